Source: an optimization exercise on an open RTL-to-GDS flow (aim: small area, a short achievable clock period and few clock cycles per item). Production flows keep margins and buffers that such runs may drop.
Where RTL was checked, it was by simulation tests only, not by an equivalence proof against the original.
Runs are listed by start time; runs that overlapped did not see each other's results, and the first one shown may already differ from the original design.
The series may have gaps, and a smaller design here may also do less where the tests do not look.
Function not checked in runs 2 and 6 to 10: the RTL went through the layout flow alone.
Power is estimated from default activity; no workload was simulated.

[design/flow/design.v]
package pfs_pkg;
    localparam int DEF_MAX_WIDTH  = 4096;
    localparam int DEF_MAX_HEIGHT = 4096;
    localparam int CFG_W          = 13;
    localparam int POS_W          = 12;
    localparam int CH_W           = 8;
    localparam int SUM_W          = 10;
    localparam int QUEUE_DEPTH    = 4;
    localparam logic [CFG_W-1:0] WIDTH_RESET   = CFG_W'(640);
    localparam logic [SUM_W-1:0] DARK_SUM_INIT = SUM_W'(256 * 3);
    localparam logic [CH_W-1:0]  CH_MAX_VAL    = CH_W'(255);
    typedef enum logic [1:0] {
        RK_BRIGHTEST = 2'd0,
        RK_DARKEST   = 2'd1,
        RK_CH_MAX    = 2'd2,
        RK_CH_MIN    = 2'd3
    } t_report_kind;
    typedef enum logic {
        BK_RUN,
        BK_REPORT
    } t_back_state;
    typedef struct packed {
        logic [CH_W-1:0] red;
        logic [CH_W-1:0] green;
        logic [CH_W-1:0] blue;
        logic            end_of_frame;
    } t_pix;
    typedef struct packed {
        t_report_kind     report_kind;
        logic [POS_W-1:0] pos_x;
        logic [POS_W-1:0] pos_y;
        logic [CH_W-1:0]  val_r;
        logic [CH_W-1:0]  val_g;
        logic [CH_W-1:0]  val_b;
        logic             last_of_run;
    } t_report;
    typedef struct packed {
        logic [POS_W-1:0] x;
        logic [POS_W-1:0] y;
        logic [CH_W-1:0]  r;
        logic [CH_W-1:0]  g;
        logic [CH_W-1:0]  b;
    } t_pix_rec;
    typedef struct packed {
        t_pix_rec         pix;
        logic [SUM_W-1:0] sum;
        logic             eof;
    } t_work;
endpackage
import pfs_pkg::*;
module pfs_front #(
    parameter int MAX_WIDTH  = pfs_pkg::DEF_MAX_WIDTH,
    parameter int MAX_HEIGHT = pfs_pkg::DEF_MAX_HEIGHT
) (
    input  logic                      i_clk,
    input  logic                      i_rst_n,
    input  logic                      i_cfg_we,
    input  logic [pfs_pkg::CFG_W-1:0] i_cfg_wdata,
    input  logic                      i_pix_valid,
    output logic                      o_pix_ready,
    input  pfs_pkg::t_pix             i_pix,
    input  logic                      i_q_full,
    output logic                      o_q_push,
    output pfs_pkg::t_work            o_q_data
);
    localparam int CW = (MAX_WIDTH > 1) ? $clog2(MAX_WIDTH) : 1;
    localparam int RW = (MAX_HEIGHT > 1) ? $clog2(MAX_HEIGHT) : 1;
    localparam int WW = (CW + 1 > CFG_W) ? CW + 1 : CFG_W;
    localparam logic [WW-1:0] W_MAX    = WW'(MAX_WIDTH);
    localparam logic [RW-1:0] ROW_LAST = RW'(MAX_HEIGHT - 1);
    logic [CFG_W-1:0] r_image_width;
    logic [CW-1:0]    r_col, n_col;
    logic [RW-1:0]    r_row, n_row;
    logic [WW-1:0]    w_ext, w_eff, col_inc;
    logic             accept;
    assign o_pix_ready = !i_q_full;
    assign accept      = i_pix_valid && o_pix_ready;
    assign o_q_push    = accept;
    always_comb begin
        o_q_data.pix.x = POS_W'(r_col);
        o_q_data.pix.y = POS_W'(r_row);
        o_q_data.pix.r = i_pix.red;
        o_q_data.pix.g = i_pix.green;
        o_q_data.pix.b = i_pix.blue;
        o_q_data.sum   = SUM_W'(i_pix.red) + SUM_W'(i_pix.green) + SUM_W'(i_pix.blue);
        o_q_data.eof   = i_pix.end_of_frame;
    end
    always_comb begin
        w_ext = WW'(r_image_width);
        priority if (w_ext == '0) begin
            w_eff = WW'(1);
        end else if (w_ext > W_MAX) begin
            w_eff = W_MAX;
        end else begin
            w_eff = w_ext;
        end
        col_inc = WW'(r_col) + WW'(1);
        n_col   = r_col;
        n_row   = r_row;
        if (accept) begin
            priority if (i_pix.end_of_frame) begin
                n_col = '0;
                n_row = '0;
            end else if (col_inc >= w_eff) begin
                n_col = '0;
                if (r_row != ROW_LAST) begin
                    n_row = r_row + RW'(1);
                end
            end else begin
                n_col = CW'(col_inc);
            end
        end
    end
    always_ff @(posedge i_clk) begin
        if (!i_rst_n) begin
            r_image_width <= WIDTH_RESET;
            r_col         <= '0;
            r_row         <= '0;
        end else begin
            if (i_cfg_we) begin
                r_image_width <= i_cfg_wdata;
            end
            r_col <= n_col;
            r_row <= n_row;
        end
    end
endmodule
import pfs_pkg::*;
module pfs_queue (
    input  logic           i_clk,
    input  logic           i_rst_n,
    input  logic           i_push,
    input  pfs_pkg::t_work i_data,
    output logic           o_full,
    input  logic           i_pop,
    output logic           o_empty,
    output pfs_pkg::t_work o_head
);
    localparam int QA = $clog2(QUEUE_DEPTH);
    logic [SUM_W+2*POS_W+3*CH_W:0] r_mem [0:QUEUE_DEPTH-1];
    logic [QA-1:0] r_wr_ptr, r_rd_ptr;
    logic [QA:0]   r_count;
    assign o_full  = (r_count == (QA+1)'(QUEUE_DEPTH));
    assign o_empty = (r_count == '0);
    assign o_head  = r_mem[r_rd_ptr];
    always_ff @(posedge i_clk) begin
        if (i_push) begin
            r_mem[r_wr_ptr] <= i_data;
        end
    end
    always_ff @(posedge i_clk) begin
        if (!i_rst_n) begin
            r_wr_ptr <= '0;
            r_rd_ptr <= '0;
            r_count  <= '0;
        end else begin
            if (i_push) begin
                r_wr_ptr <= r_wr_ptr + QA'(1);
            end
            if (i_pop) begin
                r_rd_ptr <= r_rd_ptr + QA'(1);
            end
            unique case ({i_push, i_pop})
                2'b10:   r_count <= r_count + (QA+1)'(1);
                2'b01:   r_count <= r_count - (QA+1)'(1);
                default: r_count <= r_count;
            endcase
        end
    end
endmodule
import pfs_pkg::*;
module pfs_back (
    input  logic             i_clk,
    input  logic             i_rst_n,
    input  logic             i_q_empty,
    input  pfs_pkg::t_work   i_q_head,
    output logic             o_q_pop,
    output logic             o_rpt_valid,
    input  logic             i_rpt_ready,
    output pfs_pkg::t_report o_rpt
);
    pfs_pkg::t_back_state r_state;
    pfs_pkg::t_back_state n_state;
    pfs_pkg::t_report_kind r_kind;
    pfs_pkg::t_report_kind n_kind;
    logic             r_out_valid, n_out_valid;
    pfs_pkg::t_report r_out;
    pfs_pkg::t_report n_out;
    logic             r_bright_valid, n_bright_valid;
    logic [SUM_W-1:0] r_bright_sum, n_bright_sum;
    pfs_pkg::t_pix_rec r_bright;
    pfs_pkg::t_pix_rec n_bright;
    logic [SUM_W-1:0] r_dark_sum, n_dark_sum;
    pfs_pkg::t_pix_rec r_dark;
    pfs_pkg::t_pix_rec n_dark;
    logic [2:0][CH_W-1:0] r_max;
    logic [2:0][CH_W-1:0] n_max;
    logic [2:0][CH_W-1:0] r_min;
    logic [2:0][CH_W-1:0] n_min;
    logic [2:0][CH_W-1:0] px;
    logic             out_free;
    assign o_rpt_valid = r_out_valid;
    assign o_rpt       = r_out;
    assign out_free    = !r_out_valid || i_rpt_ready;
    always_comb begin
        px[0] = i_q_head.pix.r;
        px[1] = i_q_head.pix.g;
        px[2] = i_q_head.pix.b;
        n_state        = r_state;
        n_kind         = r_kind;
        n_out_valid    = r_out_valid && !i_rpt_ready;
        n_out          = r_out;
        n_bright_valid = r_bright_valid;
        n_bright_sum   = r_bright_sum;
        n_bright       = r_bright;
        n_dark_sum     = r_dark_sum;
        n_dark         = r_dark;
        n_max          = r_max;
        n_min          = r_min;
        o_q_pop        = 1'b0;
        unique case (r_state)
            BK_RUN: begin
                if (!i_q_empty) begin
                    o_q_pop = 1'b1;
                    if (!r_bright_valid || i_q_head.sum > r_bright_sum) begin
                        n_bright_valid = 1'b1;
                        n_bright_sum   = i_q_head.sum;
                        n_bright       = i_q_head.pix;
                    end
                    if (i_q_head.sum < r_dark_sum) begin
                        n_dark_sum = i_q_head.sum;
                        n_dark     = i_q_head.pix;
                    end
                    for (int i = 0; i < 3; i++) begin
                        if (px[i] > r_max[i]) begin
                            n_max[i] = px[i];
                        end
                        if (px[i] < r_min[i]) begin
                            n_min[i] = px[i];
                        end
                    end
                    if (i_q_head.eof) begin
                        n_state = BK_REPORT;
                        n_kind  = RK_BRIGHTEST;
                    end
                end
            end
            BK_REPORT: begin
                if (out_free) begin
                    n_out_valid       = 1'b1;
                    n_out.report_kind = r_kind;
                    n_out.last_of_run = 1'b0;
                    unique case (r_kind)
                        RK_BRIGHTEST: begin
                            n_out.pos_x = r_bright.x;
                            n_out.pos_y = r_bright.y;
                            n_out.val_r = r_bright.r;
                            n_out.val_g = r_bright.g;
                            n_out.val_b = r_bright.b;
                            n_kind      = RK_DARKEST;
                        end
                        RK_DARKEST: begin
                            n_out.pos_x = r_dark.x;
                            n_out.pos_y = r_dark.y;
                            n_out.val_r = r_dark.r;
                            n_out.val_g = r_dark.g;
                            n_out.val_b = r_dark.b;
                            n_kind      = RK_CH_MAX;
                        end
                        RK_CH_MAX: begin
                            n_out.pos_x = '0;
                            n_out.pos_y = '0;
                            n_out.val_r = r_max[0];
                            n_out.val_g = r_max[1];
                            n_out.val_b = r_max[2];
                            n_kind      = RK_CH_MIN;
                        end
                        RK_CH_MIN: begin
                            n_out.pos_x       = '0;
                            n_out.pos_y       = '0;
                            n_out.val_r       = r_min[0];
                            n_out.val_g       = r_min[1];
                            n_out.val_b       = r_min[2];
                            n_out.last_of_run = 1'b1;
                            n_kind            = RK_BRIGHTEST;
                            n_state           = BK_RUN;
                            n_bright_valid    = 1'b0;
                            n_bright_sum      = '0;
                            n_bright          = '0;
                            n_dark_sum        = DARK_SUM_INIT;
                            n_dark            = '0;
                            for (int i = 0; i < 3; i++) begin
                                n_max[i] = '0;
                                n_min[i] = CH_MAX_VAL;
                            end
                        end
                    endcase
                end
            end
        endcase
    end
    always_ff @(posedge i_clk) begin
        r_out <= n_out;
    end
    always_ff @(posedge i_clk) begin
        if (!i_rst_n) begin
            r_state        <= BK_RUN;
            r_kind         <= RK_BRIGHTEST;
            r_out_valid    <= 1'b0;
            r_bright_valid <= 1'b0;
            r_bright_sum   <= '0;
            r_bright       <= '0;
            r_dark_sum     <= DARK_SUM_INIT;
            r_dark         <= '0;
            for (int i = 0; i < 3; i++) begin
                r_max[i] <= '0;
                r_min[i] <= CH_MAX_VAL;
            end
        end else begin
            r_state        <= n_state;
            r_kind         <= n_kind;
            r_out_valid    <= n_out_valid;
            r_bright_valid <= n_bright_valid;
            r_bright_sum   <= n_bright_sum;
            r_bright       <= n_bright;
            r_dark_sum     <= n_dark_sum;
            r_dark         <= n_dark;
            r_max          <= n_max;
            r_min          <= n_min;
        end
    end
endmodule
module pixel_frame_statistics_unit #(
    parameter int MAX_WIDTH  = pfs_pkg::DEF_MAX_WIDTH,
    parameter int MAX_HEIGHT = pfs_pkg::DEF_MAX_HEIGHT
) (
    input  logic                      i_clk,
    input  logic                      i_rst_n,
    input  logic                      i_cfg_we,
    input  logic [pfs_pkg::CFG_W-1:0] i_cfg_wdata,
    input  logic                      i_pix_valid,
    output logic                      o_pix_ready,
    input  logic [24:0]               i_pix,
    output logic                      o_rpt_valid,
    input  logic                      i_rpt_ready,
    output logic [50:0]               o_rpt
);
    logic  q_full, q_push, q_pop, q_empty;
    pfs_pkg::t_work q_in;
    pfs_pkg::t_work q_head;
    pfs_pkg::t_pix pix_in;
    pfs_pkg::t_report rpt_out;
    assign pix_in = i_pix;
    assign o_rpt  = rpt_out;
    pfs_front #(
        .MAX_WIDTH  (MAX_WIDTH),
        .MAX_HEIGHT (MAX_HEIGHT)
    ) u_front (
        .i_clk       (i_clk),
        .i_rst_n     (i_rst_n),
        .i_cfg_we    (i_cfg_we),
        .i_cfg_wdata (i_cfg_wdata),
        .i_pix_valid (i_pix_valid),
        .o_pix_ready (o_pix_ready),
        .i_pix       (pix_in),
        .i_q_full    (q_full),
        .o_q_push    (q_push),
        .o_q_data    (q_in)
    );
    pfs_queue u_queue (
        .i_clk   (i_clk),
        .i_rst_n (i_rst_n),
        .i_push  (q_push),
        .i_data  (q_in),
        .o_full  (q_full),
        .i_pop   (q_pop),
        .o_empty (q_empty),
        .o_head  (q_head)
    );
    pfs_back u_back (
        .i_clk       (i_clk),
        .i_rst_n     (i_rst_n),
        .i_q_empty   (q_empty),
        .i_q_head    (q_head),
        .o_q_pop     (q_pop),
        .o_rpt_valid (o_rpt_valid),
        .i_rpt_ready (i_rpt_ready),
        .o_rpt       (rpt_out)
    );
endmodule
[design/flow/run.sh]
#!/bin/bash
# synth_recipe.tcl (not shown) runs the flow's synth.tcl, then flattens the netlist and writes it again
# the make line also repeats each setting of config.mk as NAME=value (left out here)
make -C /OpenROAD-flow-scripts/flow DESIGN_CONFIG=/design/flow/config.mk WORK_HOME=/design/flow/orfs CLKGATE_MAP_FILE= SYNTH_SCRIPT=/design/flow/synth_recipe.tcl finish
[design/flow/config.mk]
export PLATFORM = sky130hd
export DESIGN_NAME = pixel_frame_statistics_unit
export DESIGN_NICKNAME = pixel_frame_statistics_unit
export VERILOG_FILES = /design/flow/design.v
export SDC_FILE = /design/flow/constraint.sdc
export NUM_CORES = 4
export LEC_CHECK = 0
export CAP_MARGIN = 20
export CORE_MARGIN = 2
export CORE_UTILIZATION = 40
export PLACE_DENSITY = 0.6
export SLEW_MARGIN = 20
[design/flow/constraint.sdc]
create_clock -name core_clock -period 4.5 [get_ports {i_clk}]
set_input_delay 0.9000 -clock core_clock [delete_from_list [all_inputs] [get_ports {i_clk}]]
set_output_delay 0.9000 -clock core_clock [all_outputs]
set_load 0.01 [all_outputs]
==> summary.log, run 1 <==
INFO  outcome        outcome=no timing/DRC/antenna violations
INFO  cts            cts_sinks=502
INFO  sta            relative_slew_margins=0.441
INFO  floorplan      coreArea=54000um^2
INFO  routing        routed_wirelength=48.7mm
INFO  power          total_switching_power=5.56mW
INFO  place          portBuffers=95
INFO  grt            globalRouteMet1Util=0.237
INFO  power          combPwrFrac=0.339
INFO  synth          netlist_top_cells_area=sky130_fd_sc_hd__edfxtp_1, sky130_fd_sc_hd__dfxtp_1, sky130_fd_sc_hd__mux4_2, sky130_fd_sc_hd__ha_1, sky130_fd_sc_hd__mux2i_1
INFO  power          powerDensity=647nW/um^2
INFO  synth          synth-seq-area-share=0.590
INFO  critical_path  max_stage_delay=0.56ns
INFO  synth          syn_area=21900um^2
INFO  grt            global_routing_usage_on_met2=0.290
INFO  cts            clk_pin_slew=0.06ns
INFO  sta            final-max-slew-violation-count=0
INFO  sta            post_route_clock_period_utilization=0.825
INFO  sta            fin_skew=0.0231ns
INFO  critical_path  cp.arrival=4.24ns
INFO  cts            cts_hold_buffers=0
INFO  routing        drtAntennaViolNets=0
INFO  routing        drc=0
INFO  cells_and_area finish.net_count=1998
INFO  cells_and_area fraction_of_final_layout_cells_sized_beyond_drive_strength_1=0.107
INFO  critical_path  setup.worst_path.end_class=flip-flop
INFO  cts            clk_root_buffer_cell=sky130_fd_sc_hd__clkbuf_16
INFO  grt            grt_pass1_vias=13900
INFO  synth          synth-warning-count=3
INFO  cts            cts_setup_buffers=0
INFO  cts            cts_max_path_buffers=3
INFO  sta            max_freq=0.269GHz
INFO  grt            grt_first_pass_wirelength=78.1mm
INFO  synth          synth.distinct_cells=58
INFO  cts            htree_levels=2
INFO  synth          postSynth.topFlopCell=sky130_fd_sc_hd__edfxtp_1
INFO  critical_path  crit_chain=ha_1 > nand3_1 > or3_1 > xnor2_1 > ha_1 > a41oi_1 > o21ai_0 > o31a_1 > nor3_1 > o21ai_0 > a21boi_0
INFO  synth          synth.top_cell.area_share=0.393
INFO  min_path       timing.hold.worst.class=flip-flop to flip-flop
INFO  floorplan      fp.dieH=238um
INFO  cts            worst_skew_pair.late_latency=0.61ns
INFO  sta            worst_slew_pin_slew=0.839ns
INFO  cells_and_area n_fill_cell=4803
INFO  cts            cts-resized-gates=0
INFO  synth          postSynthRegisterBits=502
INFO  cts            cts_tree=done
INFO  synth          syn-mean-instance-area=12.4um^2
INFO  routing        wire_per_inst=18.8um
INFO  critical_path  critical_path.max_fanout=10
INFO  grt            grt_antenna_before_repair=0
INFO  critical_path  cp_data_required_time=5.03ns
INFO  routing        average_vias_per_placed_instance=5.33
INFO  sta            finalSetupTns=0ns
INFO  cts            cts_buffers=54
INFO  job            max_cap_violations=0
INFO  grt            globalRouteMet3Util=0.0317
INFO  critical_path  worst_r2r_startpoint=u_front.r_col[0]$_SDFFE_PN0P_
INFO  min_path       worst_hold_startpoint=u_back.r_bright[16]$_SDFFE_PN0P_
INFO  grt            busiest_layer=met2
INFO  synth          synth_commonest_cells=sky130_fd_sc_hd__edfxtp_1, sky130_fd_sc_hd__nand2_1, sky130_fd_sc_hd__dfxtp_1
INFO  place          dp.final_hpwl=32.2mm
INFO  cells_and_area area.growth.synth_to_final=16.0%
INFO  floorplan      initial_core_util=0.406
INFO  synth          synth-edff-count=287
INFO  synth          synth_async_reset_ratio=0
INFO  routing        drt-initial-drc-count=1027
INFO  floorplan      die_width=238um
INFO  floorplan      floorplan.rows=85
INFO  power          share_clk_of_total_power=0.265
INFO  sta            final.min_clock_period=3.71ns
INFO  critical_path  worstSetupStartpointType=flip-flop
INFO  sta            final-setup-viol-count=0
INFO  cells_and_area num_antenna_cells=0
INFO  grt            globalRouteTotalUtil=0.175
INFO  cells_and_area final_cells=2590
INFO  power          peakVddDrop=0.334mV
INFO  power          power.static_leakage=9.27nW
INFO  routing        route.vias.total=13800
INFO  synth          synthDominantAreaCellType=sky130_fd_sc_hd__edfxtp_1
INFO  routing        drt_pre_antenna_iters=5
INFO  place          placed_cells_incl_taps=2488
INFO  critical_path  critical_path_class=flip-flop to flip-flop
INFO  grt            grt_overflow_total=0
INFO  floorplan      total_die_area=56700um^2
INFO  critical_path  startpoint=u_front.r_col[0]$_SDFFE_PN0P_
INFO  power          swShare=0.338
INFO  sta            finalHoldViolCount=0
INFO  grt            largest_net_degree_at_the_start_of_global_routing=57
INFO  power          seq_power_share=0.396
INFO  critical_path  crit_path_top_delay_cell=sky130_fd_sc_hd__nor3_1
INFO  power          internal_power=10.9mW
INFO  place          gp_congestion=0.795
INFO  synth          synth_cells=1765
INFO  synth          synth.most_common_cell=sky130_fd_sc_hd__edfxtp_1
INFO  synth          synthesis.nets=1915
INFO  floorplan      num_io_pins=96
INFO  sta            grt_setup_unrepaired=no
## registers in the layout (all words and copies together) (netlist names), 3 cells and up, named ones only
signal and count:
u_back.r_bright_sum 10, u_front.r_col 12, u_queue.r_mem 236, u_queue.r_count 3, u_back.r_min 24, u_back.r_dark 48
u_back.r_dark_sum 10, u_back.r_bright 48, u_front.r_image_width 13, u_back.r_out 51, u_front.r_row 12, u_back.r_max 24
## final cells by class
class | instances | area [um^2] | area share
Inverter | 109 | 409 | 0.0161
Clock buffer | 68 | 1420 | 0.0560
Clock inverter | 34 | 332 | 0.0130
Timing Repair Buffer | 124 | 1280 | 0.0503
Tap cell | 696 | 871 | 0.0343
Multi-Input combinational cell | 1057 | 8180 | 0.322
Sequential cell | 502 | 12900 | 0.508
## worst paths after layout
kind	cells past startpoint	end	slack, ns
worst max-delay path	11	u_front.r_col[10]$_SDFFE_PN0P_	0.79
worst min-delay path	2	u_back.r_bright[16]$_SDFFE_PN0P_	0.46
worst max register to register	11	u_front.r_col[10]$_SDFFE_PN0P_	0.79
worst min register to register	2	u_back.r_bright[16]$_SDFFE_PN0P_	0.46
## stage by stage
step	instance area (um^2)	total power [mW]	hold WS, ns	utilization	setup slack, ns
finish	25400	16.5	0.457	0.471	0.785
detailed placement	23700	12.2	0.446	0.438	0.319
CTS	25400	16.6	0.457	0.471	0.753
global placement	23700	12.1	0.442	0.438	0.372
floorplan	21900	10.4	0.435	-	0.889
global route	25400	17.5	0.465	0.471	0.447
## worst max-delay path, delay by kind of cell (launching register included)
kind | cells | cell delay [ns]
and+or+nand+nor | 3 | 1.26
AOI/OAI and AO/OA | 5 | 1.08
adders and majority gates | 2 | 0.62
DFF | 1 | 0.50
xor gates and xnor gates | 1 | 0.17
## per-layer routing
layer / part of all wire / routed length [um] / vias to the layer above
met1: 0.47 / 22700 / 6864
met3: 0.047 / 2290 / 60
met2: 0.47 / 22800 / 260
met4: 0.018 / 861 / 0
met5: 0 / 0 / -
li1: - / - / 6633
## power groups by stage
| stage | clock, mW | sequential [mW] | combinational [mW] |
|---|---|---|---|
| after detailed placement | 0 | 6.61 | 5.62 |
| after global placement | 0 | 6.57 | 5.52 |
| final | 4.36 | 6.52 | 5.57 |
| after CTS | 4.47 | 6.52 | 5.65 |
| after global routing | 4.68 | 6.64 | 6.18 |
| after floorplan | 0 | 6.51 | 3.92 |
## cells in the final DEF, fill, tap and decap left out, drive strengths merged, types with 24 or more instances in the layout
master         instances
nand3                 79
o22a                  24
dfxtp                215
edfxtp               287
mux2i                123
buf                   30
clkdlybuf4s50         94
ha                   104
mux4                  59
nor2b                 24
o21ai                115
clkbuf                68
nor2                  30
a222oi                24
nand2                259
a21oi                 36
inv                  112
## cells by family (layout without fill, tap and decap cells)
group | count (synthesis) | after routing | synth area share
AO/OA/AOI/OAI | 265 | 265 | 0.0803
XOR/XNOR | 29 | 29 | 0.0116
buffers and inverters | 206 | 335 | 0.0387
flip-flops | 502 | 502 | 0.590
multiplexers | 182 | 182 | 0.117
adder cells (fa/ha/maj) | 107 | 107 | 0.0621
AND/OR/NAND/NOR | 474 | 474 | 0.101
Testbench counts, summed over its fixed seeds: cycles 32,535, pixels 31,687.
==> inputs of run 2 (changes only) <==
==> design/flow/design.v (replaced) <==
module pixel_frame_statistics_unit #(
    parameter int MAX_WIDTH  = 4096,
    parameter int MAX_HEIGHT = 4096
) (
    input  logic        i_clk,
    input  logic        i_rst_n,
    input  logic        i_cfg_we,
    input  logic [12:0] i_cfg_wdata,
    input  logic        i_pix_valid,
    output logic        o_pix_ready,
    input  logic [24:0] i_pix,
    output logic        o_rpt_valid,
    input  logic        i_rpt_ready,
    output logic [50:0] o_rpt
);
    logic [11:0] r_wm1;
    logic [11:0] r_col, r_row;
    logic        r_first;               
    logic        r_rep;                 
    logic [1:0]  r_kind;
    logic [23:0] r_bpos, r_dpos;        
    logic [23:0] r_bpix, r_dpix;        
    logic [2:0][7:0] r_max;
    logic [2:0][7:0] r_min;
    logic [2:0][7:0] ch;
    logic        accept, taken, wrap;
    logic [9:0]  sum, bsum, dsum;
    assign ch[0] = i_pix[24:17];
    assign ch[1] = i_pix[16:9];
    assign ch[2] = i_pix[8:1];
    assign taken       = r_rep && i_rpt_ready;
    assign o_pix_ready = !r_rep || (r_kind == 2'd3 && i_rpt_ready);
    assign accept      = i_pix_valid && o_pix_ready;
    assign o_rpt_valid = r_rep;
    assign sum  = 10'(ch[0]) + 10'(ch[1]) + 10'(ch[2]);
    assign bsum = 10'(r_bpix[23:16]) + 10'(r_bpix[15:8]) + 10'(r_bpix[7:0]);
    assign dsum = 10'(r_dpix[23:16]) + 10'(r_dpix[15:8]) + 10'(r_dpix[7:0]);
    assign wrap = r_col >= r_wm1;
    always_comb begin
        o_rpt[50:49] = r_kind;
        o_rpt[0]     = (r_kind == 2'd3);
        unique case (r_kind)
            2'd0: o_rpt[48:1] = {r_bpos, r_bpix};
            2'd1: o_rpt[48:1] = {r_dpos, r_dpix};
            2'd2: o_rpt[48:1] = {24'd0, r_max[0], r_max[1], r_max[2]};
            default: o_rpt[48:1] = {24'd0, r_min[0], r_min[1], r_min[2]};
        endcase
    end
    always_ff @(posedge i_clk) begin
        if (!i_rst_n) begin
            r_wm1 <= 12'd639;
        end else if (i_cfg_we) begin
            if (i_cfg_wdata[12])
                r_wm1 <= 12'd4095;
            else if (i_cfg_wdata[11:0] == 12'd0)
                r_wm1 <= 12'd0;
            else
                r_wm1 <= i_cfg_wdata[11:0] - 12'd1;
        end
    end
    always_ff @(posedge i_clk) begin
        if (!i_rst_n) begin
            r_col   <= '0;
            r_row   <= '0;
            r_first <= 1'b1;
            r_rep   <= 1'b0;
            r_kind  <= 2'd0;
        end else begin
            if (taken) begin
                r_kind <= r_kind + 2'd1;
                if (r_kind == 2'd3) r_rep <= 1'b0;
            end
            if (accept) begin
                r_first <= i_pix[0];
                if (i_pix[0]) begin
                    r_col <= '0;
                    r_row <= '0;
                    r_rep <= 1'b1;
                end else if (wrap) begin
                    r_col <= '0;
                    if (r_row != 12'd4095) r_row <= r_row + 12'd1;
                end else begin
                    r_col <= r_col + 12'd1;
                end
            end
        end
    end
    always_ff @(posedge i_clk) begin
        if (accept) begin
            if (r_first || sum > bsum) begin
                r_bpos <= {r_col, r_row};
                r_bpix <= i_pix[24:1];
            end
            if (r_first || sum < dsum) begin
                r_dpos <= {r_col, r_row};
                r_dpix <= i_pix[24:1];
            end
            for (int i = 0; i < 3; i++) begin
                if (r_first || ch[i] > r_max[i]) r_max[i] <= ch[i];
                if (r_first || ch[i] < r_min[i]) r_min[i] <= ch[i];
            end
        end
    end
endmodule
==> run 2 against run 1 <==
Clock skew increased by 0.0038 ns. First-iteration DRC count decreased by 35%. Final cell count decreased by 45%. Sequential share of layout area decreased by 11 points. Utilization increased by 3.0 points. Combinational power decreased by 64%. Clock power decreased by 67%. Sequential power decreased by 67%. Via count decreased by 46%. Cell area decreased by 49%. Critical endpoint is now r_bpix[11]$_DFFE_PP_. Largest cell class unchanged. Largest power group unchanged. Highest routed layer unchanged.
==> summary.log, run 2 <==
INFO  cells_and_area n_fill_cell=2355
INFO  place          dp.final_hpwl=19.9mm
INFO  place          gp_congestion=0.786
INFO  cells_and_area mostFrequentLayoutCells=sky130_fd_sc_hd__edfxtp_1, sky130_fd_sc_hd__inv_1, sky130_fd_sc_hd__ha_1, sky130_fd_sc_hd__clkdlybuf4s50_1, sky130_fd_sc_hd__nor2_1
INFO  synth          synth_async_reset_ratio=0
INFO  grt            grt_overflow_total=0
INFO  power          powerDensity=435nW/um^2
INFO  critical_path  setup.worst_path.end_class=flip-flop
INFO  routing        wire_per_inst=18.5um
INFO  synth          postSynth.topFlopCell=sky130_fd_sc_hd__edfxtp_1
INFO  sta            final.hold.worst_slack=0.476ns
INFO  floorplan      num_io_pins=96
INFO  cells_and_area final_common_cell=sky130_fd_sc_hd__edfxtp_1
INFO  critical_path  critical_path.max_fanout=15
INFO  place          post_place_setup_slack=-0.519ns
INFO  job            max_cap_violations=0
INFO  power          peakVddDrop=0.188mV
INFO  synth          synth-warning-count=1
INFO  grt            globalRouteTotalUtil=0.192
INFO  cts            cts_buffers=17
INFO  synth          netlist_top_cells_area=sky130_fd_sc_hd__edfxtp_1, sky130_fd_sc_hd__ha_1, sky130_fd_sc_hd__dfxtp_1, sky130_fd_sc_hd__fa_1, sky130_fd_sc_hd__inv_1
INFO  cts            clk_pin_slew=0.07ns
INFO  sta            max_freq=0.234GHz
INFO  synth          postSynthRegisterBits=184
INFO  synth          synth-edff-count=144
INFO  sta            grt_setup_unrepaired=no
INFO  synth          synth.top_cell.area_share=0.414
INFO  cts            cts_max_path_buffers=2
INFO  cells_and_area num_antenna_cells=0
INFO  routing        average_vias_per_placed_instance=5.23
INFO  sta            finalSetupTns=0ns
INFO  cts            cts_hold_buffers=0
INFO  grt            grt_first_pass_wirelength=41.0mm
INFO  cells_and_area area.growth.synth_to_final=23.8%
INFO  grt            grt_antenna_before_repair=0
INFO  cells_and_area final_cell_area=12900um^2
INFO  sta            post_layout_worst_setup_margin=0.221ns
INFO  power          totalPowerFinal=5.63mW
INFO  floorplan      die_width=166um
INFO  synth          synth_commonest_cells=sky130_fd_sc_hd__edfxtp_1, sky130_fd_sc_hd__inv_1, sky130_fd_sc_hd__ha_1
INFO  cts            cts_sinks=184
INFO  synth          syn-mean-instance-area=11.3um^2
INFO  routing        route.vias.total=7395
INFO  critical_path  cp_data_required_time=4.70ns
INFO  floorplan      coreArea=25800um^2
INFO  floorplan      initial_core_util=0.404
INFO  routing        drc=0
INFO  routing        drtAntennaViolNets=0
INFO  critical_path  worstSetupStartpointType=input pin
INFO  floorplan      floorplan.rows=59
INFO  critical_path  cp.arrival=4.48ns
INFO  synth          synthDominantAreaCellType=sky130_fd_sc_hd__edfxtp_1
INFO  sta            post_route_clock_period_utilization=0.951
INFO  grt            grt_pass1_vias=7286
INFO  sta            final.min_clock_period=4.28ns
INFO  sta            final-setup-viol-count=0
INFO  synth          synthesis.nets=1095
INFO  cts            worst_skew_pair.late_latency=0.45ns
INFO  cells_and_area finish.net_count=1238
INFO  place          portBuffers=95
INFO  routing        routed_wirelength=26.2mm
INFO  sta            worst_slew_pin_slew=0.904ns
INFO  power          power.static_leakage=5.42nW
INFO  synth          syn_area=10500um^2
INFO  cts            cts_tree=done
INFO  place          placedInstanceArea=12300um^2
INFO  critical_path  critical_path_class=input pin to flip-flop
INFO  min_path       timing.hold.worst.class=flip-flop to flip-flop
INFO  synth          synth.distinct_cells=52
INFO  sta            relative_slew_margins=0.397
INFO  grt            largest_net_degree_at_the_start_of_global_routing=39
INFO  sta            finalHoldViolCount=0
INFO  routing        drt_pre_antenna_iters=6
INFO  floorplan      total_die_area=27400um^2
INFO  synth          synth.most_common_cell=sky130_fd_sc_hd__edfxtp_1
INFO  sta            fin_skew=0.0269ns
INFO  sta            final-max-slew-violation-count=0
INFO  floorplan      fp.dieH=166um
INFO  cts            htree_levels=4
INFO  synth          synth_cells=923
INFO  cells_and_area fraction_of_final_layout_cells_sized_beyond_drive_strength_1=0.116
INFO  routing        drt-initial-drc-count=667
INFO  synth          synth-seq-area-share=0.490
INFO  cts            clk_root_buffer_cell=sky130_fd_sc_hd__clkbuf_16
INFO  outcome        outcome=no timing/DRC/antenna violations
run 2: changes by cell type in the layout (fill, tap and decap cells not counted), moves of 24 or more:
cell | previous run | this run
sky130_fd_sc_hd__a22oi_1 | 1 | 25
sky130_fd_sc_hd__buf_4 | 21 | 56
sky130_fd_sc_hd__clkbuf_16 | 54 | 19
sky130_fd_sc_hd__dfxtp_1 | 213 | 40
sky130_fd_sc_hd__edfxtp_1 | 287 | 144
sky130_fd_sc_hd__mux2i_1 | 123 | 28
sky130_fd_sc_hd__mux4_2 | 59 | 0
sky130_fd_sc_hd__nand2_1 | 259 | 48
sky130_fd_sc_hd__nand3_1 | 67 | 14
sky130_fd_sc_hd__nor2_1 | 30 | 61
sky130_fd_sc_hd__o21ai_1 | 50 | 2
sky130_fd_sc_hd__o22a_1 | 24 | 0
run 2: metal layers:
layer	GRT usage	wire length, um
met5	0	0
met4	0.0510	308
met3	0.0320	1310
met1	0.265	11900
met2	0.316	12700
run 2: layout make-up:
cell class | instances | area (um^2) | share of cell area
tap | 335 | 419 | 0.0324
inverter | 109 | 417 | 0.0322
multi-input combinational | 596 | 4870 | 0.377
timing repair buffer | 158 | 1530 | 0.118
clock buffer | 19 | 454 | 0.0351
clock inverter | 13 | 120 | 0.00928
sequential | 184 | 5120 | 0.396
run 2: cell families after synthesis:
group / synth area share
compound gates: 0.135
simple gates: 0.0909
flops: 0.490
buf+inv: 0.0517
fa+ha+maj: 0.175
xor+xnor: 0.0302
mux: 0.0268
run 2: critical path, stage by stage:
cell                              delay, ns
sky130_fd_sc_hd__clkdlybuf4s50_1       0.49
sky130_fd_sc_hd__fa_1                  0.62
sky130_fd_sc_hd__ha_4                  0.23
sky130_fd_sc_hd__a21oi_2               0.16
sky130_fd_sc_hd__o21bai_1              0.09
sky130_fd_sc_hd__a21oi_2               0.18
sky130_fd_sc_hd__o21ai_0               0.15
sky130_fd_sc_hd__xnor2_1               0.18
sky130_fd_sc_hd__ha_1                  0.33
sky130_fd_sc_hd__nand3_2               0.09
sky130_fd_sc_hd__or4_1                 0.40
sky130_fd_sc_hd__o21ai_1               0.15
sky130_fd_sc_hd__buf_4                 0.13
sky130_fd_sc_hd__a31oi_4               0.03
sky130_fd_sc_hd__buf_12                0.16
sky130_fd_sc_hd__clkbuf_16             0.18
run 2: path summary, 6_finish.rpt:
path	start	slack, ns	to	cells past startpoint
setup reg to reg	r_dpix[1]$_DFFE_PP_	0.34	r_dpos[13]$_DFFE_PP_	17
hold / removal	r_wm1[6]$_SDFFE_PN1P_	0.48	r_wm1[6]$_SDFFE_PN1P_	2
setup / recovery	i_pix[4]	0.22	r_bpix[11]$_DFFE_PP_	16
hold reg to reg	r_wm1[6]$_SDFFE_PN1P_	0.48	r_wm1[6]$_SDFFE_PN1P_	2
run 2: repair_timing:
item,CTS,global route
gates cloned,0,1
resized for setup,1,17
setup endpoints to repair,88,96
setup buffers,0,2
pin swaps,0,9
run 2: through the flow:
step / cells / utilization
2_1_floorplan: 923 / -
3_3_place_gp: 1379 / 0.475
3_5_place_dp: 1379 / 0.475
4_1_cts: 1411 / 0.497
5_1_grt: 1414 / 0.501
6_report: 1414 / 0.501
run 2: report_power, final:
part	switching (mW)	internal, mW	leakage, nW
clock network	0.688	0.765	0.284
logic	1.04	0.961	3.42
registers	0.109	2.07	1.72
==> inputs of run 3 (changes only) <==
==> design/flow/design.v (replaced) <==
module pixel_frame_statistics_unit #(
    parameter int MAX_WIDTH  = 4096,
    parameter int MAX_HEIGHT = 4096
) (
    input  logic        i_clk,
    input  logic        i_rst_n,
    input  logic        i_cfg_we,
    input  logic [12:0] i_cfg_wdata,
    input  logic        i_pix_valid,
    output logic        o_pix_ready,
    input  logic [24:0] i_pix,
    output logic        o_rpt_valid,
    input  logic        i_rpt_ready,
    output logic [50:0] o_rpt
);
    logic [11:0] r_wm1;
    logic [11:0] r_col, r_row;
    logic [11:0] n_col;
    logic        r_first;               
    logic        r_ready;               
    logic        r_rep;                 
    logic [1:0]  r_kind;
    logic [3:0]  r_sel;                 
    logic [23:0] r_bpos, r_dpos;        
    logic [23:0] r_bpix, r_dpix;        
    logic [9:0]  r_bsum, r_dsum;
    logic [2:0][7:0] r_max;
    logic [2:0][7:0] r_min;
    logic        p_valid;               
    logic [24:0] p_pix;
    logic [9:0]  p_sum;
    logic        p_wrap;                
    logic [2:0][7:0] ch;
    logic        accept, fold, taken, last_taken;
    assign ch[0] = p_pix[24:17];
    assign ch[1] = p_pix[16:9];
    assign ch[2] = p_pix[8:1];
    assign o_pix_ready = r_ready;
    assign accept      = i_pix_valid && r_ready;
    assign fold        = p_valid;
    assign taken       = r_rep && i_rpt_ready;
    assign last_taken  = taken && r_kind == 2'd3;
    assign o_rpt_valid = r_rep;
    assign o_rpt[50:49] = r_kind;
    assign o_rpt[0]     = r_sel[3];
    assign o_rpt[48:25] = ({24{r_sel[0]}} & r_bpos) | ({24{r_sel[1]}} & r_dpos);
    assign o_rpt[24:1]  = ({24{r_sel[0]}} & r_bpix) | ({24{r_sel[1]}} & r_dpix)
                        | ({24{r_sel[2]}} & {r_max[0], r_max[1], r_max[2]})
                        | ({24{r_sel[3]}} & {r_min[0], r_min[1], r_min[2]});
    always_comb begin
        n_col = r_col;
        if (fold) begin
            if (p_pix[0] || p_wrap) n_col = '0;
            else                    n_col = r_col + 12'd1;
        end
    end
    always_ff @(posedge i_clk) begin
        p_pix  <= i_pix;
        p_sum  <= 10'(i_pix[24:17]) + 10'(i_pix[16:9]) + 10'(i_pix[8:1]);
        if (!fold)                   p_wrap <= r_col >= r_wm1;
        else if (p_pix[0] || p_wrap) p_wrap <= r_wm1 == 12'd0;
        else                         p_wrap <= 13'(r_col) + 13'd1 >= 13'(r_wm1);
        if (!i_rst_n) p_valid <= 1'b0;
        else          p_valid <= accept;
    end
    always_ff @(posedge i_clk) begin
        if (!i_rst_n) begin
            r_wm1 <= 12'd639;
        end else if (i_cfg_we) begin
            if (i_cfg_wdata[12])
                r_wm1 <= 12'd4095;
            else if (i_cfg_wdata[11:0] == 12'd0)
                r_wm1 <= 12'd0;
            else
                r_wm1 <= i_cfg_wdata[11:0] - 12'd1;
        end
    end
    always_ff @(posedge i_clk) begin
        if (!i_rst_n) begin
            r_col   <= '0;
            r_row   <= '0;
            r_first <= 1'b1;
            r_ready <= 1'b1;
            r_rep   <= 1'b0;
            r_kind  <= 2'd0;
            r_sel   <= 4'd0;
        end else begin
            r_col <= n_col;
            if (taken) begin
                r_kind <= r_kind + 2'd1;
                r_sel  <= {r_sel[2:0], 1'b0};
            end
            if (last_taken) begin
                r_rep   <= 1'b0;
                r_ready <= 1'b1;
            end
            if (accept && i_pix[0]) r_ready <= 1'b0;
            if (fold) begin
                r_first <= p_pix[0];
                if (p_pix[0]) begin
                    r_row <= '0;
                    r_rep <= 1'b1;
                    r_sel <= 4'd1;
                end else if (p_wrap && r_row != 12'd4095) begin
                    r_row <= r_row + 12'd1;
                end
            end
        end
    end
    always_ff @(posedge i_clk) begin
        if (fold) begin
            if (r_first || p_sum > r_bsum) begin
                r_bpos <= {r_col, r_row};
                r_bpix <= p_pix[24:1];
                r_bsum <= p_sum;
            end
            if (r_first || p_sum < r_dsum) begin
                r_dpos <= {r_col, r_row};
                r_dpix <= p_pix[24:1];
                r_dsum <= p_sum;
            end
            for (int i = 0; i < 3; i++) begin
                if (r_first || ch[i] > r_max[i]) r_max[i] <= ch[i];
                if (r_first || ch[i] < r_min[i]) r_min[i] <= ch[i];
            end
        end
    end
endmodule
--- a/design/flow/config.mk
+++ b/design/flow/config.mk
@@ -9,4 +9,5 @@
 export CORE_MARGIN = 2
 export CORE_UTILIZATION = 40
 export PLACE_DENSITY = 0.6
+export SETUP_SLACK_MARGIN = 2.0
 export SLEW_MARGIN = 20
==> run 3 against run 2 <==
Highest routed layer unchanged. First-iteration DRC count down 27%. Sequential share of layout area up 6.6 points. Synthesized area up 9.0%. Worst hold slack gained 0.017 ns. Cell area up 10%. Still clean. Critical path depth decreased by 11. Non-clock buffer count fell by 21. Global-route usage shrank 1.2 points. Setup slack improved by 1.7 ns. Fmax is 67% higher. Sequential power up about 30%. Clock skew shrank 0.018 ns.
==> summary.log, run 3 <==
INFO  place          placedInstanceArea=12900um^2
INFO  cts            clk_root_buffer_cell=sky130_fd_sc_hd__clkbuf_16
INFO  routing        drtAntennaViolNets=0
INFO  synth          synth.top_cell.area_share=0.432
INFO  floorplan      fp.dieH=173um
INFO  power          swShare=0.253
INFO  routing        route.vias.total=7749
INFO  synth          synth.distinct_cells=52
INFO  grt            grt_overflow_total=0
INFO  synth          postSynth.topFlopCell=sky130_fd_sc_hd__edfxtp_1
INFO  synth          postSynthRegisterBits=246
INFO  floorplan      die_width=173um
INFO  cells_and_area largest_reg_flops=25
INFO  synth          synth-warning-count=1
INFO  power          powerDensity=409nW/um^2
INFO  grt            grt_antenna_before_repair=0
INFO  power          power.static_leakage=5.82nW
INFO  sta            max_freq=0.390GHz
INFO  min_path       whs_path_depth=0
INFO  cells_and_area sequential_cell_area=6600um^2
INFO  power          seq_power_share=0.486
INFO  sta            grt_setup_unrepaired=yes
INFO  cells_and_area fraction_of_final_layout_cells_sized_beyond_drive_strength_1=0.183
INFO  synth          synth.most_common_cell=sky130_fd_sc_hd__edfxtp_1
INFO  floorplan      initial_core_util=0.408
INFO  sta            finalSetupTns=0ns
INFO  critical_path  critical_path.max_fanout=6
INFO  critical_path  rrSetupSlack=2.11ns
INFO  synth          synth_async_reset_ratio=0
INFO  sta            worst_slew_pin_slew=0.981ns
INFO  sta            final.hold.worst_slack=0.494ns
INFO  cells_and_area final_cell_area=14300um^2
INFO  place          dp.final_hpwl=17.3mm
INFO  grt            globalRouteTotalUtil=0.180
INFO  grt            grt_pass1_vias=7579
INFO  cells_and_area largest_register=p_pix
INFO  cts            cts_tree=done
INFO  synth          synth-seq-area-share=0.577
INFO  cells_and_area mostFrequentLayoutCells=sky130_fd_sc_hd__edfxtp_1, sky130_fd_sc_hd__ha_1, sky130_fd_sc_hd__inv_1, sky130_fd_sc_hd__dfxtp_1, sky130_fd_sc_hd__nand2_1
INFO  place          portBuffers=95
INFO  cts            cts_buffers=26
INFO  sta            final.min_clock_period=2.57ns
INFO  cells_and_area area_occupied_by_multi_input_gates=4650um^2
INFO  routing        drc=0
INFO  critical_path  cp.arrival=1.67ns
INFO  power          internal_power=4.36mW
INFO  critical_path  worst_r2r_startpoint=p_sum[9]$_DFF_P_
INFO  synth          netlist_top_cells_area=sky130_fd_sc_hd__edfxtp_1, sky130_fd_sc_hd__dfxtp_1, sky130_fd_sc_hd__ha_1, sky130_fd_sc_hd__a22oi_1, sky130_fd_sc_hd__inv_1
INFO  critical_path  worstSetupStartpointType=flip-flop
INFO  floorplan      coreArea=27900um^2
INFO  place          gp_congestion=0.797
INFO  sta            final-max-slew-violation-count=0
INFO  routing        routed_wirelength=27.4mm
INFO  sta            post_route_clock_period_utilization=0.570
INFO  outcome        outcome=no timing/DRC/antenna violations
INFO  cells_and_area num_antenna_cells=0
INFO  cts            cts_sinks=246
INFO  power          combPwrFrac=0.133
INFO  min_path       worst_hold_startpoint=p_sum[0]$_DFF_P_
INFO  synth          synth_commonest_cells=sky130_fd_sc_hd__edfxtp_1, sky130_fd_sc_hd__ha_1, sky130_fd_sc_hd__inv_1
INFO  cts            cts_hold_buffers=0
INFO  synth          synthesis.nets=1111
INFO  routing        average_vias_per_placed_instance=5.20
INFO  sta            fin_skew=0.00921ns
INFO  cts            cts_max_path_buffers=3
INFO  min_path       timing.hold.worst.class=flip-flop to flip-flop
INFO  min_path       min_delay_worst_endpoint=r_dsum[0]$_DFFE_PP_
INFO  floorplan      floorplan.rows=61
INFO  job            max_cap_violations=0
INFO  sta            relative_slew_margins=0.343
INFO  floorplan      total_die_area=29800um^2
INFO  grt            largest_net_degree_at_the_start_of_global_routing=37
INFO  synth          synth-edff-count=164
INFO  routing        drt-initial-drc-count=486
INFO  synth          syn_area=11400um^2
INFO  synth          syn-mean-instance-area=11.9um^2
INFO  cells_and_area area.growth.synth_to_final=25.5%
INFO  synth          synth_cells=960
INFO  routing        drt_pre_antenna_iters=5
INFO  cts            worst_skew_pair.late_latency=0.53ns
INFO  cells_and_area finish.net_count=1243
INFO  synth          synthDominantAreaCellType=sky130_fd_sc_hd__edfxtp_1
INFO  critical_path  worstRegToRegCells=7
INFO  power          total_switching_power=1.48mW
INFO  grt            grt_first_pass_wirelength=42.8mm
INFO  cells_and_area final_core_utilization=0.512
INFO  place          post_place_setup_slack=1.29ns
INFO  power          share_clk_of_total_power=0.380
INFO  cells_and_area n_fill_cell=2459
INFO  critical_path  setup.worst_path.end_class=output port
INFO  floorplan      num_io_pins=96
INFO  cts            htree_levels=1
INFO  critical_path  rr_endpoint=r_bpos[22]$_DFFE_PP_
INFO  critical_path  cp_data_required_time=3.60ns
INFO  critical_path  critical_path_class=flip-flop to output port
INFO  sta            final-setup-viol-count=0
INFO  sta            post_layout_worst_setup_margin=1.93ns
INFO  routing        wire_per_inst=18.4um
INFO  cells_and_area final_common_cell=sky130_fd_sc_hd__edfxtp_1
INFO  cts            clk_pin_slew=0.06ns
INFO  sta            finalHoldViolCount=0
INFO  power          peakVddDrop=0.286mV
run 3: how the worst max path moves through the flow:
| stage | startpoint | endpoint | slack [ns] |
|---|---|---|---|
| final | r_sel[0]$_SDFF_PN0_ | o_rpt[25] | 1.93 |
| after global routing | r_sel[0]$_SDFF_PN0_ | o_rpt[14] | 1.89 |
| after CTS | r_sel[0]$_SDFF_PN0_ | o_rpt[2] | 1.91 |
| after detailed placement | i_pix[10] | p_sum[9]$_DFF_P_ | 1.29 |
| after global placement | i_pix[9] | p_sum[9]$_DFF_P_ | 1.34 |
| after floorplan | r_bsum[9]$_DFFE_PP_ | r_bpix[0]$_DFFE_PP_ | 1.84 |
run 3: power groups by stage:
stage | sequential, mW | clock (mW) | combinational, mW
final | 2.84 | 2.22 | 0.778
after global routing | 2.86 | 2.36 | 0.879
after CTS | 2.84 | 2.26 | 0.746
after detailed placement | 2.88 | 0 | 0.705
after global placement | 2.88 | 0 | 0.700
after floorplan | 2.83 | 0 | 0.454
run 3: per-layer routing:
metal	global-route usage	vias up	share of wire
met3	0.0279	28	0.041
met2	0.308	123	0.49
li1	-	3821	-
met5	0	-	0
met4	0.0473	0	0.016
met1	0.240	3777	0.45
run 3: layout make-up:
type                    count  area share
inverters                  93      0.0247
repair buffers            137      0.0910
flip-flops and latches    246       0.462
multi-input cells         588       0.325
clock inverters            14     0.00954
clock buffers              34      0.0542
well taps                 378      0.0331
run 3: cells by family after synthesis:
kind of cell,Yosys count,synth area share
fa+ha+maj,108,0.125
buf+inv,127,0.0424
mux,1,0.000879
compound gates,239,0.140
xor+xnor,29,0.0223
flops,246,0.577
simple gates,210,0.0933
run 3: metrics by stage:
stage,std cells,total power [mW]
after floorplan,960,3.29
after global placement,1413,3.58
after detailed placement,1413,3.59
after CTS,1485,5.85
after global routing,1490,6.10
final,1490,5.84
run 3: critical path: stages, from the launching register on:
cell	delay (ns)
sky130_fd_sc_hd__dfxtp_4	0.38
sky130_fd_sc_hd__buf_12	0.14
sky130_fd_sc_hd__buf_12	0.13
sky130_fd_sc_hd__buf_16	0.13
sky130_fd_sc_hd__a22o_1	0.22
sky130_fd_sc_hd__buf_2	0.13
run 3: repair_timing:
action                                  in CTS  in global routing
pin swaps                                   14                  6
endpoints found under the setup margin     103                 98
cloned                                       5                  3
setup buffers                               19                  2
resized for setup                          263                 35
Testbench counts for the RTL of run 3, summed over its fixed seeds: cycles 32,687, pixels 31,687.
==> inputs of run 4 (changes only) <==
==> design/flow/design.v (replaced) <==
module pixel_frame_statistics_unit #(
    parameter int MAX_WIDTH  = 4096,
    parameter int MAX_HEIGHT = 4096
) (
    input  logic        i_clk,
    input  logic        i_rst_n,
    input  logic        i_cfg_we,
    input  logic [12:0] i_cfg_wdata,
    input  logic        i_pix_valid,
    output logic        o_pix_ready,
    input  logic [24:0] i_pix,
    output logic        o_rpt_valid,
    input  logic        i_rpt_ready,
    output logic [50:0] o_rpt
);
    logic [11:0] r_wm1;
    logic [11:0] r_col, r_row;
    logic [11:0] n_col;
    logic        r_first;               
    logic        r_ready;               
    logic        r_rep;                 
    logic [1:0]  r_kind;
    logic        r_last;                
    logic [23:0] r_bpos, r_dpos;        
    logic [23:0] r_bpix, r_dpix;        
    logic [9:0]  r_bsum, r_dsum;
    logic [23:0] r_max, r_min;          
    logic        p_valid;               
    logic [24:0] p_pix;
    logic [9:0]  p_sum;
    logic        p_wrap;                
    logic        accept, fold, taken;
    logic [9:0]  sum;
    logic        upd_b, upd_d;
    logic [2:0]  upd_max, upd_min;
    assign o_pix_ready = r_ready;
    assign accept      = i_pix_valid && r_ready;
    assign fold        = p_valid;
    assign taken       = r_rep && i_rpt_ready;
    assign o_rpt_valid = r_rep;
    assign o_rpt       = {r_kind, r_bpos, r_bpix, r_last};
    function automatic logic gt_tree(input logic [15:0] a, input logic [15:0] b, input int n);
        logic [15:0] g, e;
        for (int i = 0; i < 16; i++) begin
            g[i] = (i < n) && a[i] && !b[i];
            e[i] = (i >= n) || !(a[i] ^ b[i]);
        end
        for (int d = 1; d < 16; d = d * 2) begin
            for (int i = 0; i + d < 16; i = i + 2 * d) begin
                g[i] = g[i + d] || (e[i + d] && g[i]);
                e[i] = e[i + d] && e[i];
            end
        end
        gt_tree = g[0];
    endfunction
    always_comb begin : b_sum
        logic [7:0] x, y, z;
        logic [8:0] cs, cc;             
        logic [8:0] g, p, gp;
        x  = i_pix[24:17];
        y  = i_pix[16:9];
        z  = i_pix[8:1];
        cs = {1'b0, x ^ y ^ z};
        cc = {(x & y) | (x & z) | (y & z), 1'b0};
        g  = cs & cc;
        p  = cs ^ cc;
        gp = p;
        for (int d = 1; d < 9; d = d * 2) begin
            for (int i = 8; i >= d; i--) begin
                g[i]  = g[i] | (gp[i] & g[i - d]);
                gp[i] = gp[i] & gp[i - d];
            end
        end
        sum[0]   = p[0];
        sum[8:1] = p[8:1] ^ g[7:0];
        sum[9]   = g[8];
    end
    always_comb begin
        n_col = r_col;
        if (fold) begin
            if (p_pix[0] || p_wrap) n_col = '0;
            else                    n_col = r_col + 12'd1;
        end
    end
    always_ff @(posedge i_clk) begin
        p_pix  <= i_pix;
        p_sum  <= sum;
        if (!fold)                   p_wrap <= r_col >= r_wm1;
        else if (p_pix[0] || p_wrap) p_wrap <= r_wm1 == 12'd0;
        else                         p_wrap <= 13'(r_col) + 13'd1 >= 13'(r_wm1);
        if (!i_rst_n) p_valid <= 1'b0;
        else          p_valid <= accept;
    end
    always_ff @(posedge i_clk) begin
        if (!i_rst_n) begin
            r_wm1 <= 12'd639;
        end else if (i_cfg_we) begin
            if (i_cfg_wdata[12])
                r_wm1 <= 12'd4095;
            else if (i_cfg_wdata[11:0] == 12'd0)
                r_wm1 <= 12'd0;
            else
                r_wm1 <= i_cfg_wdata[11:0] - 12'd1;
        end
    end
    always_ff @(posedge i_clk) begin
        if (!i_rst_n) begin
            r_col   <= '0;
            r_row   <= '0;
            r_first <= 1'b1;
            r_ready <= 1'b1;
            r_rep   <= 1'b0;
            r_kind  <= 2'd0;
            r_last  <= 1'b0;
        end else begin
            r_col <= n_col;
            if (taken) begin
                r_kind <= r_kind + 2'd1;
                r_last <= r_kind == 2'd2;
                if (r_last) begin
                    r_rep   <= 1'b0;
                    r_ready <= 1'b1;
                end
            end
            if (accept && i_pix[0]) r_ready <= 1'b0;
            if (fold) begin
                r_first <= p_pix[0];
                if (p_pix[0]) begin
                    r_row <= '0;
                    r_rep <= 1'b1;
                end else if (p_wrap && r_row != 12'd4095) begin
                    r_row <= r_row + 12'd1;
                end
            end
        end
    end
    assign upd_b = fold && (r_first || gt_tree(16'(p_sum), 16'(r_bsum), 10));
    assign upd_d = fold && (r_first || gt_tree(16'(r_dsum), 16'(p_sum), 10));
    for (genvar i = 0; i < 3; i++) begin : g_ch
        assign upd_max[i] = fold && (r_first || gt_tree(16'(p_pix[8*i+1 +: 8]), 16'(r_max[8*i +: 8]), 8));
        assign upd_min[i] = fold && (r_first || gt_tree(16'(r_min[8*i +: 8]), 16'(p_pix[8*i+1 +: 8]), 8));
    end
    always_ff @(posedge i_clk) begin
        if (r_rep) begin
            if (i_rpt_ready) begin
                r_bpos <= r_dpos;
                r_bpix <= r_dpix;
                r_dpos <= '0;
                r_dpix <= r_max;
                r_max  <= r_min;
            end
        end else begin
            if (upd_b) begin
                r_bpos <= {r_col, r_row};
                r_bpix <= p_pix[24:1];
                r_bsum <= p_sum;
            end
            if (upd_d) begin
                r_dpos <= {r_col, r_row};
                r_dpix <= p_pix[24:1];
                r_dsum <= p_sum;
            end
            for (int i = 0; i < 3; i++) begin
                if (upd_max[i]) r_max[8*i +: 8] <= p_pix[8*i+1 +: 8];
                if (upd_min[i]) r_min[8*i +: 8] <= p_pix[8*i+1 +: 8];
            end
        end
    end
endmodule
==> design/flow/config.mk (replaced) <==
export PLATFORM = sky130hd
export DESIGN_NAME = pixel_frame_statistics_unit
export DESIGN_NICKNAME = pixel_frame_statistics_unit
export VERILOG_FILES = /design/flow/design.v
export SDC_FILE = /design/flow/constraint.sdc
export NUM_CORES = 4
export LEC_CHECK = 0
export ABC_AREA = 1
export CAP_MARGIN = 20
export CORE_MARGIN = 2
export CORE_UTILIZATION = 65
export PLACE_DENSITY = 0.8
export SETUP_SLACK_MARGIN = 2.5
export SLEW_MARGIN = 20
==> run 4 against run 3 <==
Global-route usage up 10 points. Non-clock buffer count down 4. Setup slack better by 0.22 ns. Utilization up 29 points. Clock skew up 0.0024 ns. Die area down 36%. Worst hold slack worse by 0.023 ns. Synthesized cell count up 26%. Combinational power up 11%. Sequential share of layout area down 0.54 points. Flip-flop and latch count down 3. Cell area up 0.19%. Critical path type is now input pin to flip-flop. Critical endpoint is now p_sum[9]$_DFF_P_. Largest cell class unchanged. Largest power group unchanged. Highest routed layer unchanged.
==> summary.log, run 4 <==
INFO  outcome        outcome=no timing/DRC/antenna violations
INFO  grt            grt_overflow_total=0
INFO  grt            grt_first_pass_wirelength=43.4mm
INFO  cts            cts_sinks=243
INFO  sta            grt_setup_unrepaired=yes
INFO  routing        average_vias_per_placed_instance=5.68
INFO  cts            htree_levels=1
INFO  cells_and_area num_antenna_cells=0
INFO  critical_path  rr_endpoint=p_wrap$_DFF_P_
INFO  cts            cts_tree=done
INFO  cells_and_area fraction_of_final_layout_cells_sized_beyond_drive_strength_1=0.192
INFO  critical_path  rrSetupSlack=2.32ns
INFO  sta            relative_slew_margins=0.521
INFO  grt            grt_pass1_vias=8889
INFO  power          powerDensity=391nW/um^2
INFO  routing        drt-initial-drc-count=706
INFO  sta            worst_slew_pin_slew=0.718ns
INFO  sta            post_layout_worst_setup_margin=2.15ns
INFO  critical_path  critical_path_class=input pin to flip-flop
INFO  place          post_place_setup_slack=1.26ns
INFO  routing        drc=0
INFO  synth          synth-warning-count=1
INFO  job            max_cap_violations=0
INFO  routing        route.vias.total=9077
INFO  synth          synth.top_cell.area_share=0.421
INFO  floorplan      initial_core_util=0.658
INFO  critical_path  setup.worst_path.end_class=flip-flop
INFO  cells_and_area area_occupied_by_multi_input_gates=4980um^2
INFO  cells_and_area area.growth.synth_to_final=22.4%
INFO  synth          synth_cells=1208
INFO  critical_path  worstSetupStartpointType=input pin
INFO  floorplan      fp.dieH=138um
INFO  synth          synth.most_common_cell=sky130_fd_sc_hd__nand2_1
INFO  cts            cts_hold_buffers=0
INFO  floorplan      num_io_pins=96
INFO  power          power.static_leakage=6.32nW
INFO  floorplan      total_die_area=19100um^2
INFO  sta            final-setup-viol-count=0
INFO  synth          postSynth.topFlopCell=sky130_fd_sc_hd__edfxtp_1
INFO  place          gp_congestion=0.883
INFO  synth          postSynthRegisterBits=243
INFO  synth          netlist_top_cells_area=sky130_fd_sc_hd__edfxtp_1, sky130_fd_sc_hd__dfxtp_1, sky130_fd_sc_hd__ha_1, sky130_fd_sc_hd__nand2_1, sky130_fd_sc_hd__inv_1
INFO  synth          synthesis.nets=1355
INFO  grt            grt_antenna_before_repair=1
INFO  floorplan      coreArea=17800um^2
INFO  synth          synth_commonest_cells=sky130_fd_sc_hd__nand2_1, sky130_fd_sc_hd__inv_1, sky130_fd_sc_hd__edfxtp_1
INFO  cts            clk_pin_slew=0.06ns
INFO  synth          syn_area=11700um^2
INFO  sta            final.hold.worst_slack=0.470ns
INFO  synth          synth-edff-count=164
INFO  sta            finalHoldViolCount=0
INFO  min_path       min_delay_worst_endpoint=r_row[11]$_SDFFE_PN0P_
INFO  synth          synth.distinct_cells=45
INFO  place          dp.final_hpwl=17.6mm
INFO  routing        drtAntennaViolNets=0
INFO  routing        drt_pre_antenna_iters=6
INFO  place          portBuffers=95
INFO  cts            cts_max_path_buffers=3
INFO  floorplan      floorplan.rows=49
INFO  synth          synth-seq-area-share=0.556
INFO  cts            clk_root_buffer_cell=sky130_fd_sc_hd__clkbuf_16
INFO  cells_and_area finish.net_count=1499
INFO  floorplan      die_width=138um
INFO  sta            post_route_clock_period_utilization=0.521
INFO  cells_and_area largest_register=p_pix
INFO  sta            final.min_clock_period=2.35ns
INFO  grt            largest_net_degree_at_the_start_of_global_routing=73
INFO  cts            cts_buffers=25
INFO  grt            globalRouteTotalUtil=0.281
INFO  min_path       timing.hold.worst.class=flip-flop to flip-flop
INFO  min_path       worst_hold_startpoint=r_row[11]$_SDFFE_PN0P_
INFO  cells_and_area final_core_utilization=0.805
INFO  critical_path  critical_path.max_fanout=2
INFO  critical_path  worstRegToRegCells=13
INFO  synth          synthDominantAreaCellType=sky130_fd_sc_hd__edfxtp_1
INFO  cells_and_area final_common_cell=sky130_fd_sc_hd__nand2_1
INFO  min_path       whs_path_depth=2
INFO  power          peakVddDrop=0.353mV
INFO  routing        routed_wirelength=28.5mm
INFO  critical_path  worst_r2r_startpoint=r_col[2]$_SDFFE_PN0P_
INFO  cells_and_area sequential_cell_area=6540um^2
INFO  routing        wire_per_inst=17.8um
INFO  sta            max_freq=0.426GHz
INFO  sta            finalSetupTns=0ns
INFO  cells_and_area n_fill_cell=1058
INFO  critical_path  cp.arrival=2.79ns
INFO  cells_and_area mostFrequentLayoutCells=sky130_fd_sc_hd__nand2_1, sky130_fd_sc_hd__edfxtp_1, sky130_fd_sc_hd__inv_1, sky130_fd_sc_hd__ha_1, sky130_fd_sc_hd__o21ai_0
INFO  cells_and_area largest_reg_flops=25
INFO  synth          synth_async_reset_ratio=0
INFO  sta            final-max-slew-violation-count=0
INFO  synth          syn-mean-instance-area=9.68um^2
INFO  critical_path  cp_data_required_time=4.95ns
INFO  sta            fin_skew=0.0117ns
INFO  cts            worst_skew_pair.late_latency=0.51ns
run 4: worst max-delay path, cell delays in order:
cell	delay, ns
sky130_fd_sc_hd__buf_6	0.10
sky130_fd_sc_hd__fa_2	0.59
sky130_fd_sc_hd__ha_4	0.15
sky130_fd_sc_hd__inv_2	0.03
sky130_fd_sc_hd__fa_2	0.34
sky130_fd_sc_hd__o211ai_1	0.25
sky130_fd_sc_hd__a21boi_2	0.11
sky130_fd_sc_hd__nor2_1	0.16
sky130_fd_sc_hd__o21a_1	0.16
run 4: report_power, final:
part	switching, mW	internal (mW)	total, mW
combinational	0.515	0.347	0.863
clock	0.817	1.20	2.02
sequential	0.115	2.60	2.71
run 4: per-stage QoR:
step	instance area, um^2	cells	total power, mW
2_1_floorplan	11800	1208	3.17
3_3_place_gp	12900	1507	3.41
3_5_place_dp	12900	1507	3.46
4_1_cts	14000	1586	5.52
5_1_grt	14300	1599	5.79
6_report	14300	1599	5.59
run 4: logic make-up (layout without fill, tap and decap cells):
logic type	after synthesis	count (layout)	share of synthesized area
AND/OR/NAND/NOR	471	482	0.168
XOR/XNOR	17	17	0.0134
buffers and inverters	203	354	0.0667
adder cells (fa/ha/maj)	104	104	0.117
AO/OA/AOI/OAI	170	170	0.0783
flip-flops	243	243	0.556
run 4: worst max-delay path by stage:
stage                    from                to  slack (ns)  cells after the start
floorplan            i_pix[2]  p_sum[7]$_DFF_P_        1.93                      7
global placement     i_pix[2]  p_sum[7]$_DFF_P_        1.31                      8
detailed placement   i_pix[2]  p_sum[7]$_DFF_P_        1.26                      8
CTS                  i_pix[2]  p_sum[9]$_DFF_P_        2.19                      9
global route         i_pix[3]  p_sum[9]$_DFF_P_        2.12                      8
finish              i_pix[10]  p_sum[9]$_DFF_P_        2.15                      9
run 4: per-layer routing:
layer,GRT usage,wire [um],vias up
met3,0.0430,1980,77
li1,-,-,4323
met1,0.363,11400,4299
met4,0.115,876,0
met5,0,0,-
met2,0.478,14300,378
run 4: final cells by class:
class,count,area share
flip-flops and latches,243,0.457
multi-input cells,773,0.348
repair buffers,133,0.0712
clock buffers,36,0.0494
inverters,175,0.0473
well taps,229,0.0200
clock inverters,9,0.00664
repair inverters,1,0.000524
run 4: what timing repair did:
item	in CTS	in global routing
gates resized for setup	330	77
endpoints found under the setup margin	245	159
gates cloned	8	4
pin swaps	37	32
setup buffers	26	9
Testbench counts for the RTL of run 4, summed over its fixed seeds: cycles 32,687, pixels 31,687.
==> inputs of run 5 (changes only) <==
--- a/design/flow/config.mk
+++ b/design/flow/config.mk
@@ -9,6 +9,9 @@
 export CAP_MARGIN = 20
 export CORE_MARGIN = 2
 export CORE_UTILIZATION = 65
+export CTS_BUF_LIST = sky130_fd_sc_hd__clkbuf_16
+export CTS_CLUSTER_DIAMETER = 80
+export CTS_CLUSTER_SIZE = 20
 export PLACE_DENSITY = 0.8
 export SETUP_SLACK_MARGIN = 2.5
 export SLEW_MARGIN = 20
==> run 5 against run 4 <==
Still clean. Final cell count shrank 1.4%. Utilization shrank 2.4 points. Combinational power shrank 5.0%. First-iteration DRC count shrank 9.3%. Power shrank 12%. Fmax grew 3.1%. Die area is the same. Non-clock buffer count shrank 3. Critical path type unchanged. Largest cell class unchanged.
==> summary.log, run 5 <==
INFO  outcome        outcome=no timing/DRC/antenna violations
INFO  grt            largest_net_degree_at_the_start_of_global_routing=73
INFO  cells_and_area final_common_cell=sky130_fd_sc_hd__nand2_1
INFO  grt            grt_antenna_before_repair=0
INFO  power          swShare=0.268
INFO  place          portBuffers=95
INFO  routing        route.vias.total=8854
INFO  cells_and_area final_core_utilization=0.781
INFO  power          total_switching_power=1.32mW
INFO  sta            finalHoldViolCount=0
INFO  synth          synth.most_common_cell=sky130_fd_sc_hd__nand2_1
INFO  routing        average_vias_per_placed_instance=5.62
INFO  synth          synth_cells=1208
INFO  grt            globalRouteTotalUtil=0.273
INFO  cells_and_area area.growth.synth_to_final=18.7%
INFO  min_path       timing.hold.worst.class=flip-flop to flip-flop
INFO  power          powerDensity=356nW/um^2
INFO  power          internal_power=3.62mW
INFO  sta            final.min_clock_period=2.28ns
INFO  synth          synth.distinct_cells=45
INFO  synth          synth_commonest_cells=sky130_fd_sc_hd__nand2_1, sky130_fd_sc_hd__inv_1, sky130_fd_sc_hd__edfxtp_1
INFO  power          combPwrFrac=0.166
INFO  grt            grt_overflow_total=0
INFO  grt            grt_first_pass_wirelength=42.1mm
INFO  floorplan      coreArea=17800um^2
INFO  grt            grt_pass1_vias=8595
INFO  cells_and_area fraction_of_final_layout_cells_sized_beyond_drive_strength_1=0.170
INFO  cells_and_area finish.net_count=1484
INFO  floorplan      total_die_area=19100um^2
INFO  routing        drt-initial-drc-count=640
INFO  critical_path  rrSetupSlack=2.34ns
INFO  synth          netlist_top_cells_area=sky130_fd_sc_hd__edfxtp_1, sky130_fd_sc_hd__dfxtp_1, sky130_fd_sc_hd__ha_1, sky130_fd_sc_hd__nand2_1, sky130_fd_sc_hd__inv_1
INFO  critical_path  worstSetupStartpointType=input pin
INFO  routing        routed_wirelength=26.7mm
INFO  synth          postSynth.topFlopCell=sky130_fd_sc_hd__edfxtp_1
INFO  critical_path  crit_path_frequent_cell=sky130_fd_sc_hd__fa_2
INFO  synth          postSynthRegisterBits=243
INFO  synth          synth.top_cell.area_share=0.421
INFO  synth          synth-edff-count=164
INFO  cts            cts_tree=done
INFO  cells_and_area area_occupied_by_multi_input_gates=4920um^2
INFO  floorplan      initial_core_util=0.658
INFO  cts            clk_pin_slew=0.08ns
INFO  critical_path  setup.worst_path.end_class=flip-flop
INFO  power          totalPowerFinal=4.94mW
INFO  sta            worst_slew_pin_slew=0.718ns
INFO  synth          synth_async_reset_ratio=0
INFO  critical_path  critical_path.max_fanout=2
INFO  power          share_clk_of_total_power=0.288
INFO  place          dp.final_hpwl=17.6mm
INFO  cells_and_area mostFrequentLayoutCells=sky130_fd_sc_hd__nand2_1, sky130_fd_sc_hd__inv_1, sky130_fd_sc_hd__edfxtp_1, sky130_fd_sc_hd__ha_1, sky130_fd_sc_hd__o21ai_0
INFO  critical_path  cp.arrival=2.65ns
INFO  cts            cts_sinks=243
INFO  floorplan      die_width=138um
INFO  routing        drtAntennaViolNets=0
INFO  critical_path  crit_path_top_delay_cell=sky130_fd_sc_hd__fa_2
INFO  sta            grt_setup_unrepaired=yes
INFO  sta            max_freq=0.439GHz
INFO  cts            cts_max_path_buffers=3
INFO  floorplan      num_io_pins=96
INFO  sta            post_route_clock_period_utilization=0.506
INFO  synth          syn-mean-instance-area=9.68um^2
INFO  cells_and_area num_antenna_cells=0
INFO  critical_path  critical_path_class=input pin to flip-flop
INFO  sta            finalSetupTns=0ns
INFO  cts            cts_buffers=16
INFO  synth          syn_area=11700um^2
INFO  synth          synth-warning-count=1
INFO  critical_path  cp_data_required_time=4.87ns
INFO  routing        wire_per_inst=16.9um
INFO  cts            worst_skew_pair.late_latency=0.50ns
INFO  cts            clk_root_buffer_cell=sky130_fd_sc_hd__clkbuf_16
INFO  critical_path  max_stage_delay=0.60ns
INFO  critical_path  crit_chain=buf_8 > fa_2 > ha_4 > inv_2 > fa_2 > o211ai_1 > a21boi_2 > xor2_1
INFO  job            max_cap_violations=0
INFO  floorplan      fp.dieH=138um
INFO  cells_and_area largest_register=p_pix
INFO  synth          synthesis.nets=1355
INFO  routing        drc=0
INFO  sta            final-setup-viol-count=0
INFO  cells_and_area n_fill_cell=1171
INFO  place          gp_congestion=0.883
INFO  power          peakVddDrop=0.336mV
INFO  floorplan      floorplan.rows=49
INFO  sta            fin_skew=0.0134ns
INFO  synth          synth-seq-area-share=0.556
INFO  sta            relative_slew_margins=0.522
INFO  routing        drt_pre_antenna_iters=6
INFO  power          power.static_leakage=6.20nW
INFO  synth          synthDominantAreaCellType=sky130_fd_sc_hd__edfxtp_1
INFO  cells_and_area sequential_cell_area=6540um^2
INFO  sta            final-max-slew-violation-count=0
INFO  cells_and_area largest_reg_flops=25
INFO  cts            htree_levels=1
INFO  power          seq_power_share=0.546
## run 5: power by group through the flow
stage	Combinational [mW]	Clock [mW]	Sequential, mW
final	0.820	1.42	2.70
after global routing	0.917	1.52	2.72
after CTS	0.781	1.44	2.70
after detailed placement	0.705	0	2.76
after global placement	0.666	0	2.75
after floorplan	0.451	0	2.72
## run 5: worst max-delay path: cells and delay by family
family	cells	cell delay [ns]
buffers and inverters	2	0.13
AOI/OAI and AO/OA	2	0.37
adders and majority gates	3	1.09
xor gates and xnor gates	1	0.15
## run 5: kinds of logic after synthesis
group / share of synthesized area
buffers and inverters: 0.0667
AOI/OAI and AO/OA: 0.0783
and+or+nand+nor: 0.168
adders and majority gates: 0.117
xor gates and xnor gates: 0.0134
DFF: 0.556
## run 5: per-layer routing
metal | vias to the layer above | wire length, um | track usage
li1 | 4272 | - | -
met1 | 4211 | 10900 | 0.365
met2 | 319 | 13400 | 0.472
met3 | 52 | 1740 | 0.0381
met4 | 0 | 571 | 0.0789
met5 | - | 0 | 0
## run 5: cell type report
class | count | share of cell area
timing repair buffer | 130 | 0.0713
sequential | 243 | 0.471
clock inverter | 11 | 0.00387
tap | 229 | 0.0206
multi-input combinational | 771 | 0.355
inverter | 175 | 0.0483
clock buffer | 17 | 0.0306
## run 5: worst paths after layout
check | from | endpoint | depth (start not counted)
min reg2reg | r_row[11]$_SDFFE_PN0P_ | r_row[11]$_SDFFE_PN0P_ | 2
min | r_row[11]$_SDFFE_PN0P_ | r_row[11]$_SDFFE_PN0P_ | 2
max reg2reg | r_col[0]$_SDFFE_PN0P_ | p_wrap$_DFF_P_ | 14
max | i_pix[18] | p_sum[7]$_DFF_P_ | 8
## run 5: metrics by stage
step                instance area [um^2]  std cells  hold WS [ns]  setup slack (ns)
global route                       13900       1576         0.494              2.18
global placement                   12900       1507         0.455              1.31
CTS                                13700       1566         0.474              2.22
detailed placement                 12900       1507         0.459              1.26
floorplan                          11800       1208         0.430              1.93
finish                             13900       1576         0.475              2.22
## run 5: what timing repair did
item,4_1_cts,5_1_grt
setup endpoints to repair,246,130
gates cloned,7,2
gates resized for setup,311,80
pin swaps,42,26
endpoints found under the hold margin,0,0
setup buffers,24,8
hold buffers,0,0
==> inputs of run 6 (changes only) <==
--- a/design/flow/design.v
+++ b/design/flow/design.v
@@ -85,9 +85,8 @@
     always_ff @(posedge i_clk) begin
         p_pix  <= i_pix;
         p_sum  <= sum;
-        if (!fold)                   p_wrap <= r_col >= r_wm1;
-        else if (p_pix[0] || p_wrap) p_wrap <= r_wm1 == 12'd0;
-        else                         p_wrap <= 13'(r_col) + 13'd1 >= 13'(r_wm1);
+        if (fold && (p_pix[0] || p_wrap)) p_wrap <= r_wm1 == 12'd0;
+        else p_wrap <= r_col >= r_wm1 || (fold && r_col + 12'd1 == r_wm1);
         if (!i_rst_n) p_valid <= 1'b0;
         else          p_valid <= accept;
     end
==> run 6 against run 5 <==
Critical path depth is 2 higher. Global-route usage is 1.9 points higher. Worst hold slack better by 0.0026 ns. Largest power group unchanged. Highest routed layer unchanged.
==> summary.log, run 6 <==
INFO  outcome        outcome=no timing/DRC/antenna violations
INFO  synth          synth.most_common_cell=sky130_fd_sc_hd__nand2_1
INFO  routing        route.vias.total=9033
INFO  grt            grt_antenna_before_repair=0
INFO  synth          synth_cells=1166
INFO  floorplan      total_die_area=18800um^2
INFO  grt            globalRouteMet1Util=0.379
INFO  synth          postSynth.topFlopCell=sky130_fd_sc_hd__edfxtp_1
INFO  cells_and_area final_core_utilization=0.809
INFO  cells_and_area largest_register=p_pix
INFO  cts            clk_root_buffer_cell=sky130_fd_sc_hd__clkbuf_16
INFO  synth          synth-edff-count=164
INFO  sta            fin_skew=0.0256ns
INFO  grt            grt_first_pass_wirelength=42.7mm
INFO  synth          synthesis.nets=1302
INFO  routing        drt-initial-drc-count=867
INFO  floorplan      fp.dieH=137um
INFO  place          dp.final_hpwl=16.8mm
INFO  critical_path  cp.arrival=2.86ns
INFO  cells_and_area n_fill_cell=1003
INFO  routing        drt_pre_antenna_iters=6
INFO  power          power.static_leakage=6.12nW
INFO  critical_path  max_stage_delay=0.58ns
INFO  cells_and_area final_cells=1546
INFO  synth          postSynthRegisterBits=243
INFO  synth          synth.top_cell.area_share=0.429
INFO  cts            clk_pin_slew=0.08ns
INFO  grt            grt_pass1_vias=8538
INFO  sta            max_freq=0.407GHz
INFO  sta            final-max-slew-violation-count=0
INFO  job            max_cap_violations=0
INFO  min_path       timing.hold.worst.class=flip-flop to flip-flop
INFO  cells_and_area mostFrequentLayoutCells=sky130_fd_sc_hd__nand2_1, sky130_fd_sc_hd__edfxtp_1, sky130_fd_sc_hd__inv_1, sky130_fd_sc_hd__o21ai_0, sky130_fd_sc_hd__ha_1
INFO  cts            cts_hold_buffers=0
INFO  cells_and_area num_antenna_cells=0
INFO  floorplan      coreArea=17300um^2
INFO  place          placedInstanceArea=12700um^2
INFO  floorplan      die_width=137um
INFO  power          totalPowerFinal=5.18mW
INFO  synth          syn-mean-instance-area=9.86um^2
INFO  sta            final.min_clock_period=2.45ns
INFO  cts            cts_tree=done
INFO  floorplan      floorplan.rows=48
INFO  routing        average_vias_per_placed_instance=5.84
INFO  cts            cts_max_path_buffers=3
INFO  cells_and_area fraction_of_final_layout_cells_sized_beyond_drive_strength_1=0.195
INFO  synth          synth-seq-area-share=0.566
INFO  critical_path  crit_chain=buf_6 > fa_1 > ha_4 > inv_2 > fa_2 > o21ai_2 > a21oi_2 > o21bai_2 > a21oi_2 > nor2_1
INFO  grt            largest_net_degree_at_the_start_of_global_routing=65
INFO  grt            busiest_layer=met2
INFO  critical_path  setup.worst_path.end_class=flip-flop
INFO  cts            htree_levels=1
INFO  cells_and_area area.growth.synth_to_final=21.8%
INFO  routing        drtAntennaViolNets=0
INFO  cells_and_area final_common_cell=sky130_fd_sc_hd__nand2_1
INFO  cts            cts_buffers=16
INFO  sta            final-setup-viol-count=0
INFO  sta            relative_slew_margins=0.557
INFO  sta            grt_setup_unrepaired=yes
INFO  grt            globalRouteTotalUtil=0.292
INFO  cts            cts_sinks=243
INFO  cts            worst_skew_pair.late_latency=0.50ns
INFO  grt            globalRouteMet3Util=0.0441
INFO  synth          synth-warning-count=1
INFO  synth          syn_area=11500um^2
INFO  grt            global_routing_usage_on_met2=0.501
INFO  power          peakVddDrop=0.460mV
INFO  cells_and_area largest_reg_flops=25
INFO  sta            finalSetupTns=0ns
INFO  critical_path  critical_path.max_fanout=2
INFO  synth          netlist_top_cells_area=sky130_fd_sc_hd__edfxtp_1, sky130_fd_sc_hd__dfxtp_1, sky130_fd_sc_hd__ha_1, sky130_fd_sc_hd__nand2_1, sky130_fd_sc_hd__inv_1
INFO  synth          synth_async_reset_ratio=0
INFO  routing        routed_wirelength=30.2mm
INFO  floorplan      num_io_pins=96
INFO  routing        wire_per_inst=19.5um
INFO  critical_path  cp_data_required_time=4.91ns
INFO  place          placed_cells_incl_taps=1462
INFO  floorplan      initial_core_util=0.664
INFO  cells_and_area final_cell_area=14000um^2
INFO  sta            finalHoldViolCount=0
INFO  critical_path  crit_path_top_delay_cell=sky130_fd_sc_hd__fa_1
INFO  place          portBuffers=95
INFO  critical_path  crit_path_frequent_cell=sky130_fd_sc_hd__a21oi_2
INFO  power          powerDensity=370nW/um^2
INFO  place          gp_congestion=0.885
INFO  synth          synth_commonest_cells=sky130_fd_sc_hd__nand2_1, sky130_fd_sc_hd__inv_1, sky130_fd_sc_hd__edfxtp_1
INFO  critical_path  worstSetupStartpointType=input pin
INFO  synth          synth.distinct_cells=47
INFO  routing        drc=0
INFO  sta            worst_slew_pin_slew=0.665ns
INFO  synth          synthDominantAreaCellType=sky130_fd_sc_hd__edfxtp_1
INFO  cells_and_area finish.net_count=1447
INFO  critical_path  critical_path_class=input pin to flip-flop
INFO  sta            post_route_clock_period_utilization=0.545
INFO  grt            grt_overflow_total=0
## run 6: metal layers
metal  routed length (um)  share of wire  up-vias
met1                11600           0.38     4260
li1                     -              -     4203
met3                 2350          0.078       96
met2                15000           0.50      474
met4                 1260          0.042        0
met5                    0              0        -
## run 6: layout make-up
cell class | count | area (um^2) | share of cell area
clock inverter | 11 | 57.6 | 0.00411
clock buffer | 17 | 425 | 0.0304
inverter | 169 | 653 | 0.0467
tap | 225 | 282 | 0.0201
sequential | 243 | 6530 | 0.466
timing repair inverter | 3 | 22.5 | 0.00161
multi-input combinational | 741 | 4920 | 0.351
timing repair buffer | 137 | 1120 | 0.0797
## run 6: worst paths after layout
| path | startpoint | endpoint | slack, ns | cells past startpoint |
|---|---|---|---|---|
| setup reg to reg | p_sum[1]$_DFF_P_ | r_bpos[20]$_DFFE_PP_ | 2.45 | 12 |
| hold reg to reg | p_sum[0]$_DFF_P_ | r_dsum[0]$_DFFE_PP_ | 0.48 | 0 |
| hold / removal | p_sum[0]$_DFF_P_ | r_dsum[0]$_DFFE_PP_ | 0.48 | 0 |
| setup / recovery | i_pix[18] | p_sum[9]$_DFF_P_ | 2.05 | 10 |
## run 6: metrics by stage
stage	hold WS [ns]	worst slack, ns
finish	0.477	2.05
global route	0.487	1.99
CTS	0.470	2.17
detailed placement	0.451	1.25
global placement	0.442	1.35
floorplan	0.426	1.90
## run 6: kinds of logic after synthesis
group	share of synthesized area
AO/OA/AOI/OAI	0.0881
buffers and inverters	0.0640
flip-flops	0.566
AND/OR/NAND/NOR	0.163
adder cells (fa/ha/maj)	0.107
XOR/XNOR	0.0119
## run 6: timing repair
item                                    CTS  global route
endpoints found under the setup margin  313           248
resized for setup                       316           114
setup buffers                            22            18
pin swaps                                42            43
cloned                                   10             6
## run 6: power breakdown
| group | internal [mW] | switching [mW] | leakage (nW) |
|---|---|---|---|
| Clock | 0.697 | 0.765 | 0.273 |
| Sequential | 2.60 | 0.111 | 2.20 |
| Combinational | 0.420 | 0.583 | 3.65 |
| Total | 3.72 | 1.46 | 6.12 |
## run 6: critical path, delay by kind of cell
kind            cells  cell delay (ns)
compound gates      4             0.53
fa+ha+maj           3             1.10
buf+inv             2             0.14
simple gates        1             0.19
==> inputs of run 7 (changes only) <==
--- a/design/flow/config.mk
+++ b/design/flow/config.mk
@@ -13,5 +13,5 @@
 export CTS_CLUSTER_DIAMETER = 80
 export CTS_CLUSTER_SIZE = 20
 export PLACE_DENSITY = 0.8
-export SETUP_SLACK_MARGIN = 2.5
+export SETUP_SLACK_MARGIN = 2.0
 export SLEW_MARGIN = 20
==> run 7 against run 6 <==
Flip-flop and latch count unchanged. Routed wire length down 21%. Still clean. Critical endpoint is now p_sum[6]$_DFF_P_. Cell area down 4.8%. Final cell count down 2.7%. Power down 6.1%. Combinational power down 26%. Setup slack worse by 0.022 ns. Sequential power about the same. Clock skew down 0.0035 ns. Register-to-register slack worse by 0.27 ns. Via count down 8.2%. Worst hold slack worse by 0.013 ns.
==> summary.log, run 7 <==
INFO  min_path       timing.hold.worst.class=flip-flop to flip-flop
INFO  critical_path  critical_path.max_fanout=3
INFO  critical_path  cp.arrival=2.89ns
INFO  power          total_switching_power=1.26mW
INFO  outcome        outcome=no timing/DRC/antenna violations
INFO  grt            largest_net_degree_at_the_start_of_global_routing=55
INFO  sta            fin_skew=0.0221ns
INFO  place          dp.final_hpwl=17.1mm
INFO  synth          postSynthRegisterBits=243
INFO  synth          syn-mean-instance-area=9.86um^2
INFO  grt            globalRouteTotalUtil=0.260
INFO  synth          netlist_top_cells_area=sky130_fd_sc_hd__edfxtp_1, sky130_fd_sc_hd__dfxtp_1, sky130_fd_sc_hd__ha_1, sky130_fd_sc_hd__nand2_1, sky130_fd_sc_hd__inv_1
INFO  cts            cts_sinks=243
INFO  synth          synth.most_common_cell=sky130_fd_sc_hd__nand2_1
INFO  synth          synthDominantAreaCellType=sky130_fd_sc_hd__edfxtp_1
INFO  synth          synth.top_cell.area_share=0.429
INFO  routing        topRoutingLayerUsed=met4
INFO  power          internal_power=3.60mW
INFO  routing        routed_wirelength=23.8mm
INFO  cts            clk_root_buffer_cell=sky130_fd_sc_hd__clkbuf_16
INFO  power          swShare=0.259
INFO  sta            finalSetupTns=0ns
INFO  power          power.static_leakage=5.82nW
INFO  power          share_clk_of_total_power=0.293
INFO  sta            relative_slew_margins=0.445
INFO  routing        drtAntennaViolNets=0
INFO  power          powerDensity=365nW/um^2
INFO  routing        met3_wirelength=1.27mm
INFO  routing        drc=0
INFO  place          post_place_setup_slack=1.26ns
INFO  routing        met2_wirelength=11.7mm
INFO  critical_path  max_stage_delay=0.53ns
INFO  synth          synth.distinct_cells=47
INFO  cells_and_area finish.net_count=1405
INFO  critical_path  crit_chain=dlygate4sd2_1 > fa_1 > buf_4 > ha_1 > a21oi_1 > nand2_1 > a21oi_1 > nor2_1 > nor2_1 > xor2_1
INFO  critical_path  rrSetupSlack=2.18ns
INFO  sta            finalHoldViolCount=0
INFO  cells_and_area fraction_of_final_layout_cells_sized_beyond_drive_strength_1=0.0594
INFO  power          peakVddDrop=0.350mV
INFO  cells_and_area n_fill_cell=1178
INFO  cts            clk_pin_slew=0.08ns
INFO  synth          syn_area=11500um^2
INFO  synth          synthesis.nets=1302
INFO  job            max_cap_violations=0
INFO  critical_path  critical_path_class=input pin to flip-flop
INFO  cts            cts_hold_buffers=0
INFO  critical_path  worstSetupStartpointType=input pin
INFO  sta            final-max-slew-violation-count=0
INFO  grt            grt_overflow_total=0
INFO  floorplan      total_die_area=18800um^2
INFO  sta            post_route_clock_period_utilization=0.550
INFO  cells_and_area final_common_cell=sky130_fd_sc_hd__nand2_1
INFO  synth          postSynth.topFlopCell=sky130_fd_sc_hd__edfxtp_1
INFO  routing        average_vias_per_placed_instance=5.51
INFO  routing        drt-initial-drc-count=636
INFO  floorplan      coreArea=17300um^2
INFO  power          combPwrFrac=0.152
INFO  critical_path  setup.worst_path.end_class=flip-flop
INFO  sta            worst_slew_pin_slew=0.832ns
INFO  sta            post_layout_worst_setup_margin=2.02ns
INFO  floorplan      num_io_pins=96
INFO  critical_path  crit_path_top_delay_cell=sky130_fd_sc_hd__fa_1
INFO  cts            cts_max_path_buffers=3
INFO  synth          synth_cells=1166
INFO  cells_and_area area.growth.synth_to_final=16.0%
INFO  routing        drt-met1-wl=10.2mm
INFO  power          seq_power_share=0.555
INFO  routing        route.vias.total=8289
INFO  sta            final-setup-viol-count=0
INFO  place          portBuffers=95
INFO  cts            cts_tree=done
INFO  synth          synth-seq-area-share=0.566
INFO  routing        wire_per_inst=15.8um
INFO  sta            final.min_clock_period=2.48ns
INFO  floorplan      floorplan.rows=48
INFO  critical_path  cp_data_required_time=4.92ns
INFO  cells_and_area largest_register=p_pix
INFO  cells_and_area largest_reg_flops=25
INFO  synth          synth-edff-count=164
INFO  floorplan      fp.dieH=137um
INFO  place          gp_congestion=0.899
INFO  cts            cts_buffers=16
INFO  floorplan      initial_core_util=0.664
INFO  synth          synth_async_reset_ratio=0
INFO  cts            worst_skew_pair.late_latency=0.49ns
INFO  floorplan      die_width=137um
INFO  cts            htree_levels=1
INFO  synth          synth_commonest_cells=sky130_fd_sc_hd__nand2_1, sky130_fd_sc_hd__inv_1, sky130_fd_sc_hd__edfxtp_1
INFO  grt            grt_first_pass_wirelength=38.4mm
INFO  sta            grt_setup_unrepaired=no
INFO  cells_and_area mostFrequentLayoutCells=sky130_fd_sc_hd__nand2_1, sky130_fd_sc_hd__inv_1, sky130_fd_sc_hd__edfxtp_1, sky130_fd_sc_hd__ha_1, sky130_fd_sc_hd__clkdlybuf4s50_1
INFO  synth          synth-warning-count=1
INFO  grt            grt_pass1_vias=7945
INFO  grt            grt_antenna_before_repair=1
INFO  routing        drt_pre_antenna_iters=6
INFO  sta            max_freq=0.404GHz
## run 7: cell counts after synthesis
Identical to the previous run, type by type.
## run 7: cells by family after synthesis
family / after synthesis / synth area share
AO/OA/AOI/OAI: 183 / 0.0881
XOR/XNOR: 14 / 0.0119
buffers and inverters: 195 / 0.0640
adder cells (fa/ha/maj): 93 / 0.107
AND/OR/NAND/NOR: 438 / 0.163
flip-flops: 243 / 0.566
## run 7: cell type report
type,count,area [um^2],share of cell area
diodes,1,2.50,0.000188
repair buffers,111,1100,0.0825
well taps,225,282,0.0211
flip-flops and latches,243,6510,0.489
clock buffers,17,425,0.0319
clock inverters,11,55.1,0.00413
inverters,169,634,0.0476
multi-input cells,728,4320,0.324
## run 7: stage by stage
step                power [mW]   util  cell area (um^2)  hold slack, ns  cells
finish                    4.86  0.770             13300           0.464   1505
detailed placement        3.44  0.732             12700           0.446   1464
global route              5.08  0.770             13300           0.481   1505
global placement          3.39  0.732             12700           0.441   1464
CTS                       4.87  0.766             13300           0.465   1499
floorplan                 3.15      -             11500           0.426   1166
## run 7: critical path, delay by kind of cell
| kind | cells | cell delay [ns] |
|---|---|---|
| buffers and inverters | 2 | 0.42 |
| XOR/XNOR | 1 | 0.15 |
| adder cells (fa/ha/maj) | 2 | 0.73 |
| AO/OA/AOI/OAI | 2 | 0.38 |
| AND/OR/NAND/NOR | 3 | 0.31 |
## run 7: power groups by stage
stage          registers, mW  logic (mW)  clock network, mW
6_report                2.70       0.741               1.42
5_1_grt                 2.71       0.842               1.52
4_1_cts                 2.70       0.730               1.45
3_5_place_dp            2.75       0.687                  0
3_3_place_gp            2.75       0.645                  0
2_1_floorplan           2.72       0.430                  0
## run 7: what timing repair did
item                       CTS  global route
setup endpoints to repair   76            84
setup buffers                7             5
pin swaps                    7            13
resized for setup           21            15
## run 7: routing by layer
layer,global-route usage,vias up
met5,0,-
met1,0.347,3931
li1,-,4098
met2,0.442,218
met4,0.0756,0
met3,0.0404,42
## run 7: path summary, 6_finish.rpt
check	cells past startpoint	from	to
worst min-delay path	0	p_sum[0]$_DFF_P_	r_dsum[0]$_DFFE_PP_
worst max-delay path	10	i_pix[3]	p_sum[6]$_DFF_P_
worst max register to register	5	p_valid$_SDFF_PN0_	r_bpix[10]$_DFFE_PP_
worst min register to register	0	p_sum[0]$_DFF_P_	r_dsum[0]$_DFFE_PP_
==> inputs of run 8 (changes only) <==
--- a/design/flow/config.mk
+++ b/design/flow/config.mk
@@ -13,5 +13,6 @@
 export CTS_CLUSTER_DIAMETER = 80
 export CTS_CLUSTER_SIZE = 20
 export PLACE_DENSITY = 0.8
-export SETUP_SLACK_MARGIN = 2.0
+export SETUP_SLACK_MARGIN = 2.5
 export SLEW_MARGIN = 20
+export TNS_END_PERCENT = 10
==> run 8 against run 7 <==
Cell area is 3.1% higher. Synthesized cell count stayed put. Via count is 4.2% higher. First-iteration DRC count is 4.1% higher. Sequential share of layout area is 1.5 points lower. Register-to-register slack better by 0.14 ns. Count of clock-buffer cells in the layout stayed put. Highest routed layer unchanged.
==> summary.log, run 8 <==
INFO  critical_path  cp.arrival=2.81ns
INFO  routing        route.vias.total=8633
INFO  cts            cts_tree=done
INFO  sta            worst_slew_pin_slew=0.802ns
INFO  sta            max_freq=0.420GHz
INFO  grt            grt_pass1_vias=7988
INFO  min_path       timing.hold.worst.class=flip-flop to flip-flop
INFO  cells_and_area fraction_of_final_layout_cells_sized_beyond_drive_strength_1=0.112
INFO  grt            global_routing_usage_on_met2=0.461
INFO  place          placedInstanceArea=12700um^2
INFO  power          total_switching_power=1.35mW
INFO  critical_path  setup.worst_path.end_class=flip-flop
INFO  synth          synth_async_reset_ratio=0
INFO  synth          postSynth.topFlopCell=sky130_fd_sc_hd__edfxtp_1
INFO  synth          synth_commonest_cells=sky130_fd_sc_hd__nand2_1, sky130_fd_sc_hd__inv_1, sky130_fd_sc_hd__edfxtp_1
INFO  synth          synth-edff-count=164
INFO  job            max_cap_violations=0
INFO  synth          netlist_top_cells_area=sky130_fd_sc_hd__edfxtp_1, sky130_fd_sc_hd__dfxtp_1, sky130_fd_sc_hd__ha_1, sky130_fd_sc_hd__nand2_1, sky130_fd_sc_hd__inv_1
INFO  synth          postSynthRegisterBits=243
INFO  power          totalPowerFinal=5.01mW
INFO  place          portBuffers=95
INFO  power          swShare=0.269
INFO  power          share_clk_of_total_power=0.289
INFO  cts            clk_root_buffer_cell=sky130_fd_sc_hd__clkbuf_16
INFO  routing        drc=0
INFO  cts            worst_skew_pair.late_latency=0.49ns
INFO  cells_and_area mostFrequentLayoutCells=sky130_fd_sc_hd__nand2_1, sky130_fd_sc_hd__inv_1, sky130_fd_sc_hd__edfxtp_1, sky130_fd_sc_hd__ha_1, sky130_fd_sc_hd__dfxtp_1
INFO  cts            cts_buffers=16
INFO  power          powerDensity=364nW/um^2
INFO  critical_path  critical_path_class=input pin to flip-flop
INFO  grt            grt_overflow_total=0
INFO  synth          synth.top_cell.area_share=0.429
INFO  grt            grt_antenna_before_repair=0
INFO  outcome        outcome=no timing/DRC/antenna violations
INFO  cts            htree_levels=1
INFO  floorplan      fp.dieH=137um
INFO  critical_path  crit_chain=dlygate4sd2_1 > fa_1 > ha_4 > nand2_1 > o21ai_2 > a21oi_2 > o21bai_1 > a21oi_1 > nor2_1
INFO  critical_path  crit_path_top_delay_cell=sky130_fd_sc_hd__fa_1
INFO  synth          synthDominantAreaCellType=sky130_fd_sc_hd__edfxtp_1
INFO  cells_and_area num_antenna_cells=0
INFO  sta            post_route_clock_period_utilization=0.529
INFO  synth          combinational_family_with_the_most_area_after_synthesis=simple AND/OR/NAND/NOR gates
INFO  cts            clk_pin_slew=0.09ns
INFO  routing        drt_pre_antenna_iters=5
INFO  floorplan      total_die_area=18800um^2
INFO  power          internal_power=3.66mW
INFO  power          power.static_leakage=6.07nW
INFO  grt            largest_net_degree_at_the_start_of_global_routing=82
INFO  sta            finalHoldViolCount=0
INFO  floorplan      coreArea=17300um^2
INFO  critical_path  worstSetupStartpointType=input pin
INFO  cells_and_area finish.net_count=1430
INFO  critical_path  critical_path.max_fanout=4
INFO  routing        drt-initial-drc-count=662
INFO  critical_path  max_stage_delay=0.54ns
INFO  synth          synth.distinct_cells=47
INFO  cells_and_area area.growth.synth_to_final=19.6%
INFO  synth          synth-seq-area-share=0.566
INFO  synth          syn-mean-instance-area=9.86um^2
INFO  place          dp.final_hpwl=16.6mm
INFO  critical_path  worstPathBufferInverterCount=1
INFO  critical_path  cp_data_required_time=4.93ns
INFO  power          peakVddDrop=0.295mV
INFO  floorplan      floorplan.rows=48
INFO  synth          synth_adder_area_share=0.107
INFO  synth          synth_compound_area_frac=0.0881
INFO  synth          synth_cells=1166
INFO  grt            grt_first_pass_wirelength=39.8mm
INFO  routing        average_vias_per_placed_instance=5.65
INFO  routing        routed_wirelength=26.5mm
INFO  sta            grt_setup_unrepaired=yes
INFO  floorplan      initial_core_util=0.664
INFO  synth          share_of_the_synthesized_netlist_area_taken_by_xor_and_xnor_gates=0.0119
INFO  synth          synth-warning-count=1
INFO  grt            globalRouteMet1Util=0.373
INFO  sta            final-setup-viol-count=0
INFO  synth          post_synthesis_share_of_cell_area_spent_on_and_or_nand_and_nor_gates=0.163
INFO  cts            cts_max_path_buffers=3
INFO  power          seq_power_share=0.538
INFO  routing        drtAntennaViolNets=0
INFO  place          gp_congestion=0.880
INFO  cells_and_area final_common_cell=sky130_fd_sc_hd__nand2_1
INFO  grt            globalRouteTotalUtil=0.270
INFO  synth          syn_area=11500um^2
INFO  sta            final-max-slew-violation-count=0
INFO  floorplan      num_io_pins=96
INFO  cts            cts_hold_buffers=0
INFO  cells_and_area final_cell_area=13700um^2
INFO  cts            cts_sinks=243
INFO  synth          synthesis.nets=1302
INFO  sta            fin_skew=0.0156ns
INFO  cells_and_area largest_register=p_pix
INFO  sta            relative_slew_margins=0.466
INFO  grt            busiest_layer=met2
INFO  floorplan      die_width=137um
INFO  routing        wire_per_inst=17.3um
INFO  sta            final.min_clock_period=2.38ns
INFO  synth          synth.area.mux_share=0
INFO  cells_and_area largest_reg_flops=25
INFO  sta            final.hold.worst_slack=0.469ns
INFO  critical_path  worst_path_dominant_cell_family=adder cells
INFO  grt            globalRouteMet3Util=0.0330
INFO  sta            finalSetupTns=0ns
INFO  synth          synth.most_common_cell=sky130_fd_sc_hd__nand2_1
INFO  power          combPwrFrac=0.172
[run 8: repair_timing]
item	4_1_cts	5_1_grt
setup buffers	18	14
gates resized for setup	65	72
gates cloned	1	4
setup endpoints to repair	306	332
pin swaps	13	31
[run 8: worst paths after layout]
check | startpoint | endpoint | slack, ns | depth (start not counted)
worst max register to register | r_rep$_SDFF_PN0_ | r_dpix[6]$_DFFE_PP_ | 2.32 | 6
worst min register to register | p_sum[1]$_DFF_P_ | r_dsum[1]$_DFFE_PP_ | 0.47 | 0
worst max-delay path | i_pix[4] | p_sum[9]$_DFF_P_ | 2.12 | 9
worst min-delay path | p_sum[1]$_DFF_P_ | r_dsum[1]$_DFFE_PP_ | 0.47 | 0
[run 8: worst reg2reg max path: cells and delay by family, from the launching register on]
kind            cells  cell delay (ns)
compound gates      1             0.13
buf+inv             4             1.22
flops               1             0.37
simple gates        1             0.20
[run 8: kinds of logic after synthesis]
| kind of cell | count (synthesis) |
|---|---|
| flops | 243 |
| compound gates | 183 |
| simple gates | 438 |
| fa+ha+maj | 93 |
| buf+inv | 195 |
| xor+xnor | 14 |
[run 8: area by class of cell]
| cell class | count | area (um^2) |
|---|---|---|
| tap | 225 | 282 |
| timing repair inverter | 1 | 5.00 |
| multi-input combinational | 732 | 4560 |
| clock inverter | 11 | 57.6 |
| inverter | 169 | 638 |
| clock buffer | 17 | 425 |
| fill | 1107 | 3560 |
| timing repair buffer | 131 | 1260 |
| sequential | 243 | 6510 |
[run 8: per-layer routing]
layer | share of wire | wire, um
met1 | 0.41 | 10700
met2 | 0.51 | 13400
met3 | 0.065 | 1720
met4 | 0.024 | 636
met5 | 0 | 0
[run 8: power by group through the flow]
stage | logic (mW) | clock network (mW) | registers (mW)
after floorplan | 0.432 | 0 | 2.72
final | 0.863 | 1.45 | 2.69
after CTS | 0.761 | 1.46 | 2.69
after global routing | 0.957 | 1.54 | 2.71
after detailed placement | 0.683 | 0 | 2.74
after global placement | 0.652 | 0 | 2.74
[run 8: metrics by stage]
step                       util  setup slack, ns  std cells
after detailed placement  0.733             1.27       1464
after floorplan               -             1.90       1166
after global routing      0.794             2.08       1529
after global placement    0.733             1.35       1464
final                     0.794             2.12       1529
after CTS                 0.774             2.17       1511
==> inputs of run 9 (changes only) <==
--- a/design/flow/config.mk
+++ b/design/flow/config.mk
@@ -13,6 +13,6 @@
 export CTS_CLUSTER_DIAMETER = 80
 export CTS_CLUSTER_SIZE = 20
 export PLACE_DENSITY = 0.8
-export SETUP_SLACK_MARGIN = 2.5
+export SETUP_SLACK_MARGIN = 3.0
 export SLEW_MARGIN = 20
 export TNS_END_PERCENT = 10
==> run 9 against run 8 <==
Synthesized area unchanged. Clock power about the same. Global-route usage up 0.37 points. Sequential power about the same. Critical path depth up 1. Via count down 1.7%. Critical endpoint is now p_sum[5]$_DFF_P_. Highest routed layer unchanged. Power up 0.40%. Setup slack better by 0.020 ns. Sequential share of layout area down 0.20 points. Final cell count down 0.13%. Non-clock buffer count down 1. Utilization up 0.43 points.
==> summary.log, run 9 <==
INFO  critical_path  critical_path.max_fanout=2
INFO  sta            relative_slew_margins=0.350
INFO  floorplan      floorplan.rows=48
INFO  sta            final-max-slew-violation-count=0
INFO  routing        drt_pre_antenna_iters=5
INFO  synth          synth.distinct_cells=47
INFO  floorplan      coreArea=17300um^2
INFO  power          powerDensity=364nW/um^2
INFO  critical_path  cp_data_required_time=4.92ns
INFO  critical_path  crit_path_top_delay_cell=sky130_fd_sc_hd__fa_1
INFO  routing        wire_per_inst=17.1um
INFO  cells_and_area finish.net_count=1427
INFO  cts            cts_buffers=16
INFO  synth          synthesis.nets=1302
INFO  floorplan      total_die_area=18800um^2
INFO  synth          post_synthesis_share_of_cell_area_spent_on_and_or_nand_and_nor_gates=0.163
INFO  floorplan      num_io_pins=96
INFO  power          power.static_leakage=6.09nW
INFO  floorplan      initial_core_util=0.664
INFO  sta            grt_setup_unrepaired=yes
INFO  min_path       timing.hold.worst.class=flip-flop to flip-flop
INFO  synth          synth_cells=1166
INFO  sta            max_freq=0.424GHz
INFO  synth          netlist_top_cells_area=sky130_fd_sc_hd__edfxtp_1, sky130_fd_sc_hd__dfxtp_1, sky130_fd_sc_hd__ha_1, sky130_fd_sc_hd__nand2_1, sky130_fd_sc_hd__inv_1
INFO  synth          synth_compound_area_frac=0.0881
INFO  critical_path  setup.worst_path.end_class=flip-flop
INFO  synth          combinational_family_with_the_most_area_after_synthesis=simple AND/OR/NAND/NOR gates
INFO  synth          synth_adder_area_share=0.107
INFO  grt            largest_net_degree_at_the_start_of_global_routing=111
INFO  grt            grt_pass1_vias=8129
INFO  synth          synth.most_common_cell=sky130_fd_sc_hd__nand2_1
INFO  cells_and_area mostFrequentLayoutCells=sky130_fd_sc_hd__nand2_1, sky130_fd_sc_hd__edfxtp_1, sky130_fd_sc_hd__inv_1, sky130_fd_sc_hd__ha_1, sky130_fd_sc_hd__dfxtp_1
INFO  outcome        outcome=no timing/DRC/antenna violations
INFO  synth          synthDominantAreaCellType=sky130_fd_sc_hd__edfxtp_1
INFO  synth          syn-mean-instance-area=9.86um^2
INFO  routing        route.vias.total=8488
INFO  grt            globalRouteTotalUtil=0.274
INFO  sta            finalSetupTns=0ns
INFO  synth          syn_area=11500um^2
INFO  sta            final.min_clock_period=2.36ns
INFO  routing        drc=0
INFO  critical_path  rr_endpoint=r_bpix[5]$_DFFE_PP_
INFO  critical_path  critical_path_class=input pin to flip-flop
INFO  floorplan      fp.dieH=137um
INFO  cts            worst_skew_pair.late_latency=0.49ns
INFO  critical_path  crit_path_frequent_cell=sky130_fd_sc_hd__buf_4
INFO  critical_path  rrSetupSlack=2.40ns
INFO  grt            grt_first_pass_wirelength=40.0mm
INFO  sta            finalHoldViolCount=0
INFO  critical_path  max_stage_delay=0.58ns
INFO  floorplan      die_width=137um
INFO  critical_path  worstRegToRegCells=11
INFO  grt            grt_antenna_before_repair=1
INFO  cts            clk_root_buffer_cell=sky130_fd_sc_hd__clkbuf_16
INFO  power          peakVddDrop=0.460mV
INFO  synth          share_of_the_synthesized_netlist_area_taken_by_xor_and_xnor_gates=0.0119
INFO  synth          synth-seq-area-share=0.566
INFO  job            max_cap_violations=0
INFO  critical_path  worstSetupStartpointType=input pin
INFO  cells_and_area fraction_of_final_layout_cells_sized_beyond_drive_strength_1=0.156
INFO  critical_path  crit_chain=buf_8 > fa_1 > ha_4 > inv_2 > fa_2 > o21ai_4 > buf_4 > buf_4 > buf_4 > xor2_1
INFO  routing        drtAntennaViolNets=0
INFO  cells_and_area final_common_cell=sky130_fd_sc_hd__nand2_1
INFO  critical_path  worst_r2r_startpoint=r_bsum[1]$_DFFE_PP_
INFO  synth          postSynthRegisterBits=243
INFO  routing        routed_wirelength=26.1mm
INFO  cells_and_area largest_register=p_pix
INFO  sta            post_route_clock_period_utilization=0.524
INFO  synth          synth_commonest_cells=sky130_fd_sc_hd__nand2_1, sky130_fd_sc_hd__inv_1, sky130_fd_sc_hd__edfxtp_1
INFO  synth          postSynth.topFlopCell=sky130_fd_sc_hd__edfxtp_1
INFO  cts            clk_pin_slew=0.09ns
INFO  synth          synth.top_cell.area_share=0.429
INFO  sta            fin_skew=0.0259ns
INFO  synth          synth-warning-count=1
INFO  synth          synth_async_reset_ratio=0
INFO  min_path       whs_path_depth=0
INFO  routing        drt-initial-drc-count=630
INFO  cts            cts_hold_buffers=0
INFO  cells_and_area largest_reg_flops=25
INFO  place          gp_congestion=0.893
INFO  routing        average_vias_per_placed_instance=5.56
INFO  sta            worst_slew_pin_slew=0.975ns
INFO  critical_path  cp.arrival=2.78ns
INFO  synth          synth.area.mux_share=0
INFO  cts            cts_max_path_buffers=3
INFO  sta            final.hold.worst_slack=0.461ns
INFO  grt            grt_overflow_total=0
INFO  cts            cts_sinks=243
INFO  min_path       worst_hold_startpoint=p_sum[0]$_DFF_P_
INFO  place          portBuffers=95
INFO  sta            final-setup-viol-count=0
INFO  cts            htree_levels=1
INFO  cells_and_area area.growth.synth_to_final=20.2%
INFO  place          dp.final_hpwl=17.1mm
INFO  min_path       min_delay_worst_endpoint=r_bsum[0]$_DFFE_PP_
INFO  cts            cts_tree=done
INFO  synth          synth-edff-count=164
-- run 9: area by class of cell --
cell class	count	area, um^2
Timing Repair inverter	1	7.51
Multi-Input combinational cell	730	4690
Fill cell	1083	3480
Clock inverter	11	53.8
Clock buffer	17	425
Antenna cell	1	2.50
Timing Repair Buffer	130	1190
Tap cell	225	282
Inverter	169	646
Sequential cell	243	6520
-- run 9: logic make-up after synthesis --
| group | after synthesis |
|---|---|
| simple gates | 438 |
| compound gates | 183 |
| buf+inv | 195 |
| fa+ha+maj | 93 |
| flops | 243 |
| xor+xnor | 14 |
-- run 9: critical path: cells and delay by family --
family          cells  cell delay [ns]
fa+ha+maj           3             1.11
xor+xnor            1             0.13
buf+inv             5             0.47
compound gates      1             0.17
-- run 9: worst max path at each step --
stage,from,endpoint
CTS,i_pix[2],p_sum[9]$_DFF_P_
global placement,i_pix[17],p_sum[9]$_DFF_P_
detailed placement,i_pix[17],p_sum[9]$_DFF_P_
finish,i_pix[2],p_sum[5]$_DFF_P_
global route,i_pix[2],p_sum[9]$_DFF_P_
floorplan,i_pix[2],p_sum[9]$_DFF_P_
-- run 9: report_power, final --
group          total [mW]  leakage [nW]  internal [mW]  switching (mW)
Combinational       0.891          3.63          0.389           0.503
Clock                1.43         0.266          0.694           0.737
Sequential           2.70          2.20           2.60           0.107
-- run 9: repair_timing --
action | in CTS | in global routing
cloned | 4 | 2
endpoints found under the setup margin | 356 | 356
resized for setup | 98 | 174
setup buffers | 14 | 13
pin swaps | 25 | 29
-- run 9: metal layers --
| metal | vias up | share of wire | GRT usage |
|---|---|---|---|
| met1 | 4000 | 0.42 | 0.371 |
| li1 | 4147 | - | - |
| met2 | 282 | 0.48 | 0.451 |
| met5 | - | 0 | 0 |
| met3 | 59 | 0.062 | 0.0433 |
| met4 | 0 | 0.031 | 0.0956 |
-- run 9: stage by stage --
step | util | area (um^2) | power [mW] | worst slack (ns) | std cells
6_report | 0.799 | 13800 | 5.03 | 2.14 | 1527
3_3_place_gp | 0.734 | 12700 | 3.40 | 1.33 | 1465
4_1_cts | 0.784 | 13600 | 4.97 | 2.19 | 1511
5_1_grt | 0.798 | 13800 | 5.22 | 2.14 | 1526
2_1_floorplan | - | 11500 | 3.16 | 1.90 | 1166
3_5_place_dp | 0.734 | 12700 | 3.44 | 1.29 | 1465
==> inputs of run 10 (changes only) <==
==> design/flow/design.v (replaced) <==
module pixel_frame_statistics_unit #(
    parameter int MAX_WIDTH  = 4096,
    parameter int MAX_HEIGHT = 4096
) (
    input  logic        i_clk,
    input  logic        i_rst_n,
    input  logic        i_cfg_we,
    input  logic [12:0] i_cfg_wdata,
    input  logic        i_pix_valid,
    output logic        o_pix_ready,
    input  logic [24:0] i_pix,
    output logic        o_rpt_valid,
    input  logic        i_rpt_ready,
    output logic [50:0] o_rpt
);
    logic [11:0] r_wm1;
    logic [11:0] r_col, r_row;          
    logic [11:0] n_col;
    logic        r_first;               
    logic        r_ready;               
    logic        r_rep;                 
    logic [1:0]  r_kind;
    logic        r_last;                
    logic [23:0] r_bpos, r_dpos;        
    logic [23:0] r_bpix, r_dpix;        
    logic [9:0]  r_bsum, r_dsum;
    logic [23:0] r_max, r_min;          
    logic        p_valid, q_valid;
    logic [24:0] p_pix, q_pix;
    logic        p_wrap, q_wrap;
    logic [9:0]  q_sum;
    logic        accept, fold, taken;
    logic        p_rst, q_rst;
    logic        col_ge, col_eq1, col_eq2;
    logic        upd_b, upd_d;
    logic [2:0]  upd_max, upd_min;
    logic [9:0]  sum;
    assign o_pix_ready = r_ready;
    assign accept      = i_pix_valid && r_ready;
    assign fold        = q_valid;
    assign taken       = r_rep && i_rpt_ready;
    assign o_rpt_valid = r_rep;
    assign o_rpt       = {r_kind, r_bpos, r_bpix, r_last};
    function automatic logic gt_tree(input logic [15:0] a, input logic [15:0] b, input int n);
        logic [15:0] g, e;
        for (int i = 0; i < 16; i++) begin
            g[i] = (i < n) && a[i] && !b[i];
            e[i] = (i >= n) || !(a[i] ^ b[i]);
        end
        for (int d = 1; d < 16; d = d * 2) begin
            for (int i = 0; i + d < 16; i = i + 2 * d) begin
                g[i] = g[i + d] || (e[i + d] && g[i]);
                e[i] = e[i + d] && e[i];
            end
        end
        gt_tree = g[0];
    endfunction
    assign sum = 10'(p_pix[24:17]) + 10'(p_pix[16:9]) + 10'(p_pix[8:1]);
    assign q_rst   = q_valid && (q_pix[0] || q_wrap);
    assign p_rst   = p_valid && (p_pix[0] || p_wrap);
    assign col_ge  = r_col >= r_wm1;
    assign col_eq1 = r_col + 12'd1 == r_wm1;
    assign col_eq2 = r_col + 12'd2 == r_wm1;
    always_comb begin
        n_col = r_col;
        if (q_rst)        n_col = '0;
        else if (q_valid) n_col = r_col + 12'd1;
    end
    always_ff @(posedge i_clk) begin
        p_pix  <= i_pix;
        q_pix  <= p_pix;
        q_sum  <= sum;
        q_wrap <= p_wrap;
        if (p_rst)
            p_wrap <= r_wm1 == 12'd0;
        else if (q_rst)
            p_wrap <= p_valid ? r_wm1 <= 12'd1 : r_wm1 == 12'd0;
        else if (q_valid && p_valid)
            p_wrap <= col_ge || col_eq1 || col_eq2;
        else if (q_valid || p_valid)
            p_wrap <= col_ge || col_eq1;
        else
            p_wrap <= col_ge;
        if (!i_rst_n) begin
            p_valid <= 1'b0;
            q_valid <= 1'b0;
        end else begin
            p_valid <= accept;
            q_valid <= p_valid;
        end
    end
    always_ff @(posedge i_clk) begin
        if (!i_rst_n) begin
            r_wm1 <= 12'd639;
        end else if (i_cfg_we) begin
            if (i_cfg_wdata[12])
                r_wm1 <= 12'd4095;
            else if (i_cfg_wdata[11:0] == 12'd0)
                r_wm1 <= 12'd0;
            else
                r_wm1 <= i_cfg_wdata[11:0] - 12'd1;
        end
    end
    always_ff @(posedge i_clk) begin
        if (!i_rst_n) begin
            r_col   <= '0;
            r_row   <= '0;
            r_first <= 1'b1;
            r_ready <= 1'b1;
            r_rep   <= 1'b0;
            r_kind  <= 2'd0;
            r_last  <= 1'b0;
        end else begin
            r_col <= n_col;
            if (taken) begin
                r_kind <= r_kind + 2'd1;
                r_last <= r_kind == 2'd2;
                if (r_last) begin
                    r_rep   <= 1'b0;
                    r_ready <= 1'b1;
                end
            end
            if (accept && i_pix[0]) r_ready <= 1'b0;
            if (fold) begin
                r_first <= q_pix[0];
                if (q_pix[0]) begin
                    r_row <= '0;
                    r_rep <= 1'b1;
                end else if (q_wrap && r_row != 12'd4095) begin
                    r_row <= r_row + 12'd1;
                end
            end
        end
    end
    assign upd_b = fold && (r_first || gt_tree(16'(q_sum), 16'(r_bsum), 10));
    assign upd_d = fold && (r_first || gt_tree(16'(r_dsum), 16'(q_sum), 10));
    for (genvar i = 0; i < 3; i++) begin : g_ch
        assign upd_max[i] = fold && (r_first || gt_tree(16'(q_pix[8*i+1 +: 8]), 16'(r_max[8*i +: 8]), 8));
        assign upd_min[i] = fold && (r_first || gt_tree(16'(r_min[8*i +: 8]), 16'(q_pix[8*i+1 +: 8]), 8));
    end
    always_ff @(posedge i_clk) begin
        if (r_rep) begin
            if (i_rpt_ready) begin
                r_bpos <= r_dpos;
                r_bpix <= r_dpix;
                r_dpos <= '0;
                r_dpix <= r_max;
                r_max  <= r_min;
            end
        end else begin
            if (upd_b) begin
                r_bpos <= {r_col, r_row};
                r_bpix <= q_pix[24:1];
                r_bsum <= q_sum;
            end
            if (upd_d) begin
                r_dpos <= {r_col, r_row};
                r_dpix <= q_pix[24:1];
                r_dsum <= q_sum;
            end
            for (int i = 0; i < 3; i++) begin
                if (upd_max[i]) r_max[8*i +: 8] <= q_pix[8*i+1 +: 8];
                if (upd_min[i]) r_min[8*i +: 8] <= q_pix[8*i+1 +: 8];
            end
        end
    end
endmodule
--- a/design/flow/config.mk
+++ b/design/flow/config.mk
@@ -13,6 +13,6 @@
 export CTS_CLUSTER_DIAMETER = 80
 export CTS_CLUSTER_SIZE = 20
 export PLACE_DENSITY = 0.8
-export SETUP_SLACK_MARGIN = 3.0
+export SETUP_SLACK_MARGIN = 2.5
 export SLEW_MARGIN = 20
 export TNS_END_PERCENT = 10
==> run 10 against run 9 <==
Count of clock-buffer cells in the layout did not move. Cell area increased by 4.5%. Register-to-register slack worse by 0.14 ns. Critical path type is now flip-flop to flip-flop. Largest power group unchanged. Utilization down 2.5 points. Clock power is 3% higher. Sequential power grew 7%. Combinational power is 22% lower.
==> summary.log, run 10 <==
INFO  synth          synthDominantAreaCellType=sky130_fd_sc_hd__edfxtp_1
INFO  synth          synth.top_cell.area_share=0.401
INFO  critical_path  worst_path_dominant_cell_family=adder cells
INFO  floorplan      floorplan.rows=50
INFO  synth          syn-mean-instance-area=9.83um^2
INFO  place          dp.final_hpwl=18.1mm
INFO  critical_path  cp.arrival=2.62ns
INFO  synth          syn_area=12300um^2
INFO  sta            fin_skew=0.0180ns
INFO  outcome        outcome=no timing/DRC/antenna violations
INFO  critical_path  crit_chain=fa_1 > ha_2 > fa_2 > nand3_1 > nand3_2 > a21oi_2 > o21bai_2 > xor2_1
INFO  routing        route.vias.total=8961
INFO  synth          synth-edff-count=164
INFO  min_path       timing.hold.worst.class=flip-flop to flip-flop
INFO  power          powerDensity=351nW/um^2
INFO  critical_path  critical_path.max_fanout=2
INFO  place          post_place_setup_slack=1.46ns
INFO  synth          postSynth.topFlopCell=sky130_fd_sc_hd__edfxtp_1
INFO  job            max_cap_violations=0
INFO  cts            htree_levels=1
INFO  floorplan      coreArea=18600um^2
INFO  cts            cts_tree=done
INFO  cts            clk_root_buffer_cell=sky130_fd_sc_hd__clkbuf_16
INFO  floorplan      die_width=141um
INFO  synth          synthesis.nets=1385
INFO  sta            finalSetupTns=0ns
INFO  cells_and_area fraction_of_final_layout_cells_sized_beyond_drive_strength_1=0.0825
INFO  critical_path  worstPathBufferInverterCount=0
INFO  cells_and_area n_fill_cell=1244
INFO  routing        drt_pre_antenna_iters=5
INFO  cells_and_area area.growth.synth_to_final=17.5%
INFO  floorplan      initial_core_util=0.659
INFO  routing        routed_wirelength=25.6mm
INFO  synth          postSynthRegisterBits=270
INFO  critical_path  critical_path_class=flip-flop to flip-flop
INFO  routing        average_vias_per_placed_instance=5.55
INFO  cts            cts_max_path_buffers=3
INFO  cts            cts_buffers=17
INFO  power          peakVddDrop=0.434mV
INFO  sta            max_freq=0.446GHz
INFO  sta            final-setup-viol-count=0
INFO  critical_path  worstSetupStartpointType=flip-flop
INFO  sta            post_route_clock_period_utilization=0.499
INFO  synth          netlist_top_cells_area=sky130_fd_sc_hd__edfxtp_1, sky130_fd_sc_hd__dfxtp_1, sky130_fd_sc_hd__nand2_1, sky130_fd_sc_hd__ha_1, sky130_fd_sc_hd__inv_1
INFO  routing        drtAntennaViolNets=0
INFO  cells_and_area num_antenna_cells=0
INFO  routing        drt-initial-drc-count=863
INFO  grt            grt_first_pass_wirelength=41.0mm
INFO  floorplan      total_die_area=20000um^2
INFO  floorplan      num_io_pins=96
INFO  critical_path  crit_path_top_delay_cell=sky130_fd_sc_hd__fa_1
INFO  sta            final-max-slew-violation-count=0
INFO  grt            largest_net_degree_at_the_start_of_global_routing=98
INFO  routing        drc=0
INFO  synth          synth_commonest_cells=sky130_fd_sc_hd__nand2_1, sky130_fd_sc_hd__edfxtp_1, sky130_fd_sc_hd__inv_1
INFO  critical_path  cp_data_required_time=4.88ns
INFO  synth          synth.distinct_cells=42
INFO  floorplan      fp.dieH=141um
INFO  grt            grt_overflow_total=0
INFO  critical_path  setup.worst_path.end_class=flip-flop
INFO  sta            post_layout_worst_setup_margin=2.26ns
INFO  synth          synth_async_reset_ratio=0
INFO  cts            clk_pin_slew=0.08ns
INFO  cells_and_area final_core_utilization=0.774
INFO  cells_and_area top_regs=p_pix (25), q_pix (25)
INFO  synth          synth-seq-area-share=0.574
INFO  cts            cts_sinks=270
INFO  sta            grt_setup_unrepaired=yes
INFO  synth          synth.most_common_cell=sky130_fd_sc_hd__nand2_1
INFO  sta            final.min_clock_period=2.24ns
INFO  sta            final.hold.worst_slack=0.358ns
INFO  routing        wire_per_inst=15.8um
INFO  cts            worst_skew_pair.late_latency=0.50ns
INFO  synth          synth-warning-count=1
INFO  cells_and_area final_common_cell=sky130_fd_sc_hd__nand2_1
INFO  place          gp_congestion=0.919
INFO  critical_path  max_stage_delay=0.51ns
INFO  grt            grt_pass1_vias=8331
INFO  synth          synth_cells=1249
INFO  cells_and_area mostFrequentLayoutCells=sky130_fd_sc_hd__nand2_1, sky130_fd_sc_hd__inv_1, sky130_fd_sc_hd__edfxtp_1, sky130_fd_sc_hd__dfxtp_1, sky130_fd_sc_hd__o21ai_0
INFO  cells_and_area finish.net_count=1507
INFO  grt            grt_antenna_before_repair=0
INFO  cells_and_area final_cell_area=14400um^2
INFO  grt            globalRouteTotalUtil=0.256
INFO  place          placedInstanceArea=13500um^2
INFO  sta            worst_slew_pin_slew=0.901ns
INFO  sta            finalHoldViolCount=0
INFO  sta            relative_slew_margins=0.400
INFO  place          portBuffers=95
INFO  power          power.static_leakage=6.45nW
## run 10: cell types whose count changed after synthesis, moves of 5 or more
cell / change
sky130_fd_sc_hd__a21oi_1: -8
sky130_fd_sc_hd__a31oi_1: +5
sky130_fd_sc_hd__dfxtp_1: +27
sky130_fd_sc_hd__nand2_1: +34
sky130_fd_sc_hd__nand3_1: +14
sky130_fd_sc_hd__o21a_1: -5
sky130_fd_sc_hd__o21ai_0: +15
## run 10: path summary, 6_finish.rpt
| check | slack [ns] | from | to | cells after the start |
|---|---|---|---|---|
| min reg2reg | 0.36 | p_pix[17]$_DFF_P_ | q_pix[17]$_DFF_P_ | 0 |
| max reg2reg | 2.26 | p_pix[10]$_DFF_P_ | q_sum[7]$_DFF_P_ | 8 |
| min | 0.36 | p_pix[17]$_DFF_P_ | q_pix[17]$_DFF_P_ | 0 |
| max | 2.26 | p_pix[10]$_DFF_P_ | q_sum[7]$_DFF_P_ | 8 |
## run 10: stage by stage
| step | std cells | power, mW |
|---|---|---|
| floorplan | 1249 | 3.32 |
| global placement | 1558 | 3.53 |
| detailed placement | 1558 | 3.56 |
| CTS | 1603 | 5.04 |
| global route | 1615 | 5.29 |
| finish | 1615 | 5.07 |
## run 10: power breakdown
part,switching [mW],internal [mW]
clock network,0.775,0.696
registers,0.111,2.79
logic,0.393,0.304
total,1.28,3.79
## run 10: final cells by class
class	instances	area (um^2)	area share
Timing Repair Buffer	129	1250	0.0869
Sequential cell	270	7060	0.489
Inverter	167	634	0.0440
Clock buffer	17	425	0.0295
Clock inverter	12	55.1	0.00382
Tap cell	234	293	0.0203
Multi-Input combinational cell	786	4710	0.326
## run 10: repair_timing
action,4_1_cts,5_1_grt
cloned,3,1
endpoints found under the setup margin,245,270
gates resized for setup,97,38
hold buffers,0,0
pin swaps,11,22
setup buffers,13,11
## run 10: cell families after synthesis
logic type | Yosys count | synth area share
DFF | 270 | 0.574
xor gates and xnor gates | 16 | 0.0114
AOI/OAI and AO/OA | 200 | 0.0910
and+or+nand+nor | 475 | 0.163
adders and majority gates | 93 | 0.100
buffers and inverters | 195 | 0.0603
## run 10: metal layers
layer	vias to the layer above	global-route usage	routed length [um]
met3	36	0.0263	1570
met4	0	0.0463	384
met1	4175	0.375	11500
met5	-	0	0
li1	4435	-	-
met2	315	0.425	12100
==> inputs of run 11 (changes only) <==
==> design/flow/design.v (replaced) <==
module pixel_frame_statistics_unit #(
    parameter int MAX_WIDTH  = 4096,
    parameter int MAX_HEIGHT = 4096
) (
    input  logic        i_clk,
    input  logic        i_rst_n,
    input  logic        i_cfg_we,
    input  logic [12:0] i_cfg_wdata,
    input  logic        i_pix_valid,
    output logic        o_pix_ready,
    input  logic [24:0] i_pix,
    output logic        o_rpt_valid,
    input  logic        i_rpt_ready,
    output logic [50:0] o_rpt
);
    logic [11:0] r_wm1;
    logic [11:0] r_col, r_row;
    logic [11:0] n_col;
    logic        r_first;               
    logic        r_ready;               
    logic        r_rep;                 
    logic [1:0]  r_kind;
    logic        r_last;                
    logic [23:0] r_bpos, r_dpos;        
    logic [23:0] r_bpix, r_dpix;        
    logic [9:0]  r_bsum, r_dsum;
    logic [23:0] r_max, r_min;          
    logic        p_valid;               
    logic [24:0] p_pix;
    logic [9:0]  p_sum;
    logic        p_wrap;                
    logic        accept, fold, taken;
    logic [9:0]  sum;
    logic        upd_b, upd_d;
    logic [2:0]  upd_max, upd_min;
    assign o_pix_ready = r_ready || (r_last && i_rpt_ready);
    assign accept      = i_pix_valid && o_pix_ready;
    assign fold        = p_valid;
    assign taken       = r_rep && i_rpt_ready;
    assign o_rpt_valid = r_rep;
    assign o_rpt       = {r_kind, r_bpos, r_bpix, r_last};
    function automatic logic gt_tree(input logic [15:0] a, input logic [15:0] b, input int n);
        logic [15:0] g, e;
        for (int i = 0; i < 16; i++) begin
            g[i] = (i < n) && a[i] && !b[i];
            e[i] = (i >= n) || !(a[i] ^ b[i]);
        end
        for (int d = 1; d < 16; d = d * 2) begin
            for (int i = 0; i + d < 16; i = i + 2 * d) begin
                g[i] = g[i + d] || (e[i + d] && g[i]);
                e[i] = e[i + d] && e[i];
            end
        end
        gt_tree = g[0];
    endfunction
    always_comb begin : b_sum
        logic [7:0] x, y, z;
        logic [8:0] cs, cc;             
        logic [8:0] g, p, gp;
        x  = i_pix[24:17];
        y  = i_pix[16:9];
        z  = i_pix[8:1];
        cs = {1'b0, x ^ y ^ z};
        cc = {(x & y) | (x & z) | (y & z), 1'b0};
        g  = cs & cc;
        p  = cs ^ cc;
        gp = p;
        for (int d = 1; d < 9; d = d * 2) begin
            for (int i = 8; i >= d; i--) begin
                g[i]  = g[i] | (gp[i] & g[i - d]);
                gp[i] = gp[i] & gp[i - d];
            end
        end
        sum[0]   = p[0];
        sum[8:1] = p[8:1] ^ g[7:0];
        sum[9]   = g[8];
    end
    always_comb begin
        n_col = r_col;
        if (fold) begin
            if (p_pix[0] || p_wrap) n_col = '0;
            else                    n_col = r_col + 12'd1;
        end
    end
    always_ff @(posedge i_clk) begin
        p_pix  <= i_pix;
        p_sum  <= sum;
        if (fold && (p_pix[0] || p_wrap)) p_wrap <= r_wm1 == 12'd0;
        else p_wrap <= r_col >= r_wm1 || (fold && r_col + 12'd1 == r_wm1);
        if (!i_rst_n) p_valid <= 1'b0;
        else          p_valid <= accept;
    end
    always_ff @(posedge i_clk) begin
        if (!i_rst_n) begin
            r_wm1 <= 12'd639;
        end else if (i_cfg_we) begin
            if (i_cfg_wdata[12])
                r_wm1 <= 12'd4095;
            else if (i_cfg_wdata[11:0] == 12'd0)
                r_wm1 <= 12'd0;
            else
                r_wm1 <= i_cfg_wdata[11:0] - 12'd1;
        end
    end
    always_ff @(posedge i_clk) begin
        if (!i_rst_n) begin
            r_col   <= '0;
            r_row   <= '0;
            r_first <= 1'b1;
            r_ready <= 1'b1;
            r_rep   <= 1'b0;
            r_kind  <= 2'd0;
            r_last  <= 1'b0;
        end else begin
            r_col <= n_col;
            if (taken) begin
                r_kind <= r_kind + 2'd1;
                r_last <= r_kind == 2'd2;
                if (r_last) begin
                    r_rep   <= 1'b0;
                    r_ready <= 1'b1;
                end
            end
            if (accept && i_pix[0]) r_ready <= 1'b0;
            if (fold) begin
                r_first <= p_pix[0];
                if (p_pix[0]) begin
                    r_row <= '0;
                    r_rep <= 1'b1;
                end else if (p_wrap && r_row != 12'd4095) begin
                    r_row <= r_row + 12'd1;
                end
            end
        end
    end
    assign upd_b = fold && (r_first || gt_tree(16'(p_sum), 16'(r_bsum), 10));
    assign upd_d = fold && (r_first || gt_tree(16'(r_dsum), 16'(p_sum), 10));
    for (genvar i = 0; i < 3; i++) begin : g_ch
        assign upd_max[i] = fold && (r_first || gt_tree(16'(p_pix[8*i+1 +: 8]), 16'(r_max[8*i +: 8]), 8));
        assign upd_min[i] = fold && (r_first || gt_tree(16'(r_min[8*i +: 8]), 16'(p_pix[8*i+1 +: 8]), 8));
    end
    always_ff @(posedge i_clk) begin
        if (r_rep) begin
            if (i_rpt_ready) begin
                r_bpos <= r_dpos;
                r_bpix <= r_dpix;
                r_dpos <= '0;
                r_dpix <= r_max;
                r_max  <= r_min;
            end
        end else begin
            if (upd_b) begin
                r_bpos <= {r_col, r_row};
                r_bpix <= p_pix[24:1];
                r_bsum <= p_sum;
            end
            if (upd_d) begin
                r_dpos <= {r_col, r_row};
                r_dpix <= p_pix[24:1];
                r_dsum <= p_sum;
            end
            for (int i = 0; i < 3; i++) begin
                if (upd_max[i]) r_max[8*i +: 8] <= p_pix[8*i+1 +: 8];
                if (upd_min[i]) r_min[8*i +: 8] <= p_pix[8*i+1 +: 8];
            end
        end
    end
endmodule
--- a/design/flow/config.mk
+++ b/design/flow/config.mk
@@ -13,6 +13,6 @@
 export CTS_CLUSTER_DIAMETER = 80
 export CTS_CLUSTER_SIZE = 20
 export PLACE_DENSITY = 0.8
-export SETUP_SLACK_MARGIN = 2.5
+export SETUP_SLACK_MARGIN = 3.0
 export SLEW_MARGIN = 20
 export TNS_END_PERCENT = 10
==> run 11 against run 10 <==
Still clean on timing, DRC and antenna. Routed wire length up 22%. Final cell count decreased by 3.7%. Clock skew shrank 0.0013 ns. Setup slack worse by 0.13 ns. Largest power group unchanged.
==> summary.log, run 11 <==
INFO  outcome        outcome=no timing/DRC/antenna violations
INFO  grt            largest_net_degree_at_the_start_of_global_routing=56
INFO  grt            globalRouteTotalUtil=0.285
INFO  cells_and_area final_common_cell=sky130_fd_sc_hd__nand2_1
INFO  synth          syn-mean-instance-area=9.81um^2
INFO  power          combPwrFrac=0.190
INFO  critical_path  worst_path_dominant_cell_family=adder cells
INFO  synth          netlist_top_cells_area=sky130_fd_sc_hd__edfxtp_1, sky130_fd_sc_hd__dfxtp_1, sky130_fd_sc_hd__nand2_1, sky130_fd_sc_hd__ha_1, sky130_fd_sc_hd__inv_1
INFO  power          seq_power_share=0.528
INFO  grt            grt_antenna_before_repair=0
INFO  cells_and_area fraction_of_final_layout_cells_sized_beyond_drive_strength_1=0.175
INFO  cts            cts_buffers=16
INFO  cts            cts_max_path_buffers=3
INFO  synth          postSynth.topFlopCell=sky130_fd_sc_hd__edfxtp_1
INFO  cts            clk_root_buffer_cell=sky130_fd_sc_hd__clkbuf_16
INFO  floorplan      num_io_pins=96
INFO  cells_and_area mostFrequentLayoutCells=sky130_fd_sc_hd__nand2_1, sky130_fd_sc_hd__edfxtp_1, sky130_fd_sc_hd__inv_1, sky130_fd_sc_hd__ha_1, sky130_fd_sc_hd__dfxtp_1
INFO  power          share_clk_of_total_power=0.282
INFO  sta            worst_slew_pin_slew=0.723ns
INFO  grt            grt_pass1_vias=8114
INFO  sta            finalSetupTns=0ns
INFO  place          portBuffers=95
INFO  floorplan      total_die_area=18700um^2
INFO  power          swShare=0.278
INFO  cells_and_area finish.net_count=1456
INFO  synth          synth.distinct_cells=37
INFO  synth          syn_area=11500um^2
INFO  critical_path  worstSetupStartpointType=input pin
INFO  critical_path  worst_r2r_startpoint=p_pix[18]$_DFF_P_
INFO  critical_path  crit_chain=buf_6 > fa_1 > ha_4 > inv_2 > fa_2 > o21ai_4 > a21oi_2 > o21bai_1 > a21oi_1 > nor2_1
INFO  cts            worst_skew_pair.late_latency=0.49ns
INFO  floorplan      coreArea=17300um^2
INFO  synth          postSynthRegisterBits=243
INFO  sta            grt_setup_unrepaired=yes
INFO  power          power.static_leakage=6.27nW
INFO  routing        drc=0
INFO  cells_and_area largest_register=p_pix
INFO  synth          synth-seq-area-share=0.567
INFO  sta            finalHoldViolCount=0
INFO  cells_and_area final_core_utilization=0.838
INFO  sta            final.min_clock_period=2.38ns
INFO  cells_and_area num_antenna_cells=0
INFO  min_path       timing.hold.worst.class=flip-flop to flip-flop
INFO  place          gp_congestion=0.917
INFO  cts            cts_tree=done
INFO  floorplan      floorplan.rows=48
INFO  synth          synth-warning-count=1
INFO  sta            max_freq=0.420GHz
INFO  routing        wire_per_inst=20.0um
INFO  critical_path  critical_path.max_fanout=2
INFO  critical_path  setup.worst_path.end_class=flip-flop
INFO  critical_path  worstPathBufferInverterCount=2
INFO  sta            final-max-slew-violation-count=0
INFO  floorplan      die_width=137um
INFO  cts            htree_levels=1
INFO  cells_and_area final_cells=1555
INFO  power          peakVddDrop=0.400mV
INFO  floorplan      initial_core_util=0.663
INFO  routing        drtAntennaViolNets=0
INFO  synth          synth_cells=1169
INFO  synth          synth_commonest_cells=sky130_fd_sc_hd__nand2_1, sky130_fd_sc_hd__edfxtp_1, sky130_fd_sc_hd__inv_1
INFO  sta            relative_slew_margins=0.516
INFO  power          totalPowerFinal=5.16mW
INFO  sta            fin_skew=0.0166ns
INFO  min_path       worst_hold_startpoint=p_sum[1]$_DFF_P_
INFO  place          placed_cells_incl_taps=1464
INFO  power          powerDensity=356nW/um^2
INFO  cells_and_area largest_reg_flops=25
INFO  critical_path  critical_path_class=input pin to flip-flop
INFO  job            max_cap_violations=0
INFO  critical_path  crit_path_top_delay_cell=sky130_fd_sc_hd__fa_1
INFO  routing        route.vias.total=9232
INFO  critical_path  max_stage_delay=0.59ns
INFO  critical_path  cp_data_required_time=4.92ns
INFO  routing        routed_wirelength=31.1mm
INFO  routing        drt-initial-drc-count=1015
INFO  synth          synth.most_common_cell=sky130_fd_sc_hd__nand2_1
INFO  routing        average_vias_per_placed_instance=5.94
INFO  critical_path  cp.arrival=2.80ns
INFO  cells_and_area area.growth.synth_to_final=26.4%
INFO  grt            grt_first_pass_wirelength=41.4mm
INFO  synth          synthDominantAreaCellType=sky130_fd_sc_hd__edfxtp_1
INFO  synth          synthesis.nets=1305
INFO  place          dp.final_hpwl=17.1mm
INFO  power          internal_power=3.73mW
INFO  floorplan      fp.dieH=137um
INFO  cts            clk_pin_slew=0.08ns
INFO  synth          synth.top_cell.area_share=0.429
INFO  cts            cts_sinks=243
INFO  critical_path  startpoint=i_pix[2]
INFO  synth          synth-edff-count=164
INFO  power          total_switching_power=1.43mW
INFO  sta            post_route_clock_period_utilization=0.529
INFO  sta            final-setup-viol-count=0
INFO  synth          synth_async_reset_ratio=0
INFO  grt            grt_overflow_total=0
INFO  routing        drt_pre_antenna_iters=6
-- run 11: cells by family (layout without fill, tap and decap cells) --
family	count (synthesis)	after routing	share of synthesized area
DFF	243	243	0.567
AOI/OAI and AO/OA	172	172	0.0824
xor gates and xnor gates	13	13	0.00993
buffers and inverters	196	353	0.0654
adders and majority gates	93	93	0.107
and+or+nand+nor	452	456	0.168
-- run 11: area by class of cell --
| type | instances | area, um^2 |
|---|---|---|
| clock buffers | 17 | 425 |
| clock inverters | 11 | 57.6 |
| fillers | 917 | 2800 |
| inverters | 168 | 651 |
| multi-input cells | 734 | 4870 |
| flip-flops and latches | 243 | 6520 |
| well taps | 225 | 282 |
| repair buffers | 156 | 1690 |
| repair inverters | 1 | 5.00 |
-- run 11: final timing paths --
path / endpoint / slack [ns] / depth (start not counted)
worst max-delay path: p_sum[9]$_DFF_P_ / 2.12 / 10
worst min-delay path: r_dsum[1]$_DFFE_PP_ / 0.47 / 0
worst max register to register: r_min[23]$_DFFE_PP_ / 2.23 / 9
worst min register to register: r_dsum[1]$_DFFE_PP_ / 0.47 / 0
-- run 11: power groups by stage --
stage                     clock, mW  combinational (mW)  sequential, mW
after floorplan                   0               0.434            2.73
after CTS                      1.43               0.828            2.71
after global placement            0               0.649            2.75
after global routing           1.54                1.07            2.74
final                          1.45               0.983            2.73
after detailed placement          0               0.686            2.76
-- run 11: routing by layer --
metal,wire length [um],part of all wire,track usage
met1,11600,0.37,0.388
met2,15400,0.49,0.491
met3,2900,0.093,0.0352
met4,1260,0.040,0.0727
met5,0,0,0
-- run 11: repair_timing --
item / in CTS / in global routing
setup buffers: 14 / 35
pin swaps: 31 / 22
resized for setup: 123 / 219
hold endpoints to repair: 0 / 0
setup endpoints to repair: 354 / 352
gates cloned: 6 / 8
hold buffers: 0 / 0
-- run 11: metrics by stage --
step	worst slack [ns]	instance area (um^2)	hold slack, ns
6_report	2.12	14500	0.470
5_1_grt	2.05	14500	0.477
4_1_cts	2.17	13500	0.472
3_5_place_dp	1.27	12600	0.457
3_3_place_gp	1.34	12600	0.442
2_1_floorplan	1.90	11500	0.426
-- run 11: worst register-to-register path, cell delays in order (launching register included) --
cell and delay [ns]:
sky130_fd_sc_hd__dfxtp_1 0.53, sky130_fd_sc_hd__inv_1 0.09, sky130_fd_sc_hd__ha_1 0.28, sky130_fd_sc_hd__nor3b_1 0.24
sky130_fd_sc_hd__o211ai_1 0.16, sky130_fd_sc_hd__nand2_1 0.12, sky130_fd_sc_hd__nand4_1 0.09, sky130_fd_sc_hd__nand3_1 0.10
sky130_fd_sc_hd__nand2_1 0.07, sky130_fd_sc_hd__inv_1 0.26
Testbench counts for the RTL of run 11, summed over its fixed seeds: cycles 32,511, pixels 31,687.
==> inputs of run 12 (changes only) <==
--- a/design/flow/config.mk
+++ b/design/flow/config.mk
@@ -8,11 +8,11 @@
 export ABC_AREA = 1
 export CAP_MARGIN = 20
 export CORE_MARGIN = 2
-export CORE_UTILIZATION = 65
-export CTS_BUF_LIST = sky130_fd_sc_hd__clkbuf_16
-export CTS_CLUSTER_DIAMETER = 80
-export CTS_CLUSTER_SIZE = 20
-export PLACE_DENSITY = 0.8
+export CORE_UTILIZATION = 70
+export CTS_BUF_LIST = sky130_fd_sc_hd__clkbuf_8
+export CTS_CLUSTER_DIAMETER = 50
+export CTS_CLUSTER_SIZE = 12
+export PLACE_DENSITY = 0.85
 export SETUP_SLACK_MARGIN = 3.0
 export SLEW_MARGIN = 20
 export TNS_END_PERCENT = 10
==> run 12 against run 11 <==
Clock skew up 0.0026 ns. Via count up 0.35%. Count of clock-buffer cells in the layout up 9. Critical path depth down 2. Utilization up 3.8 points. Synthesized area unchanged. Critical endpoint is now p_sum[7]$_DFF_P_.
==> summary.log, run 12 <==
INFO  routing        met3_wirelength=2.42mm
INFO  synth          synthesis.nets=1305
INFO  cts            cts_sinks=243
INFO  power          totalPowerFinal=5.06mW
INFO  synth          synth.top_cell.area_share=0.429
INFO  sta            final.min_clock_period=2.38ns
INFO  sta            relative_slew_margins=0.554
INFO  cts            worst_skew_pair.late_latency=0.56ns
INFO  routing        met2_wirelength=15.1mm
INFO  synth          synth-warning-count=1
INFO  routing        average_vias_per_placed_instance=5.98
INFO  cells_and_area fraction_of_final_layout_cells_sized_beyond_drive_strength_1=0.171
INFO  sta            final.hold.worst_slack=0.460ns
INFO  routing        topRoutingLayerUsed=met4
INFO  synth          syn_area=11500um^2
INFO  sta            finalSetupTns=0ns
INFO  sta            finalHoldViolCount=0
INFO  cts            cts_buffers=25
INFO  floorplan      num_io_pins=96
INFO  routing        drt-initial-drc-count=949
INFO  sta            max_freq=0.419GHz
INFO  sta            final-setup-viol-count=0
INFO  critical_path  critical_path.max_fanout=2
INFO  cells_and_area n_fill_cell=763
INFO  synth          synth-edff-count=164
INFO  cts            clk_pin_slew=0.09ns
INFO  sta            grt_setup_unrepaired=yes
INFO  synth          postSynth.topFlopCell=sky130_fd_sc_hd__edfxtp_1
INFO  critical_path  cp.arrival=2.85ns
INFO  synth          netlist_top_cells_area=sky130_fd_sc_hd__edfxtp_1, sky130_fd_sc_hd__dfxtp_1, sky130_fd_sc_hd__nand2_1, sky130_fd_sc_hd__ha_1, sky130_fd_sc_hd__inv_1
INFO  sta            final-max-slew-violation-count=0
INFO  floorplan      floorplan.rows=46
INFO  synth          synth_commonest_cells=sky130_fd_sc_hd__nand2_1, sky130_fd_sc_hd__edfxtp_1, sky130_fd_sc_hd__inv_1
INFO  grt            largest_net_degree_at_the_start_of_global_routing=86
INFO  routing        drt_pre_antenna_iters=7
INFO  power          peakVddDrop=0.404mV
INFO  cells_and_area finish.net_count=1449
INFO  min_path       timing.hold.worst.class=input pin to flip-flop
INFO  cts            cts_max_path_buffers=3
INFO  cells_and_area final_common_cell=sky130_fd_sc_hd__nand2_1
INFO  cells_and_area mostFrequentLayoutCells=sky130_fd_sc_hd__nand2_1, sky130_fd_sc_hd__edfxtp_1, sky130_fd_sc_hd__inv_1, sky130_fd_sc_hd__ha_1, sky130_fd_sc_hd__dfxtp_1
INFO  power          power.static_leakage=6.20nW
INFO  floorplan      fp.dieH=132um
INFO  sta            fin_skew=0.0193ns
INFO  critical_path  cp_data_required_time=4.96ns
INFO  synth          syn-mean-instance-area=9.81um^2
INFO  synth          postSynthRegisterBits=243
INFO  critical_path  rrSetupSlack=2.20ns
INFO  place          portBuffers=95
INFO  grt            globalRouteTotalUtil=0.302
INFO  power          powerDensity=362nW/um^2
INFO  floorplan      coreArea=15900um^2
INFO  place          post_place_setup_slack=1.24ns
INFO  sta            worst_slew_pin_slew=0.666ns
INFO  job            max_cap_violations=0
INFO  synth          synth_async_reset_ratio=0
INFO  floorplan      total_die_area=17400um^2
INFO  cells_and_area area_occupied_by_multi_input_gates=4760um^2
INFO  floorplan      initial_core_util=0.720
INFO  cells_and_area area.growth.synth_to_final=21.7%
INFO  grt            grt_antenna_before_repair=1
INFO  synth          synthDominantAreaCellType=sky130_fd_sc_hd__edfxtp_1
INFO  place          dp.final_hpwl=17.0mm
INFO  cells_and_area final_core_utilization=0.876
INFO  routing        wire_per_inst=19.6um
INFO  synth          synth.distinct_cells=37
INFO  place          gp_congestion=0.887
INFO  synth          synth-seq-area-share=0.567
INFO  critical_path  critical_path_class=input pin to flip-flop
INFO  routing        route.vias.total=9264
INFO  cts            clk_root_buffer_cell=sky130_fd_sc_hd__clkbuf_8
INFO  place          placedInstanceArea=12600um^2
INFO  routing        drt-met1-wl=11.4mm
INFO  routing        drc=0
INFO  routing        routed_wirelength=30.4mm
INFO  cells_and_area final_cells=1549
INFO  grt            grt_first_pass_wirelength=42.4mm
INFO  outcome        outcome=no timing/DRC/antenna violations
INFO  cells_and_area largest_register=p_pix
INFO  synth          synth.most_common_cell=sky130_fd_sc_hd__nand2_1
INFO  sta            post_layout_worst_setup_margin=2.12ns
INFO  critical_path  worstSetupStartpointType=input pin
INFO  cells_and_area final_cell_area=14000um^2
INFO  cells_and_area sequential_cell_area=6520um^2
INFO  sta            post_route_clock_period_utilization=0.530
INFO  routing        drtAntennaViolNets=0
INFO  place          placed_cells_incl_taps=1457
INFO  cts            cts_tree=done
INFO  grt            grt_overflow_total=0
INFO  critical_path  setup.worst_path.end_class=flip-flop
INFO  grt            grt_pass1_vias=8509
INFO  synth          synth_cells=1169
INFO  cells_and_area largest_reg_flops=25
INFO  floorplan      die_width=132um
INFO  cts            htree_levels=1
## run 12: routing by layer
| layer | track usage | vias up |
|---|---|---|
| met5 | 0 | - |
| met4 | 0.0966 | 0 |
| met1 | 0.397 | 4343 |
| met3 | 0.0404 | 126 |
| met2 | 0.525 | 574 |
| li1 | - | 4221 |
## run 12: final cells by class
cell class                      count  share of cell area
Clock inverter                     20             0.00618
Sequential cell                   243               0.467
Clock buffer                       26              0.0256
Tap cell                          216              0.0194
Multi-Input combinational cell    735               0.341
Antenna cell                        1            0.000179
Timing Repair inverter              2            0.000896
Inverter                          168              0.0466
Timing Repair Buffer              138              0.0935
## run 12: worst paths after layout
check,to,depth (start not counted),from
min,p_pix[10]$_DFF_P_,1,i_pix[10]
max,p_sum[7]$_DFF_P_,8,i_pix[3]
max reg2reg,r_bpix[1]$_DFFE_PP_,13,r_bsum[1]$_DFFE_PP_
min reg2reg,r_bsum[0]$_DFFE_PP_,0,p_sum[0]$_DFF_P_
## run 12: cell families (layout without fill, tap and decap cells)
logic type,count (synthesis),count (layout),synth area share
and+or+nand+nor,452,457,0.168
adders and majority gates,93,93,0.107
AOI/OAI and AO/OA,172,172,0.0824
DFF,243,243,0.567
other,0,1,0
xor gates and xnor gates,13,13,0.00993
buffers and inverters,196,354,0.0654
## run 12: where the power goes
part / leakage, nW / internal (mW) / switching [mW]
Sequential: 2.20 / 2.60 / 0.114
Clock: 0.273 / 0.541 / 0.768
Combinational: 3.72 / 0.435 / 0.600
## run 12: worst max-delay path, cell delays in order
cell and delay, ns:
sky130_fd_sc_hd__clkdlybuf4s15_2 0.21, sky130_fd_sc_hd__fa_2 0.58, sky130_fd_sc_hd__inv_2 0.06, sky130_fd_sc_hd__fa_2 0.41, sky130_fd_sc_hd__o21ai_4 0.20, sky130_fd_sc_hd__a21oi_4 0.08, sky130_fd_sc_hd__o21bai_4 0.17, sky130_fd_sc_hd__xor2_1 0.24
## run 12: what timing repair did
item                                    CTS  global route
cloned                                    6             3
endpoints found under the setup margin  368           360
setup buffers                            22            14
resized for setup                       165           159
pin swaps                                27            51
hold buffers                              0             0
==> inputs of run 13 (changes only) <==
==> design/flow/flow/run.sh (new file) <==
#!/bin/bash
# The standard layout (standard.sh, standard synthesis unchanged), with
# one change: the port buffers that placement inserts are sky130_fd_sc_hd__buf_2
# cells instead of the delay cells buffer_ports picks by default. Every input and
# output port still gets its own buffer; the resizer may still resize them.
set -euo pipefail
export BUFFER_PORTS_ARGS="-buffer_cell sky130_fd_sc_hd__buf_2"
bash standard.sh finish > standard_make.log 2>&1
==> design/flow/standard.sh (new file) <==
#!/bin/bash
# synth_recipe.tcl (not shown) runs the flow's synth.tcl, then flattens the netlist and writes it again
# the make line also repeats each setting of config.mk as NAME=value (left out here)
make -C /OpenROAD-flow-scripts/flow DESIGN_CONFIG=/design/flow/config.mk WORK_HOME=/design/flow/orfs CLKGATE_MAP_FILE= SYNTH_SCRIPT=/design/flow/synth_recipe.tcl "${@:-finish}"
--- a/design/flow/config.mk
+++ b/design/flow/config.mk
@@ -8,11 +8,11 @@
 export ABC_AREA = 1
 export CAP_MARGIN = 20
 export CORE_MARGIN = 2
-export CORE_UTILIZATION = 70
-export CTS_BUF_LIST = sky130_fd_sc_hd__clkbuf_8
-export CTS_CLUSTER_DIAMETER = 50
-export CTS_CLUSTER_SIZE = 12
-export PLACE_DENSITY = 0.85
+export CORE_UTILIZATION = 65
+export CTS_BUF_LIST = sky130_fd_sc_hd__clkbuf_16
+export CTS_CLUSTER_DIAMETER = 80
+export CTS_CLUSTER_SIZE = 20
+export PLACE_DENSITY = 0.8
 export SETUP_SLACK_MARGIN = 3.0
 export SLEW_MARGIN = 20
 export TNS_END_PERCENT = 10
removed: design/flow/run.sh
==> run 13 against run 12 <==
Still clean on timing, DRC and antenna. Setup slack better by 0.056 ns. Global-route usage shrank 3.7 points. Power decreased by 2.2%. Register-to-register slack improved by 0.10 ns. Via count shrank 6.8%. Clock power grew 9%. Cell area shrank 5.1%. Synthesized area stayed put. Fmax up 2.4%. Routed wire length shrank 16%. Synthesized cell count is the same. Critical endpoint is now o_pix_ready. Largest power group unchanged.
==> summary.log, run 13 <==
INFO  outcome        outcome=no timing/DRC/antenna violations
INFO  cells_and_area final_common_cell=sky130_fd_sc_hd__nand2_1
INFO  power          seq_power_share=0.547
INFO  floorplan      coreArea=17300um^2
INFO  sta            final-setup-viol-count=0
INFO  power          internal_power=3.62mW
INFO  power          totalPowerFinal=4.95mW
INFO  cells_and_area n_fill_cell=1123
INFO  synth          postSynth.topFlopCell=sky130_fd_sc_hd__edfxtp_1
INFO  critical_path  worstSetupStartpointType=input pin
INFO  cells_and_area largest_reg_flops=25
INFO  floorplan      num_io_pins=96
INFO  routing        drtAntennaViolNets=0
INFO  routing        wire_per_inst=16.8um
INFO  grt            globalRouteMet1Util=0.364
INFO  min_path       worst_hold_startpoint=p_sum[1]$_DFF_P_
INFO  critical_path  worst_path_dominant_cell_family=buffers and inverters
INFO  min_path       timing.hold.worst.class=flip-flop to flip-flop
INFO  power          swShare=0.269
INFO  cts            cts_buffers=16
INFO  grt            globalRouteMet3Util=0.0363
INFO  sta            fin_skew=0.0163ns
INFO  floorplan      floorplan.rows=48
INFO  min_path       whs_path_depth=0
INFO  critical_path  max_stage_delay=0.16ns
INFO  cts            clk_root_buffer_cell=sky130_fd_sc_hd__clkbuf_16
INFO  synth          syn-mean-instance-area=9.81um^2
INFO  sta            final-max-slew-violation-count=0
INFO  synth          synth-edff-count=164
INFO  synth          synth_commonest_cells=sky130_fd_sc_hd__nand2_1, sky130_fd_sc_hd__edfxtp_1, sky130_fd_sc_hd__inv_1
INFO  critical_path  setup.worst_path.end_class=output port
INFO  power          share_clk_of_total_power=0.289
INFO  routing        average_vias_per_placed_instance=5.67
INFO  cts            cts_sinks=243
INFO  synth          syn_area=11500um^2
INFO  critical_path  worstPathBufferInverterCount=2
INFO  sta            grt_setup_unrepaired=yes
INFO  grt            largest_net_degree_at_the_start_of_global_routing=68
INFO  cells_and_area area.growth.synth_to_final=15.5%
INFO  cells_and_area finish.net_count=1421
INFO  cts            cts_max_path_buffers=3
INFO  cts            cts_tree=done
INFO  power          peakVddDrop=0.317mV
INFO  sta            post_layout_worst_setup_margin=2.17ns
INFO  min_path       min_delay_worst_endpoint=r_dsum[1]$_DFFE_PP_
INFO  routing        drt_pre_antenna_iters=6
INFO  synth          synth-warning-count=1
INFO  power          total_switching_power=1.33mW
INFO  synth          synth_cells=1169
INFO  cells_and_area fraction_of_final_layout_cells_sized_beyond_drive_strength_1=0.154
INFO  place          dp.final_hpwl=16.4mm
INFO  synth          synthesis.nets=1305
INFO  floorplan      initial_core_util=0.663
INFO  grt            global_routing_usage_on_met2=0.449
INFO  routing        drt-initial-drc-count=658
INFO  critical_path  worstRegToRegCells=12
INFO  floorplan      total_die_area=18700um^2
INFO  job            max_cap_violations=0
INFO  synth          synthDominantAreaCellType=sky130_fd_sc_hd__edfxtp_1
INFO  critical_path  cp.arrival=1.43ns
INFO  sta            finalSetupTns=0ns
INFO  place          post_place_setup_slack=1.61ns
INFO  critical_path  critical_path.max_fanout=3
INFO  synth          synth-seq-area-share=0.567
INFO  synth          postSynthRegisterBits=243
INFO  cells_and_area largest_register=p_pix
INFO  grt            busiest_layer=met2
INFO  sta            max_freq=0.430GHz
INFO  critical_path  crit_path_top_delay_cell=sky130_fd_sc_hd__buf_2
INFO  grt            globalRouteTotalUtil=0.265
INFO  sta            final.min_clock_period=2.33ns
INFO  grt            grt_antenna_before_repair=0
INFO  critical_path  rr_endpoint=r_bsum[7]$_DFFE_PP_
INFO  synth          synth.most_common_cell=sky130_fd_sc_hd__nand2_1
INFO  sta            finalHoldViolCount=0
INFO  routing        routed_wirelength=25.6mm
INFO  critical_path  worst_r2r_startpoint=r_bsum[1]$_DFFE_PP_
INFO  grt            grt_first_pass_wirelength=38.9mm
INFO  grt            grt_overflow_total=0
INFO  place          portBuffers=95
INFO  grt            grt_pass1_vias=8001
INFO  floorplan      fp.dieH=137um
INFO  power          powerDensity=374nW/um^2
INFO  critical_path  crit_chain=buf_2 > nand2_1 > nand2_1 > buf_2
INFO  power          power.static_leakage=5.92nW
INFO  cts            clk_pin_slew=0.08ns
INFO  cts            cts_hold_buffers=0
INFO  critical_path  cp_data_required_time=3.60ns
INFO  sta            relative_slew_margins=0.419
INFO  synth          netlist_top_cells_area=sky130_fd_sc_hd__edfxtp_1, sky130_fd_sc_hd__dfxtp_1, sky130_fd_sc_hd__nand2_1, sky130_fd_sc_hd__ha_1, sky130_fd_sc_hd__inv_1
INFO  routing        drc=0
INFO  cells_and_area mostFrequentLayoutCells=sky130_fd_sc_hd__nand2_1, sky130_fd_sc_hd__inv_1, sky130_fd_sc_hd__edfxtp_1, sky130_fd_sc_hd__buf_2, sky130_fd_sc_hd__ha_1
INFO  power          combPwrFrac=0.164
INFO  routing        route.vias.total=8631
INFO  critical_path  rrSetupSlack=2.30ns
INFO  sta            worst_slew_pin_slew=0.871ns
INFO  synth          synth_async_reset_ratio=0
INFO  floorplan      die_width=137um
INFO  cts            worst_skew_pair.late_latency=0.49ns
INFO  cts            htree_levels=1
INFO  sta            post_route_clock_period_utilization=0.517
INFO  synth          synth.top_cell.area_share=0.429
INFO  place          gp_congestion=0.863
INFO  critical_path  critical_path_class=input pin to output port
INFO  synth          synth.distinct_cells=37
[run 13: worst reg2reg max path: stages (launching register included)]
cell	delay (ns)
sky130_fd_sc_hd__edfxtp_1	0.33
sky130_fd_sc_hd__inv_1	0.04
sky130_fd_sc_hd__ha_1	0.26
sky130_fd_sc_hd__inv_1	0.03
sky130_fd_sc_hd__nor3_1	0.12
sky130_fd_sc_hd__o211ai_1	0.10
sky130_fd_sc_hd__nand2_1	0.07
sky130_fd_sc_hd__nand2_1	0.06
sky130_fd_sc_hd__nand2_1	0.08
sky130_fd_sc_hd__nand3_2	0.09
sky130_fd_sc_hd__nand2_4	0.10
sky130_fd_sc_hd__nand2_8	0.12
sky130_fd_sc_hd__inv_1	0.42
[run 13: what timing repair did]
item                                    4_1_cts  5_1_grt
setup buffers                                 8        8
endpoints found under the setup margin      338      349
cloned                                        7        6
gates resized for setup                      26       33
pin swaps                                     9        9
[run 13: layout make-up]
cell class | instances | area, um^2 | area share
Clock buffer | 17 | 425 | 0.0321
Inverter | 168 | 634 | 0.0479
Sequential cell | 243 | 6520 | 0.492
Antenna cell | 1 | 2.50 | 0.000189
Clock inverter | 11 | 57.6 | 0.00434
Multi-Input combinational cell | 743 | 4620 | 0.349
Timing Repair Buffer | 113 | 709 | 0.0535
Tap cell | 225 | 282 | 0.0212
[run 13: through the flow]
step                instances  instance area [um^2]   util  hold slack [ns]
global route             1520                 13200  0.766            0.474
floorplan                1169                 11500      -            0.426
detailed placement       1463                 12100  0.702            0.459
finish                   1521                 13300  0.766            0.458
global placement         1463                 12100  0.702            0.450
CTS                      1506                 12900  0.746            0.479
[run 13: logic make-up (layout without fill, tap and decap cells)]
family,Yosys count,in the layout,synth area share
DFF,243,243,0.567
and+or+nand+nor,452,465,0.168
AOI/OAI and AO/OA,172,172,0.0824
buffers and inverters,196,309,0.0654
other,0,1,0
adders and majority gates,93,93,0.107
xor gates and xnor gates,13,13,0.00993
[run 13: worst max path at each step]
stage               slack, ns  cells after the start          endpoint         from
floorplan                1.90                      9  p_sum[9]$_DFF_P_     i_pix[2]
global placement         1.69                     10  p_sum[9]$_DFF_P_     i_pix[2]
detailed placement       1.61                      9  p_sum[7]$_DFF_P_     i_pix[2]
CTS                      2.15                      9  p_sum[7]$_DFF_P_    i_pix[18]
global route             2.12                     10  p_sum[9]$_DFF_P_    i_pix[10]
finish                   2.17                      4       o_pix_ready  i_rpt_ready
[run 13: routing by layer]
metal  wire (um)  share of wire
met3        1740          0.068
met5           0              0
met4         505          0.020
met1       10800           0.42
met2       12500           0.49
[run 13: power groups by stage]
| stage | clock (mW) | sequential (mW) | combinational, mW |
|---|---|---|---|
| floorplan | 0 | 2.73 | 0.434 |
| global placement | 0 | 2.74 | 0.603 |
| detailed placement | 0 | 2.75 | 0.637 |
| CTS | 1.44 | 2.70 | 0.704 |
| global route | 1.51 | 2.73 | 0.905 |
| finish | 1.43 | 2.71 | 0.810 |
==> inputs of run 14 (changes only) <==
--- a/design/flow/config.mk
+++ b/design/flow/config.mk
@@ -13,6 +13,6 @@
 export CTS_CLUSTER_DIAMETER = 80
 export CTS_CLUSTER_SIZE = 20
 export PLACE_DENSITY = 0.8
-export SETUP_SLACK_MARGIN = 3.0
+export SETUP_SLACK_MARGIN = 2.5
 export SLEW_MARGIN = 20
 export TNS_END_PERCENT = 10
==> run 14 against run 13 <==
Clock power barely moved. Power decreased by 3.1%. Fmax decreased by 2.3%. Count of clock-buffer cells in the layout unchanged. Global-route usage decreased by 1.0 points. Routed wire length decreased by 9.1%. Combinational power is 18% lower.
==> summary.log, run 14 <==
INFO  critical_path  critical_path.max_fanout=2
INFO  cts            cts_tree=done
INFO  grt            grt_antenna_before_repair=0
INFO  critical_path  rrSetupSlack=2.22ns
INFO  place          dp.final_hpwl=16.7mm
INFO  floorplan      initial_core_util=0.663
INFO  grt            grt_overflow_total=0
INFO  cts            cts_buffers=16
INFO  synth          synth-warning-count=1
INFO  power          power.static_leakage=5.72nW
INFO  grt            globalRouteTotalUtil=0.254
INFO  place          placedInstanceArea=12100um^2
INFO  sta            finalSetupTns=0ns
INFO  routing        drtAntennaViolNets=0
INFO  floorplan      floorplan.rows=48
INFO  critical_path  worstSetupStartpointType=input pin
INFO  critical_path  critical_path_class=input pin to flip-flop
INFO  synth          synth.distinct_cells=37
INFO  synth          synthDominantAreaCellType=sky130_fd_sc_hd__edfxtp_1
INFO  cells_and_area final_cell_area=12700um^2
INFO  synth          synth_cells=1169
INFO  cells_and_area largest_register=p_pix
INFO  sta            grt_setup_unrepaired=yes
INFO  critical_path  rr_endpoint=r_dpos[17]$_SDFFCE_PP0P_
INFO  synth          syn-mean-instance-area=9.81um^2
INFO  sta            post_route_clock_period_utilization=0.530
INFO  floorplan      coreArea=17300um^2
INFO  routing        drt_pre_antenna_iters=5
INFO  sta            post_layout_worst_setup_margin=2.12ns
INFO  place          portBuffers=95
INFO  cts            cts_hold_buffers=0
INFO  synth          synth_commonest_cells=sky130_fd_sc_hd__nand2_1, sky130_fd_sc_hd__edfxtp_1, sky130_fd_sc_hd__inv_1
INFO  place          gp_congestion=0.868
INFO  min_path       worst_hold_startpoint=p_sum[0]$_DFF_P_
INFO  grt            grt_first_pass_wirelength=37.6mm
INFO  job            max_cap_violations=0
INFO  power          peakVddDrop=0.397mV
INFO  floorplan      die_width=137um
INFO  sta            fin_skew=0.0221ns
INFO  sta            finalHoldViolCount=0
INFO  routing        route.vias.total=8172
INFO  floorplan      total_die_area=18700um^2
INFO  cells_and_area largest_reg_flops=25
INFO  cells_and_area num_antenna_cells=0
INFO  synth          netlist_top_cells_area=sky130_fd_sc_hd__edfxtp_1, sky130_fd_sc_hd__dfxtp_1, sky130_fd_sc_hd__nand2_1, sky130_fd_sc_hd__ha_1, sky130_fd_sc_hd__inv_1
INFO  cells_and_area finish.net_count=1396
INFO  sta            final.min_clock_period=2.38ns
INFO  synth          synth.most_common_cell=sky130_fd_sc_hd__nand2_1
INFO  synth          postSynth.topFlopCell=sky130_fd_sc_hd__edfxtp_1
INFO  cells_and_area fraction_of_final_layout_cells_sized_beyond_drive_strength_1=0.119
INFO  cts            cts_max_path_buffers=3
INFO  synth          postSynthRegisterBits=243
INFO  routing        wire_per_inst=15.5um
INFO  routing        drt-initial-drc-count=597
INFO  grt            largest_net_degree_at_the_start_of_global_routing=67
INFO  critical_path  cp.arrival=2.81ns
INFO  place          post_place_setup_slack=1.63ns
INFO  cts            htree_levels=1
INFO  sta            worst_slew_pin_slew=0.784ns
INFO  cts            worst_skew_pair.late_latency=0.49ns
INFO  routing        drc=0
INFO  routing        average_vias_per_placed_instance=5.47
INFO  cts            clk_pin_slew=0.08ns
INFO  synth          synth-seq-area-share=0.567
INFO  synth          synth.top_cell.area_share=0.429
INFO  floorplan      fp.dieH=137um
INFO  sta            final-max-slew-violation-count=0
INFO  outcome        outcome=no timing/DRC/antenna violations
INFO  min_path       min_delay_worst_endpoint=r_dsum[0]$_DFFE_PP_
INFO  grt            grt_pass1_vias=7791
INFO  cts            clk_root_buffer_cell=sky130_fd_sc_hd__clkbuf_16
INFO  cells_and_area area.growth.synth_to_final=11.1%
INFO  min_path       timing.hold.worst.class=flip-flop to flip-flop
INFO  synth          synth-edff-count=164
INFO  critical_path  worst_r2r_startpoint=p_sum[1]$_DFF_P_
INFO  synth          synth_async_reset_ratio=0
INFO  power          powerDensity=376nW/um^2
INFO  sta            final-setup-viol-count=0
INFO  critical_path  worstRegToRegCells=11
INFO  power          totalPowerFinal=4.80mW
INFO  sta            max_freq=0.420GHz
INFO  floorplan      num_io_pins=96
INFO  synth          syn_area=11500um^2
INFO  sta            relative_slew_margins=0.477
INFO  cells_and_area final_core_utilization=0.737
INFO  cells_and_area final_common_cell=sky130_fd_sc_hd__nand2_1
INFO  critical_path  setup.worst_path.end_class=flip-flop
INFO  cells_and_area mostFrequentLayoutCells=sky130_fd_sc_hd__nand2_1, sky130_fd_sc_hd__inv_1, sky130_fd_sc_hd__edfxtp_1, sky130_fd_sc_hd__buf_2, sky130_fd_sc_hd__ha_1
INFO  min_path       whs_path_depth=0
INFO  cts            cts_sinks=243
INFO  routing        routed_wirelength=23.2mm
INFO  critical_path  cp_data_required_time=4.93ns
INFO  synth          synthesis.nets=1305
-- run 14: worst max-delay path by stage --
stage / from / endpoint / slack [ns] / cells after the start
finish: i_pix[2] / p_sum[9]$_DFF_P_ / 2.12 / 10
global route: i_pix[2] / p_sum[9]$_DFF_P_ / 2.03 / 10
CTS: i_pix[18] / p_sum[9]$_DFF_P_ / 2.15 / 10
detailed placement: i_pix[2] / p_sum[9]$_DFF_P_ / 1.63 / 10
global placement: i_pix[2] / p_sum[9]$_DFF_P_ / 1.70 / 10
floorplan: i_pix[2] / p_sum[9]$_DFF_P_ / 1.90 / 9
-- run 14: worst max-delay path, stage by stage --
cell	delay, ns
sky130_fd_sc_hd__buf_8	0.10
sky130_fd_sc_hd__fa_1	0.57
sky130_fd_sc_hd__ha_2	0.20
sky130_fd_sc_hd__inv_2	0.04
sky130_fd_sc_hd__fa_2	0.37
sky130_fd_sc_hd__o21ai_2	0.15
sky130_fd_sc_hd__a21oi_1	0.08
sky130_fd_sc_hd__o21bai_1	0.21
sky130_fd_sc_hd__a21oi_1	0.10
sky130_fd_sc_hd__nor2_1	0.09
-- run 14: power breakdown --
part,total (mW),leakage (nW),switching (mW),internal [mW]
combinational,0.668,3.25,0.418,0.250
sequential,2.70,2.20,0.105,2.59
clock,1.43,0.273,0.734,0.696
-- run 14: what timing repair did --
item                       4_1_cts  5_1_grt
resized for setup                7        8
gates cloned                     2        0
pin swaps                        4        8
setup endpoints to repair      196      246
setup buffers                    1        1
-- run 14: layer usage --
metal	part of all wire	up-vias	global-route usage	wire length [um]
li1	-	4100	-	-
met1	0.44	3829	0.352	10300
met2	0.49	210	0.431	11300
met3	0.053	33	0.0359	1230
met4	0.017	0	0.0573	391
met5	0	-	0	0
-- run 14: kinds of logic after synthesis --
family,after synthesis,share of synthesized area
xor gates and xnor gates,13,0.00993
and+or+nand+nor,452,0.168
DFF,243,0.567
AOI/OAI and AO/OA,172,0.0824
buffers and inverters,196,0.0654
adders and majority gates,93,0.107
-- run 14: final cells by class --
type                            instances  area [um^2]
Clock inverter                         11         57.6
Timing Repair Buffer                   99          548
Tap cell                              225          282
Clock buffer                           17          425
Fill cell                            1276         4560
Inverter                              168          631
Sequential cell                       243         6510
Multi-Input combinational cell        732         4290
-- run 14: metrics by stage --
stage | cells | hold slack (ns)
global placement | 1463 | 0.481
detailed placement | 1463 | 0.475
global route | 1495 | 0.501
CTS | 1494 | 0.505
floorplan | 1169 | 0.426
finish | 1495 | 0.491
==> inputs of run 15 (changes only) <==
--- a/design/flow/config.mk
+++ b/design/flow/config.mk
@@ -9,10 +9,10 @@
 export CAP_MARGIN = 20
 export CORE_MARGIN = 2
 export CORE_UTILIZATION = 65
-export CTS_BUF_LIST = sky130_fd_sc_hd__clkbuf_16
-export CTS_CLUSTER_DIAMETER = 80
-export CTS_CLUSTER_SIZE = 20
+export CTS_BUF_LIST = sky130_fd_sc_hd__clkbuf_8
+export CTS_CLUSTER_DIAMETER = 50
+export CTS_CLUSTER_SIZE = 12
 export PLACE_DENSITY = 0.8
-export SETUP_SLACK_MARGIN = 2.5
+export SETUP_SLACK_MARGIN = 3.0
 export SLEW_MARGIN = 20
 export TNS_END_PERCENT = 10
==> run 15 against run 14 <==
Final cell count rose by 2.9%. Power down 0.38%. Routed wire length is 10% higher. Worst hold slack worse by 0.037 ns. Die area unchanged. Fmax increased by 3.6%. Largest power group unchanged. Combinational power is 18% higher. Still clean on timing, DRC and antenna. Register-to-register slack gained 0.13 ns. Synthesized cell count unchanged. Count of clock-buffer cells in the layout increased by 8. Synthesized area is the same. Highest routed layer unchanged.
==> summary.log, run 15 <==
INFO  outcome        outcome=no timing/DRC/antenna violations
INFO  routing        routed_wirelength=25.6mm
INFO  critical_path  rrSetupSlack=2.35ns
INFO  floorplan      total_die_area=18700um^2
INFO  cts            cts_max_path_buffers=3
INFO  sta            post_route_clock_period_utilization=0.511
INFO  cells_and_area final_cell_area=13200um^2
INFO  synth          synth-warning-count=1
INFO  grt            globalRouteTotalUtil=0.263
INFO  cts            clk_pin_slew=0.08ns
INFO  sta            final-max-slew-violation-count=0
INFO  floorplan      floorplan.rows=48
INFO  grt            grt_antenna_before_repair=0
INFO  grt            grt_first_pass_wirelength=38.7mm
INFO  cts            htree_levels=1
INFO  routing        route.vias.total=8602
INFO  critical_path  cp_data_required_time=3.60ns
INFO  power          power.static_leakage=5.91nW
INFO  grt            largest_net_degree_at_the_start_of_global_routing=68
INFO  critical_path  cp.arrival=1.40ns
INFO  min_path       whs_path_depth=1
INFO  floorplan      die_width=137um
INFO  critical_path  startpoint=i_rpt_ready
INFO  floorplan      coreArea=17300um^2
INFO  sta            relative_slew_margins=0.449
INFO  synth          postSynth.topFlopCell=sky130_fd_sc_hd__edfxtp_1
INFO  cts            worst_skew_pair.late_latency=0.56ns
INFO  synth          synth.distinct_cells=37
INFO  sta            finalSetupTns=0ns
INFO  routing        drtAntennaViolNets=0
INFO  sta            worst_slew_pin_slew=0.826ns
INFO  power          peakVddDrop=0.256mV
INFO  critical_path  critical_path_class=input pin to output port
INFO  floorplan      initial_core_util=0.663
INFO  sta            final.min_clock_period=2.30ns
INFO  floorplan      fp.dieH=137um
INFO  routing        drt-initial-drc-count=664
INFO  critical_path  worstSetupStartpointType=input pin
INFO  synth          synth_async_reset_ratio=0
INFO  cells_and_area mostFrequentLayoutCells=sky130_fd_sc_hd__nand2_1, sky130_fd_sc_hd__inv_1, sky130_fd_sc_hd__edfxtp_1, sky130_fd_sc_hd__buf_2, sky130_fd_sc_hd__ha_1
INFO  cts            cts_tree=done
INFO  synth          synth_cells=1169
INFO  synth          synthDominantAreaCellType=sky130_fd_sc_hd__edfxtp_1
INFO  sta            fin_skew=0.0227ns
INFO  synth          syn-mean-instance-area=9.81um^2
INFO  cells_and_area finish.net_count=1429
INFO  cells_and_area fraction_of_final_layout_cells_sized_beyond_drive_strength_1=0.159
INFO  place          portBuffers=95
INFO  critical_path  worstRegToRegCells=10
INFO  min_path       timing.hold.worst.class=input pin to flip-flop
INFO  routing        wire_per_inst=16.7um
INFO  critical_path  setup.worst_path.end_class=output port
INFO  power          powerDensity=363nW/um^2
INFO  sta            final-setup-viol-count=0
INFO  critical_path  rr_endpoint=r_dsum[3]$_DFFE_PP_
INFO  critical_path  worstSetupEndpoint=o_pix_ready
INFO  grt            grt_pass1_vias=7964
INFO  place          gp_congestion=0.863
INFO  cells_and_area largest_register=p_pix
INFO  floorplan      num_io_pins=96
INFO  synth          netlist_top_cells_area=sky130_fd_sc_hd__edfxtp_1, sky130_fd_sc_hd__dfxtp_1, sky130_fd_sc_hd__nand2_1, sky130_fd_sc_hd__ha_1, sky130_fd_sc_hd__inv_1
INFO  cells_and_area area.growth.synth_to_final=14.7%
INFO  sta            grt_setup_unrepaired=yes
INFO  cells_and_area largest_reg_flops=25
INFO  place          placedInstanceArea=12100um^2
INFO  cts            cts_sinks=243
INFO  synth          synth-edff-count=164
INFO  sta            max_freq=0.435GHz
INFO  critical_path  worst_r2r_startpoint=r_dsum[5]$_DFFE_PP_
INFO  cts            clk_root_buffer_cell=sky130_fd_sc_hd__clkbuf_8
INFO  sta            finalHoldViolCount=0
INFO  synth          synthesis.nets=1305
INFO  synth          synth.top_cell.area_share=0.429
INFO  routing        drc=0
INFO  routing        average_vias_per_placed_instance=5.59
INFO  cts            cts_buffers=25
INFO  place          dp.final_hpwl=16.4mm
INFO  synth          synth.most_common_cell=sky130_fd_sc_hd__nand2_1
INFO  routing        drt_pre_antenna_iters=5
INFO  synth          synth-seq-area-share=0.567
INFO  grt            grt_overflow_total=0
INFO  synth          synth_commonest_cells=sky130_fd_sc_hd__nand2_1, sky130_fd_sc_hd__edfxtp_1, sky130_fd_sc_hd__inv_1
INFO  job            max_cap_violations=0
INFO  synth          syn_area=11500um^2
INFO  cells_and_area final_common_cell=sky130_fd_sc_hd__nand2_1
INFO  synth          postSynthRegisterBits=243
INFO  critical_path  critical_path.max_fanout=3
## run 15: cell count changes in the layout (fill, tap and decap cells not counted), sizes merged
cell / delta
inv: +4
clkbuf: +8
buf: +14
diode: +1
clkinvlp: +4
nand2: +10
clkinv: +2
## run 15: through the flow
step	setup slack (ns)	power (mW)	std cells	util	hold slack (ns)
floorplan	1.90	3.16	1169	-	0.426
global placement	1.69	3.35	1463	0.702	0.450
detailed placement	1.61	3.39	1463	0.702	0.459
CTS	2.21	4.70	1522	0.742	0.438
global route	2.19	4.98	1537	0.760	0.439
finish	2.20	4.78	1538	0.760	0.454
## run 15: timing repair
item,in CTS,in global routing
cloned,5,7
hold buffers,0,0
setup endpoints to repair,337,343
pin swaps,9,8
setup buffers,8,8
gates resized for setup,21,33
## run 15: critical path, stage by stage
cell and delay [ns]:
sky130_fd_sc_hd__buf_2 0.13, sky130_fd_sc_hd__nand2_1 0.10, sky130_fd_sc_hd__nand2_1 0.11, sky130_fd_sc_hd__buf_2 0.16
## run 15: how the worst min path moves through the flow
stage / endpoint / start / slack, ns
after global routing: p_pix[18]$_DFF_P_ / i_pix[18] / 0.44
final: p_pix[18]$_DFF_P_ / i_pix[18] / 0.45
after global placement: r_bsum[0]$_DFFE_PP_ / p_sum[0]$_DFF_P_ / 0.45
after CTS: p_pix[18]$_DFF_P_ / i_pix[18] / 0.44
after detailed placement: r_bsum[0]$_DFFE_PP_ / p_sum[0]$_DFF_P_ / 0.46
after floorplan: r_bsum[0]$_DFFE_PP_ / p_sum[0]$_DFF_P_ / 0.43
## run 15: area by class of cell
cell class                      count  area [um^2]
Clock inverter                     21         95.1
Antenna cell                        1         2.50
Fill cell                        1175         4140
Sequential cell                   243         6520
Inverter                          168          634
Multi-Input combinational cell    742         4590
Clock buffer                       25          344
Timing Repair Buffer              113          694
Tap cell                          225          282
## run 15: logic make-up after synthesis
logic type | Yosys count | synth area share
xor gates and xnor gates | 13 | 0.00993
AOI/OAI and AO/OA | 172 | 0.0824
DFF | 243 | 0.567
buffers and inverters | 196 | 0.0654
and+or+nand+nor | 452 | 0.168
adders and majority gates | 93 | 0.107
## run 15: per-layer routing
layer	vias up	routed length, um	GRT usage
li1	4185	-	-
met1	4049	10700	0.366
met2	310	12500	0.435
met3	58	1750	0.0348
met4	0	626	0.0762
met5	-	0	0
## run 15: where the power goes
group	total [mW]	switching [mW]	internal [mW]
Clock	1.29	0.762	0.526
Combinational	0.788	0.486	0.302
Sequential	2.70	0.105	2.60
==> inputs of run 16 (changes only) <==
--- a/design/flow/config.mk
+++ b/design/flow/config.mk
@@ -8,11 +8,11 @@
 export ABC_AREA = 1
 export CAP_MARGIN = 20
 export CORE_MARGIN = 2
-export CORE_UTILIZATION = 65
+export CORE_UTILIZATION = 72
 export CTS_BUF_LIST = sky130_fd_sc_hd__clkbuf_8
 export CTS_CLUSTER_DIAMETER = 50
 export CTS_CLUSTER_SIZE = 12
-export PLACE_DENSITY = 0.8
-export SETUP_SLACK_MARGIN = 3.0
+export PLACE_DENSITY = 0.85
+export SETUP_SLACK_MARGIN = 2.5
 export SLEW_MARGIN = 20
 export TNS_END_PERCENT = 10
==> run 16 against run 15 <==
Synthesized area did not move. Critical endpoint is now r_bsum[3]$_DFFE_PP_. Largest cell class unchanged. Cell area fell by 2.1%. Routed wire length fell by 0.18%.
==> summary.log, run 16 <==
INFO  outcome        outcome=no timing/DRC/antenna violations
INFO  power          total_switching_power=1.30mW
INFO  cells_and_area area.growth.synth_to_final=12.2%
INFO  floorplan      total_die_area=17000um^2
INFO  sta            final-setup-viol-count=0
INFO  cts            htree_levels=1
INFO  cts            cts_tree=done
INFO  routing        drt-initial-drc-count=726
INFO  routing        wire_per_inst=17.0um
INFO  cells_and_area mostFrequentLayoutCells=sky130_fd_sc_hd__nand2_1, sky130_fd_sc_hd__inv_1, sky130_fd_sc_hd__edfxtp_1, sky130_fd_sc_hd__buf_2, sky130_fd_sc_hd__ha_1
INFO  grt            grt_first_pass_wirelength=39.3mm
INFO  cells_and_area fraction_of_final_layout_cells_sized_beyond_drive_strength_1=0.133
INFO  critical_path  setup.worst_path.end_class=flip-flop
INFO  synth          synth.most_common_cell=sky130_fd_sc_hd__nand2_1
INFO  cts            clk_pin_slew=0.08ns
INFO  power          powerDensity=374nW/um^2
INFO  synth          synth.top_cell.area_share=0.429
INFO  grt            globalRouteTotalUtil=0.296
INFO  sta            post_route_clock_period_utilization=0.534
INFO  synth          synth_async_reset_ratio=0
INFO  floorplan      coreArea=15700um^2
INFO  synth          synthesis.nets=1305
INFO  floorplan      num_io_pins=96
INFO  cts            cts_sinks=243
INFO  synth          share_of_the_synthesized_netlist_area_taken_by_xor_and_xnor_gates=0.00993
INFO  place          post_place_setup_slack=1.65ns
INFO  power          share_clk_of_total_power=0.289
INFO  cts            cts_buffers=25
INFO  sta            finalHoldViolCount=0
INFO  power          combPwrFrac=0.150
INFO  synth          synth_compound_area_frac=0.0824
INFO  cells_and_area n_fill_cell=948
INFO  synth          synth_commonest_cells=sky130_fd_sc_hd__nand2_1, sky130_fd_sc_hd__edfxtp_1, sky130_fd_sc_hd__inv_1
INFO  critical_path  worstSetupStartpointType=flip-flop
INFO  critical_path  cp.arrival=2.58ns
INFO  grt            grt_antenna_before_repair=1
INFO  sta            relative_slew_margins=0.150
INFO  place          dp.final_hpwl=16.6mm
INFO  routing        route.vias.total=8663
INFO  grt            largest_net_degree_at_the_start_of_global_routing=61
INFO  routing        drtAntennaViolNets=0
INFO  synth          combinational_family_with_the_most_area_after_synthesis=simple AND/OR/NAND/NOR gates
INFO  routing        routed_wirelength=25.6mm
INFO  cts            worst_skew_pair.late_latency=0.54ns
INFO  synth          synth.area.mux_share=0
INFO  power          seq_power_share=0.560
INFO  synth          post_synthesis_share_of_cell_area_spent_on_and_or_nand_and_nor_gates=0.168
INFO  cells_and_area largest_register=p_pix
INFO  sta            post_layout_worst_setup_margin=2.10ns
INFO  routing        drc=0
INFO  synth          postSynthRegisterBits=243
INFO  synth          postSynth.topFlopCell=sky130_fd_sc_hd__edfxtp_1
INFO  sta            final.min_clock_period=2.40ns
INFO  synth          synth-seq-area-share=0.567
INFO  power          peakVddDrop=0.395mV
INFO  sta            worst_slew_pin_slew=1.27ns
INFO  cells_and_area finish.net_count=1410
INFO  floorplan      initial_core_util=0.730
INFO  synth          netlist_top_cells_area=sky130_fd_sc_hd__edfxtp_1, sky130_fd_sc_hd__dfxtp_1, sky130_fd_sc_hd__nand2_1, sky130_fd_sc_hd__ha_1, sky130_fd_sc_hd__inv_1
INFO  critical_path  rrSetupSlack=2.10ns
INFO  cells_and_area final_common_cell=sky130_fd_sc_hd__nand2_1
INFO  critical_path  critical_path.max_fanout=15
INFO  grt            grt_pass1_vias=8311
INFO  synth          syn_area=11500um^2
INFO  critical_path  critical_path_class=flip-flop to flip-flop
INFO  routing        average_vias_per_placed_instance=5.74
INFO  sta            finalSetupTns=0ns
INFO  job            max_cap_violations=0
INFO  power          swShare=0.270
INFO  synth          synth.distinct_cells=37
INFO  cells_and_area final_core_utilization=0.819
INFO  synth          synth_adder_area_share=0.107
INFO  synth          synth-warning-count=1
INFO  cts            clk_root_buffer_cell=sky130_fd_sc_hd__clkbuf_8
INFO  place          portBuffers=95
INFO  synth          synthDominantAreaCellType=sky130_fd_sc_hd__edfxtp_1
INFO  floorplan      floorplan.rows=46
INFO  floorplan      fp.dieH=130um
INFO  sta            grt_setup_unrepaired=yes
INFO  place          gp_congestion=0.925
INFO  sta            final-max-slew-violation-count=0
INFO  critical_path  cp_data_required_time=4.68ns
INFO  synth          synth_cells=1169
INFO  min_path       timing.hold.worst.class=input pin to flip-flop
INFO  grt            grt_overflow_total=0
INFO  synth          syn-mean-instance-area=9.81um^2
INFO  cts            cts_max_path_buffers=3
INFO  cts            cts_hold_buffers=0
INFO  synth          synth-edff-count=164
INFO  power          internal_power=3.52mW
INFO  routing        drt_pre_antenna_iters=5
INFO  cells_and_area largest_reg_flops=25
INFO  floorplan      die_width=130um
INFO  cells_and_area num_antenna_cells=0
INFO  power          power.static_leakage=5.80nW
INFO  sta            fin_skew=0.0201ns
INFO  sta            max_freq=0.416GHz
run 16: cell type report:
type,instances,area [um^2],area share
clock buffer,26,358,0.0278
clock inverter,19,130,0.0101
inverter,168,634,0.0493
multi-input combinational,734,4360,0.338
sequential,243,6510,0.506
tap,216,270,0.0210
timing repair buffer,102,614,0.0477
run 16: metal layers:
metal  track usage  part of all wire  vias to the layer above
met5             0           0.00051                        -
met4         0.102             0.031                        2
met3        0.0607             0.078                       74
met2         0.502              0.49                      371
met1         0.383              0.40                     4069
li1              -                 -                     4147
run 16: what timing repair did:
item / 4_1_cts / 5_1_grt
endpoints found under the setup margin: 199 / 191
gates cloned: 4 / 2
setup buffers: 0 / 3
resized for setup: 10 / 15
pin swaps: 2 / 8
run 16: stage by stage:
step                      power, mW  std cells  hold WS [ns]  cell area, um^2
after floorplan                3.16       1169         0.426            11500
after global routing           5.02       1508         0.440            12900
after CTS                      4.78       1503         0.451            12800
after detailed placement       3.39       1454         0.463            12100
final                          4.82       1508         0.468            12900
after global placement         3.34       1454         0.467            12100
run 16: power by group through the flow:
stage / Clock (mW) / Combinational (mW) / Sequential [mW]
after CTS: 1.40 / 0.679 / 2.70
after detailed placement: 0 / 0.646 / 2.74
after floorplan: 0 / 0.434 / 2.73
after global placement: 0 / 0.606 / 2.74
after global routing: 1.49 / 0.819 / 2.72
final: 1.40 / 0.725 / 2.70
run 16: logic make-up after synthesis:
family / count (synthesis)
AOI/OAI and AO/OA: 172
DFF: 243
and+or+nand+nor: 452
xor gates and xnor gates: 13
adders and majority gates: 93
buffers and inverters: 196
run 16: path summary, 6_finish.rpt:
| check | to | start | cells past startpoint |
|---|---|---|---|
| max | r_bsum[3]$_DFFE_PP_ | p_valid$_SDFF_PN0_ | 4 |
| min | p_pix[18]$_DFF_P_ | i_pix[18] | 1 |
| max reg2reg | r_bsum[3]$_DFFE_PP_ | p_valid$_SDFF_PN0_ | 4 |
| min reg2reg | r_dsum[0]$_DFFE_PP_ | p_sum[0]$_DFF_P_ | 0 |
run 16: worst max-delay path, cell delays in order (launching register included):
cell                      delay [ns]
sky130_fd_sc_hd__dfxtp_1        0.40
sky130_fd_sc_hd__inv_2          0.17
sky130_fd_sc_hd__nor2_1         0.75
sky130_fd_sc_hd__nand2_4        0.29
sky130_fd_sc_hd__inv_1          0.43
==> inputs of run 17 (changes only) <==
--- a/design/flow/design.v
+++ b/design/flow/design.v
@@ -56,24 +56,30 @@
     always_comb begin : b_sum
         logic [7:0] x, y, z;
         logic [8:0] cs, cc;             
-        logic [8:0] g, p, gp;
+        logic [8:0] g, t, p, gg, tt;
         x  = i_pix[24:17];
         y  = i_pix[16:9];
         z  = i_pix[8:1];
         cs = {1'b0, x ^ y ^ z};
         cc = {(x & y) | (x & z) | (y & z), 1'b0};
         g  = cs & cc;
+        t  = cs | cc;
         p  = cs ^ cc;
-        gp = p;
-        for (int d = 1; d < 9; d = d * 2) begin
+        gg[0] = g[0];
+        tt[0] = t[0];
+        for (int i = 1; i < 9; i++) begin
+            gg[i] = g[i] | ((t[i] & cs[i - 1]) & cc[i - 1]);
+            tt[i] = t[i] & t[i - 1];
+        end
+        for (int d = 2; d < 9; d = d * 2) begin
             for (int i = 8; i >= d; i--) begin
-                g[i]  = g[i] | (gp[i] & g[i - d]);
-                gp[i] = gp[i] & gp[i - d];
+                gg[i] = gg[i] | (tt[i] & gg[i - d]);
+                tt[i] = tt[i] & tt[i - d];
             end
         end
         sum[0]   = p[0];
-        sum[8:1] = p[8:1] ^ g[7:0];
-        sum[9]   = g[8];
+        sum[8:1] = p[8:1] ^ gg[7:0];
+        sum[9]   = gg[8];
     end
     always_comb begin
         n_col = r_col;
--- a/design/flow/config.mk
+++ b/design/flow/config.mk
@@ -8,11 +8,11 @@
 export ABC_AREA = 1
 export CAP_MARGIN = 20
 export CORE_MARGIN = 2
-export CORE_UTILIZATION = 72
-export CTS_BUF_LIST = sky130_fd_sc_hd__clkbuf_8
-export CTS_CLUSTER_DIAMETER = 50
-export CTS_CLUSTER_SIZE = 12
-export PLACE_DENSITY = 0.85
+export CORE_UTILIZATION = 65
+export CTS_BUF_LIST = sky130_fd_sc_hd__clkbuf_16
+export CTS_CLUSTER_DIAMETER = 80
+export CTS_CLUSTER_SIZE = 20
+export PLACE_DENSITY = 0.8
 export SETUP_SLACK_MARGIN = 2.5
 export SLEW_MARGIN = 20
 export TNS_END_PERCENT = 10
==> run 17 against run 16 <==
Utilization fell by 6.2 points. Clock skew fell by 0.0091 ns. Sequential power barely moved. Critical path type is now input pin to output port. Worst hold slack got worse by 0.0050 ns. Non-clock buffer count rose by 7. Die area rose by 12%. Final cell count rose by 2.6%. Power rose by 0.34%. First-iteration DRC count rose by 1.8%. Via count fell by 1.4%. Count of clock-buffer cells in the layout fell by 9.
==> summary.log, run 17 <==
INFO  outcome        outcome=no timing/DRC/antenna violations
INFO  floorplan      coreArea=17400um^2
INFO  power          combPwrFrac=0.150
INFO  synth          synth_cells=1207
INFO  cts            clk_pin_slew=0.08ns
INFO  sta            finalSetupTns=0ns
INFO  power          share_clk_of_total_power=0.293
INFO  place          gp_congestion=0.884
INFO  floorplan      die_width=138um
INFO  synth          postSynth.topFlopCell=sky130_fd_sc_hd__edfxtp_1
INFO  floorplan      floorplan.rows=48
INFO  min_path       timing.hold.worst.class=flip-flop to flip-flop
INFO  routing        route.vias.total=8545
INFO  critical_path  critical_path_class=input pin to output port
INFO  cts            clk_root_buffer_cell=sky130_fd_sc_hd__clkbuf_16
INFO  cts            cts_buffers=16
INFO  routing        drtAntennaViolNets=0
INFO  routing        drt-initial-drc-count=739
INFO  critical_path  worst_r2r_startpoint=p_pix[18]$_DFF_P_
INFO  floorplan      initial_core_util=0.669
INFO  place          dp.final_hpwl=17.3mm
INFO  sta            worst_slew_pin_slew=0.887ns
INFO  synth          syn_area=11700um^2
INFO  cells_and_area num_antenna_cells=0
INFO  cts            htree_levels=1
INFO  cells_and_area area.growth.synth_to_final=13.1%
INFO  critical_path  cp.arrival=1.31ns
INFO  cells_and_area largest_register=p_pix
INFO  cells_and_area fraction_of_final_layout_cells_sized_beyond_drive_strength_1=0.137
INFO  sta            final-max-slew-violation-count=0
INFO  critical_path  worstRegToRegCells=7
INFO  synth          syn-mean-instance-area=9.66um^2
INFO  critical_path  crit_path_top_delay_cell=sky130_fd_sc_hd__a21oi_4
INFO  synth          synth.top_cell.area_share=0.422
INFO  critical_path  worst_path_dominant_cell_family=buffers and inverters
INFO  cts            cts_sinks=243
INFO  floorplan      fp.dieH=138um
INFO  synth          synth_commonest_cells=sky130_fd_sc_hd__nand2_1, sky130_fd_sc_hd__inv_1, sky130_fd_sc_hd__edfxtp_1
INFO  synth          synth-warning-count=1
INFO  power          power.static_leakage=5.91nW
INFO  power          swShare=0.263
INFO  power          total_switching_power=1.27mW
INFO  critical_path  critical_path.max_fanout=2
INFO  critical_path  cp_data_required_time=3.60ns
INFO  cells_and_area final_cell_area=13200um^2
INFO  synth          synth.distinct_cells=46
INFO  critical_path  worstSetupStartpointType=input pin
INFO  sta            final.hold.worst_slack=0.463ns
INFO  cells_and_area mostFrequentLayoutCells=sky130_fd_sc_hd__nand2_1, sky130_fd_sc_hd__inv_1, sky130_fd_sc_hd__edfxtp_1, sky130_fd_sc_hd__buf_2, sky130_fd_sc_hd__ha_1
INFO  place          portBuffers=95
INFO  floorplan      total_die_area=19000um^2
INFO  sta            final.min_clock_period=2.21ns
INFO  critical_path  crit_chain=buf_8 > a21oi_4 > inv_2 > buf_6
INFO  grt            grt_overflow_total=0
INFO  min_path       worst_hold_startpoint=p_sum[1]$_DFF_P_
INFO  place          placedInstanceArea=12400um^2
INFO  sta            relative_slew_margins=0.408
INFO  grt            grt_first_pass_wirelength=39.7mm
INFO  synth          synth_async_reset_ratio=0
INFO  cells_and_area finish.net_count=1453
INFO  grt            globalRouteTotalUtil=0.267
INFO  critical_path  rr_endpoint=r_max[19]$_DFFE_PP_
INFO  critical_path  setup.worst_path.end_class=output port
INFO  min_path       min_delay_worst_endpoint=r_dsum[1]$_DFFE_PP_
INFO  sta            fin_skew=0.0109ns
INFO  critical_path  max_stage_delay=0.14ns
INFO  power          peakVddDrop=0.310mV
INFO  cells_and_area final_common_cell=sky130_fd_sc_hd__nand2_1
INFO  routing        average_vias_per_placed_instance=5.52
INFO  power          seq_power_share=0.557
INFO  min_path       whs_path_depth=0
INFO  job            max_cap_violations=0
INFO  power          powerDensity=367nW/um^2
INFO  critical_path  worstPathBufferInverterCount=3
INFO  grt            largest_net_degree_at_the_start_of_global_routing=50
INFO  routing        wire_per_inst=16.0um
INFO  critical_path  rrSetupSlack=2.42ns
INFO  cts            cts_tree=done
INFO  cells_and_area largest_reg_flops=25
INFO  sta            post_route_clock_period_utilization=0.491
INFO  cts            cts_max_path_buffers=3
INFO  sta            max_freq=0.452GHz
INFO  synth          netlist_top_cells_area=sky130_fd_sc_hd__edfxtp_1, sky130_fd_sc_hd__dfxtp_1, sky130_fd_sc_hd__ha_1, sky130_fd_sc_hd__nand2_1, sky130_fd_sc_hd__inv_1
INFO  floorplan      num_io_pins=96
INFO  synth          synthDominantAreaCellType=sky130_fd_sc_hd__edfxtp_1
INFO  synth          postSynthRegisterBits=243
INFO  synth          synth-seq-area-share=0.558
INFO  grt            grt_antenna_before_repair=1
INFO  synth          synth.most_common_cell=sky130_fd_sc_hd__nand2_1
INFO  routing        drt_pre_antenna_iters=7
INFO  sta            finalHoldViolCount=0
INFO  synth          synth-edff-count=164
INFO  routing        routed_wirelength=24.7mm
INFO  routing        drc=0
INFO  grt            grt_pass1_vias=8125
INFO  synth          synthesis.nets=1348
INFO  place          post_place_setup_slack=1.85ns
INFO  cts            worst_skew_pair.late_latency=0.48ns
INFO  sta            final-setup-viol-count=0
INFO  sta            grt_setup_unrepaired=yes
INFO  sta            post_layout_worst_setup_margin=2.29ns
INFO  power          internal_power=3.57mW
[run 17: what timing repair did]
| action | 4_1_cts | 5_1_grt |
|---|---|---|
| hold buffers | 0 | 0 |
| cloned | 2 | 2 |
| endpoints found under the setup margin | 219 | 132 |
| resized for setup | 23 | 22 |
| setup buffers | 8 | 3 |
| pin swaps | 2 | 12 |
[run 17: worst max-delay path by stage]
stage | from | endpoint | cells after the start | slack (ns)
6_report | i_rpt_ready | o_pix_ready | 4 | 2.29
5_1_grt | i_pix[4] | p_sum[6]$_DFF_P_ | 10 | 2.27
4_1_cts | i_rpt_ready | o_pix_ready | 4 | 2.31
3_5_place_dp | i_pix[20] | p_sum[6]$_DFF_P_ | 10 | 1.85
3_3_place_gp | r_rep$_SDFF_PN0_ | r_bpix[20]$_DFFE_PP_ | 2 | 1.82
2_1_floorplan | i_pix[20] | p_sum[6]$_DFF_P_ | 8 | 2.12
[run 17: stage by stage]
step	std cells	power (mW)	util
after floorplan	1207	3.14	-
after detailed placement	1504	3.38	0.711
after global placement	1503	3.33	0.709
after CTS	1542	4.80	0.750
after global routing	1547	5.05	0.757
final	1547	4.84	0.757
[run 17: worst reg2reg max path: stages, from the launching register on]
cell	delay, ns
sky130_fd_sc_hd__dfxtp_1	0.38
sky130_fd_sc_hd__ha_1	0.29
sky130_fd_sc_hd__nor3b_1	0.21
sky130_fd_sc_hd__o211ai_1	0.11
sky130_fd_sc_hd__a21oi_1	0.18
sky130_fd_sc_hd__nand3b_1	0.17
sky130_fd_sc_hd__nand2_1	0.08
sky130_fd_sc_hd__nand2_1	0.32
[run 17: layout make-up]
type / count / area [um^2]
sequential: 243 / 6520
multi-input combinational: 763 / 4570
fill: 1179 / 4230
inverter: 179 / 683
timing repair buffer: 109 / 657
clock buffer: 17 / 425
tap: 225 / 282
clock inverter: 11 / 53.8
[run 17: per-layer routing]
layer / vias up / wire, um / global-route usage
li1: 4253 / - / -
met1: 3989 / 11000 / 0.379
met2: 269 / 11900 / 0.445
met3: 34 / 1480 / 0.0296
met4: 0 / 414 / 0.0635
met5: - / 0 / 0
[run 17: cells by family after synthesis]
logic type / count (synthesis) / share of synthesized area
XOR/XNOR: 13 / 0.00977
adder cells (fa/ha/maj): 98 / 0.110
buffers and inverters: 205 / 0.0671
AO/OA/AOI/OAI: 180 / 0.0857
AND/OR/NAND/NOR: 468 / 0.169
flip-flops: 243 / 0.558
[run 17: power groups by stage]
stage	clock network [mW]	logic, mW	registers (mW)
floorplan	0	0.431	2.71
global placement	0	0.586	2.74
detailed placement	0	0.630	2.75
CTS	1.43	0.676	2.69
global route	1.51	0.826	2.71
finish	1.42	0.723	2.70
Testbench counts for the RTL of run 17, summed over its fixed seeds: cycles 32,511, pixels 31,687.
==> inputs of run 18 (changes only) <==
--- a/design/flow/config.mk
+++ b/design/flow/config.mk
@@ -9,10 +9,10 @@
 export CAP_MARGIN = 20
 export CORE_MARGIN = 2
 export CORE_UTILIZATION = 65
-export CTS_BUF_LIST = sky130_fd_sc_hd__clkbuf_16
-export CTS_CLUSTER_DIAMETER = 80
-export CTS_CLUSTER_SIZE = 20
+export CTS_BUF_LIST = sky130_fd_sc_hd__clkbuf_8
+export CTS_CLUSTER_DIAMETER = 50
+export CTS_CLUSTER_SIZE = 12
 export PLACE_DENSITY = 0.8
-export SETUP_SLACK_MARGIN = 2.5
+export SETUP_SLACK_MARGIN = 3.0
 export SLEW_MARGIN = 20
 export TNS_END_PERCENT = 10
==> run 18 against run 17 <==
Still clean on timing, DRC and antenna. Routed wire length increased by 8.5%. Sequential share of layout area decreased by 0.78 points. Worst hold slack lost 0.026 ns. First-iteration DRC count decreased by 14%. Non-clock buffer count increased by 3. Combinational power up 0.7%. Clock power increased by 15%. Power rose by 4.8%. Sequential power is essentially flat. Largest cell class unchanged.
==> summary.log, run 18 <==
INFO  cts            htree_levels=1
INFO  synth          postSynthRegisterBits=243
INFO  cells_and_area final_common_cell=sky130_fd_sc_hd__nand2_1
INFO  routing        drc=0
INFO  outcome        outcome=no timing/DRC/antenna violations
INFO  min_path       timing.hold.worst.class=input pin to flip-flop
INFO  grt            grt_first_pass_wirelength=40.4mm
INFO  sta            relative_slew_margins=0.360
INFO  floorplan      fp.dieH=138um
INFO  critical_path  setup.worst_path.end_class=output port
INFO  routing        drtAntennaViolNets=0
INFO  cts            clk_root_buffer_cell=sky130_fd_sc_hd__clkbuf_8
INFO  sta            grt_setup_unrepaired=yes
INFO  grt            grt_antenna_before_repair=0
INFO  routing        average_vias_per_placed_instance=5.62
INFO  place          placed_cells_incl_taps=1504
INFO  cells_and_area num_antenna_cells=0
INFO  power          combPwrFrac=0.144
INFO  cells_and_area final_core_utilization=0.770
INFO  synth          synth-seq-area-share=0.558
INFO  power          peakVddDrop=0.335mV
INFO  synth          synthDominantAreaCellType=sky130_fd_sc_hd__edfxtp_1
INFO  synth          synth.most_common_cell=sky130_fd_sc_hd__nand2_1
INFO  sta            post_route_clock_period_utilization=0.488
INFO  critical_path  max_stage_delay=0.13ns
INFO  min_path       worst_hold_startpoint=i_pix[0]
INFO  cells_and_area final_cells=1577
INFO  sta            worst_slew_pin_slew=0.956ns
INFO  critical_path  cp_data_required_time=3.60ns
INFO  sta            post_layout_worst_setup_margin=2.31ns
INFO  sta            finalHoldViolCount=0
INFO  cts            clk_pin_slew=0.09ns
INFO  synth          synth.distinct_cells=46
INFO  cts            cts_tree=done
INFO  synth          postSynth.topFlopCell=sky130_fd_sc_hd__edfxtp_1
INFO  routing        drt_pre_antenna_iters=5
INFO  power          share_clk_of_total_power=0.322
INFO  critical_path  worstSetupStartpointType=input pin
INFO  sta            final.hold.worst_slack=0.437ns
INFO  place          placedInstanceArea=12400um^2
INFO  floorplan      total_die_area=19000um^2
INFO  cells_and_area final_cell_area=13400um^2
INFO  synth          synth_cells=1207
INFO  power          totalPowerFinal=5.07mW
INFO  power          seq_power_share=0.535
INFO  critical_path  critical_path.max_fanout=3
INFO  grt            globalRouteTotalUtil=0.274
INFO  floorplan      coreArea=17400um^2
INFO  cts            cts_buffers=28
INFO  critical_path  critical_path_class=input pin to output port
INFO  synth          syn_area=11700um^2
INFO  power          swShare=0.273
INFO  cts            cts_max_path_buffers=3
INFO  place          dp.final_hpwl=17.6mm
INFO  place          gp_congestion=0.892
INFO  routing        route.vias.total=8862
INFO  job            max_cap_violations=0
INFO  power          total_switching_power=1.38mW
INFO  synth          synth-edff-count=164
INFO  critical_path  crit_path_top_delay_cell=sky130_fd_sc_hd__buf_2
INFO  synth          synth-warning-count=1
INFO  cts            worst_skew_pair.late_latency=0.58ns
INFO  floorplan      floorplan.rows=48
INFO  place          portBuffers=95
INFO  synth          synth_commonest_cells=sky130_fd_sc_hd__nand2_1, sky130_fd_sc_hd__inv_1, sky130_fd_sc_hd__edfxtp_1
INFO  routing        drt-initial-drc-count=632
INFO  synth          synthesis.nets=1348
INFO  sta            fin_skew=0.0252ns
INFO  synth          syn-mean-instance-area=9.66um^2
INFO  place          post_place_setup_slack=1.74ns
INFO  cells_and_area area.growth.synth_to_final=15.1%
INFO  cells_and_area fraction_of_final_layout_cells_sized_beyond_drive_strength_1=0.147
INFO  sta            max_freq=0.456GHz
INFO  sta            finalSetupTns=0ns
INFO  routing        routed_wirelength=26.8mm
INFO  sta            final-setup-viol-count=0
INFO  synth          synth.top_cell.area_share=0.422
INFO  power          power.static_leakage=6.05nW
INFO  cells_and_area finish.net_count=1471
INFO  critical_path  startpoint=i_rpt_ready
INFO  critical_path  worst_r2r_startpoint=r_rep$_SDFF_PN0_
INFO  sta            final.min_clock_period=2.19ns
INFO  floorplan      initial_core_util=0.669
INFO  synth          synth_async_reset_ratio=0
INFO  grt            grt_overflow_total=0
INFO  power          powerDensity=378nW/um^2
INFO  floorplan      num_io_pins=96
INFO  synth          netlist_top_cells_area=sky130_fd_sc_hd__edfxtp_1, sky130_fd_sc_hd__dfxtp_1, sky130_fd_sc_hd__ha_1, sky130_fd_sc_hd__nand2_1, sky130_fd_sc_hd__inv_1
INFO  cts            cts_sinks=243
INFO  routing        wire_per_inst=17.0um
INFO  floorplan      die_width=138um
INFO  sta            final-max-slew-violation-count=0
INFO  cells_and_area mostFrequentLayoutCells=sky130_fd_sc_hd__nand2_1, sky130_fd_sc_hd__inv_1, sky130_fd_sc_hd__edfxtp_1, sky130_fd_sc_hd__buf_2, sky130_fd_sc_hd__ha_1
INFO  grt            grt_pass1_vias=8191
INFO  critical_path  crit_chain=buf_8 > a21oi_4 > inv_1 > buf_2
INFO  power          internal_power=3.69mW
INFO  critical_path  cp.arrival=1.29ns
INFO  cells_and_area largest_register=p_pix
INFO  cells_and_area largest_reg_flops=25
INFO  grt            largest_net_degree_at_the_start_of_global_routing=49
[run 18: power groups by stage]
| stage | clock network, mW | logic [mW] | registers, mW |
|---|---|---|---|
| after floorplan | 0 | 0.433 | 2.71 |
| after global placement | 0 | 0.593 | 2.75 |
| after detailed placement | 0 | 0.625 | 2.76 |
| after CTS | 1.64 | 0.666 | 2.70 |
| after global routing | 1.73 | 0.823 | 2.73 |
| final | 1.63 | 0.728 | 2.71 |
[run 18: layout make-up]
cell class | instances | area [um^2]
multi-input combinational | 766 | 4600
timing repair buffer | 112 | 721
tap | 225 | 282
clock inverter | 22 | 191
sequential | 243 | 6530
clock buffer | 30 | 413
fill | 1171 | 4000
inverter | 179 | 683
[run 18: cells by family after synthesis]
logic type,synth area share
and+or+nand+nor,0.169
DFF,0.558
buffers and inverters,0.0671
AOI/OAI and AO/OA,0.0857
adders and majority gates,0.110
xor gates and xnor gates,0.00977
[run 18: worst paths after layout]
path | endpoint | slack [ns] | depth (start not counted)
min reg2reg | r_min[8]$_DFFE_PP_ | 0.47 | 0
max reg2reg | r_max[14]$_DFFE_PP_ | 2.31 | 3
max | o_pix_ready | 2.31 | 4
min | p_pix[0]$_DFF_P_ | 0.44 | 1
[run 18: per-layer routing]
layer,track usage,share of wire,vias up
met1,0.387,0.42,4148
met2,0.447,0.48,349
li1,-,-,4302
met5,0,0,-
met4,0.0748,0.028,0
met3,0.0402,0.069,63
[run 18: critical path: cells and delay by family]
kind	cells	cell delay [ns]
AOI/OAI and AO/OA	1	0.12
buffers and inverters	3	0.28
[run 18: timing repair]
item,4_1_cts,5_1_grt
pin swaps,1,3
hold buffers,0,0
setup buffers,5,7
gates resized for setup,15,21
endpoints found under the setup margin,342,285
gates cloned,3,6
==> inputs of run 19 (changes only) <==
--- a/design/flow/config.mk
+++ b/design/flow/config.mk
@@ -13,6 +13,6 @@
 export CTS_CLUSTER_DIAMETER = 50
 export CTS_CLUSTER_SIZE = 12
 export PLACE_DENSITY = 0.8
-export SETUP_SLACK_MARGIN = 3.0
+export SETUP_SLACK_MARGIN = 2.5
 export SLEW_MARGIN = 20
 export TNS_END_PERCENT = 10
==> run 19 against run 18 <==
Count of clock-buffer cells in the layout is 1 lower. Critical endpoint unchanged. Non-clock buffer count stayed put. Setup slack improved by 0.0040 ns. Flip-flop and latch count stayed put. Worst hold slack improved by 0.0070 ns. First-iteration DRC count grew 12%. Sequential share of layout area rose by 0.28 points. Still clean. Final cell count is 0.51% lower.
==> summary.log, run 19 <==
INFO  routing        average_vias_per_placed_instance=5.55
INFO  critical_path  cp.arrival=1.29ns
INFO  floorplan      fp.dieH=138um
INFO  grt            grt_overflow_total=0
INFO  synth          synthDominantAreaCellType=sky130_fd_sc_hd__edfxtp_1
INFO  job            max_cap_violations=0
INFO  synth          synth_async_reset_ratio=0
INFO  cts            cts_sinks=243
INFO  critical_path  critical_path.max_fanout=2
INFO  cells_and_area num_antenna_cells=0
INFO  place          gp_congestion=0.884
INFO  cts            htree_levels=1
INFO  cells_and_area largest_reg_flops=25
INFO  floorplan      coreArea=17400um^2
INFO  sta            finalSetupTns=0ns
INFO  floorplan      total_die_area=19000um^2
INFO  synth          synth.distinct_cells=46
INFO  routing        drtAntennaViolNets=0
INFO  cells_and_area finish.net_count=1465
INFO  place          dp.final_hpwl=17.3mm
INFO  power          power.static_leakage=5.99nW
INFO  sta            finalHoldViolCount=0
INFO  floorplan      num_io_pins=96
INFO  synth          synth-seq-area-share=0.558
INFO  synth          syn-mean-instance-area=9.66um^2
INFO  routing        routed_wirelength=25.5mm
INFO  floorplan      initial_core_util=0.669
INFO  synth          synth_commonest_cells=sky130_fd_sc_hd__nand2_1, sky130_fd_sc_hd__inv_1, sky130_fd_sc_hd__edfxtp_1
INFO  routing        drc=0
INFO  synth          synth.top_cell.area_share=0.422
INFO  grt            grt_antenna_before_repair=0
INFO  sta            final.min_clock_period=2.19ns
INFO  cts            clk_pin_slew=0.07ns
INFO  synth          synth-edff-count=164
INFO  critical_path  setup.worst_path.end_class=output port
INFO  sta            relative_slew_margins=0.409
INFO  critical_path  worstSetupStartpointType=input pin
INFO  place          placedInstanceArea=12400um^2
INFO  routing        drt_pre_antenna_iters=5
INFO  critical_path  cp_data_required_time=3.60ns
INFO  floorplan      die_width=138um
INFO  cts            clk_root_buffer_cell=sky130_fd_sc_hd__clkbuf_8
INFO  routing        route.vias.total=8710
INFO  sta            post_route_clock_period_utilization=0.487
INFO  sta            fin_skew=0.0288ns
INFO  outcome        outcome=no timing/DRC/antenna violations
INFO  synth          synth.most_common_cell=sky130_fd_sc_hd__nand2_1
INFO  grt            grt_pass1_vias=8217
INFO  power          peakVddDrop=0.312mV
INFO  routing        wire_per_inst=16.3um
INFO  cells_and_area fraction_of_final_layout_cells_sized_beyond_drive_strength_1=0.151
INFO  min_path       timing.hold.worst.class=input pin to flip-flop
INFO  cts            worst_skew_pair.late_latency=0.56ns
INFO  cells_and_area mostFrequentLayoutCells=sky130_fd_sc_hd__nand2_1, sky130_fd_sc_hd__inv_1, sky130_fd_sc_hd__edfxtp_1, sky130_fd_sc_hd__buf_2, sky130_fd_sc_hd__ha_1
INFO  synth          syn_area=11700um^2
INFO  critical_path  critical_path_class=input pin to output port
INFO  cells_and_area final_common_cell=sky130_fd_sc_hd__nand2_1
INFO  cts            cts_max_path_buffers=3
INFO  cts            cts_buffers=26
INFO  synth          synth_cells=1207
INFO  synth          postSynth.topFlopCell=sky130_fd_sc_hd__edfxtp_1
INFO  grt            globalRouteTotalUtil=0.272
INFO  power          powerDensity=364nW/um^2
INFO  cells_and_area n_fill_cell=1181
INFO  synth          synthesis.nets=1348
INFO  sta            max_freq=0.456GHz
INFO  cts            cts_tree=done
INFO  place          portBuffers=95
INFO  grt            largest_net_degree_at_the_start_of_global_routing=42
INFO  routing        drt-initial-drc-count=707
INFO  synth          netlist_top_cells_area=sky130_fd_sc_hd__edfxtp_1, sky130_fd_sc_hd__dfxtp_1, sky130_fd_sc_hd__ha_1, sky130_fd_sc_hd__nand2_1, sky130_fd_sc_hd__inv_1
INFO  floorplan      floorplan.rows=48
INFO  sta            final-max-slew-violation-count=0
INFO  grt            grt_first_pass_wirelength=40.1mm
INFO  cells_and_area final_cell_area=13300um^2
INFO  sta            worst_slew_pin_slew=0.886ns
INFO  synth          postSynthRegisterBits=243
INFO  sta            grt_setup_unrepaired=yes
INFO  cells_and_area largest_register=p_pix
INFO  synth          synth-warning-count=1
INFO  cells_and_area area.growth.synth_to_final=14.3%
INFO  sta            final-setup-viol-count=0
run 19: cell counts after synthesis:
Identical to the previous run, type by type.
run 19: power breakdown:
part | switching, mW | internal (mW) | leakage, nW | total (mW)
registers | 0.105 | 2.59 | 2.19 | 2.70
logic | 0.438 | 0.294 | 3.48 | 0.732
clock network | 0.772 | 0.657 | 0.310 | 1.43
run 19: logic make-up after synthesis:
family                     Yosys count  share of synthesized area
and+or+nand+nor                    468                      0.169
adders and majority gates           98                      0.110
DFF                                243                      0.558
buffers and inverters              205                     0.0671
xor gates and xnor gates            13                    0.00977
AOI/OAI and AO/OA                  180                     0.0857
run 19: final timing paths:
kind / startpoint / endpoint / slack, ns / cells after the start
max: i_rpt_ready / o_pix_ready / 2.31 / 4
min: i_pix[12] / p_pix[12]$_DFF_P_ / 0.44 / 1
max reg2reg: p_sum[5]$_DFF_P_ / r_dsum[7]$_DFFE_PP_ / 2.42 / 10
min reg2reg: p_sum[7]$_DFF_P_ / r_bsum[7]$_DFFE_PP_ / 0.47 / 0
run 19: cell type report:
class / instances / area, um^2 / area share
Sequential cell: 243 / 6520 / 0.489
Multi-Input combinational cell: 762 / 4560 / 0.342
Timing Repair Buffer: 112 / 767 / 0.0576
Inverter: 179 / 686 / 0.0515
Clock buffer: 29 / 399 / 0.0300
Tap cell: 225 / 282 / 0.0211
Clock inverter: 19 / 111 / 0.00836
run 19: layer usage:
metal  routed length [um]  vias to the layer above  track usage
met2                12500                      306        0.457
li1                     -                     4273            -
met3                 1770                       35       0.0300
met5                    0                        -            0
met1                10900                     4096        0.378
met4                  425                        0       0.0754
run 19: worst max-delay path, stage by stage:
cell	delay, ns
sky130_fd_sc_hd__buf_8	0.10
sky130_fd_sc_hd__a21oi_4	0.13
sky130_fd_sc_hd__inv_2	0.05
sky130_fd_sc_hd__buf_6	0.11
run 19: repair_timing:
action	CTS	global route
hold buffers	0	0
setup buffers	8	3
resized for setup	24	36
setup endpoints to repair	235	237
cloned	4	2
hold endpoints to repair	0	0
pin swaps	3	13
run 19: metrics by stage:
stage / setup WS (ns) / std cells / util / hold WS (ns) / power [mW]
finish: 2.31 / 1569 / 0.765 / 0.444 / 4.86
CTS: 2.31 / 1564 / 0.755 / 0.428 / 4.82
floorplan: 2.12 / 1207 / - / 0.426 / 3.14
global placement: 1.82 / 1503 / 0.709 / 0.457 / 3.33
global route: 2.29 / 1569 / 0.765 / 0.425 / 5.07
detailed placement: 1.85 / 1504 / 0.711 / 0.469 / 3.38
==> inputs of run 20 (changes only) <==
--- a/design/flow/config.mk
+++ b/design/flow/config.mk
@@ -9,10 +9,10 @@
 export CAP_MARGIN = 20
 export CORE_MARGIN = 2
 export CORE_UTILIZATION = 65
-export CTS_BUF_LIST = sky130_fd_sc_hd__clkbuf_8
-export CTS_CLUSTER_DIAMETER = 50
-export CTS_CLUSTER_SIZE = 12
+export CTS_BUF_LIST = sky130_fd_sc_hd__clkbuf_16
+export CTS_CLUSTER_DIAMETER = 80
+export CTS_CLUSTER_SIZE = 20
 export PLACE_DENSITY = 0.8
-export SETUP_SLACK_MARGIN = 2.5
+export SETUP_SLACK_MARGIN = 2.0
 export SLEW_MARGIN = 20
 export TNS_END_PERCENT = 10
==> run 20 against run 19 <==
Still clean on timing, DRC and antenna. Flip-flop and latch count unchanged. Synthesized area unchanged. Synthesized cell count unchanged. Critical path type is now flip-flop to output port. Highest routed layer unchanged.
==> summary.log, run 20 <==
INFO  sta            finalSetupTns=0ns
INFO  cts            clk_root_buffer_cell=sky130_fd_sc_hd__clkbuf_16
INFO  synth          syn_area=11700um^2
INFO  sta            relative_slew_margins=0.412
INFO  floorplan      coreArea=17400um^2
INFO  cts            cts_tree=done
INFO  power          swShare=0.258
INFO  cells_and_area final_cell_area=12900um^2
INFO  synth          synth-edff-count=164
INFO  floorplan      die_width=138um
INFO  outcome        outcome=no timing/DRC/antenna violations
INFO  synth          syn-mean-instance-area=9.66um^2
INFO  cells_and_area finish.net_count=1439
INFO  synth          synth_cells=1207
INFO  cells_and_area final_common_cell=sky130_fd_sc_hd__nand2_1
INFO  min_path       whs_path_depth=0
INFO  floorplan      fp.dieH=138um
INFO  routing        drt_pre_antenna_iters=5
INFO  critical_path  cp_data_required_time=3.60ns
INFO  critical_path  critical_path.max_fanout=79
INFO  power          seq_power_share=0.567
INFO  routing        drc=0
INFO  cells_and_area num_antenna_cells=0
INFO  synth          postSynth.topFlopCell=sky130_fd_sc_hd__edfxtp_1
INFO  floorplan      num_io_pins=96
INFO  cts            htree_levels=1
INFO  place          portBuffers=95
INFO  power          share_clk_of_total_power=0.299
INFO  critical_path  worstRegToRegCells=10
INFO  cells_and_area mostFrequentLayoutCells=sky130_fd_sc_hd__nand2_1, sky130_fd_sc_hd__inv_1, sky130_fd_sc_hd__edfxtp_1, sky130_fd_sc_hd__buf_2, sky130_fd_sc_hd__ha_1
INFO  routing        wire_per_inst=15.5um
INFO  power          combPwrFrac=0.134
INFO  cells_and_area sequential_cell_area=6510um^2
INFO  floorplan      floorplan.rows=48
INFO  floorplan      total_die_area=19000um^2
INFO  power          peakVddDrop=0.357mV
INFO  routing        routed_wirelength=23.7mm
INFO  place          placed_cells_incl_taps=1503
INFO  synth          synth_commonest_cells=sky130_fd_sc_hd__nand2_1, sky130_fd_sc_hd__inv_1, sky130_fd_sc_hd__edfxtp_1
INFO  synth          postSynthRegisterBits=243
INFO  cts            cts_hold_buffers=0
INFO  floorplan      initial_core_util=0.669
INFO  sta            final.hold.worst_slack=0.479ns
INFO  critical_path  setup.worst_path.end_class=output port
INFO  sta            fin_skew=0.0180ns
INFO  synth          synthesis.nets=1348
INFO  synth          synth-warning-count=1
INFO  sta            grt_setup_unrepaired=no
INFO  critical_path  worstSetupStartpointType=flip-flop
INFO  cells_and_area largest_register=p_pix
INFO  synth          synth.most_common_cell=sky130_fd_sc_hd__nand2_1
INFO  sta            final-max-slew-violation-count=0
INFO  cells_and_area largest_reg_flops=25
INFO  routing        drtAntennaViolNets=0
INFO  synth          synth_async_reset_ratio=0
INFO  min_path       timing.hold.worst.class=flip-flop to flip-flop
INFO  place          gp_congestion=0.857
INFO  cells_and_area n_fill_cell=1241
INFO  synth          synthDominantAreaCellType=sky130_fd_sc_hd__edfxtp_1
INFO  power          totalPowerFinal=4.74mW
INFO  routing        drt-initial-drc-count=825
INFO  power          internal_power=3.52mW
INFO  grt            globalRouteTotalUtil=0.257
INFO  sta            post_route_clock_period_utilization=0.536
INFO  cells_and_area final_core_utilization=0.739
INFO  critical_path  cp.arrival=1.51ns
INFO  cts            cts_sinks=243
INFO  cts            cts_max_path_buffers=3
INFO  cells_and_area area.growth.synth_to_final=10.5%
INFO  sta            post_layout_worst_setup_margin=2.09ns
INFO  sta            final.min_clock_period=2.41ns
INFO  synth          synth-seq-area-share=0.558
INFO  sta            max_freq=0.415GHz
INFO  cells_and_area fraction_of_final_layout_cells_sized_beyond_drive_strength_1=0.106
INFO  grt            grt_first_pass_wirelength=38.4mm
INFO  cells_and_area final_cells=1533
INFO  cts            cts_buffers=16
INFO  cells_and_area area_occupied_by_multi_input_gates=4380um^2
INFO  place          post_place_setup_slack=1.79ns
INFO  cts            clk_pin_slew=0.08ns
INFO  grt            largest_net_degree_at_the_start_of_global_routing=80
INFO  sta            final-setup-viol-count=0
INFO  synth          synth.distinct_cells=46
INFO  grt            grt_overflow_total=0
INFO  sta            worst_slew_pin_slew=0.881ns
INFO  synth          netlist_top_cells_area=sky130_fd_sc_hd__edfxtp_1, sky130_fd_sc_hd__dfxtp_1, sky130_fd_sc_hd__ha_1, sky130_fd_sc_hd__nand2_1, sky130_fd_sc_hd__inv_1
INFO  routing        average_vias_per_placed_instance=5.52
INFO  grt            grt_pass1_vias=8041
INFO  power          power.static_leakage=5.82nW
INFO  place          placedInstanceArea=12300um^2
INFO  critical_path  critical_path_class=flip-flop to output port
INFO  power          powerDensity=368nW/um^2
INFO  cts            worst_skew_pair.late_latency=0.49ns
INFO  synth          synth.top_cell.area_share=0.422
INFO  routing        route.vias.total=8460
INFO  grt            grt_antenna_before_repair=0
INFO  power          total_switching_power=1.22mW
INFO  sta            finalHoldViolCount=0
INFO  job            max_cap_violations=0
INFO  place          dp.final_hpwl=17.0mm
run 20: logic make-up (layout without fill, tap and decap cells):
| kind of cell | Yosys count | after routing | synth area share |
|---|---|---|---|
| AND/OR/NAND/NOR | 468 | 468 | 0.169 |
| flip-flops | 243 | 243 | 0.558 |
| adder cells (fa/ha/maj) | 98 | 98 | 0.110 |
| XOR/XNOR | 13 | 13 | 0.00977 |
| buffers and inverters | 205 | 306 | 0.0671 |
| AO/OA/AOI/OAI | 180 | 180 | 0.0857 |
run 20: worst max-delay path: stages, from the launching register on:
cell and delay (ns):
sky130_fd_sc_hd__dfxtp_4 0.50, sky130_fd_sc_hd__buf_16 0.31, sky130_fd_sc_hd__buf_2 0.19
run 20: cell type report:
class,instances,share of cell area
Tap cell,225,0.0219
Inverter,179,0.0522
Clock buffer,17,0.0330
Sequential cell,243,0.506
Clock inverter,11,0.00457
Multi-Input combinational cell,759,0.340
Timing Repair Buffer,99,0.0428
run 20: final timing paths:
kind,from,to,slack [ns]
hold / removal,p_sum[0]$_DFF_P_,r_dsum[0]$_DFFE_PP_,0.48
setup / recovery,r_rep$_SDFF_PN0_,o_rpt_valid,2.09
hold reg to reg,p_sum[0]$_DFF_P_,r_dsum[0]$_DFFE_PP_,0.48
setup reg to reg,p_sum[5]$_DFF_P_,r_dpix[19]$_DFFE_PP_,2.13
run 20: layer usage:
metal / GRT usage / routed length, um
met2: 0.431 / 11300
met5: 0 / 0
met3: 0.0292 / 1380
met1: 0.364 / 10700
met4: 0.0561 / 451
run 20: timing repair:
| action | CTS | global route |
|---|---|---|
| gates resized for setup | 4 | 1 |
| setup buffers | 1 | 1 |
| gates cloned | 0 | 0 |
| endpoints found under the setup margin | 77 | 1 |
run 20: power groups by stage:
stage               Sequential (mW)  Combinational, mW  Clock, mW
finish                         2.69              0.635       1.42
CTS                            2.69              0.635       1.44
detailed placement             2.74              0.622          0
floorplan                      2.71              0.427          0
global placement               2.73              0.586          0
global route                   2.71              0.730       1.53
==> inputs of run 21 (changes only) <==
--- a/design/flow/config.mk
+++ b/design/flow/config.mk
@@ -9,10 +9,10 @@
 export CAP_MARGIN = 20
 export CORE_MARGIN = 2
 export CORE_UTILIZATION = 65
-export CTS_BUF_LIST = sky130_fd_sc_hd__clkbuf_16
-export CTS_CLUSTER_DIAMETER = 80
-export CTS_CLUSTER_SIZE = 20
+export CTS_BUF_LIST = sky130_fd_sc_hd__clkbuf_8
+export CTS_CLUSTER_DIAMETER = 50
+export CTS_CLUSTER_SIZE = 12
 export PLACE_DENSITY = 0.8
-export SETUP_SLACK_MARGIN = 2.0
+export SETUP_SLACK_MARGIN = 2.75
 export SLEW_MARGIN = 20
 export TNS_END_PERCENT = 10
==> run 21 against run 20 <==
Utilization grew 2.7 points. Die area is the same. Non-clock buffer count grew 11. Clock power grew 14%. Setup slack gained 0.22 ns. Combinational power grew 13%. Power grew 6.5%. Synthesized area is the same. Flip-flop and latch count is the same. Routed wire length grew 11%. Count of clock-buffer cells in the layout grew 13. First-iteration DRC count shrank 22%.
==> summary.log, run 21 <==
INFO  sta            final.min_clock_period=2.20ns
INFO  cts            cts_max_path_buffers=3
INFO  cts            clk_root_buffer_cell=sky130_fd_sc_hd__clkbuf_8
INFO  routing        drt-initial-drc-count=647
INFO  floorplan      die_width=138um
INFO  power          totalPowerFinal=5.05mW
INFO  sta            fin_skew=0.0264ns
INFO  cells_and_area num_antenna_cells=0
INFO  synth          synthDominantAreaCellType=sky130_fd_sc_hd__edfxtp_1
INFO  synth          postSynthRegisterBits=243
INFO  power          total_switching_power=1.37mW
INFO  power          swShare=0.271
INFO  cts            htree_levels=1
INFO  power          internal_power=3.68mW
INFO  sta            final-setup-viol-count=0
INFO  cells_and_area area.growth.synth_to_final=14.5%
INFO  routing        wire_per_inst=16.7um
INFO  power          powerDensity=378nW/um^2
INFO  critical_path  setup.worst_path.end_class=output port
INFO  routing        route.vias.total=8781
INFO  routing        drt_pre_antenna_iters=5
INFO  critical_path  crit_path_top_delay_cell=sky130_fd_sc_hd__buf_2
INFO  critical_path  cp.arrival=1.30ns
INFO  critical_path  max_stage_delay=0.13ns
INFO  cts            cts_buffers=28
INFO  sta            grt_setup_unrepaired=yes
INFO  floorplan      fp.dieH=138um
INFO  floorplan      coreArea=17400um^2
INFO  routing        drtAntennaViolNets=0
INFO  synth          synth-edff-count=164
INFO  sta            final-max-slew-violation-count=0
INFO  floorplan      num_io_pins=96
INFO  synth          netlist_top_cells_area=sky130_fd_sc_hd__edfxtp_1, sky130_fd_sc_hd__dfxtp_1, sky130_fd_sc_hd__ha_1, sky130_fd_sc_hd__nand2_1, sky130_fd_sc_hd__inv_1
INFO  grt            grt_first_pass_wirelength=40.4mm
INFO  cts            clk_pin_slew=0.08ns
INFO  critical_path  worstSetupStartpointType=input pin
INFO  power          seq_power_share=0.537
INFO  cells_and_area final_cells=1573
INFO  synth          synth.distinct_cells=46
INFO  sta            finalSetupTns=0ns
INFO  cts            cts_sinks=243
INFO  synth          syn-mean-instance-area=9.66um^2
INFO  min_path       timing.hold.worst.class=input pin to flip-flop
INFO  critical_path  critical_path.max_fanout=3
INFO  sta            finalHoldViolCount=0
INFO  synth          postSynth.topFlopCell=sky130_fd_sc_hd__edfxtp_1
INFO  place          gp_congestion=0.892
INFO  power          share_clk_of_total_power=0.322
INFO  sta            max_freq=0.456GHz
INFO  synth          synth_async_reset_ratio=0
INFO  floorplan      initial_core_util=0.669
INFO  synth          synth-seq-area-share=0.558
INFO  job            max_cap_violations=0
INFO  sta            worst_slew_pin_slew=0.918ns
INFO  synth          synth.top_cell.area_share=0.422
INFO  floorplan      floorplan.rows=48
INFO  critical_path  crit_chain=buf_8 > a21oi_4 > inv_1 > buf_2
INFO  routing        routed_wirelength=26.3mm
INFO  power          peakVddDrop=0.334mV
INFO  sta            relative_slew_margins=0.387
INFO  power          power.static_leakage=6.01nW
INFO  grt            grt_overflow_total=0
INFO  synth          synth-warning-count=1
INFO  cts            worst_skew_pair.late_latency=0.58ns
INFO  cells_and_area largest_register=p_pix
INFO  critical_path  worstPathBufferInverterCount=3
INFO  routing        drc=0
INFO  place          placed_cells_incl_taps=1504
INFO  critical_path  critical_path_class=input pin to output port
INFO  grt            globalRouteTotalUtil=0.274
INFO  outcome        outcome=no timing/DRC/antenna violations
INFO  synth          synthesis.nets=1348
INFO  synth          syn_area=11700um^2
INFO  place          dp.final_hpwl=17.6mm
INFO  synth          synth_cells=1207
INFO  cells_and_area fraction_of_final_layout_cells_sized_beyond_drive_strength_1=0.145
INFO  critical_path  cp_data_required_time=3.60ns
INFO  critical_path  worst_path_dominant_cell_family=buffers and inverters
INFO  cells_and_area largest_reg_flops=25
INFO  grt            largest_net_degree_at_the_start_of_global_routing=49
INFO  cells_and_area finish.net_count=1467
INFO  floorplan      total_die_area=19000um^2
INFO  grt            grt_antenna_before_repair=0
INFO  cells_and_area mostFrequentLayoutCells=sky130_fd_sc_hd__nand2_1, sky130_fd_sc_hd__inv_1, sky130_fd_sc_hd__edfxtp_1, sky130_fd_sc_hd__buf_2, sky130_fd_sc_hd__ha_1
INFO  sta            post_route_clock_period_utilization=0.488
INFO  cts            cts_tree=done
INFO  synth          synth_commonest_cells=sky130_fd_sc_hd__nand2_1, sky130_fd_sc_hd__inv_1, sky130_fd_sc_hd__edfxtp_1
INFO  place          portBuffers=95
INFO  cells_and_area final_common_cell=sky130_fd_sc_hd__nand2_1
INFO  routing        average_vias_per_placed_instance=5.58
INFO  grt            grt_pass1_vias=8191
INFO  power          combPwrFrac=0.142
INFO  synth          synth.most_common_cell=sky130_fd_sc_hd__nand2_1
run 21: stage by stage:
| stage | util | setup WS [ns] | hold WS, ns | instance area (um^2) |
|---|---|---|---|---|
| global placement | 0.710 | 1.84 | 0.448 | 12400 |
| detailed placement | 0.710 | 1.74 | 0.462 | 12400 |
| CTS | 0.756 | 2.30 | 0.423 | 13200 |
| floorplan | - | 2.12 | 0.426 | 11700 |
| global route | 0.767 | 2.26 | 0.411 | 13400 |
| finish | 0.767 | 2.30 | 0.436 | 13400 |
run 21: final cells by class:
cell class	count	area, um^2
clock buffer	30	413
clock inverter	22	191
fill	1188	4070
inverter	179	683
multi-input combinational	764	4580
sequential	243	6530
tap	225	282
timing repair buffer	110	681
run 21: kinds of logic (layout without fill, tap and decap cells):
group                      count (synthesis)  after routing  share of synthesized area
and+or+nand+nor                          468            473                      0.169
DFF                                      243            243                      0.558
buffers and inverters                    205            341                     0.0671
AOI/OAI and AO/OA                        180            180                     0.0857
adders and majority gates                 98             98                      0.110
xor gates and xnor gates                  13             13                    0.00977
run 21: repair_timing:
action                                  CTS  global route
hold buffers                              0             0
resized for setup                        15            21
endpoints found under the setup margin  321           247
setup buffers                             5             5
pin swaps                                 1             3
cloned                                    3             4
run 21: path summary, 6_finish.rpt:
kind,startpoint,endpoint,slack [ns],depth (start not counted)
worst min register to register,p_pix[9]$_DFF_P_,r_min[8]$_DFFE_PP_,0.48,0
worst max-delay path,i_rpt_ready,o_pix_ready,2.30,4
worst max register to register,p_sum[5]$_DFF_P_,r_dsum[9]$_DFFE_PP_,2.36,10
worst min-delay path,i_pix[0],p_pix[0]$_DFF_P_,0.44,1
run 21: power by group through the flow:
stage | sequential (mW) | clock [mW] | combinational, mW
3_3_place_gp | 2.75 | 0 | 0.593
4_1_cts | 2.70 | 1.64 | 0.666
2_1_floorplan | 2.71 | 0 | 0.433
3_5_place_dp | 2.76 | 0 | 0.625
5_1_grt | 2.73 | 1.73 | 0.811
6_report | 2.71 | 1.62 | 0.715
run 21: layer usage:
metal | track usage | vias up | part of all wire
met5 | 0 | - | 0
met4 | 0.0748 | 0 | 0.024
met1 | 0.387 | 4116 | 0.43
li1 | - | 4293 | -
met3 | 0.0402 | 54 | 0.069
met2 | 0.447 | 318 | 0.48
==> inputs of run 22 (changes only) <==
==> design/flow/config.mk (replaced) <==
export PLATFORM = sky130hd
export DESIGN_NAME = pixel_frame_statistics_unit
export DESIGN_NICKNAME = pixel_frame_statistics_unit
export VERILOG_FILES = /design/flow/design.v
export SDC_FILE = /design/flow/constraint.sdc
export NUM_CORES = 4
export LEC_CHECK = 0
export ABC_AREA = 1
export CAP_MARGIN = 20
export CORE_MARGIN = 2
export CORE_UTILIZATION = 60
export CTS_BUF_LIST = sky130_fd_sc_hd__clkbuf_16
export CTS_CLUSTER_DIAMETER = 80
export CTS_CLUSTER_SIZE = 20
export PLACE_DENSITY = 0.7
export SETUP_SLACK_MARGIN = 2.5
export SLEW_MARGIN = 20
export TNS_END_PERCENT = 10
==> run 22 against run 21 <==
Setup slack gained 0.0054 ns. Non-clock buffer count grew 1. Sequential power is essentially flat. Critical path type unchanged. Largest power group unchanged.
==> summary.log, run 22 <==
INFO  place          portBuffers=95
INFO  synth          syn_area=11700um^2
INFO  place          placed_cells_incl_taps=1540
INFO  floorplan      coreArea=18900um^2
INFO  sta            finalHoldViolCount=0
INFO  synth          share_of_the_synthesized_netlist_area_taken_by_xor_and_xnor_gates=0.00977
INFO  grt            grt_antenna_before_repair=0
INFO  routing        drt-initial-drc-count=570
INFO  cts            htree_levels=1
INFO  power          power.static_leakage=5.91nW
INFO  routing        drt_pre_antenna_iters=6
INFO  synth          synth-warning-count=1
INFO  critical_path  startpoint=i_rpt_ready
INFO  synth          synth_compound_area_frac=0.0857
INFO  cts            cts_buffers=16
INFO  synth          netlist_top_cells_area=sky130_fd_sc_hd__edfxtp_1, sky130_fd_sc_hd__dfxtp_1, sky130_fd_sc_hd__ha_1, sky130_fd_sc_hd__nand2_1, sky130_fd_sc_hd__inv_1
INFO  synth          synth_async_reset_ratio=0
INFO  synth          postSynth.topFlopCell=sky130_fd_sc_hd__edfxtp_1
INFO  routing        route.vias.total=8435
INFO  synth          synth_cells=1207
INFO  power          powerDensity=364nW/um^2
INFO  floorplan      fp.dieH=143um
INFO  cells_and_area finish.net_count=1454
INFO  sta            max_freq=0.457GHz
INFO  synth          synth.most_common_cell=sky130_fd_sc_hd__nand2_1
INFO  cells_and_area fraction_of_final_layout_cells_sized_beyond_drive_strength_1=0.134
INFO  place          post_place_setup_slack=1.74ns
INFO  synth          synth.top_cell.area_share=0.422
INFO  cts            cts_sinks=243
INFO  synth          synth-seq-area-share=0.558
INFO  cells_and_area num_antenna_cells=0
INFO  cells_and_area n_fill_cell=1512
INFO  cells_and_area area_occupied_by_multi_input_gates=4550um^2
INFO  sta            final-setup-viol-count=0
INFO  synth          combinational_family_with_the_most_area_after_synthesis=simple AND/OR/NAND/NOR gates
INFO  critical_path  rr_endpoint=r_dsum[0]$_DFFE_PP_
INFO  routing        average_vias_per_placed_instance=5.33
INFO  cells_and_area largest_reg_flops=25
INFO  floorplan      initial_core_util=0.617
INFO  grt            grt_overflow_total=0
INFO  cts            cts_tree=done
INFO  floorplan      num_io_pins=96
INFO  floorplan      floorplan.rows=50
INFO  critical_path  critical_path_class=input pin to output port
INFO  place          dp.final_hpwl=17.0mm
INFO  sta            final.min_clock_period=2.19ns
INFO  job            max_cap_violations=0
INFO  floorplan      die_width=143um
INFO  sta            worst_slew_pin_slew=1.01ns
INFO  sta            final-max-slew-violation-count=0
INFO  routing        routed_wirelength=24.4mm
INFO  synth          postSynthRegisterBits=243
INFO  grt            grt_first_pass_wirelength=39.1mm
INFO  cells_and_area final_cells=1583
INFO  sta            post_layout_worst_setup_margin=2.31ns
INFO  cells_and_area area.growth.synth_to_final=13.7%
INFO  critical_path  cp_data_required_time=3.60ns
INFO  routing        drc=0
INFO  critical_path  critical_path.max_fanout=3
INFO  cells_and_area final_common_cell=sky130_fd_sc_hd__nand2_1
INFO  routing        wire_per_inst=15.4um
INFO  cts            worst_skew_pair.late_latency=0.49ns
INFO  place          gp_congestion=0.886
INFO  sta            grt_setup_unrepaired=yes
INFO  synth          syn-mean-instance-area=9.66um^2
INFO  min_path       timing.hold.worst.class=flip-flop to flip-flop
INFO  synth          synth.distinct_cells=46
INFO  critical_path  worst_r2r_startpoint=p_sum[1]$_DFF_P_
INFO  synth          post_synthesis_share_of_cell_area_spent_on_and_or_nand_and_nor_gates=0.169
INFO  power          peakVddDrop=0.294mV
INFO  cts            clk_root_buffer_cell=sky130_fd_sc_hd__clkbuf_16
INFO  sta            finalSetupTns=0ns
INFO  synth          synthDominantAreaCellType=sky130_fd_sc_hd__edfxtp_1
INFO  sta            relative_slew_margins=0.325
INFO  critical_path  worstSetupStartpointType=input pin
INFO  synth          synth-edff-count=164
INFO  critical_path  cp.arrival=1.29ns
INFO  synth          synthesis.nets=1348
INFO  outcome        outcome=no timing/DRC/antenna violations
INFO  cells_and_area largest_register=p_pix
INFO  floorplan      total_die_area=20600um^2
INFO  synth          synth_commonest_cells=sky130_fd_sc_hd__nand2_1, sky130_fd_sc_hd__inv_1, sky130_fd_sc_hd__edfxtp_1
INFO  critical_path  worstRegToRegCells=10
INFO  grt            grt_pass1_vias=7915
INFO  critical_path  setup.worst_path.end_class=output port
INFO  grt            globalRouteTotalUtil=0.240
INFO  critical_path  rrSetupSlack=2.42ns
INFO  cells_and_area sequential_cell_area=6520um^2
INFO  routing        drtAntennaViolNets=0
INFO  sta            fin_skew=0.0134ns
INFO  cts            cts_max_path_buffers=3
INFO  cells_and_area mostFrequentLayoutCells=sky130_fd_sc_hd__nand2_1, sky130_fd_sc_hd__inv_1, sky130_fd_sc_hd__edfxtp_1, sky130_fd_sc_hd__buf_2, sky130_fd_sc_hd__ha_1
INFO  synth          synth.area.mux_share=0
INFO  synth          synth_adder_area_share=0.110
INFO  grt            largest_net_degree_at_the_start_of_global_routing=46
INFO  cts            clk_pin_slew=0.07ns
INFO  sta            post_route_clock_period_utilization=0.487
INFO  critical_path  worstSetupEndpoint=o_pix_ready
[run 22: cell type report]
class,count,share of cell area
Tap cell,260,0.0246
Clock inverter,11,0.00444
Sequential cell,243,0.492
Multi-Input combinational cell,762,0.344
Clock buffer,17,0.0321
Inverter,179,0.0516
Timing Repair Buffer,111,0.0518
[run 22: repair_timing]
action	4_1_cts	5_1_grt
setup endpoints to repair	219	169
gates cloned	3	1
setup buffers	9	2
resized for setup	20	21
pin swaps	1	8
hold buffers	0	0
[run 22: power by group]
group | leakage (nW) | switching, mW | internal (mW)
clock network | 0.268 | 0.722 | 0.693
registers | 2.19 | 0.101 | 2.59
logic | 3.45 | 0.435 | 0.286
[run 22: how the worst min path moves through the flow]
stage | slack, ns | end | cells past startpoint | startpoint
after global placement | 0.44 | r_bsum[0]$_DFFE_PP_ | 0 | p_sum[0]$_DFF_P_
after CTS | 0.47 | r_min[16]$_DFFE_PP_ | 0 | p_pix[17]$_DFF_P_
after global routing | 0.48 | r_bsum[5]$_DFFE_PP_ | 0 | p_sum[5]$_DFF_P_
final | 0.47 | r_dsum[0]$_DFFE_PP_ | 0 | p_sum[0]$_DFF_P_
after floorplan | 0.43 | r_bsum[0]$_DFFE_PP_ | 0 | p_sum[0]$_DFF_P_
after detailed placement | 0.45 | r_min[16]$_DFFE_PP_ | 0 | p_pix[17]$_DFF_P_
[run 22: cell families (layout without fill, tap and decap cells)]
logic type / after synthesis / in the layout
compound gates: 180 / 180
xor+xnor: 13 / 13
fa+ha+maj: 98 / 98
buf+inv: 205 / 318
flops: 243 / 243
simple gates: 468 / 471
[run 22: metrics by stage]
step / cell area (um^2) / utilization / hold WS [ns] / power (mW)
5_1_grt: 13300 / 0.701 / 0.476 / 5.04
2_1_floorplan: 11700 / - / 0.426 / 3.14
3_3_place_gp: 12400 / 0.657 / 0.443 / 3.34
6_report: 13300 / 0.701 / 0.466 / 4.82
3_5_place_dp: 12400 / 0.657 / 0.455 / 3.37
4_1_cts: 13100 / 0.696 / 0.475 / 4.80
[run 22: worst max-delay path, stage by stage]
cell                      delay (ns)
sky130_fd_sc_hd__buf_8          0.10
sky130_fd_sc_hd__a21oi_4        0.11
sky130_fd_sc_hd__inv_1          0.04
sky130_fd_sc_hd__buf_2          0.13
[run 22: metal layers]
metal,track usage,wire length [um],vias up
met3,0.0313,1360,34
met4,0.0526,423,0
met1,0.346,11300,3913
li1,-,-,4254
met5,0,0,-
met2,0.393,11300,234
==> inputs of run 23 (changes only) <==
--- a/design/flow/config.mk
+++ b/design/flow/config.mk
@@ -8,11 +8,11 @@
 export ABC_AREA = 1
 export CAP_MARGIN = 20
 export CORE_MARGIN = 2
-export CORE_UTILIZATION = 60
+export CORE_UTILIZATION = 55
 export CTS_BUF_LIST = sky130_fd_sc_hd__clkbuf_16
 export CTS_CLUSTER_DIAMETER = 80
 export CTS_CLUSTER_SIZE = 20
-export PLACE_DENSITY = 0.7
+export PLACE_DENSITY = 0.65
 export SETUP_SLACK_MARGIN = 2.5
 export SLEW_MARGIN = 20
 export TNS_END_PERCENT = 10
==> run 23 against run 22 <==
Worst hold slack got worse by 0.0013 ns. Critical path type unchanged. Final cell count increased by 1.0%. Global-route usage decreased by 2.0 points. Sequential power about the same. Clock power about the same. Register-to-register slack improved by 0.05 ns. Cell area about the same. Largest cell class unchanged. Combinational power decreased by 5.0%. Power decreased by 0.57%. Largest power group unchanged. Via count decreased by 1.1%. Critical path depth unchanged. Non-clock buffer count unchanged.
==> summary.log, run 23 <==
INFO  min_path       timing.hold.worst.class=flip-flop to flip-flop
INFO  critical_path  worst_path_dominant_cell_family=buffers and inverters
INFO  synth          synth_commonest_cells=sky130_fd_sc_hd__nand2_1, sky130_fd_sc_hd__inv_1, sky130_fd_sc_hd__edfxtp_1
INFO  grt            grt_pass1_vias=7696
INFO  place          dp.final_hpwl=17.0mm
INFO  job            max_cap_violations=0
INFO  grt            grt_antenna_before_repair=0
INFO  synth          syn-mean-instance-area=9.66um^2
INFO  sta            final-max-slew-violation-count=0
INFO  routing        drt-initial-drc-count=507
INFO  routing        drt_pre_antenna_iters=5
INFO  cells_and_area area.growth.synth_to_final=13.7%
INFO  place          portBuffers=95
INFO  grt            largest_net_degree_at_the_start_of_global_routing=49
INFO  place          placedInstanceArea=12400um^2
INFO  synth          postSynthRegisterBits=243
INFO  cells_and_area mostFrequentLayoutCells=sky130_fd_sc_hd__nand2_1, sky130_fd_sc_hd__inv_1, sky130_fd_sc_hd__edfxtp_1, sky130_fd_sc_hd__buf_2, sky130_fd_sc_hd__ha_1
INFO  synth          synth.top_cell.area_share=0.422
INFO  routing        routed_wirelength=24.1mm
INFO  place          placed_cells_incl_taps=1554
INFO  critical_path  cp.arrival=1.30ns
INFO  cts            cts_tree=done
INFO  cells_and_area final_core_utilization=0.634
INFO  cells_and_area final_cells=1599
INFO  cells_and_area final_common_cell=sky130_fd_sc_hd__nand2_1
INFO  synth          syn_area=11700um^2
INFO  critical_path  crit_chain=buf_8 > a21oi_4 > inv_1 > buf_2
INFO  sta            fin_skew=0.0166ns
INFO  grt            global_routing_usage_on_met2=0.349
INFO  cells_and_area largest_reg_flops=25
INFO  grt            globalRouteTotalUtil=0.220
INFO  sta            max_freq=0.455GHz
INFO  grt            globalRouteMet1Util=0.328
INFO  sta            final.hold.worst_slack=0.464ns
INFO  outcome        outcome=no timing/DRC/antenna violations
INFO  critical_path  critical_path.max_fanout=2
INFO  sta            grt_setup_unrepaired=yes
INFO  cts            cts_buffers=16
INFO  sta            post_layout_worst_setup_margin=2.30ns
INFO  floorplan      floorplan.rows=53
INFO  grt            globalRouteMet3Util=0.0268
INFO  floorplan      initial_core_util=0.558
INFO  synth          synth_cells=1207
INFO  cts            clk_pin_slew=0.08ns
INFO  power          totalPowerFinal=4.80mW
INFO  min_path       whs_path_depth=0
INFO  critical_path  critical_path_class=input pin to output port
INFO  sta            final-setup-viol-count=0
INFO  synth          synthDominantAreaCellType=sky130_fd_sc_hd__edfxtp_1
INFO  grt            grt_overflow_total=0
INFO  floorplan      die_width=150um
INFO  critical_path  max_stage_delay=0.13ns
INFO  synth          postSynth.topFlopCell=sky130_fd_sc_hd__edfxtp_1
INFO  cts            clk_root_buffer_cell=sky130_fd_sc_hd__clkbuf_16
INFO  synth          synth.most_common_cell=sky130_fd_sc_hd__nand2_1
INFO  synth          synth-edff-count=164
INFO  routing        drc=0
INFO  synth          synthesis.nets=1348
INFO  synth          synth.distinct_cells=46
INFO  cells_and_area num_antenna_cells=0
INFO  critical_path  worstRegToRegCells=9
INFO  sta            final.min_clock_period=2.20ns
INFO  synth          synth_async_reset_ratio=0
INFO  floorplan      num_io_pins=96
INFO  routing        drtAntennaViolNets=0
INFO  routing        wire_per_inst=15.1um
INFO  cells_and_area final_cell_area=13300um^2
INFO  critical_path  path_depth=4
INFO  critical_path  crit_path_top_delay_cell=sky130_fd_sc_hd__buf_2
INFO  floorplan      total_die_area=22400um^2
INFO  critical_path  worstPathBufferInverterCount=3
INFO  cells_and_area finish.net_count=1455
INFO  floorplan      coreArea=20900um^2
INFO  routing        average_vias_per_placed_instance=5.22
INFO  sta            worst_slew_pin_slew=0.943ns
INFO  critical_path  cp_data_required_time=3.60ns
INFO  cts            cts_sinks=243
INFO  floorplan      fp.dieH=150um
INFO  synth          netlist_top_cells_area=sky130_fd_sc_hd__edfxtp_1, sky130_fd_sc_hd__dfxtp_1, sky130_fd_sc_hd__ha_1, sky130_fd_sc_hd__nand2_1, sky130_fd_sc_hd__inv_1
INFO  critical_path  worstSetupStartpointType=input pin
INFO  place          post_place_setup_slack=1.85ns
INFO  synth          synth-warning-count=1
INFO  cts            htree_levels=1
INFO  power          peakVddDrop=0.278mV
INFO  grt            grt_first_pass_wirelength=38.9mm
INFO  place          gp_congestion=0.839
INFO  routing        route.vias.total=8346
INFO  synth          synth-seq-area-share=0.558
INFO  cells_and_area fraction_of_final_layout_cells_sized_beyond_drive_strength_1=0.131
INFO  power          powerDensity=362nW/um^2
INFO  sta            post_route_clock_period_utilization=0.489
INFO  sta            finalSetupTns=0ns
INFO  sta            finalHoldViolCount=0
INFO  power          power.static_leakage=5.92nW
INFO  cells_and_area largest_register=p_pix
INFO  grt            busiest_layer=met2
INFO  cts            worst_skew_pair.late_latency=0.49ns
INFO  sta            relative_slew_margins=0.370
INFO  critical_path  setup.worst_path.end_class=output port
INFO  cts            cts_max_path_buffers=3
==> run 23: metal layers <==
layer,vias to the layer above,wire length (um)
met5,-,0
met4,0,353
met2,216,10800
met3,23,1360
met1,3849,11600
li1,4258,-
==> run 23: worst register-to-register path: cells and delay by family (launching register included) <==
family / cells / cell delay [ns]
compound gates: 3 / 0.49
fa+ha+maj: 1 / 0.26
buf+inv: 2 / 0.28
flops: 1 / 0.42
simple gates: 3 / 0.33
==> run 23: area by class of cell <==
cell class	count	area (um^2)
fillers	1763	7640
multi-input cells	763	4540
inverters	179	687
repair buffers	111	683
flip-flops and latches	243	6520
clock buffers	17	425
clock inverters	11	53.8
well taps	275	344
==> run 23: final timing paths <==
check / start / endpoint / slack (ns)
setup / recovery: i_rpt_ready / o_pix_ready / 2.30
hold / removal: p_sum[5]$_DFF_P_ / r_bsum[5]$_DFFE_PP_ / 0.46
setup reg to reg: r_dsum[5]$_DFFE_PP_ / r_dsum[5]$_DFFE_PP_ / 2.47
hold reg to reg: p_sum[5]$_DFF_P_ / r_bsum[5]$_DFFE_PP_ / 0.46
==> run 23: cell families after synthesis <==
| kind of cell | after synthesis | share of synthesized area |
|---|---|---|
| and+or+nand+nor | 468 | 0.169 |
| DFF | 243 | 0.558 |
| buffers and inverters | 205 | 0.0671 |
| AOI/OAI and AO/OA | 180 | 0.0857 |
| adders and majority gates | 98 | 0.110 |
| xor gates and xnor gates | 13 | 0.00977 |
==> run 23: what timing repair did <==
item,CTS,global route
gates cloned,3,2
setup endpoints to repair,116,167
pin swaps,3,7
hold buffers,0,0
setup buffers,7,5
hold endpoints to repair,0,0
gates resized for setup,15,17
==> run 23: report_power, final <==
| part | total (mW) | internal, mW | switching [mW] |
|---|---|---|---|
| Sequential | 2.69 | 2.59 | 0.100 |
| Combinational | 0.685 | 0.271 | 0.414 |
| Clock | 1.42 | 0.694 | 0.729 |
| Total | 4.80 | 3.55 | 1.24 |
==> inputs of run 24 (changes only) <==
--- a/design/flow/config.mk
+++ b/design/flow/config.mk
@@ -8,11 +8,11 @@
 export ABC_AREA = 1
 export CAP_MARGIN = 20
 export CORE_MARGIN = 2
-export CORE_UTILIZATION = 55
-export CTS_BUF_LIST = sky130_fd_sc_hd__clkbuf_16
-export CTS_CLUSTER_DIAMETER = 80
-export CTS_CLUSTER_SIZE = 20
-export PLACE_DENSITY = 0.65
+export CORE_UTILIZATION = 60
+export CTS_BUF_LIST = sky130_fd_sc_hd__clkbuf_8
+export CTS_CLUSTER_DIAMETER = 50
+export CTS_CLUSTER_SIZE = 12
+export PLACE_DENSITY = 0.7
 export SETUP_SLACK_MARGIN = 2.5
 export SLEW_MARGIN = 20
 export TNS_END_PERCENT = 10
==> run 24 against run 23 <==
Still clean. Die area fell by 8.1%. Worst hold slack got worse by 0.0092 ns. Global-route usage rose by 2.1 points. Power rose by 0.49%. Non-clock buffer count fell by 2. Sequential share of layout area rose by 0.098 points. Largest cell class unchanged.
==> summary.log, run 24 <==
INFO  outcome        outcome=no timing/DRC/antenna violations
INFO  sta            finalHoldViolCount=0
INFO  power          combPwrFrac=0.147
INFO  power          powerDensity=364nW/um^2
INFO  sta            final.min_clock_period=2.19ns
INFO  cells_and_area final_common_cell=sky130_fd_sc_hd__nand2_1
INFO  grt            grt_first_pass_wirelength=39.2mm
INFO  power          peakVddDrop=0.357mV
INFO  min_path       timing.hold.worst.class=input pin to flip-flop
INFO  cts            htree_levels=1
INFO  grt            largest_net_degree_at_the_start_of_global_routing=46
INFO  cells_and_area largest_register=p_pix
INFO  sta            max_freq=0.457GHz
INFO  critical_path  max_stage_delay=0.13ns
INFO  synth          synthesis.nets=1348
INFO  critical_path  cp.arrival=1.29ns
INFO  grt            grt_pass1_vias=7971
INFO  critical_path  crit_path_top_delay_cell=sky130_fd_sc_hd__buf_2
INFO  floorplan      num_io_pins=96
INFO  floorplan      initial_core_util=0.617
INFO  cts            cts_hold_buffers=0
INFO  place          gp_congestion=0.886
INFO  routing        drtAntennaViolNets=0
INFO  sta            fin_skew=0.0263ns
INFO  cells_and_area mostFrequentLayoutCells=sky130_fd_sc_hd__nand2_1, sky130_fd_sc_hd__inv_1, sky130_fd_sc_hd__edfxtp_1, sky130_fd_sc_hd__buf_2, sky130_fd_sc_hd__ha_1
INFO  place          post_place_setup_slack=1.74ns
INFO  grt            globalRouteTotalUtil=0.241
INFO  place          dp.final_hpwl=17.0mm
INFO  place          portBuffers=95
INFO  power          power.static_leakage=5.94nW
INFO  synth          postSynthRegisterBits=243
INFO  synth          synth-edff-count=164
INFO  cts            cts_max_path_buffers=3
INFO  synth          synth.top_cell.area_share=0.422
INFO  sta            grt_setup_unrepaired=yes
INFO  cts            cts_buffers=25
INFO  sta            post_layout_worst_setup_margin=2.31ns
INFO  critical_path  worstSetupStartpointType=input pin
INFO  power          swShare=0.265
INFO  routing        drt_pre_antenna_iters=5
INFO  synth          synth.most_common_cell=sky130_fd_sc_hd__nand2_1
INFO  routing        routed_wirelength=24.2mm
INFO  routing        drt-initial-drc-count=547
INFO  cts            worst_skew_pair.late_latency=0.56ns
INFO  cells_and_area num_antenna_cells=0
INFO  synth          synth_commonest_cells=sky130_fd_sc_hd__nand2_1, sky130_fd_sc_hd__inv_1, sky130_fd_sc_hd__edfxtp_1
INFO  routing        wire_per_inst=15.2um
INFO  place          placedInstanceArea=12400um^2
INFO  place          placed_cells_incl_taps=1540
INFO  floorplan      fp.dieH=143um
INFO  sta            post_route_clock_period_utilization=0.486
INFO  synth          synth.distinct_cells=46
INFO  power          share_clk_of_total_power=0.295
INFO  power          seq_power_share=0.558
INFO  cells_and_area largest_reg_flops=25
INFO  job            max_cap_violations=0
INFO  cells_and_area finish.net_count=1460
INFO  cells_and_area final_cells=1598
INFO  grt            grt_antenna_before_repair=0
INFO  cells_and_area fraction_of_final_layout_cells_sized_beyond_drive_strength_1=0.138
INFO  synth          synth-seq-area-share=0.558
INFO  routing        drc=0
INFO  synth          netlist_top_cells_area=sky130_fd_sc_hd__edfxtp_1, sky130_fd_sc_hd__dfxtp_1, sky130_fd_sc_hd__ha_1, sky130_fd_sc_hd__nand2_1, sky130_fd_sc_hd__inv_1
INFO  synth          synth_cells=1207
INFO  critical_path  critical_path.max_fanout=2
INFO  cts            cts_tree=done
INFO  power          total_switching_power=1.28mW
INFO  critical_path  setup.worst_path.end_class=output port
INFO  sta            final-max-slew-violation-count=0
INFO  routing        average_vias_per_placed_instance=5.25
INFO  cts            cts_sinks=243
INFO  synth          syn_area=11700um^2
INFO  synth          synth-warning-count=1
INFO  grt            grt_overflow_total=0
INFO  critical_path  crit_chain=buf_8 > a21oi_4 > inv_1 > buf_2
INFO  floorplan      coreArea=18900um^2
INFO  synth          syn-mean-instance-area=9.66um^2
INFO  cells_and_area final_cell_area=13200um^2
INFO  floorplan      die_width=143um
INFO  critical_path  cp_data_required_time=3.60ns
INFO  sta            final-setup-viol-count=0
INFO  sta            worst_slew_pin_slew=0.898ns
INFO  routing        route.vias.total=8392
INFO  cells_and_area area.growth.synth_to_final=13.5%
INFO  critical_path  critical_path_class=input pin to output port
INFO  floorplan      total_die_area=20600um^2
INFO  synth          synthDominantAreaCellType=sky130_fd_sc_hd__edfxtp_1
INFO  floorplan      floorplan.rows=50
INFO  sta            relative_slew_margins=0.400
INFO  sta            finalSetupTns=0ns
INFO  cts            clk_root_buffer_cell=sky130_fd_sc_hd__clkbuf_8
INFO  cts            clk_pin_slew=0.08ns
INFO  synth          synth_async_reset_ratio=0
INFO  synth          postSynth.topFlopCell=sky130_fd_sc_hd__edfxtp_1
INFO  power          internal_power=3.54mW
## run 24: cell types whose count changed in the layout (fill, tap and decap cells not counted), sizes merged
cell	delta
clkbuf	+10
clkinv	+1
buf	-2
inv	+5
bufinv	+2
nand2	-2
## run 24: worst paths after layout
kind	startpoint	endpoint	slack [ns]	depth (start not counted)
max	i_rpt_ready	o_pix_ready	2.31	4
min reg2reg	p_sum[1]$_DFF_P_	r_dsum[1]$_DFFE_PP_	0.46	0
max reg2reg	r_col[0]$_SDFFE_PN0P_	p_wrap$_DFF_P_	2.47	13
min	i_pix[0]	p_pix[0]$_DFF_P_	0.46	1
## run 24: layout make-up
cell class                 count  area, um^2
clock inverter                19         136
clock buffer                  27         372
inverter                     179         683
fill                        1498        5660
tap                          260         325
timing repair buffer         109         659
multi-input combinational    761        4530
sequential                   243        6520
## run 24: kinds of logic (layout without fill, tap and decap cells)
group | count (synthesis) | count (layout) | synth area share
adders and majority gates | 98 | 98 | 0.110
xor gates and xnor gates | 13 | 13 | 0.00977
AOI/OAI and AO/OA | 180 | 180 | 0.0857
DFF | 243 | 243 | 0.558
and+or+nand+nor | 468 | 470 | 0.169
buffers and inverters | 205 | 334 | 0.0671
## run 24: per-stage QoR
stage	hold WS [ns]	utilization	total power [mW]
floorplan	0.426	-	3.14
global placement	0.443	0.657	3.34
detailed placement	0.455	0.657	3.37
CTS	0.411	0.696	4.82
global route	0.425	0.700	5.05
finish	0.455	0.700	4.82
## run 24: timing repair
item | in CTS | in global routing
setup endpoints to repair | 250 | 185
gates cloned | 3 | 0
gates resized for setup | 22 | 16
pin swaps | 2 | 3
setup buffers | 9 | 0
## run 24: routing by layer
metal | up-vias | wire (um) | GRT usage
li1 | 4262 | - | -
met3 | 26 | 1280 | 0.0323
met1 | 3878 | 11200 | 0.348
met2 | 226 | 11300 | 0.392
met5 | - | 0 | 0
met4 | 0 | 425 | 0.0542
## run 24: power by group through the flow
stage / registers [mW] / clock network [mW] / logic (mW)
after floorplan: 2.71 / 0 / 0.431
after global placement: 2.74 / 0 / 0.604
after detailed placement: 2.74 / 0 / 0.624
after CTS: 2.68 / 1.46 / 0.673
after global routing: 2.71 / 1.52 / 0.813
final: 2.69 / 1.42 / 0.708
## run 24: critical path: cells and delay by family
family | cells | cell delay, ns
buf+inv | 3 | 0.27
compound gates | 1 | 0.11

==> re-timing with driven ports <==
Ports are ideal in the flow. The routed layouts listed here were re-timed in OpenROAD.
Step 1 sets driving cells, clkbuf_16 on the clock port and buf_2 on the other inputs (assumed; they add their load-dependent delay and slew).
Step 2 times the ports against the registers' clock, not the clock port: input delays grow and output delays shrink by t, the midpoint of the rising clock arrivals with the driver on.
a / b / c = ideal ports / drivers / drivers and shift; a / b = the first two.
run | t (ns) | slack for setup (ns) | worst hold slack (ns) | worst setup path after step 2 | latest minus earliest clock arrival (ns)
run 1 | 0.649 | 0.785 / 0.785 / 0.278 | 0.457 / 0.457 / 0.457 | input to register | 0.023 / 0.023
run 2 | 0.482 | 0.221 / 0.245 / -0.237 | 0.476 / 0.476 / 0.476 | input to register | 0.027 / 0.027
run 3 | 0.575 | 1.934 / 1.884 / 1.455 | 0.494 / 0.494 / 0.494 | input to register | 0.010 / 0.009
run 4 | 0.554 | 2.154 / 2.169 / 1.615 | 0.470 / 0.470 / 0.470 | input to register | 0.012 / 0.012
run 5 | 0.536 | 2.224 / 2.227 / 1.692 | 0.475 / 0.475 / 0.475 | input to register | 0.019 / 0.019
run 6 | 0.533 | 2.045 / 2.055 / 1.522 | 0.477 / 0.477 / 0.477 | input to register | 0.025 / 0.026
run 7 | 0.523 | 2.023 / 2.046 / 1.523 | 0.464 / 0.464 / 0.464 | input to register | 0.022 / 0.022
run 8 | 0.531 | 2.121 / 2.114 / 1.602 | 0.469 / 0.469 / 0.469 | input to register | 0.016 / 0.016
run 9 | 0.526 | 2.140 / 2.137 / 1.611 | 0.461 / 0.461 / 0.461 | input to register | 0.026 / 0.026
run 10 | 0.532 | 2.256 / 2.256 / 1.854 | 0.358 / 0.358 / 0.358 | input to register | 0.023 / 0.023
run 11 | 0.528 | 2.121 / 2.120 / 1.597 | 0.470 / 0.470 / 0.470 | input to register | 0.017 / 0.017
run 12 | 0.591 | 2.116 / 2.110 / 1.519 | 0.460 / 0.459 / 0.483 | input to register | 0.019 / 0.020
run 13 | 0.530 | 2.172 / 2.140 / 1.688 | 0.458 / 0.458 / 0.458 | input to register | 0.016 / 0.016
run 14 | 0.518 | 2.117 / 2.117 / 1.599 | 0.491 / 0.491 / 0.491 | input to register | 0.022 / 0.022
run 15 | 0.584 | 2.199 / 2.163 / 1.641 | 0.454 / 0.444 / 0.459 | input to register | 0.022 / 0.022
run 16 | 0.574 | 2.098 / 2.098 / 1.563 | 0.468 / 0.458 / 0.476 | input to register | 0.020 / 0.020
run 17 | 0.521 | 2.288 / 2.235 / 1.822 | 0.463 / 0.463 / 0.463 | input to register | 0.012 / 0.012
run 18 | 0.605 | 2.305 / 2.264 / 1.772 | 0.437 / 0.421 / 0.475 | input to register | 0.025 / 0.025
run 19 | 0.589 | 2.309 / 2.253 / 1.791 | 0.444 / 0.436 / 0.469 | input to register | 0.031 / 0.031
run 20 | 0.527 | 2.089 / 2.040 / 1.779 | 0.479 / 0.479 / 0.479 | input to register | 0.018 / 0.018
run 21 | 0.603 | 2.305 / 2.264 / 1.806 | 0.436 / 0.420 / 0.475 | input to register | 0.027 / 0.027
run 22 | 0.525 | 2.310 / 2.269 / 1.841 | 0.466 / 0.466 / 0.466 | input to register | 0.013 / 0.014
run 23 | 0.529 | 2.300 / 2.254 / 1.839 | 0.464 / 0.464 / 0.464 | input to register | 0.017 / 0.016
run 24 | 0.583 | 2.312 / 2.264 / 1.747 | 0.455 / 0.442 / 0.459 | input to register | 0.026 / 0.027
Met with ideal ports but missed after step 2: setup timing in run 2. For run 12, which loses most, drivers alone change the setup slack by -0.006 ns; drivers and shift together by -0.597 ns.
